Source: an optimization exercise on an open RTL-to-GDS flow (aim: small area and a short achievable clock period). Production flows keep margins and buffers that such runs may drop. At most, simulation tests tie the RTL to the original design; equivalence was not proved. Order is by start time. A run may have started before the one above it ended, and the first run may already hold edits. The series may have gaps, and a smaller design here may also do less where the tests do not look. Function not checked in run 6: the RTL went through the layout flow alone. Power is estimated from default activity; no workload was simulated.

==> design.v <==
`timescale 1ns/100ps
package fu_pkg;
  localparam int unsigned N_BITS = 32;
  localparam int unsigned ACC_LEN_W = 16;
  localparam int unsigned SHAMT_W = 5;
  typedef logic [N_BITS-1:0] data_t;
  typedef logic [ACC_LEN_W-1:0] acc_len_t;
  typedef enum logic [3:0] {
    NOP  = 4'd0,
    ADD  = 4'd1,
    SUB  = 4'd2,
    MUL  = 4'd3,
    LSH  = 4'd4,
    ARSH = 4'd5,
    LRSH = 4'd6,
    MIN  = 4'd7,
    MAX  = 4'd8,
    ABS  = 4'd9,
    ACC  = 4'd10,
    DIV  = 4'd11,
    REM  = 4'd12
  } fu_op_e;
endpackage
`timescale 1ns/100ps
module fu_alu (
  input  fu_pkg::fu_op_e instr_i,
  input  fu_pkg::data_t  a_i,
  input  fu_pkg::data_t  b_i,
  output fu_pkg::data_t  res_o
);
  fu_pkg::data_t               add_a;
  fu_pkg::data_t               add_b;
  logic                add_cin;
  logic [fu_pkg::N_BITS:0]     add_full;
  fu_pkg::data_t               add_res;
  logic                a_lt_b;
  fu_pkg::data_t               mul_res;
  logic [fu_pkg::SHAMT_W-1:0]  shamt;
  fu_pkg::data_t               a_rev;
  logic [2*fu_pkg::N_BITS-1:0] shift_in;
  logic [2*fu_pkg::N_BITS-1:0] shift_full;
  fu_pkg::data_t               shift_res;
  fu_pkg::data_t               lsh_res;
  always_comb begin
    add_a   = a_i;
    add_b   = b_i;
    add_cin = 1'b0;
    case (instr_i)
      fu_pkg::SUB, fu_pkg::MIN, fu_pkg::MAX: begin
        add_b   = ~b_i;
        add_cin = 1'b1;
      end
      fu_pkg::ABS: begin
        add_a   = '0;
        add_b   = ~a_i;
        add_cin = 1'b1;
      end
      default: begin
        add_cin = 1'b0;
      end
    endcase
  end
  assign add_full = {add_a, add_cin} + {add_b, add_cin};
  assign add_res  = add_full[fu_pkg::N_BITS:1];
  assign a_lt_b = (a_i[fu_pkg::N_BITS-1] != b_i[fu_pkg::N_BITS-1]) ? a_i[fu_pkg::N_BITS-1] : add_res[fu_pkg::N_BITS-1];
  assign mul_res = a_i * b_i;
  assign shamt = b_i[fu_pkg::SHAMT_W-1:0];
  always_comb begin
    for (int i = 0; i < fu_pkg::N_BITS; i++) begin
      a_rev[i] = a_i[fu_pkg::N_BITS-1-i];
    end
  end
  always_comb begin
    case (instr_i)
      fu_pkg::LSH:     shift_in = {{fu_pkg::N_BITS{1'b0}}, a_rev};
      fu_pkg::LRSH:    shift_in = {{fu_pkg::N_BITS{1'b0}}, a_i};
      default: shift_in = {{fu_pkg::N_BITS{a_i[fu_pkg::N_BITS-1]}}, a_i};
    endcase
  end
  assign shift_full = shift_in >> shamt;
  assign shift_res  = shift_full[fu_pkg::N_BITS-1:0];
  always_comb begin
    for (int i = 0; i < fu_pkg::N_BITS; i++) begin
      lsh_res[i] = shift_res[fu_pkg::N_BITS-1-i];
    end
  end
  always_comb begin
    case (instr_i)
      fu_pkg::ADD, fu_pkg::ACC, fu_pkg::SUB: res_o = add_res;
      fu_pkg::MUL:           res_o = mul_res;
      fu_pkg::LSH:           res_o = lsh_res;
      fu_pkg::ARSH, fu_pkg::LRSH:    res_o = shift_res;
      fu_pkg::MIN:           res_o = a_lt_b ? a_i : b_i;
      fu_pkg::MAX:           res_o = a_lt_b ? b_i : a_i;
      fu_pkg::ABS:           res_o = a_i[fu_pkg::N_BITS-1] ? add_res : a_i;
      default:       res_o = '0;
    endcase
  end
endmodule
`timescale 1ns/100ps
module fu_acc_ctrl (
  input  logic             clk_i,
  input  logic             rst_n_i,
  input  logic             acc_en_i,
  input  logic             ops_valid_i,
  input  logic             pea_ready_i,
  input  fu_pkg::acc_len_t acc_len_i,
  output logic             acc_valid_o,
  output logic             acc_loopback_o
);
  fu_pkg::acc_len_t cnt_q;
  logic     accept;
  logic     run_end;
  assign accept = ops_valid_i & pea_ready_i;
  assign run_end = (cnt_q == acc_len_i);
  always_ff @(posedge clk_i or negedge rst_n_i) begin
    if (!rst_n_i) begin
      cnt_q          <= '0;
      acc_loopback_o <= 1'b0;
    end else if (!acc_en_i) begin
      cnt_q          <= '0;
      acc_loopback_o <= 1'b0;
    end else if (accept) begin
      if (run_end) begin
        cnt_q          <= '0;
        acc_loopback_o <= 1'b0;
      end else begin
        cnt_q          <= cnt_q + fu_pkg::acc_len_t'(1);
        acc_loopback_o <= 1'b1;
      end
    end
  end
  assign acc_valid_o = ops_valid_i & run_end;
endmodule
`timescale 1ns/100ps
module div_stage #(
  parameter int unsigned DIV_STAGE_BITS = 2
) (
  input  fu_pkg::data_t rem_i,
  input  fu_pkg::data_t quo_i,
  input  fu_pkg::data_t divisor_i,
  output fu_pkg::data_t rem_o,
  output fu_pkg::data_t quo_o
);
  fu_pkg::data_t           rem;
  fu_pkg::data_t           quo;
  logic [fu_pkg::N_BITS:0] rem_ext;
  logic [fu_pkg::N_BITS:0] diff;
  always_comb begin
    rem     = rem_i;
    quo     = quo_i;
    rem_ext = '0;
    diff    = '0;
    for (int i = 0; i < DIV_STAGE_BITS; i++) begin
      rem_ext = {rem, quo[fu_pkg::N_BITS-1]};
      quo     = {quo[fu_pkg::N_BITS-2:0], 1'b0};
      diff    = rem_ext - {1'b0, divisor_i};
      if (!diff[fu_pkg::N_BITS]) begin
        rem    = diff[fu_pkg::N_BITS-1:0];
        quo[0] = 1'b1;
      end else begin
        rem = rem_ext[fu_pkg::N_BITS-1:0];
      end
    end
  end
  assign rem_o = rem;
  assign quo_o = quo;
endmodule
`timescale 1ns/100ps
module div_pipe #(
  parameter int unsigned DIV_STAGE_BITS = 2
) (
  input  logic          clk_i,
  input  logic          rst_n_i,
  input  logic          in_valid_i,
  input  logic          pea_ready_i,
  input  fu_pkg::data_t a_i,
  input  fu_pkg::data_t b_i,
  output fu_pkg::data_t q_o,
  output fu_pkg::data_t r_o,
  output logic          valid_o
);
  localparam int unsigned N_STAGES = fu_pkg::N_BITS / DIV_STAGE_BITS;
  localparam int unsigned LAST     = N_STAGES - 1;
  logic  a_neg;
  logic  b_neg;
  fu_pkg::data_t a_abs;
  fu_pkg::data_t b_abs;
  logic  b_zero;
  fu_pkg::data_t rem_in   [N_STAGES];
  fu_pkg::data_t quo_in   [N_STAGES];
  fu_pkg::data_t dvs_in   [N_STAGES];
  logic  neg_q_in [N_STAGES];
  logic  neg_r_in [N_STAGES];
  logic  dz_in    [N_STAGES];
  logic  vld_in   [N_STAGES];
  fu_pkg::data_t rem_nxt  [N_STAGES];
  fu_pkg::data_t quo_nxt  [N_STAGES];
  fu_pkg::data_t rem_r    [N_STAGES];
  fu_pkg::data_t quo_r    [N_STAGES];
  fu_pkg::data_t dvs_r    [N_STAGES];
  logic  neg_q_r  [N_STAGES];
  logic  neg_r_r  [N_STAGES];
  logic  dz_r     [N_STAGES];
  logic  vld_r    [N_STAGES];
  fu_pkg::data_t q_fix;
  fu_pkg::data_t r_fix;
  assign a_neg  = a_i[fu_pkg::N_BITS-1];
  assign b_neg  = b_i[fu_pkg::N_BITS-1];
  assign a_abs  = a_neg ? -a_i : a_i;
  assign b_abs  = b_neg ? -b_i : b_i;
  assign b_zero = (b_i == '0);
  for (genvar k = 0; k < N_STAGES; k++) begin : g_stage
    if (k == 0) begin : g_head
      assign rem_in[k]   = '0;
      assign quo_in[k]   = a_abs;
      assign dvs_in[k]   = b_abs;
      assign neg_q_in[k] = a_neg ^ b_neg;
      assign neg_r_in[k] = a_neg;
      assign dz_in[k]    = b_zero;
      assign vld_in[k]   = in_valid_i;
    end else begin : g_link
      assign rem_in[k]   = rem_r[k-1];
      assign quo_in[k]   = quo_r[k-1];
      assign dvs_in[k]   = dvs_r[k-1];
      assign neg_q_in[k] = neg_q_r[k-1];
      assign neg_r_in[k] = neg_r_r[k-1];
      assign dz_in[k]    = dz_r[k-1];
      assign vld_in[k]   = vld_r[k-1];
    end
    div_stage #(
      .DIV_STAGE_BITS(DIV_STAGE_BITS)
    ) div_stage_inst (
      .rem_i    (rem_in[k]),
      .quo_i    (quo_in[k]),
      .divisor_i(dvs_in[k]),
      .rem_o    (rem_nxt[k]),
      .quo_o    (quo_nxt[k])
    );
    always_ff @(posedge clk_i or negedge rst_n_i) begin
      if (!rst_n_i) begin
        vld_r[k] <= 1'b0;
      end else if (pea_ready_i) begin
        vld_r[k] <= vld_in[k];
      end
    end
    always_ff @(posedge clk_i) begin
      if (pea_ready_i) begin
        rem_r[k]   <= rem_nxt[k];
        quo_r[k]   <= quo_nxt[k];
        dvs_r[k]   <= dvs_in[k];
        neg_q_r[k] <= neg_q_in[k];
        neg_r_r[k] <= neg_r_in[k];
        dz_r[k]    <= dz_in[k];
      end
    end
  end
  assign q_fix = dz_r[LAST] ? '1 : (neg_q_r[LAST] ? -quo_r[LAST] : quo_r[LAST]);
  assign r_fix = neg_r_r[LAST] ? -rem_r[LAST] : rem_r[LAST];
  always_ff @(posedge clk_i or negedge rst_n_i) begin
    if (!rst_n_i) begin
      valid_o <= 1'b0;
    end else if (pea_ready_i) begin
      valid_o <= vld_r[LAST];
    end
  end
  always_ff @(posedge clk_i) begin
    if (pea_ready_i) begin
      q_o <= q_fix;
      r_o <= r_fix;
    end
  end
endmodule
`timescale 1ns/100ps
module fu_top #(
  parameter int unsigned DIV_STAGE_BITS = 2
) (
  input  logic             clk_i,
  input  logic             rst_n_i,
  input  logic             ops_valid_i,
  input  logic             pea_ready_i,
  input  fu_pkg::data_t    a_i,
  input  fu_pkg::data_t    b_i,
  input  fu_pkg::fu_op_e   instr_i,
  input  fu_pkg::acc_len_t acc_len_i,
  output logic             valid_o,
  output logic             acc_loopback_o,
  output fu_pkg::data_t    res_o,
  output fu_pkg::data_t    rem_q_o
);
  fu_pkg::fu_op_e alu_op;
  logic   is_acc;
  logic   is_div;
  logic   is_rem;
  logic   acc_en;
  logic   acc_valid;
  logic   div_in_valid;
  logic   div_valid;
  fu_pkg::data_t  alu_res;
  fu_pkg::data_t  div_q;
  fu_pkg::data_t  div_r;
  always_comb begin
    alu_op = fu_pkg::NOP;
    is_acc = 1'b0;
    is_div = 1'b0;
    is_rem = 1'b0;
    case (instr_i)
      fu_pkg::ADD, fu_pkg::SUB, fu_pkg::MUL, fu_pkg::LSH, fu_pkg::ARSH, fu_pkg::LRSH, fu_pkg::MIN, fu_pkg::MAX, fu_pkg::ABS: begin
        alu_op = instr_i;
      end
      fu_pkg::ACC: begin
        alu_op = fu_pkg::ACC;
        is_acc = 1'b1;
      end
      fu_pkg::DIV:     is_div = 1'b1;
      fu_pkg::REM:     is_rem = 1'b1;
      default: alu_op = fu_pkg::NOP;
    endcase
  end
  assign acc_en       = is_acc;
  assign div_in_valid = ops_valid_i & (is_div | is_rem);
  fu_alu fu_alu_inst (
    .instr_i(alu_op),
    .a_i    (a_i),
    .b_i    (b_i),
    .res_o  (alu_res)
  );
  fu_acc_ctrl fu_acc_ctrl_inst (
    .clk_i         (clk_i),
    .rst_n_i       (rst_n_i),
    .acc_en_i      (acc_en),
    .ops_valid_i   (ops_valid_i),
    .pea_ready_i   (pea_ready_i),
    .acc_len_i     (acc_len_i),
    .acc_valid_o   (acc_valid),
    .acc_loopback_o(acc_loopback_o)
  );
  div_pipe #(
    .DIV_STAGE_BITS(DIV_STAGE_BITS)
  ) div_pipe_inst (
    .clk_i      (clk_i),
    .rst_n_i    (rst_n_i),
    .in_valid_i (div_in_valid),
    .pea_ready_i(pea_ready_i),
    .a_i        (a_i),
    .b_i        (b_i),
    .q_o        (div_q),
    .r_o        (div_r),
    .valid_o    (div_valid)
  );
  assign valid_o = (is_div | is_rem) ? div_valid :
                   is_acc            ? acc_valid : ops_valid_i;
  always_comb begin
    res_o   = alu_res;
    rem_q_o = '0;
    if (is_div) begin
      res_o   = div_q;
      rem_q_o = div_r;
    end else if (is_rem) begin
      res_o   = div_r;
      rem_q_o = div_q;
    end
  end
endmodule
==> run.sh <==
#!/bin/bash
# synth_recipe.tcl (not shown) runs the flow's synth.tcl, then flattens the netlist and writes it again
# the make line also repeats each setting of config.mk as NAME=value (left out here)
make -C /OpenROAD-flow-scripts/flow DESIGN_CONFIG=/design/flow/config.mk WORK_HOME=/design/flow/orfs CLKGATE_MAP_FILE= SYNTH_SCRIPT=/design/flow/synth_recipe.tcl finish
==> config.mk <==
export PLATFORM = sky130hd
export DESIGN_NAME = fu_top
export DESIGN_NICKNAME = fu_top
export VERILOG_FILES = /design/flow/design.v
export SDC_FILE = /design/flow/constraint.sdc
export NUM_CORES = 4
export LEC_CHECK = 0
export CAP_MARGIN = 20
export CORE_MARGIN = 2
export CORE_UTILIZATION = 40
export PLACE_DENSITY = 0.6
export SLEW_MARGIN = 20
==> constraint.sdc <==
create_clock -name core_clock -period 13.0 [get_ports {clk_i}]
set_input_delay 2.6000 -clock core_clock [delete_from_list [all_inputs] [get_ports {clk_i}]]
set_output_delay 2.6000 -clock core_clock [all_outputs]
set_load 0.01 [all_outputs]
==> summary.txt, run 1 <==
Port Buffers: 153
most common cell in the netlist: edfxtp_1
skew final: 0.0931 ns
chip height: 586 um
Synth cell types: 100
Global Route Usage Sum: 20.8%
post-layout min period: 12.82 ns
M2 GR Usage: 34.4%
total grt overflow: 0
Synth Register Bits: 1650
setup ws final: 0.175 ns
chip width: 586 um
mapped cell area: 0.136 sq mm
DR pass1 iterations: 6
clock tree buffer depth: 4
fraction of layout instances using a drive strength above 1: 10.9%
slowest cell delay on critical path: 0.54 ns
slew margin rel.: 28.5%
area grow syn2layout: 11.5%
first-pass GRT wire length: 563000 um
number of nets in the layout: 15400
busiest grt layer: met2
Iter 0 DRT Violations: 7039
initial antenna violation count: 15
status: no timing/DRC/antenna violations
syn_area_per_cell: 10.1 sq um
Multi-input gate area: 0.0806 sq mm
Worst Path Required: 10.40 ns
type of origin of the critical path: input port
CP Capture Type: output pin
via count: 100000
post-placement setup slack: -0.550 ns
TritonCTS clock tree: done
Top FF cell, synth: edfxtp_1
Post-synth ARST share: 2.06%
Layout fillers: 32100
pin count of the biggest net entering global routing: 173
Routed Antenna Nets: 0
Critical Path Fanout Max: 11
Synth top cells by count: 1616 x edfxtp_1, 1204 x inv_1, 1155 x ha_1, 973 x a21oi_1, 914 x nand2_1
root buffer cell: clkbuf_16
Avg Vias per Cell: 5.46
warnings from Yosys: 35
GR Util met3: 3.07%
final core utilization: 44.9%
Clock Latency Late Sink: 0.91 ns
Worst Tran Pin Value: 1.07 ns
vias in the first global route: 98000
sequential area share after synthesis: 36.4%
# setup viols final: 0
fmax: 0.0780 GHz
# DRC: 0
Final period util: 98.7%
CP max stage cell: fa_1
Clock Sink Count: 1650
core area: 0.337 sq mm
H-tree levels: 4
main area contributors after synthesis: edfxtp_1 36%, ha_1 11%, fa_1 6.5%, mux2_2 5.5%, xnor2_1 4.9%
Hold/Removal Path Class: flop to flop
WL/cell: 19.9 um
routed wire length: 365000 um
Final Hold Fails: 0
hold-fix buffer count after cts: 0
die area: 0.344 sq mm
Final HPWL DP: 288000 um
cts bufs inserted: 186
RePlAce Congestion: 0.953
CP Class: input port to output pin
# rows: 213
Post-synth EDFFs: 1616
Reg area: 0.0494 sq mm
unrepaired setup endpoints after global routing: true
met1 Usage GRT: 27.6%
Syn Inst Count: 13400
Starting Density: 40.2%
Synth area leader: edfxtp_1
Max-Cap Viols: 0
Worst-path clk slew: 0.06 ns
Placed Area: 0.145 sq mm
Worst EP arrival: 10.22 ns
Ports: 154
fin area: 0.151 sq mm
CP most frequent cell: fa_1
fin. max-slew vios: 0
Yosys top cell area share: 35.8%
logic make-up after synthesis:
group | synth area share, %
adders and majority gates | 17.2
buffers and inverters | 4.56
DFF | 36.4
muxes | 6.99
other | 0.00277
and+or+nand+nor | 11.2
xor gates and xnor gates | 6.84
AOI/OAI and AO/OA | 16.8
state kept, by name (all words and copies together) (netlist names):
register	count
div_pipe_inst.vld_r	16
fu_acc_ctrl_inst.acc_loopback_o	1
div_pipe_inst.valid_o	1
div_pipe_inst.neg_r_r	16
div_pipe_inst.r_o	32
div_pipe_inst.q_o	32
div_pipe_inst.rem_r	512
fu_acc_ctrl_inst.cnt_q	16
div_pipe_inst.dvs_r	480
div_pipe_inst.quo_r	512
div_pipe_inst.dz_r	16
div_pipe_inst.neg_q_r	16
worst max-delay path: cells and delay by family:
family / cells / cell delay (ns)
buffers and inverters: 10 / 1.87
AOI/OAI and AO/OA: 9 / 1.50
and+or+nand+nor: 2 / 0.24
xor gates and xnor gates: 1 / 0.24
adders and majority gates: 9 / 3.73
placed cells by master (no fill, tap or decap), drive strengths merged, types with 440 or more instances in the layout:
master	netlist	final
a21oi	975	975
edfxtp	1616	1616
fa	440	440
ha	1155	1155
inv	1206	1215
mux2	662	662
nand2	914	914
nor2	734	734
o21ai	667	667
xnor2	757	757
per-layer routing:
metal | vias to the layer above | share of wire, %
met5 | - | 0.0036
met4 | 2 | 3.8
met3 | 532 | 5.5
met2 | 2184 | 46
met1 | 48400 | 45
li1 | 49300 | -
what timing repair did:
item | CTS | global route
cloned | 0 | 1
endpoints found under the setup margin | 11 | 12
gates resized for setup | 21 | 49
pin swaps | 4 | 18
setup buffers | 0 | 1
hold endpoints to repair | 0 | 0
stage by stage:
| step | std cells | hold slack, ns | TNS, ns |
|---|---|---|---|
| finish | 18400 | 0.345 | 0 |
| global route | 18400 | 0.349 | -0.0766 |
| CTS | 18400 | 0.338 | 0 |
| detailed placement | 18000 | 0.405 | -3.05 |
| global placement | 18000 | 0.400 | -2.65 |
| floorplan | 13400 | 0.400 | 0 |
final timing paths:
check,from,to,slack [ns],cells past startpoint
hold reg to reg,div_pipe_inst.quo_r[12][16],div_pipe_inst.quo_r[13][18],0.34,0
hold / removal,div_pipe_inst.quo_r[12][16],div_pipe_inst.quo_r[13][18],0.34,0
max in group asynchronous,rst_n_i,div_pipe_inst.vld_r[6],10.60,1
setup reg to reg,div_pipe_inst.quo_r[14][31],div_pipe_inst.rem_r[15][24],3.43,30
min in group asynchronous,rst_n_i,div_pipe_inst.vld_r[13],1.81,1
setup / recovery,a_i[7],res_o[16],0.18,31
cell type report:
| cell class | count | share of cell area (%) |
|---|---|---|
| Antenna cell | 4 | 0.00662 |
| Clock buffer | 224 | 3.21 |
| Clock inverter | 103 | 0.716 |
| Inverter | 1208 | 3.00 |
| Multi-Input combinational cell | 10100 | 53.3 |
| Sequential cell | 1650 | 32.6 |
| Tap cell | 4515 | 3.73 |
| Timing Repair Buffer | 557 | 3.38 |
Power of run 1 is not shown: default switching activity piles up to over one toggle a cycle in this logic, so the estimate is an artifact.
==> run 2: changes to the inputs <==
--- a/design.v
+++ b/design.v
@@ -37,2 +37,4 @@
   fu_pkg::data_t               mul_res;
+  fu_pkg::data_t               pp [fu_pkg::N_BITS/2];
+  fu_pkg::data_t               pp_neg;
   logic [fu_pkg::SHAMT_W-1:0]  shamt;
@@ -65,3 +67,24 @@
   assign a_lt_b = (a_i[fu_pkg::N_BITS-1] != b_i[fu_pkg::N_BITS-1]) ? a_i[fu_pkg::N_BITS-1] : add_res[fu_pkg::N_BITS-1];
-  assign mul_res = a_i * b_i;
+  always_comb begin
+    logic [fu_pkg::N_BITS:0] bx;
+    logic bneg, bone, btwo;
+    bx = {b_i, 1'b0};
+    pp_neg = '0;
+    for (int i = 0; i < fu_pkg::N_BITS/2; i++) begin
+      bneg = bx[2*i+2];
+      bone = bx[2*i+1] ^ bx[2*i];
+      btwo = (bx[2*i+2] & ~bx[2*i+1] & ~bx[2*i]) | (~bx[2*i+2] & bx[2*i+1] & bx[2*i]);
+      pp[i] = '0;
+      for (int k = 2*i; k < fu_pkg::N_BITS; k++) begin
+        pp[i][k] = ((bone & a_i[k-2*i]) | (btwo & ((k > 2*i) ? a_i[k-2*i-1] : 1'b0))) ^ bneg;
+      end
+      pp_neg[2*i] = bneg;
+    end
+  end
+  always_comb begin
+    mul_res = pp_neg;
+    for (int i = 0; i < fu_pkg::N_BITS/2; i++) begin
+      mul_res = mul_res + pp[i];
+    end
+  end
   assign shamt = b_i[fu_pkg::SHAMT_W-1:0];
@@ -136,3 +159,3 @@
 module div_stage #(
-  parameter int unsigned DIV_STAGE_BITS = 2
+  parameter int unsigned J = 0
 ) (
@@ -144,25 +167,24 @@
 );
-  fu_pkg::data_t           rem;
-  fu_pkg::data_t           quo;
-  logic [fu_pkg::N_BITS:0] rem_ext;
-  logic [fu_pkg::N_BITS:0] diff;
+  localparam int unsigned W = J + 1;
+  logic [W-1:0] rem_ext;
+  logic [W:0]   diff;
+  logic         hi_zero;
+  logic         fits;
+  if (J == 0) begin : g_first
+    assign rem_ext = quo_i[fu_pkg::N_BITS-1];
+  end else begin : g_next
+    assign rem_ext = {rem_i[J-1:0], quo_i[fu_pkg::N_BITS-1]};
+  end
+  if (J >= fu_pkg::N_BITS - 1) begin : g_full
+    assign hi_zero = 1'b1;
+  end else begin : g_part
+    assign hi_zero = ~|divisor_i[fu_pkg::N_BITS-1:J+1];
+  end
+  assign diff = {1'b0, rem_ext} - {1'b0, divisor_i[W-1:0]};
+  assign fits = hi_zero & ~diff[W];
   always_comb begin
-    rem     = rem_i;
-    quo     = quo_i;
-    rem_ext = '0;
-    diff    = '0;
-    for (int i = 0; i < DIV_STAGE_BITS; i++) begin
-      rem_ext = {rem, quo[fu_pkg::N_BITS-1]};
-      quo     = {quo[fu_pkg::N_BITS-2:0], 1'b0};
-      diff    = rem_ext - {1'b0, divisor_i};
-      if (!diff[fu_pkg::N_BITS]) begin
-        rem    = diff[fu_pkg::N_BITS-1:0];
-        quo[0] = 1'b1;
-      end else begin
-        rem = rem_ext[fu_pkg::N_BITS-1:0];
-      end
-    end
+    rem_o        = '0;
+    rem_o[W-1:0] = fits ? diff[W-1:0] : rem_ext;
   end
-  assign rem_o = rem;
-  assign quo_o = quo;
+  assign quo_o = {quo_i[fu_pkg::N_BITS-2:0], fits};
 endmodule
@@ -170,3 +192,3 @@
 module div_pipe #(
-  parameter int unsigned DIV_STAGE_BITS = 2
+  parameter logic [31:0] REG_AFTER = 32'h11110820
 ) (
@@ -182,92 +204,77 @@
 );
-  localparam int unsigned N_STAGES = fu_pkg::N_BITS / DIV_STAGE_BITS;
-  localparam int unsigned LAST     = N_STAGES - 1;
-  logic  a_neg;
-  logic  b_neg;
-  fu_pkg::data_t a_abs;
-  fu_pkg::data_t b_abs;
-  logic  b_zero;
-  fu_pkg::data_t rem_in   [N_STAGES];
-  fu_pkg::data_t quo_in   [N_STAGES];
-  fu_pkg::data_t dvs_in   [N_STAGES];
-  logic  neg_q_in [N_STAGES];
-  logic  neg_r_in [N_STAGES];
-  logic  dz_in    [N_STAGES];
-  logic  vld_in   [N_STAGES];
-  fu_pkg::data_t rem_nxt  [N_STAGES];
-  fu_pkg::data_t quo_nxt  [N_STAGES];
-  fu_pkg::data_t rem_r    [N_STAGES];
-  fu_pkg::data_t quo_r    [N_STAGES];
-  fu_pkg::data_t dvs_r    [N_STAGES];
-  logic  neg_q_r  [N_STAGES];
-  logic  neg_r_r  [N_STAGES];
-  logic  dz_r     [N_STAGES];
-  logic  vld_r    [N_STAGES];
-  fu_pkg::data_t q_fix;
-  fu_pkg::data_t r_fix;
-  assign a_neg  = a_i[fu_pkg::N_BITS-1];
-  assign b_neg  = b_i[fu_pkg::N_BITS-1];
-  assign a_abs  = a_neg ? -a_i : a_i;
-  assign b_abs  = b_neg ? -b_i : b_i;
+  localparam int unsigned N = fu_pkg::N_BITS;
+  fu_pkg::data_t rem   [N+1];
+  fu_pkg::data_t quo   [N+1];
+  fu_pkg::data_t dvs   [N+1];
+  logic          neg_q [N+1];
+  logic          neg_r [N+1];
+  logic          vld   [N+1];
+  fu_pkg::data_t rem_nxt [N];
+  fu_pkg::data_t quo_nxt [N];
+  logic a_neg;
+  logic b_neg;
+  logic b_zero;
+  assign a_neg  = a_i[N-1];
+  assign b_neg  = b_i[N-1];
   assign b_zero = (b_i == '0);
-  for (genvar k = 0; k < N_STAGES; k++) begin : g_stage
-    if (k == 0) begin : g_head
-      assign rem_in[k]   = '0;
-      assign quo_in[k]   = a_abs;
-      assign dvs_in[k]   = b_abs;
-      assign neg_q_in[k] = a_neg ^ b_neg;
-      assign neg_r_in[k] = a_neg;
-      assign dz_in[k]    = b_zero;
-      assign vld_in[k]   = in_valid_i;
-    end else begin : g_link
-      assign rem_in[k]   = rem_r[k-1];
-      assign quo_in[k]   = quo_r[k-1];
-      assign dvs_in[k]   = dvs_r[k-1];
-      assign neg_q_in[k] = neg_q_r[k-1];
-      assign neg_r_in[k] = neg_r_r[k-1];
-      assign dz_in[k]    = dz_r[k-1];
-      assign vld_in[k]   = vld_r[k-1];
-    end
+  assign rem[0]   = '0;
+  assign quo[0]   = a_neg ? -a_i : a_i;
+  assign dvs[0]   = b_neg ? -b_i : b_i;
+  assign neg_q[0] = (a_neg ^ b_neg) & ~b_zero;
+  assign neg_r[0] = a_neg;
+  assign vld[0]   = in_valid_i;
+  for (genvar j = 0; j < N; j++) begin : g_step
     div_stage #(
-      .DIV_STAGE_BITS(DIV_STAGE_BITS)
+      .J(j)
     ) div_stage_inst (
-      .rem_i    (rem_in[k]),
-      .quo_i    (quo_in[k]),
-      .divisor_i(dvs_in[k]),
-      .rem_o    (rem_nxt[k]),
-      .quo_o    (quo_nxt[k])
+      .rem_i    (rem[j]),
+      .quo_i    (quo[j]),
+      .divisor_i(dvs[j]),
+      .rem_o    (rem_nxt[j]),
+      .quo_o    (quo_nxt[j])
     );
-    always_ff @(posedge clk_i or negedge rst_n_i) begin
-      if (!rst_n_i) begin
-        vld_r[k] <= 1'b0;
-      end else if (pea_ready_i) begin
-        vld_r[k] <= vld_in[k];
+    if (REG_AFTER[j]) begin : g_reg
+      logic [j:0]    rem_q;
+      fu_pkg::data_t quo_q;
+      fu_pkg::data_t dvs_q;
+      logic          neg_q_q;
+      logic          neg_r_q;
+      logic          vld_q;
+      always_ff @(posedge clk_i or negedge rst_n_i) begin
+        if (!rst_n_i) begin
+          vld_q <= 1'b0;
+        end else if (pea_ready_i) begin
+          vld_q <= vld[j];
+        end
       end
-    end
-    always_ff @(posedge clk_i) begin
-      if (pea_ready_i) begin
-        rem_r[k]   <= rem_nxt[k];
-        quo_r[k]   <= quo_nxt[k];
-        dvs_r[k]   <= dvs_in[k];
-        neg_q_r[k] <= neg_q_in[k];
-        neg_r_r[k] <= neg_r_in[k];
-        dz_r[k]    <= dz_in[k];
+      always_ff @(posedge clk_i) begin
+        if (pea_ready_i) begin
+          rem_q   <= rem_nxt[j][j:0];
+          quo_q   <= quo_nxt[j];
+          dvs_q   <= dvs[j];
+          neg_q_q <= neg_q[j];
+          neg_r_q <= neg_r[j];
+        end
       end
+      always_comb begin
+        rem[j+1]      = '0;
+        rem[j+1][j:0] = rem_q;
+      end
+      assign quo[j+1]   = quo_q;
+      assign dvs[j+1]   = dvs_q;
+      assign neg_q[j+1] = neg_q_q;
+      assign neg_r[j+1] = neg_r_q;
+      assign vld[j+1]   = vld_q;
+    end else begin : g_comb
+      assign rem[j+1]   = rem_nxt[j];
+      assign quo[j+1]   = quo_nxt[j];
+      assign dvs[j+1]   = dvs[j];
+      assign neg_q[j+1] = neg_q[j];
+      assign neg_r[j+1] = neg_r[j];
+      assign vld[j+1]   = vld[j];
     end
   end
-  assign q_fix = dz_r[LAST] ? '1 : (neg_q_r[LAST] ? -quo_r[LAST] : quo_r[LAST]);
-  assign r_fix = neg_r_r[LAST] ? -rem_r[LAST] : rem_r[LAST];
-  always_ff @(posedge clk_i or negedge rst_n_i) begin
-    if (!rst_n_i) begin
-      valid_o <= 1'b0;
-    end else if (pea_ready_i) begin
-      valid_o <= vld_r[LAST];
-    end
-  end
-  always_ff @(posedge clk_i) begin
-    if (pea_ready_i) begin
-      q_o <= q_fix;
-      r_o <= r_fix;
-    end
-  end
+  assign q_o     = neg_q[N] ? -quo[N] : quo[N];
+  assign r_o     = neg_r[N] ? -rem[N] : rem[N];
+  assign valid_o = vld[N];
 endmodule
@@ -337,5 +344,3 @@
   );
-  div_pipe #(
-    .DIV_STAGE_BITS(DIV_STAGE_BITS)
-  ) div_pipe_inst (
+  div_pipe div_pipe_inst (
     .clk_i      (clk_i),
==> run 2 against run 1 <==
Effect of this change: highest routed layer unchanged; critical endpoint is now res_o[31]; sequential share of layout area decreased by 14 points; non-clock buffer count rose by 897; worst hold slack better by 0.047 ns; count of clock-buffer cells in the layout fell by 163; synthesized cell count shrank 43%; utilization is 5.7 points higher; register-to-register slack worse by 3.1 ns; first-iteration DRC count is 20% lower; global-route usage rose by 6.5 points; clock skew shrank 0.0072 ns; critical path depth increased by 1.
==> summary.txt, run 2 <==
unrepaired setup endpoints after global routing: true
flop-to-flop setup slack: 0.32 ns
CP max stage cell: fa_1
Setup crit start: b_i[2]
Port Buffers: 153
Hold/Removal Path Class: flop to flop
Final HPWL DP: 197000 um
Synth cell types: 101
CP Class: input port to output pin
status: no timing/DRC/antenna violations
Internal: 11.6 mW
Leak: 36.6 nW
skew final: 0.0859 ns
DR pass1 iterations: 8
fin area: 0.0846 sq mm
Routed Antenna Nets: 0
Clock Latency Late Sink: 0.68 ns
# setup viols final: 0
Worst Tran Pin Value: 1.08 ns
CP most frequent cell: fa_1
Clk pwr share: 7.5%
syn_area_per_cell: 8.80 sq um
Pwr per Cell Area: 264 mW/mm^2
via count: 63500
Layout fillers: 15700
Worst EP arrival: 10.10 ns
fin. max-slew vios: 0
fraction of layout instances using a drive strength above 1: 23.6%
Clock Sink Count: 529
main area contributors after synthesis: edfxtp_1 23%, ha_1 13%, xnor2_1 8.5%, fa_1 6.5%, mux2_2 4.1%
post-layout instance count excluding filler cells: 11000
Worst Path Required: 10.40 ns
Switching Share: 48.1%
Seq pwr share: 9.4%
most frequent cells in the layout: 1239 x buf_4, 649 x ha_1, 644 x xnor2_1
Placed Area: 0.0796 sq mm
TritonCTS clock tree: done
Synth Register Bits: 529
Iter 0 DRT Violations: 5659
Max-Cap Viols: 0
most common cell in the netlist: ha_1
chip width: 415 um
number of nets in the layout: 9783
Syn Inst Count: 7668
Worst Reg-to-Reg Cells: 77
root buffer cell: clkbuf_16
slowest cell delay on critical path: 0.53 ns
RePlAce Congestion: 0.998
die area: 0.172 sq mm
Reg area: 0.0158 sq mm
Worst Setup EP: res_o[31]
post-layout min period: 12.70 ns
clock tree buffer depth: 3
commonest non-fill, non-tap cell in the layout: buf_4
area grow syn2layout: 25.4%
Avg Vias per Cell: 5.75
Yosys top cell area share: 22.5%
Design Power: 22.3 mW
fmax: 0.0788 GHz
Crit Reg-Reg Startpoint: div_pipe_inst.g_step[5].g_reg.rem_q[0]
Starting Density: 40.3%
cts bufs inserted: 57
total grt overflow: 0
Top FF cell, synth: edfxtp_1
Hold Path Depth: 0
initial antenna violation count: 7
Inst Count DP: 10800
WHS: 0.392 ns
core area: 0.167 sq mm
Final Hold Fails: 0
Synth area leader: edfxtp_1
routed wire length: 245000 um
H-tree levels: 2
final core utilization: 50.5%
Comb power frac: 83.1%
sequential area share after synthesis: 23.4%
Post-synth ARST share: 4.35%
worst vdd ir: 1.27 mV
chip height: 415 um
Multi-input gate area: 0.0504 sq mm
vias in the first global route: 61600
Critical Path Fanout Max: 7
slew margin rel.: 28.0%
Worst-path clk slew: 0.06 ns
pin count of the biggest net entering global routing: 189
type of origin of the critical path: input port
first-pass GRT wire length: 367000 um
warnings from Yosys: 93
Top Registers: div_pipe_inst.g_step.g_reg.dvs_q x192, div_pipe_inst.g_step.g_reg.quo_q x192, div_pipe_inst.g_step.g_reg.rem_q x110
Sw Pwr: 10.7 mW
Final period util: 97.7%
r2r endpoint: div_pipe_inst.g_step[11].g_reg.rem_q[2]
Global Route Usage Sum: 27.3%
Synth top cells by count: 681 x ha_1, 651 x xnor2_1, 563 x nand2_1, 506 x edfxtp_1, 503 x inv_1
# DRC: 0
mapped cell area: 0.0675 sq mm
Post-synth EDFFs: 506
CP Capture Type: output pin
# rows: 150
Ports: 154
WL/cell: 22.2 um
-- run 2: metal layers --
layer / share of wire [%] / routed length [um] / up-vias / GRT usage, %
met5: 0.011 / 27 / - / 0
met4: 4.8 / 11700 / 4 / 11.1
met3: 6.6 / 16300 / 480 / 4.17
met2: 47 / 115000 / 2084 / 45.9
met1: 42 / 102000 / 30700 / 35.0
li1: - / - / 30200 / -
-- run 2: cells by family (layout without fill, tap and decap cells) --
family | Yosys count | after routing | synth area share [%]
AOI/OAI and AO/OA | 2179 | 2180 | 21.2
xor gates and xnor gates | 847 | 847 | 11.0
adders and majority gates | 900 | 900 | 19.1
buffers and inverters | 900 | 2072 | 5.04
DFF | 529 | 529 | 23.4
muxes | 408 | 408 | 6.71
other | 0 | 1 | 0
and+or+nand+nor | 1905 | 1906 | 13.5
-- run 2: through the flow --
step	setup TNS (ns)	setup WS [ns]
2_1_floorplan	0	0.000288
3_3_place_gp	-26.84	-0.633
3_5_place_dp	-46.64	-0.875
4_1_cts	0	0.00254
5_1_grt	-6.02	-0.354
6_report	0	0.304
-- run 2: cell type report --
type | count | share of cell area, %
well taps | 2204 | 3.26
clock buffers | 61 | 1.70
flip-flops and latches | 529 | 18.6
clock inverters | 45 | 0.623
inverters | 512 | 2.28
multi-input cells | 6241 | 59.6
repair buffers | 1454 | 13.9
diodes | 1 | 0.00296
-- run 2: timing repair --
action / CTS / global route
endpoints found under the setup margin: 148 / 158
hold buffers: 0 / 0
resized for setup: 173 / 381
pin swaps: 93 / 250
setup buffers: 55 / 65
cloned: 4 / 1
-- run 2: worst min path at each step --
stage,slack (ns),from,endpoint
floorplan,0.40,div_pipe_inst.g_step[5].g_reg.neg_q_q,div_pipe_inst.g_step[11].g_reg.neg_q_q
global placement,0.40,div_pipe_inst.g_step[5].g_reg.quo_q[4],div_pipe_inst.g_step[11].g_reg.quo_q[10]
detailed placement,0.40,div_pipe_inst.g_step[5].g_reg.quo_q[4],div_pipe_inst.g_step[11].g_reg.quo_q[10]
CTS,0.38,div_pipe_inst.g_step[16].g_reg.dvs_q[23],div_pipe_inst.g_step[20].g_reg.dvs_q[23]
global route,0.40,div_pipe_inst.g_step[16].g_reg.dvs_q[23],div_pipe_inst.g_step[20].g_reg.dvs_q[23]
finish,0.39,div_pipe_inst.g_step[16].g_reg.dvs_q[23],div_pipe_inst.g_step[20].g_reg.dvs_q[23]
-- run 2: critical path, delay by kind of cell --
| kind | cells | cell delay, ns |
|---|---|---|
| xor+xnor | 2 | 0.27 |
| compound gates | 10 | 1.80 |
| fa+ha+maj | 8 | 3.42 |
| simple gates | 3 | 0.50 |
| buf+inv | 9 | 1.50 |
-- run 2: power by group through the flow --
| stage | sequential, mW | combinational, mW | clock [mW] |
|---|---|---|---|
| finish | 2.09 | 18.5 | 1.68 |
| floorplan | 2.08 | 9.12 | 0 |
| detailed placement | 2.13 | 16.8 | 0 |
| global route | 2.10 | 19.9 | 1.78 |
| global placement | 2.13 | 16.7 | 0 |
| CTS | 2.09 | 17.4 | 1.72 |
==> run 3: changes to the inputs <==
--- a/design.v
+++ b/design.v
@@ -159,32 +159,47 @@
 module div_stage #(
-  parameter int unsigned J = 0
+  parameter int unsigned J0 = 0,
+  parameter int unsigned N  = 1
 ) (
-  input  fu_pkg::data_t rem_i,
-  input  fu_pkg::data_t quo_i,
-  input  fu_pkg::data_t divisor_i,
-  output fu_pkg::data_t rem_o,
-  output fu_pkg::data_t quo_o
+  input  logic [((J0 > 0) ? J0 : 1)-1:0] rem_i,
+  input  logic [N-1:0]                   dvd_i,
+  input  fu_pkg::data_t                  divisor_i,
+  output logic [J0+N-1:0]                rem_o,
+  output logic [N-1:0]                   quo_o
 );
-  localparam int unsigned W = J + 1;
-  logic [W-1:0] rem_ext;
-  logic [W:0]   diff;
-  logic         hi_zero;
-  logic         fits;
-  if (J == 0) begin : g_first
-    assign rem_ext = quo_i[fu_pkg::N_BITS-1];
-  end else begin : g_next
-    assign rem_ext = {rem_i[J-1:0], quo_i[fu_pkg::N_BITS-1]};
-  end
-  if (J >= fu_pkg::N_BITS - 1) begin : g_full
-    assign hi_zero = 1'b1;
-  end else begin : g_part
-    assign hi_zero = ~|divisor_i[fu_pkg::N_BITS-1:J+1];
+  localparam int unsigned NB = fu_pkg::N_BITS;
+  fu_pkg::data_t rem [N+1];
+  if (J0 > 0) begin : g_rin
+    always_comb begin
+      rem[0]       = '0;
+      rem[0][J0-1:0] = rem_i;
+    end
+  end else begin : g_rzero
+    assign rem[0] = '0;
   end
-  assign diff = {1'b0, rem_ext} - {1'b0, divisor_i[W-1:0]};
-  assign fits = hi_zero & ~diff[W];
-  always_comb begin
-    rem_o        = '0;
-    rem_o[W-1:0] = fits ? diff[W-1:0] : rem_ext;
+  for (genvar s = 0; s < N; s++) begin : g_step
+    localparam int unsigned J = J0 + s;
+    localparam int unsigned W = J + 1;
+    logic [W-1:0] rem_ext;
+    logic [W:0]   diff;
+    logic         hi_zero;
+    logic         fits;
+    if (J == 0) begin : g_first
+      assign rem_ext = dvd_i[N-1-s];
+    end else begin : g_next
+      assign rem_ext = {rem[s][J-1:0], dvd_i[N-1-s]};
+    end
+    if (J >= NB - 1) begin : g_full
+      assign hi_zero = 1'b1;
+    end else begin : g_part
+      assign hi_zero = ~|divisor_i[NB-1:J+1];
+    end
+    assign diff = {1'b0, rem_ext} - {1'b0, divisor_i[W-1:0]};
+    assign fits = hi_zero & ~diff[W];
+    always_comb begin
+      rem[s+1]        = '0;
+      rem[s+1][W-1:0] = fits ? diff[W-1:0] : rem_ext;
+    end
+    assign quo_o[N-1-s] = fits;
   end
-  assign quo_o = {quo_i[fu_pkg::N_BITS-2:0], fits};
+  assign rem_o = rem[N][J0+N-1:0];
 endmodule
@@ -192,3 +207,3 @@
 module div_pipe #(
-  parameter logic [31:0] REG_AFTER = 32'h11110820
+  parameter logic [31:0] REG_AFTER = 32'h08420820
 ) (
@@ -204,11 +219,31 @@
 );
-  localparam int unsigned N = fu_pkg::N_BITS;
-  fu_pkg::data_t rem   [N+1];
-  fu_pkg::data_t quo   [N+1];
-  fu_pkg::data_t dvs   [N+1];
-  logic          neg_q [N+1];
-  logic          neg_r [N+1];
-  logic          vld   [N+1];
-  fu_pkg::data_t rem_nxt [N];
-  fu_pkg::data_t quo_nxt [N];
+  localparam int unsigned NB = fu_pkg::N_BITS;
+  function automatic int unsigned seg_begin(input int unsigned k);
+    int unsigned n;
+    int unsigned b;
+    n = 0;
+    b = (k == 0) ? 0 : NB;
+    for (int unsigned j = 0; j < NB - 1; j++) begin
+      if (REG_AFTER[j]) begin
+        n = n + 1;
+        if (n == k) b = j + 1;
+      end
+    end
+    seg_begin = b;
+  endfunction
+  function automatic int unsigned seg_count();
+    int unsigned n;
+    n = 1;
+    for (int unsigned j = 0; j < NB - 1; j++) begin
+      if (REG_AFTER[j]) n = n + 1;
+    end
+    seg_count = n;
+  endfunction
+  localparam int unsigned NSEG = seg_count();
+  fu_pkg::data_t rem   [NSEG+1];
+  fu_pkg::data_t quo   [NSEG+1];
+  fu_pkg::data_t dvs   [NSEG+1];
+  logic          neg_q [NSEG+1];
+  logic          neg_r [NSEG+1];
+  logic          vld   [NSEG+1];
   logic a_neg;
@@ -216,4 +251,4 @@
   logic b_zero;
-  assign a_neg  = a_i[N-1];
-  assign b_neg  = b_i[N-1];
+  assign a_neg  = a_i[NB-1];
+  assign b_neg  = b_i[NB-1];
   assign b_zero = (b_i == '0);
@@ -225,14 +260,32 @@
   assign vld[0]   = in_valid_i;
-  for (genvar j = 0; j < N; j++) begin : g_step
+  for (genvar k = 0; k < NSEG; k++) begin : g_seg
+    localparam int unsigned B = seg_begin(k);
+    localparam int unsigned E = seg_begin(k + 1);
+    localparam int unsigned N = E - B;
+    logic [((B > 0) ? B : 1)-1:0] rem_in;
+    logic [E-1:0]                 rem_nxt;
+    logic [N-1:0]                 q_bits;
+    fu_pkg::data_t                quo_nxt;
+    if (B > 0) begin : g_rin
+      assign rem_in = rem[k][B-1:0];
+    end else begin : g_rzero
+      assign rem_in = 1'b0;
+    end
     div_stage #(
-      .J(j)
+      .J0(B),
+      .N (N)
     ) div_stage_inst (
-      .rem_i    (rem[j]),
-      .quo_i    (quo[j]),
-      .divisor_i(dvs[j]),
-      .rem_o    (rem_nxt[j]),
-      .quo_o    (quo_nxt[j])
+      .rem_i    (rem_in),
+      .dvd_i    (quo[k][NB-1:NB-N]),
+      .divisor_i(dvs[k]),
+      .rem_o    (rem_nxt),
+      .quo_o    (q_bits)
     );
-    if (REG_AFTER[j]) begin : g_reg
-      logic [j:0]    rem_q;
+    if (N < NB) begin : g_shift
+      assign quo_nxt = {quo[k][NB-N-1:0], q_bits};
+    end else begin : g_whole
+      assign quo_nxt = q_bits;
+    end
+    if (REG_AFTER[E-1]) begin : g_reg
+      logic [E-1:0]  rem_q;
       fu_pkg::data_t quo_q;
@@ -246,3 +299,3 @@
         end else if (pea_ready_i) begin
-          vld_q <= vld[j];
+          vld_q <= vld[k];
         end
@@ -251,7 +304,7 @@
         if (pea_ready_i) begin
-          rem_q   <= rem_nxt[j][j:0];
-          quo_q   <= quo_nxt[j];
-          dvs_q   <= dvs[j];
-          neg_q_q <= neg_q[j];
-          neg_r_q <= neg_r[j];
+          rem_q   <= rem_nxt;
+          quo_q   <= quo_nxt;
+          dvs_q   <= dvs[k];
+          neg_q_q <= neg_q[k];
+          neg_r_q <= neg_r[k];
         end
@@ -259,22 +312,25 @@
       always_comb begin
-        rem[j+1]      = '0;
-        rem[j+1][j:0] = rem_q;
+        rem[k+1]        = '0;
+        rem[k+1][E-1:0] = rem_q;
       end
-      assign quo[j+1]   = quo_q;
-      assign dvs[j+1]   = dvs_q;
-      assign neg_q[j+1] = neg_q_q;
-      assign neg_r[j+1] = neg_r_q;
-      assign vld[j+1]   = vld_q;
+      assign quo[k+1]   = quo_q;
+      assign dvs[k+1]   = dvs_q;
+      assign neg_q[k+1] = neg_q_q;
+      assign neg_r[k+1] = neg_r_q;
+      assign vld[k+1]   = vld_q;
     end else begin : g_comb
-      assign rem[j+1]   = rem_nxt[j];
-      assign quo[j+1]   = quo_nxt[j];
-      assign dvs[j+1]   = dvs[j];
-      assign neg_q[j+1] = neg_q[j];
-      assign neg_r[j+1] = neg_r[j];
-      assign vld[j+1]   = vld[j];
+      always_comb begin
+        rem[k+1]        = '0;
+        rem[k+1][E-1:0] = rem_nxt;
+      end
+      assign quo[k+1]   = quo_nxt;
+      assign dvs[k+1]   = dvs[k];
+      assign neg_q[k+1] = neg_q[k];
+      assign neg_r[k+1] = neg_r[k];
+      assign vld[k+1]   = vld[k];
     end
   end
-  assign q_o     = neg_q[N] ? -quo[N] : quo[N];
-  assign r_o     = neg_r[N] ? -rem[N] : rem[N];
-  assign valid_o = vld[N];
+  assign q_o     = neg_q[NSEG] ? -quo[NSEG] : quo[NSEG];
+  assign r_o     = neg_r[NSEG] ? -rem[NSEG] : rem[NSEG];
+  assign valid_o = vld[NSEG];
 endmodule
--- a/config.mk
+++ b/config.mk
@@ -7,2 +7,3 @@
 export LEC_CHECK = 0
+export ABC_AREA = 1
 export CAP_MARGIN = 20
==> run 3 against run 2 <==
Effect of this change: clock power down 9.5%; utilization decreased by 3.3 points; non-clock buffer count shrank 592; setup slack got worse by 0.068 ns; final area fell by 4.0%; routed wire length rose by 22%; worst hold slack worse by 0.012 ns; die area rose by 2.9%; largest cell class unchanged; synthesized area increased by 3.0%; first-iteration DRC count rose by 19%; critical path depth down 6; highest routed layer unchanged; count of clock-buffer cells in the layout shrank 3.
==> summary.txt, run 3 <==
Internal: 8.83 mW
Critical Path Fanout Max: 10
Clock Sink Count: 439
most frequent cells in the layout: 2466 x nand2_1, 1139 x inv_1, 668 x buf_4
setup ws final: 0.236 ns
chip width: 421 um
Worst-path clk slew: 0.06 ns
hold-fix buffer count after cts: 0
Worst Path Required: 10.40 ns
vias in the first global route: 69000
commonest non-fill, non-tap cell in the layout: nand2_1
RePlAce Congestion: 1.07
Syn Inst Count: 10100
number of nets in the layout: 11700
WL/cell: 23.0 um
Clock Latency Late Sink: 0.65 ns
post-synthesis mux area share: 0.268%
Iter 0 DRT Violations: 6758
Final HPWL DP: 247000 um
total grt overflow: 0
Clk pwr share: 8.2%
mapped cell area: 0.0695 sq mm
Hold/Removal Path Class: flop to flop
largest family of logic cells by synthesized area: simple AND/OR/NAND/NOR gates
Routed Antenna Nets: 0
Post-synth EDFFs: 417
clock tree buffer depth: 3
Worst EP arrival: 10.16 ns
type of origin of the critical path: input port
xor/xnor share of the synthesized area: 10.1%
Worst Reg-to-Reg Cells: 84
Final Hold Fails: 0
fraction of layout instances using a drive strength above 1: 12.0%
skew final: 0.0506 ns
Worst Tran Pin Value: 1.12 ns
Leak: 38.9 nW
Avg Vias per Cell: 5.59
slew margin rel.: 25.1%
main area contributors after synthesis: edfxtp_1 18%, nand2_1 14%, ha_1 12%, xor2_1 7.7%, inv_1 6.3%
Hold Path Depth: 0
r2r endpoint: div_pipe_inst.g_seg[2].g_reg.rem_q[16]
post-layout min period: 12.76 ns
TritonCTS clock tree: done
post-layout instance count excluding filler cells: 13000
Post-synth ARST share: 5.01%
post-placement setup slack: -0.232 ns
routed wire length: 300000 um
chip height: 421 um
# DRC: 0
post-synthesis simple-gate area fraction: 26.4%
via count: 72900
HP Start: div_pipe_inst.g_seg[2].g_reg.quo_q[11]
# setup viols final: 0
Inst Count DP: 12900
area grow syn2layout: 16.9%
Comb power frac: 82.3%
pin count of the biggest net entering global routing: 164
warnings from Yosys: 29
Pwr per Cell Area: 228 mW/mm^2
cts bufs inserted: 49
Synth cell types: 65
Yosys top cell area share: 18.0%
Crit Reg-Reg Startpoint: div_pipe_inst.g_seg[1].g_reg.dvs_q[6]
Seq pwr share: 9.5%
# rows: 152
fin area: 0.0812 sq mm
Synth Register Bits: 439
H-tree levels: 2
die area: 0.177 sq mm
Synth area leader: edfxtp_1
flop-to-flop setup slack: 0.92 ns
post-synthesis compound-gate area fraction: 17.0%
Port Buffers: 153
Final period util: 98.2%
status: no timing/DRC/antenna violations
root buffer cell: clkbuf_16
Starting Density: 40.4%
syn_area_per_cell: 6.86 sq um
fin. max-slew vios: 0
Design Power: 18.5 mW
CP Class: input port to output pin
worst vdd ir: 0.724 mV
Worst Hold Path EP: div_pipe_inst.g_seg[3].g_reg.quo_q[16]
core area: 0.172 sq mm
Synth top cells by count: 2502 x nand2_1, 1169 x inv_1, 681 x ha_1, 659 x a21oi_1, 658 x nor2_1
sequential area share after synthesis: 18.8%
Sw Pwr: 9.70 mW
first-pass GRT wire length: 435000 um
Top Registers: div_pipe_inst.g_seg.g_reg.dvs_q x160, div_pipe_inst.g_seg.g_reg.quo_q x160, div_pipe_inst.g_seg.g_reg.rem_q x87
Placed Area: 0.0776 sq mm
Fin Setup TNS: 0 ns
CP Capture Type: output pin
Global Route Usage Sum: 32.8%
fmax: 0.0783 GHz
Top FF cell, synth: edfxtp_1
Ports: 154
most common cell in the netlist: nand2_1
initial antenna violation count: 21
DR pass1 iterations: 8
post-synthesis adder-cell area fraction: 18.6%
Max-Cap Viols: 0
Switching Share: 52.4%
==> run 3: cell types whose count changed in the layout (fill, tap and decap cells not counted), sizes merged, moves of 197 or more <==
cell   change
a22oi    -257
buf      -600
inv      +676
mux2     -239
nand2   +1993
nand3    +463
nor2     +197
o21ai    +265
o22ai    +259
xnor2    -463
xor2     +414
==> run 3: power by group through the flow <==
stage          clock network [mW]  logic, mW  registers [mW]
2_1_floorplan                   0       9.05            1.73
3_3_place_gp                    0       14.6            1.78
3_5_place_dp                    0       14.5            1.78
4_1_cts                      1.56       14.7            1.75
5_1_grt                      1.60       16.7            1.76
6_report                     1.52       15.3            1.75
==> run 3: worst max-delay path by stage <==
| stage | slack, ns | endpoint | cells past startpoint | from |
|---|---|---|---|---|
| 4_1_cts | 0.006 | div_pipe_inst.g_seg[3].g_reg.rem_q[12] | 76 | div_pipe_inst.g_seg[2].g_reg.dvs_q[2] |
| 3_5_place_dp | -0.23 | div_pipe_inst.g_seg[0].g_reg.rem_q[3] | 65 | a_i[0] |
| 2_1_floorplan | 0.98 | res_o[29] | 33 | b_i[1] |
| 6_report | 0.24 | res_o[20] | 26 | a_i[11] |
| 5_1_grt | -0.1 | rem_q_o[20] | 59 | div_pipe_inst.g_seg[4].g_reg.dvs_q[21] |
| 3_3_place_gp | -0.14 | res_o[20] | 27 | b_i[12] |
==> run 3: cells by family (layout without fill, tap and decap cells) <==
logic type,Yosys count,count (layout)
xor+xnor,798,798
flops,439,439
simple gates,4296,4298
fa+ha+maj,900,900
mux,17,17
compound gates,2090,2090
other cells,0,6
buf+inv,1579,2182
==> run 3: cell type report <==
cell class	count	area, sq um
diodes	6	15.0
clock buffers	58	1260
clock inverters	34	492
fillers	17700	90900
inverters	1228	4700
multi-input cells	8103	51500
flip-flops and latches	439	13100
well taps	2310	2890
repair buffers	862	7330
==> run 3: per-layer routing <==
metal / global-route usage, % / share of wire, % / vias up / routed length [um]
li1: - / - / 35100 / -
met1: 42.0 / 41 / 34200 / 123000
met2: 52.4 / 45 / 2884 / 134000
met3: 5.41 / 7.7 / 765 / 23200
met4: 18.3 / 6.5 / 16 / 19600
met5: 0 / 0.031 / - / 94
==> run 3: per-stage QoR <==
step	util [%]	hold WS, ns
finish	47.2	0.380
global route	47.2	0.402
floorplan	-	0.400
global placement	45.1	0.401
detailed placement	45.1	0.405
CTS	46.3	0.376
==> run 3: critical path, stage by stage <==
cell             delay [ns]
clkdlybuf4s50_1        0.56
clkinv_1               0.36
buf_4                  0.34
buf_4                  0.18
o22ai_1                0.22
xor2_1                 0.20
fa_1                   0.44
inv_1                  0.08
fa_1                   0.45
fa_1                   0.54
fa_1                   0.53
fa_1                   0.50
ha_1                   0.31
ha_1                   0.38
nand4_1                0.20
nor4_2                 0.35
a21oi_1                0.16
or2_2                  0.31
buf_4                  0.13
nand3_1                0.15
nand4_1                0.25
nand3b_1               0.28
nor2_4                 0.18
buf_4                  0.16
nand3_1                0.08
dlymetal6s2s_1         0.20
==> run 3: what timing repair did <==
item                                    CTS  global route
pin swaps                                 1            40
endpoints found under the setup margin   90           154
gates resized for setup                  50           321
setup buffers                             8            48
cloned                                    1             2
==> run 4: changes to the inputs <==
--- a/config.mk
+++ b/config.mk
@@ -12,2 +12,3 @@
 export PLACE_DENSITY = 0.6
+export SETUP_SLACK_MARGIN = 2.0
 export SLEW_MARGIN = 20
==> run 4 against run 3 <==
Effect of this change: sequential share of layout area decreased by 1.2 points; clock power increased by 3%; cell count increased by 2.7%; routed wire length increased by 5.9%; setup slack improved by 0.60 ns; synthesized area unchanged; critical path type is now flop to output pin; critical endpoint is now res_o[12]; largest power group unchanged.
==> summary.txt, run 4 <==
status: no timing/DRC/antenna violations
fmax: 0.0822 GHz
DR pass1 iterations: 8
post-layout min period: 12.17 ns
area grow syn2layout: 26.8%
first-pass GRT wire length: 453000 um
Worst Tran Pin Value: 1.10 ns
Critical Path Fanout Max: 11
main area contributors after synthesis: edfxtp_1 18%, nand2_1 14%, ha_1 12%, xor2_1 7.7%, inv_1 6.3%
Hold/Removal Path Class: flop to flop
post-layout instance count excluding filler cells: 13400
Worst-path clk slew: 0.06 ns
Reg area: 0.0131 sq mm
Inst Count DP: 12900
root buffer cell: clkbuf_16
TritonCTS clock tree: done
fraction of layout instances using a drive strength above 1: 20.6%
Global Route Usage Sum: 34.1%
Hold Path Depth: 0
worst vdd ir: 0.562 mV
number of nets in the layout: 12000
total grt overflow: 0
Worst Reg-to-Reg Cells: 78
Fin Setup TNS: 0 ns
most frequent cells in the layout: 2328 x nand2_1, 1080 x inv_1, 947 x buf_4
cts bufs inserted: 51
Syn Inst Count: 10100
core area: 0.172 sq mm
CP max stage cell: edfxtp_1
Port Buffers: 153
Design Power: 19.9 mW
Crit Reg-Reg Startpoint: div_pipe_inst.g_seg[0].g_reg.dvs_q[16]
Clock Latency Late Sink: 0.65 ns
HP Start: div_pipe_inst.g_seg[3].g_reg.quo_q[2]
chip width: 421 um
fin. max-slew vios: 0
Post-synth ARST share: 5.01%
flop-to-flop setup slack: 1.43 ns
warnings from Yosys: 29
Layout fillers: 16800
Synth cell types: 65
CP Capture Type: output pin
unrepaired setup endpoints after global routing: true
# rows: 152
sequential area share after synthesis: 18.8%
Post-synth EDFFs: 417
Worst EP arrival: 9.57 ns
pin count of the biggest net entering global routing: 187
# DRC: 0
chip height: 421 um
routed wire length: 318000 um
type of origin of the critical path: flop
fin area: 0.0881 sq mm
Iter 0 DRT Violations: 6940
Synth Register Bits: 439
Final Hold Fails: 0
Top FF cell, synth: edfxtp_1
vias in the first global route: 71500
Avg Vias per Cell: 5.67
RePlAce Congestion: 1.06
Yosys top cell area share: 18.0%
commonest non-fill, non-tap cell in the layout: nand2_1
syn_area_per_cell: 6.86 sq um
skew final: 0.0586 ns
Max-Cap Viols: 0
WL/cell: 23.7 um
Worst Hold Path EP: div_pipe_inst.g_seg[4].g_reg.quo_q[7]
most common cell in the netlist: nand2_1
Final HPWL DP: 249000 um
Starting Density: 40.4%
delay-heaviest family, CP: simple AND/OR/NAND/NOR gates
hold-fix buffer count after cts: 0
Final period util: 93.6%
die area: 0.177 sq mm
r2r endpoint: div_pipe_inst.g_seg[1].g_reg.quo_q[0]
Clock Sink Count: 439
Worst Path Required: 10.40 ns
Ports: 154
clock tree buffer depth: 3
Synth area leader: edfxtp_1
# setup viols final: 0
Routed Antenna Nets: 0
Placed Area: 0.0783 sq mm
Synth top cells by count: 2502 x nand2_1, 1169 x inv_1, 681 x ha_1, 659 x a21oi_1, 658 x nor2_1
Multi-input gate area: 0.0549 sq mm
initial antenna violation count: 15
H-tree levels: 2
via count: 76000
Top Registers: div_pipe_inst.g_seg.g_reg.dvs_q x160, div_pipe_inst.g_seg.g_reg.quo_q x160, div_pipe_inst.g_seg.g_reg.rem_q x87
mapped cell area: 0.0695 sq mm
slew margin rel.: 26.7%
Leak: 41.3 nW
slowest cell delay on critical path: 0.46 ns
Pwr per Cell Area: 226 mW/mm^2
CP bufs+invs: 17
CP Class: flop to output pin
[run 4: final cells by class]
cell class | instances | area share, %
flip-flops and latches | 439 | 14.8
multi-input cells | 8105 | 62.3
clock inverters | 39 | 0.560
repair inverters | 2 | 0.0185
inverters | 1228 | 5.47
diodes | 2 | 0.00568
repair buffers | 1215 | 12.0
clock buffers | 57 | 1.50
well taps | 2310 | 3.28
[run 4: power by group]
part	total, mW	switching [mW]	internal [mW]
Combinational	16.6	9.60	6.96
Clock	1.56	0.642	0.921
Sequential	1.76	0.0878	1.67
[run 4: stage by stage]
stage | utilization, % | hold slack (ns) | setup WS (ns)
floorplan | - | 0.400 | 2.01
global placement | 45.5 | 0.402 | -0.344
detailed placement | 45.5 | 0.405 | -0.373
CTS | 48.8 | 0.366 | 0.787
global route | 51.2 | 0.387 | 0.423
finish | 51.2 | 0.373 | 0.835
[run 4: kinds of logic after synthesis]
kind of cell / after synthesis / synth area share [%]
AOI/OAI and AO/OA: 2090 / 17.0
xor gates and xnor gates: 798 / 10.1
adders and majority gates: 900 / 18.6
buffers and inverters: 1579 / 8.88
DFF: 439 / 18.8
muxes: 17 / 0.268
and+or+nand+nor: 4296 / 26.4
[run 4: how the worst max path moves through the flow]
stage	start	end	slack, ns	cells after the start
2_1_floorplan	b_i[0]	div_pipe_inst.g_seg[0].g_reg.rem_q[3]	2.01	67
3_3_place_gp	a_i[0]	div_pipe_inst.g_seg[0].g_reg.rem_q[3]	-0.34	64
3_5_place_dp	a_i[0]	div_pipe_inst.g_seg[0].g_reg.rem_q[1]	-0.37	62
4_1_cts	div_pipe_inst.g_seg[2].g_reg.dvs_q[5]	div_pipe_inst.g_seg[3].g_reg.rem_q[10]	0.79	76
5_1_grt	div_pipe_inst.g_seg[4].g_reg.dvs_q[21]	rem_q_o[22]	0.42	70
6_report	div_pipe_inst.g_seg[4].g_reg.dvs_q[21]	res_o[12]	0.83	67
[run 4: layer usage]
metal / part of all wire [%] / up-vias / GRT usage [%] / wire (um)
met5: 0.046 / - / 0 / 147
met3: 7.0 / 860 / 4.66 / 22400
li1: - / 35800 / - / -
met2: 45 / 3330 / 55.3 / 144000
met1: 41 / 36000 / 44.0 / 131000
met4: 6.5 / 22 / 17.9 / 20600
[run 4: timing repair]
item / 4_1_cts / 5_1_grt
pin swaps: 96 / 240
hold endpoints to repair: 0 / 0
gates cloned: 15 / 19
resized for setup: 640 / 696
setup buffers: 164 / 155
endpoints found under the setup margin: 157 / 159
==> run 5: changes to the inputs <==
--- a/config.mk
+++ b/config.mk
@@ -10,5 +10,5 @@
 export CORE_MARGIN = 2
-export CORE_UTILIZATION = 40
-export PLACE_DENSITY = 0.6
-export SETUP_SLACK_MARGIN = 2.0
+export CORE_UTILIZATION = 65
+export PLACE_DENSITY = 0.8
+export SETUP_SLACK_MARGIN = 1.5
 export SLEW_MARGIN = 20
==> run 5 against run 4 <==
Effect of this change: the flow now stops in global routing; synthesized area unchanged; synthesized cell count unchanged.
==> summary.txt, run 5 <==
GRT worst endpoint: rem_q_o[22]
Worst EP kind: primary output
Port Buffers: 153
warnings from Yosys: 29
Syn Inst Count: 10100
Synth top cells by count: 2502 x nand2_1, 1169 x inv_1, 681 x ha_1, 659 x a21oi_1, 658 x nor2_1
H-tree levels: 2
Placed Area: 0.0744 sq mm
Starting Density: 65.8%
main area contributors after synthesis: edfxtp_1 18%, nand2_1 14%, ha_1 12%, xor2_1 7.7%, inv_1 6.3%
cts bufs inserted: 48
most common cell in the netlist: nand2_1
chip height: 331 um
# rows: 119
Error: [ERROR GRT-0232] Routing congestion too high. Check the congestion heatmap in the GUI.
Yosys top cell area share: 18.0%
Ports: 154
status: aborted with a tool error
Final HPWL DP: 222000 um
Global Route Usage Sum: 66.6%
Clock Sink Count: 439
Synth cell types: 65
Top FF cell, synth: edfxtp_1
hold-fix buffer count after cts: 0
Stop stage: global routing
total grt overflow: 53
pin count of the biggest net entering global routing: 209
Post-synth EDFFs: 417
Synth area leader: edfxtp_1
root buffer cell: clkbuf_16
sequential area share after synthesis: 18.8%
syn_area_per_cell: 6.86 sq um
Post-synth ARST share: 5.01%
chip width: 331 um
RePlAce Congestion: 1.20
Synth Register Bits: 439
clock tree buffer depth: 3
mapped cell area: 0.0695 sq mm
run 5: cell counts after synthesis:
No cell type changed its count.
run 5: per-layer routing:
layer / GRT overflow / global-route usage [%]
met5: 0 / 16.8
met4: 31 / 61.3
met3: 1 / 46.3
met2: 21 / 85.9
met1: 0 / 69.8
run 5: cell families after synthesis:
logic type / Yosys count / synth area share [%]
simple gates: 4296 / 26.4
xor+xnor: 798 / 10.1
fa+ha+maj: 900 / 18.6
flops: 439 / 18.8
buf+inv: 1579 / 8.88
compound gates: 2090 / 17.0
mux: 17 / 0.268
run 5: per-stage QoR:
stage	setup slack (ns)	cells	TNS, ns
floorplan	1.51	10100	0
global placement	0.220	11700	0
detailed placement	-0.0528	11700	-0.0573
CTS	1.22	12000	0
run 5: repair_timing:
item                                    4_1_cts
setup buffers                               177
endpoints found under the setup margin      156
pin swaps                                   171
cloned                                       13
gates resized for setup                     789
run 5: worst min-delay path by stage:
stage / startpoint / to / slack [ns] / cells after the start
floorplan: div_pipe_inst.g_seg[0].g_reg.neg_q_q / div_pipe_inst.g_seg[1].g_reg.neg_q_q / 0.40 / 0
global placement: div_pipe_inst.g_seg[3].g_reg.neg_r_q / div_pipe_inst.g_seg[4].g_reg.neg_r_q / 0.40 / 0
detailed placement: div_pipe_inst.g_seg[1].g_reg.quo_q[16] / div_pipe_inst.g_seg[2].g_reg.quo_q[22] / 0.40 / 0
CTS: div_pipe_inst.g_seg[3].g_reg.quo_q[11] / div_pipe_inst.g_seg[4].g_reg.quo_q[16] / 0.41 / 0
==> run 6: changes to the inputs <==
--- a/design.v
+++ b/design.v
@@ -22,2 +22,18 @@
   } fu_op_e;
+  function automatic logic [N_BITS:0] div_step(input logic [N_BITS-1:0] rem,
+                                               input logic              dvd_bit,
+                                               input logic [N_BITS-1:0] dvs,
+                                               input int unsigned       j);
+    logic [N_BITS-1:0] mask;
+    logic [N_BITS-1:0] rem_ext;
+    logic [N_BITS:0]   diff;
+    logic              hi_zero;
+    logic              fits;
+    mask    = (j >= N_BITS - 1) ? '1 : ((N_BITS'(1) << (j + 1)) - N_BITS'(1));
+    rem_ext = {rem[N_BITS-2:0], dvd_bit} & mask;
+    hi_zero = ((dvs & ~mask) == '0);
+    diff    = {1'b0, rem_ext} - {1'b0, dvs & mask};
+    fits    = hi_zero & ~diff[N_BITS];
+    div_step = {fits, (fits ? diff[N_BITS-1:0] : rem_ext) & mask};
+  endfunction
 endpackage
@@ -264,3 +280,2 @@
     localparam int unsigned N = E - B;
-    logic [((B > 0) ? B : 1)-1:0] rem_in;
     logic [E-1:0]                 rem_nxt;
@@ -268,17 +283,16 @@
     fu_pkg::data_t                quo_nxt;
-    if (B > 0) begin : g_rin
-      assign rem_in = rem[k][B-1:0];
-    end else begin : g_rzero
-      assign rem_in = 1'b0;
-    end
-    div_stage #(
-      .J0(B),
-      .N (N)
-    ) div_stage_inst (
-      .rem_i    (rem_in),
-      .dvd_i    (quo[k][NB-1:NB-N]),
-      .divisor_i(dvs[k]),
-      .rem_o    (rem_nxt),
-      .quo_o    (q_bits)
-    );
+    always_comb begin
+      fu_pkg::data_t r;
+      fu_pkg::data_t d;
+      logic [NB:0]   st;
+      r = rem[k];
+      d = quo[k];
+      for (int unsigned j = B; j < E; j++) begin
+        st = fu_pkg::div_step(r, d[NB-1], dvs[k], j);
+        r  = st[NB-1:0];
+        d  = {d[NB-2:0], st[NB]};
+      end
+      rem_nxt = r[E-1:0];
+      q_bits  = d[N-1:0];
+    end
     if (N < NB) begin : g_shift
--- a/config.mk
+++ b/config.mk
@@ -10,5 +10,5 @@
 export CORE_MARGIN = 2
-export CORE_UTILIZATION = 65
-export PLACE_DENSITY = 0.8
-export SETUP_SLACK_MARGIN = 1.5
+export CORE_UTILIZATION = 40
+export PLACE_DENSITY = 0.6
 export SLEW_MARGIN = 20
+export SYNTH_HIERARCHICAL = 1
==> run 6 against run 5 <==
Effect of this change: now clean on timing, DRC and antenna; synthesized area up 3.8%; synthesized cell count up 7.2%.
==> summary.txt, run 6 <==
die area: 0.184 sq mm
chip height: 429 um
first-pass GRT wire length: 459000 um
warnings from Yosys: 17
Ports: 154
mapped cell area: 0.0721 sq mm
most common cell in the netlist: nand2_1
# setup viols final: 0
Internal: 8.08 mW
Final HPWL DP: 257000 um
Placed Area: 0.0814 sq mm
most frequent cells in the layout: 2957 x nand2_1, 1300 x inv_1, 823 x nand3_1
Critical Path Fanout Max: 13
Iter 0 DRT Violations: 7374
root buffer cell: clkbuf_16
M2 GR Usage: 52.7%
initial antenna violation count: 19
type of origin of the critical path: input port
Levels on crit path: 29
via count: 77100
fin area: 0.0847 sq mm
status: no timing/DRC/antenna violations
Seq pwr share: 10.0%
Worst Tran Pin Value: 1.09 ns
area grow syn2layout: 17.5%
clock tree buffer depth: 3
chip width: 429 um
Post-synth EDFFs: 417
cts bufs inserted: 53
Final period util: 97.0%
hold-fix buffer count after cts: 0
Hold Path Depth: 0
fmax: 0.0793 GHz
fin. max-slew vios: 0
Global Route Usage Sum: 32.6%
skew final: 0.0495 ns
Comb power frac: 81.1%
Final Hold Fails: 0
Top FF cell, synth: edfxtp_1
Clock Sink Count: 439
CP max stage cell: clkdlybuf4s50_1
Starting Density: 40.3%
Routed Antenna Nets: 0
Hold/Removal Path Class: flop to flop
pin count of the biggest net entering global routing: 182
CP most frequent cell: nand2_1
WL/cell: 22.3 um
Layout fillers: 18700
final core utilization: 47.4%
Synth area leader: edfxtp_1
Switching Share: 54.1%
GR Util met3: 4.25%
CP bufs+invs: 5
# DRC: 0
Worst EP arrival: 10.01 ns
H-tree levels: 2
number of nets in the layout: 12500
fraction of layout instances using a drive strength above 1: 11.6%
post-layout min period: 12.61 ns
Worst Path Required: 10.40 ns
vias in the first global route: 73600
Syn Inst Count: 10800
busiest grt layer: met2
Port Buffers: 153
Pwr per Cell Area: 208 mW/mm^2
# rows: 155
Synth cell types: 73
core area: 0.179 sq mm
Clock Latency Late Sink: 0.66 ns
CP Capture Type: output pin
Top Registers: div_pipe_inst.g_seg.g_reg.dvs_q x160, div_pipe_inst.g_seg.g_reg.quo_q x160, div_pipe_inst.g_seg.g_reg.rem_q x87
sequential area share after synthesis: 18.1%
delay-heaviest family, CP: adder cells
Fin Setup TNS: 0 ns
Clk pwr share: 9.0%
CP Class: input port to output pin
Worst Reg-to-Reg Cells: 60
total grt overflow: 0
Leak: 42.2 nW
Synth Register Bits: 439
slew margin rel.: 27.2%
main area contributors after synthesis: edfxtp_1 17%, nand2_1 16%, ha_1 12%, inv_1 6.8%, xor2_1 6.6%
Yosys top cell area share: 17.4%
Post-synth ARST share: 5.01%
met1 Usage GRT: 43.3%
slowest cell delay on critical path: 0.63 ns
Max-Cap Viols: 0
Sw Pwr: 9.53 mW
TritonCTS clock tree: done
Avg Vias per Cell: 5.53
syn_area_per_cell: 6.65 sq um
Worst-path clk slew: 0.06 ns
RePlAce Congestion: 1.02
worst vdd ir: 0.490 mV
commonest non-fill, non-tap cell in the layout: nand2_1
routed wire length: 311000 um
Synth top cells by count: 2986 x nand2_1, 1315 x inv_1, 832 x nand3_1, 785 x nor2_1, 665 x ha_1
DR pass1 iterations: 8
==> run 6: cell count changes after synthesis, moves of 24 or more <==
| cell | delta |
|---|---|
| inv_1 | +146 |
| o22ai_1 | -25 |
| nand4_1 | +24 |
| o21ai_1 | -29 |
| nor3_1 | -34 |
| nor2_1 | +127 |
| a21oi_1 | -65 |
| and2_1 | +41 |
| o21ai_0 | -104 |
| clkbuf_1 | -33 |
| nand2_1 | +484 |
| xor2_1 | -68 |
| nand3_1 | +263 |
==> run 6: cells by family after synthesis <==
| group | count (synthesis) | share of synthesized area, % |
|---|---|---|
| AO/OA/AOI/OAI | 1873 | 14.8 |
| XOR/XNOR | 733 | 8.90 |
| adder cells (fa/ha/maj) | 898 | 18.0 |
| buffers and inverters | 1697 | 9.18 |
| flip-flops | 439 | 18.1 |
| multiplexers | 4 | 0.0573 |
| AND/OR/NAND/NOR | 5204 | 30.9 |
==> run 6: repair_timing <==
item,in CTS,in global routing
setup buffers,6,29
resized for setup,55,251
setup endpoints to repair,62,146
pin swaps,6,40
gates cloned,1,3
==> run 6: final timing paths <==
check / start / slack, ns / endpoint
max in group asynchronous: rst_n_i / 10.70 / fu_acc_ctrl_inst.cnt_q[5]
worst max-delay path: b_i[6] / 0.39 / res_o[24]
worst min register to register: div_pipe_inst.g_seg[0].g_reg.quo_q[15] / 0.38 / div_pipe_inst.g_seg[1].g_reg.quo_q[21]
worst min-delay path: div_pipe_inst.g_seg[0].g_reg.quo_q[15] / 0.38 / div_pipe_inst.g_seg[1].g_reg.quo_q[21]
min in group asynchronous: rst_n_i / 1.94 / fu_acc_ctrl_inst.cnt_q[13]
worst max register to register: div_pipe_inst.g_seg[2].g_reg.dvs_q[3] / 1.05 / div_pipe_inst.g_seg[3].g_reg.rem_q[8]
==> run 6: area by class of cell <==
class | count | area, sq um | share of cell area (%)
antenna | 3 | 7.51 | 0.00886
clock buffer | 59 | 1370 | 1.62
clock inverter | 39 | 470 | 0.555
inverter | 1373 | 5170 | 6.11
multi-input combinational | 8715 | 53500 | 63.1
sequential | 439 | 13100 | 15.4
tap | 2355 | 2950 | 3.48
timing repair buffer | 956 | 8180 | 9.66
==> run 6: power by group through the flow <==
stage               Sequential [mW]  Combinational [mW]  Clock (mW)
floorplan                      1.73                9.21           0
global placement               1.78                13.8           0
detailed placement             1.78                13.8           0
CTS                            1.75                13.9        1.62
global route                   1.76                15.8        1.67
finish                         1.76                14.3        1.58
==> run 6: per-layer routing <==
layer	part of all wire, %	routed length [um]
met5	0.019	59
met4	5.2	16100
met3	7.0	21800
met2	45	140000
met1	43	134000
==> run 6: Yosys stat by module, one instance, submodules excluded <==
module / flip-flops and latches / area, sq um
div_pipe: 422 / 49800
fu_alu: 0 / 19600
fu_top: 0 / 1430
fu_acc_ctrl: 17 / 1310
==> run 6: through the flow <==
stage / total power, mW / cells / worst slack (ns) / hold slack, ns
after floorplan: 10.9 / 10800 / 1.57 / 0.400
after global placement: 15.6 / 13800 / -0.206 / 0.401
after detailed placement: 15.5 / 13800 / -0.109 / 0.405
after CTS: 17.3 / 13900 / 0.00573 / 0.382
after global routing: 19.3 / 13900 / -0.0461 / 0.393
final: 17.6 / 13900 / 0.385 / 0.381
==> run 7: changes to the inputs <==
--- a/design.v
+++ b/design.v
@@ -22,18 +22,2 @@
   } fu_op_e;
-  function automatic logic [N_BITS:0] div_step(input logic [N_BITS-1:0] rem,
-                                               input logic              dvd_bit,
-                                               input logic [N_BITS-1:0] dvs,
-                                               input int unsigned       j);
-    logic [N_BITS-1:0] mask;
-    logic [N_BITS-1:0] rem_ext;
-    logic [N_BITS:0]   diff;
-    logic              hi_zero;
-    logic              fits;
-    mask    = (j >= N_BITS - 1) ? '1 : ((N_BITS'(1) << (j + 1)) - N_BITS'(1));
-    rem_ext = {rem[N_BITS-2:0], dvd_bit} & mask;
-    hi_zero = ((dvs & ~mask) == '0);
-    diff    = {1'b0, rem_ext} - {1'b0, dvs & mask};
-    fits    = hi_zero & ~diff[N_BITS];
-    div_step = {fits, (fits ? diff[N_BITS-1:0] : rem_ext) & mask};
-  endfunction
 endpackage
@@ -280,2 +264,3 @@
     localparam int unsigned N = E - B;
+    logic [((B > 0) ? B : 1)-1:0] rem_in;
     logic [E-1:0]                 rem_nxt;
@@ -283,16 +268,17 @@
     fu_pkg::data_t                quo_nxt;
-    always_comb begin
-      fu_pkg::data_t r;
-      fu_pkg::data_t d;
-      logic [NB:0]   st;
-      r = rem[k];
-      d = quo[k];
-      for (int unsigned j = B; j < E; j++) begin
-        st = fu_pkg::div_step(r, d[NB-1], dvs[k], j);
-        r  = st[NB-1:0];
-        d  = {d[NB-2:0], st[NB]};
-      end
-      rem_nxt = r[E-1:0];
-      q_bits  = d[N-1:0];
-    end
+    if (B > 0) begin : g_rin
+      assign rem_in = rem[k][B-1:0];
+    end else begin : g_rzero
+      assign rem_in = 1'b0;
+    end
+    div_stage #(
+      .J0(B),
+      .N (N)
+    ) div_stage_inst (
+      .rem_i    (rem_in),
+      .dvd_i    (quo[k][NB-1:NB-N]),
+      .divisor_i(dvs[k]),
+      .rem_o    (rem_nxt),
+      .quo_o    (q_bits)
+    );
     if (N < NB) begin : g_shift
--- a/config.mk
+++ b/config.mk
@@ -8,7 +8,7 @@
 export ABC_AREA = 1
-export CAP_MARGIN = 20
+export CAP_MARGIN = 5
 export CORE_MARGIN = 2
-export CORE_UTILIZATION = 40
-export PLACE_DENSITY = 0.6
-export SLEW_MARGIN = 20
-export SYNTH_HIERARCHICAL = 1
+export CORE_UTILIZATION = 50
+export GPL_TIMING_DRIVEN = 0
+export PLACE_DENSITY = 0.65
+export SLEW_MARGIN = 5
==> run 7 against run 6 <==
Effect of this change: the layout now fails its checks (setup timing); via count shrank 1.3%; worst hold slack improved by 0.036 ns; fmax shrank 3.2%; non-clock buffer count shrank 230; synthesized cell count is 6.7% lower; total power grew 11%; routed wire length up 2.4%; setup slack got worse by 0.42 ns; largest power group unchanged.
==> summary.txt, run 7 <==
status: finished with violations
violated checks: setup timing
Worst Tran Pin Value: 1.32 ns
skew final: 0.0235 ns
Yosys top cell area share: 18.0%
Ports: 154
Synth cell types: 65
Final HPWL DP: 255000 um
routed wire length: 319000 um
fraction of layout instances using a drive strength above 1: 13.0%
warnings from Yosys: 29
# rows: 136
slew margin rel.: 12.1%
Global Route Usage Sum: 43.3%
CP max stage cell: fa_1
Top Registers: div_pipe_inst.g_seg.g_reg.dvs_q x160, div_pipe_inst.g_seg.g_reg.quo_q x160, div_pipe_inst.g_seg.g_reg.rem_q x87
Final Hold Fails: 0
Placed Area: 0.0732 sq mm
Max-Cap Viols: 0
worst vdd ir: 1.73 mV
fin area: 0.0805 sq mm
fin. max-slew vios: 0
Top FF cell, synth: edfxtp_1
Post-synth ARST share: 5.01%
Iter 0 DRT Violations: 9209
Synth Register Bits: 439
chip width: 377 um
main area contributors after synthesis: edfxtp_1 18%, nand2_1 14%, ha_1 12%, xor2_1 7.7%, inv_1 6.3%
total grt overflow: 0
via count: 76100
DR pass1 iterations: 10
Avg Vias per Cell: 6.15
RePlAce Congestion: 1.15
# DRC: 0
Worst Path Required: 10.40 ns
pin count of the biggest net entering global routing: 125
vias in the first global route: 71500
WL/cell: 25.7 um
number of nets in the layout: 11500
TritonCTS clock tree: done
Design Power: 19.5 mW
Clock Sink Count: 439
area grow syn2layout: 15.9%
CP Class: input port to output pin
chip height: 377 um
Synth area leader: edfxtp_1
most frequent cells in the layout: 2423 x nand2_1, 1087 x inv_1, 612 x a21oi_1
hold-fix buffer count after cts: 0
final core utilization: 58.5%
Final period util: 100%
Hold/Removal Path Class: flop to flop
unrepaired setup endpoints after global routing: true
post-layout instance count excluding filler cells: 12400
Worst-path clk slew: 0.05 ns
Critical Path Fanout Max: 11
CP Capture Type: output pin
Starting Density: 50.5%
Post-synth EDFFs: 417
post-placement setup slack: -3.99 ns
WHS: 0.417 ns
die area: 0.142 sq mm
Clock Latency Late Sink: 0.62 ns
Synth top cells by count: 2502 x nand2_1, 1169 x inv_1, 681 x ha_1, 659 x a21oi_1, 658 x nor2_1
Leak: 38.0 nW
Syn Inst Count: 10100
mapped cell area: 0.0695 sq mm
fmax: 0.0767 GHz
syn_area_per_cell: 6.86 sq um
root buffer cell: clkbuf_16
Inst Count DP: 12100
type of origin of the critical path: input port
sequential area share after synthesis: 18.8%
Multi-input gate area: 0.0531 sq mm
# setup viols final: 2
setup ws final: -0.0358 ns
Reg area: 0.0131 sq mm
slowest cell delay on critical path: 0.61 ns
core area: 0.138 sq mm
Fin Setup TNS: -0.0612 ns
initial antenna violation count: 19
post-layout min period: 13.04 ns
Pwr per Cell Area: 243 mW/mm^2
Port Buffers: 140
cts bufs inserted: 48
clock tree buffer depth: 3
first-pass GRT wire length: 455000 um
H-tree levels: 2
Worst EP arrival: 10.44 ns
Layout fillers: 13100
most common cell in the netlist: nand2_1
commonest non-fill, non-tap cell in the layout: nand2_1
Routed Antenna Nets: 0
run 7: what timing repair did:
item                       CTS  global route
resized for setup          637           766
pin swaps                   35           142
setup buffers               66           167
gates cloned                 1            13
setup endpoints to repair  157           155
run 7: worst max-delay path: cells and delay by family:
family	cells	cell delay, ns
adder cells (fa/ha/maj)	8	3.44
buffers and inverters	11	2.11
AO/OA/AOI/OAI	7	1.52
AND/OR/NAND/NOR	4	0.59
XOR/XNOR	1	0.14
run 7: path summary, 6_finish.rpt:
check	start	endpoint	slack [ns]	depth (start not counted)
setup / recovery	b_i[1]	res_o[21]	-0.04	31
hold / removal	div_pipe_inst.g_seg[1].g_reg.neg_r_q	div_pipe_inst.g_seg[2].g_reg.neg_r_q	0.42	0
setup reg to reg	div_pipe_inst.g_seg[1].g_reg.dvs_q[20]	div_pipe_inst.g_seg[2].g_reg.rem_q[13]	0.39	75
hold reg to reg	div_pipe_inst.g_seg[1].g_reg.neg_r_q	div_pipe_inst.g_seg[2].g_reg.neg_r_q	0.42	0
max in group asynchronous	rst_n_i	div_pipe_inst.g_seg[0].g_reg.vld_q	9.77	1
min in group asynchronous	rst_n_i	fu_acc_ctrl_inst.cnt_q[12]	2.56	1
run 7: kinds of logic (layout without fill, tap and decap cells):
logic type | Yosys count | count (layout) | share of synthesized area [%]
other | 0 | 8 | 0
muxes | 17 | 17 | 0.268
xor gates and xnor gates | 798 | 798 | 10.1
adders and majority gates | 900 | 900 | 18.6
AOI/OAI and AO/OA | 2090 | 2090 | 17.0
DFF | 439 | 439 | 18.8
buffers and inverters | 1579 | 2041 | 8.88
and+or+nand+nor | 4296 | 4300 | 26.4
run 7: layout make-up:
class,instances,share of cell area (%)
Multi-Input combinational cell,8105,65.9
Sequential cell,439,16.2
Inverter,1228,6.08
Timing Repair Buffer,386,4.09
Buffer,340,2.89
Tap cell,1794,2.79
Clock buffer,58,1.59
Clock inverter,29,0.351
Antenna cell,8,0.0249
run 7: layer usage:
layer	up-vias	global-route usage, %	wire length, um
met5	-	0.0686	343
met4	22	28.6	27200
met3	1262	11.0	34000
met2	4333	66.9	136000
met1	35700	53.2	121000
li1	34800	-	-
run 7: where the power goes:
| part | internal, mW | leakage [nW] | switching (mW) |
|---|---|---|---|
| sequential | 1.67 | 4.40 | 0.0925 |
| combinational | 5.94 | 32.8 | 10.5 |
| clock | 0.773 | 0.767 | 0.603 |
| total | 8.38 | 38.0 | 11.2 |
==> run 8: changes to the inputs <==
--- a/design.v
+++ b/design.v
@@ -83,8 +83,547 @@
   end
-  always_comb begin
-    mul_res = pp_neg;
-    for (int i = 0; i < fu_pkg::N_BITS/2; i++) begin
-      mul_res = mul_res + pp[i];
-    end
-  end
+  fu_pkg::data_t mul_row0;
+  fu_pkg::data_t mul_row1;
+  logic t1, t2, t3, t4, t5, t6, t7, t8;
+  logic t9, t10, t11, t12, t13, t14, t15, t16;
+  logic t17, t18, t19, t20, t21, t22, t23, t24;
+  logic t25, t26, t27, t28, t29, t30, t31, t32;
+  logic t33, t34, t35, t36, t37, t38, t39, t40;
+  logic t41, t42, t43, t44, t45, t46, t47, t48;
+  logic t49, t50, t51, t52, t53, t54, t55, t56;
+  logic t57, t58, t59, t60, t61, t62, t63, t64;
+  logic t65, t66, t67, t68, t69, t70, t71, t72;
+  logic t73, t74, t75, t76, t77, t78, t79, t80;
+  logic t81, t82, t83, t84, t85, t86, t87, t88;
+  logic t89, t90, t91, t92, t93, t94, t95, t96;
+  logic t97, t98, t99, t100, t101, t102, t103, t104;
+  logic t105, t106, t107, t108, t109, t110, t111, t112;
+  logic t113, t114, t115, t116, t117, t118, t119, t120;
+  logic t121, t122, t123, t124, t125, t126, t127, t128;
+  logic t129, t130, t131, t132, t133, t134, t135, t136;
+  logic t137, t138, t139, t140, t141, t142, t143, t144;
+  logic t145, t146, t147, t148, t149, t150, t151, t152;
+  logic t153, t154, t155, t156, t157, t158, t159, t160;
+  logic t161, t162, t163, t164, t165, t166, t167, t168;
+  logic t169, t170, t171, t172, t173, t174, t175, t176;
+  logic t177, t178, t179, t180, t181, t182, t183, t184;
+  logic t185, t186, t187, t188, t189, t190, t191, t192;
+  logic t193, t194, t195, t196, t197, t198, t199, t200;
+  logic t201, t202, t203, t204, t205, t206, t207, t208;
+  logic t209, t210, t211, t212, t213, t214, t215, t216;
+  logic t217, t218, t219, t220, t221, t222, t223, t224;
+  logic t225, t226, t227, t228, t229, t230, t231, t232;
+  logic t233, t234, t235, t236, t237, t238, t239, t240;
+  logic t241, t242, t243, t244, t245, t246, t247, t248;
+  logic t249, t250, t251, t252, t253, t254, t255, t256;
+  logic t257, t258, t259, t260, t261, t262, t263, t264;
+  logic t265, t266, t267, t268, t269, t270, t271, t272;
+  logic t273, t274, t275, t276, t277, t278, t279, t280;
+  logic t281, t282, t283, t284, t285, t286, t287, t288;
+  logic t289, t290, t291, t292, t293, t294, t295, t296;
+  logic t297, t298, t299, t300, t301, t302, t303, t304;
+  logic t305, t306, t307, t308, t309, t310, t311, t312;
+  logic t313, t314, t315, t316, t317, t318, t319, t320;
+  logic t321, t322, t323, t324, t325, t326, t327, t328;
+  logic t329, t330, t331, t332, t333, t334, t335, t336;
+  logic t337, t338, t339, t340, t341, t342, t343, t344;
+  logic t345, t346, t347, t348, t349, t350, t351, t352;
+  logic t353, t354, t355, t356, t357, t358, t359, t360;
+  logic t361, t362, t363, t364, t365, t366, t367, t368;
+  logic t369, t370, t371, t372, t373, t374, t375, t376;
+  logic t377, t378, t379, t380, t381, t382, t383, t384;
+  logic t385, t386, t387, t388, t389, t390, t391, t392;
+  logic t393, t394, t395, t396, t397, t398, t399, t400;
+  logic t401, t402, t403, t404, t405, t406, t407, t408;
+  logic t409, t410, t411, t412, t413, t414, t415, t416;
+  logic t417, t418, t419, t420, t421, t422, t423, t424;
+  logic t425, t426, t427, t428, t429, t430, t431, t432;
+  logic t433, t434, t435, t436, t437, t438, t439, t440;
+  logic t441, t442, t443, t444, t445, t446, t447, t448;
+  logic t449, t450, t451, t452, t453, t454, t455, t456;
+  logic t457, t458, t459, t460, t461, t462, t463, t464;
+  logic t465, t466, t467, t468, t469, t470, t471, t472;
+  logic t473, t474, t475, t476, t477, t478, t479, t480;
+  assign t1 = pp[0][24] ^ pp[1][24];
+  assign t2 = pp[0][24] & pp[1][24];
+  assign t3 = pp[0][25] ^ pp[1][25];
+  assign t4 = pp[0][25] & pp[1][25];
+  assign t5 = pp[0][26] ^ pp[1][26] ^ pp[2][26];
+  assign t6 = (pp[0][26] & pp[1][26]) | (pp[2][26] & (pp[0][26] ^ pp[1][26]));
+  assign t7 = pp[3][26] ^ pp[4][26];
+  assign t8 = pp[3][26] & pp[4][26];
+  assign t9 = pp[0][27] ^ pp[1][27] ^ pp[2][27];
+  assign t10 = (pp[0][27] & pp[1][27]) | (pp[2][27] & (pp[0][27] ^ pp[1][27]));
+  assign t11 = pp[3][27] ^ pp[4][27];
+  assign t12 = pp[3][27] & pp[4][27];
+  assign t13 = pp[0][28] ^ pp[1][28] ^ pp[2][28];
+  assign t14 = (pp[0][28] & pp[1][28]) | (pp[2][28] & (pp[0][28] ^ pp[1][28]));
+  assign t15 = pp[3][28] ^ pp[4][28] ^ pp[5][28];
+  assign t16 = (pp[3][28] & pp[4][28]) | (pp[5][28] & (pp[3][28] ^ pp[4][28]));
+  assign t17 = pp[6][28] ^ pp[7][28];
+  assign t18 = pp[6][28] & pp[7][28];
+  assign t19 = pp[0][29] ^ pp[1][29] ^ pp[2][29];
+  assign t20 = (pp[0][29] & pp[1][29]) | (pp[2][29] & (pp[0][29] ^ pp[1][29]));
+  assign t21 = pp[3][29] ^ pp[4][29] ^ pp[5][29];
+  assign t22 = (pp[3][29] & pp[4][29]) | (pp[5][29] & (pp[3][29] ^ pp[4][29]));
+  assign t23 = pp[6][29] ^ pp[7][29];
+  assign t24 = pp[6][29] & pp[7][29];
+  assign t25 = pp[0][30] ^ pp[1][30] ^ pp[2][30];
+  assign t26 = (pp[0][30] & pp[1][30]) | (pp[2][30] & (pp[0][30] ^ pp[1][30]));
+  assign t27 = pp[3][30] ^ pp[4][30] ^ pp[5][30];
+  assign t28 = (pp[3][30] & pp[4][30]) | (pp[5][30] & (pp[3][30] ^ pp[4][30]));
+  assign t29 = pp[6][30] ^ pp[7][30] ^ pp[8][30];
+  assign t30 = (pp[6][30] & pp[7][30]) | (pp[8][30] & (pp[6][30] ^ pp[7][30]));
+  assign t31 = pp[9][30] ^ pp[10][30];
+  assign t32 = pp[9][30] & pp[10][30];
+  assign t33 = pp[0][31] ^ pp[1][31] ^ pp[2][31];
+  assign t34 = (pp[0][31] & pp[1][31]) | (pp[2][31] & (pp[0][31] ^ pp[1][31]));
+  assign t35 = pp[3][31] ^ pp[4][31] ^ pp[5][31];
+  assign t36 = (pp[3][31] & pp[4][31]) | (pp[5][31] & (pp[3][31] ^ pp[4][31]));
+  assign t37 = pp[6][31] ^ pp[7][31] ^ pp[8][31];
+  assign t38 = (pp[6][31] & pp[7][31]) | (pp[8][31] & (pp[6][31] ^ pp[7][31]));
+  assign t39 = pp[9][31] ^ pp[10][31];
+  assign t40 = pp[9][31] & pp[10][31];
+  assign t41 = pp[0][16] ^ pp[1][16];
+  assign t42 = pp[0][16] & pp[1][16];
+  assign t43 = pp[0][17] ^ pp[1][17];
+  assign t44 = pp[0][17] & pp[1][17];
+  assign t45 = pp[0][18] ^ pp[1][18] ^ pp[2][18];
+  assign t46 = (pp[0][18] & pp[1][18]) | (pp[2][18] & (pp[0][18] ^ pp[1][18]));
+  assign t47 = pp[3][18] ^ pp[4][18];
+  assign t48 = pp[3][18] & pp[4][18];
+  assign t49 = pp[0][19] ^ pp[1][19] ^ pp[2][19];
+  assign t50 = (pp[0][19] & pp[1][19]) | (pp[2][19] & (pp[0][19] ^ pp[1][19]));
+  assign t51 = pp[3][19] ^ pp[4][19];
+  assign t52 = pp[3][19] & pp[4][19];
+  assign t53 = pp[0][20] ^ pp[1][20] ^ pp[2][20];
+  assign t54 = (pp[0][20] & pp[1][20]) | (pp[2][20] & (pp[0][20] ^ pp[1][20]));
+  assign t55 = pp[3][20] ^ pp[4][20] ^ pp[5][20];
+  assign t56 = (pp[3][20] & pp[4][20]) | (pp[5][20] & (pp[3][20] ^ pp[4][20]));
+  assign t57 = pp[6][20] ^ pp[7][20];
+  assign t58 = pp[6][20] & pp[7][20];
+  assign t59 = pp[0][21] ^ pp[1][21] ^ pp[2][21];
+  assign t60 = (pp[0][21] & pp[1][21]) | (pp[2][21] & (pp[0][21] ^ pp[1][21]));
+  assign t61 = pp[3][21] ^ pp[4][21] ^ pp[5][21];
+  assign t62 = (pp[3][21] & pp[4][21]) | (pp[5][21] & (pp[3][21] ^ pp[4][21]));
+  assign t63 = pp[6][21] ^ pp[7][21];
+  assign t64 = pp[6][21] & pp[7][21];
+  assign t65 = pp[0][22] ^ pp[1][22] ^ pp[2][22];
+  assign t66 = (pp[0][22] & pp[1][22]) | (pp[2][22] & (pp[0][22] ^ pp[1][22]));
+  assign t67 = pp[3][22] ^ pp[4][22] ^ pp[5][22];
+  assign t68 = (pp[3][22] & pp[4][22]) | (pp[5][22] & (pp[3][22] ^ pp[4][22]));
+  assign t69 = pp[6][22] ^ pp[7][22] ^ pp[8][22];
+  assign t70 = (pp[6][22] & pp[7][22]) | (pp[8][22] & (pp[6][22] ^ pp[7][22]));
+  assign t71 = pp[9][22] ^ pp[10][22];
+  assign t72 = pp[9][22] & pp[10][22];
+  assign t73 = pp[0][23] ^ pp[1][23] ^ pp[2][23];
+  assign t74 = (pp[0][23] & pp[1][23]) | (pp[2][23] & (pp[0][23] ^ pp[1][23]));
+  assign t75 = pp[3][23] ^ pp[4][23] ^ pp[5][23];
+  assign t76 = (pp[3][23] & pp[4][23]) | (pp[5][23] & (pp[3][23] ^ pp[4][23]));
+  assign t77 = pp[6][23] ^ pp[7][23] ^ pp[8][23];
+  assign t78 = (pp[6][23] & pp[7][23]) | (pp[8][23] & (pp[6][23] ^ pp[7][23]));
+  assign t79 = pp[9][23] ^ pp[10][23];
+  assign t80 = pp[9][23] & pp[10][23];
+  assign t81 = pp[2][24] ^ pp[3][24] ^ pp[4][24];
+  assign t82 = (pp[2][24] & pp[3][24]) | (pp[4][24] & (pp[2][24] ^ pp[3][24]));
+  assign t83 = pp[5][24] ^ pp[6][24] ^ pp[7][24];
+  assign t84 = (pp[5][24] & pp[6][24]) | (pp[7][24] & (pp[5][24] ^ pp[6][24]));
+  assign t85 = pp[8][24] ^ pp[9][24] ^ pp[10][24];
+  assign t86 = (pp[8][24] & pp[9][24]) | (pp[10][24] & (pp[8][24] ^ pp[9][24]));
+  assign t87 = pp[11][24] ^ pp[12][24] ^ pp_neg[24];
+  assign t88 = (pp[11][24] & pp[12][24]) | (pp_neg[24] & (pp[11][24] ^ pp[12][24]));
+  assign t89 = pp[2][25] ^ pp[3][25] ^ pp[4][25];
+  assign t90 = (pp[2][25] & pp[3][25]) | (pp[4][25] & (pp[2][25] ^ pp[3][25]));
+  assign t91 = pp[5][25] ^ pp[6][25] ^ pp[7][25];
+  assign t92 = (pp[5][25] & pp[6][25]) | (pp[7][25] & (pp[5][25] ^ pp[6][25]));
+  assign t93 = pp[8][25] ^ pp[9][25] ^ pp[10][25];
+  assign t94 = (pp[8][25] & pp[9][25]) | (pp[10][25] & (pp[8][25] ^ pp[9][25]));
+  assign t95 = pp[11][25] ^ pp[12][25] ^ t3;
+  assign t96 = (pp[11][25] & pp[12][25]) | (t3 & (pp[11][25] ^ pp[12][25]));
+  assign t97 = pp[5][26] ^ pp[6][26] ^ pp[7][26];
+  assign t98 = (pp[5][26] & pp[6][26]) | (pp[7][26] & (pp[5][26] ^ pp[6][26]));
+  assign t99 = pp[8][26] ^ pp[9][26] ^ pp[10][26];
+  assign t100 = (pp[8][26] & pp[9][26]) | (pp[10][26] & (pp[8][26] ^ pp[9][26]));
+  assign t101 = pp[11][26] ^ pp[12][26] ^ pp[13][26];
+  assign t102 = (pp[11][26] & pp[12][26]) | (pp[13][26] & (pp[11][26] ^ pp[12][26]));
+  assign t103 = pp_neg[26] ^ t5 ^ t7;
+  assign t104 = (pp_neg[26] & t5) | (t7 & (pp_neg[26] ^ t5));
+  assign t105 = pp[5][27] ^ pp[6][27] ^ pp[7][27];
+  assign t106 = (pp[5][27] & pp[6][27]) | (pp[7][27] & (pp[5][27] ^ pp[6][27]));
+  assign t107 = pp[8][27] ^ pp[9][27] ^ pp[10][27];
+  assign t108 = (pp[8][27] & pp[9][27]) | (pp[10][27] & (pp[8][27] ^ pp[9][27]));
+  assign t109 = pp[11][27] ^ pp[12][27] ^ pp[13][27];
+  assign t110 = (pp[11][27] & pp[12][27]) | (pp[13][27] & (pp[11][27] ^ pp[12][27]));
+  assign t111 = t9 ^ t11 ^ t6;
+  assign t112 = (t9 & t11) | (t6 & (t9 ^ t11));
+  assign t113 = pp[8][28] ^ pp[9][28] ^ pp[10][28];
+  assign t114 = (pp[8][28] & pp[9][28]) | (pp[10][28] & (pp[8][28] ^ pp[9][28]));
+  assign t115 = pp[11][28] ^ pp[12][28] ^ pp[13][28];
+  assign t116 = (pp[11][28] & pp[12][28]) | (pp[13][28] & (pp[11][28] ^ pp[12][28]));
+  assign t117 = pp[14][28] ^ pp_neg[28] ^ t13;
+  assign t118 = (pp[14][28] & pp_neg[28]) | (t13 & (pp[14][28] ^ pp_neg[28]));
+  assign t119 = t15 ^ t17 ^ t10;
+  assign t120 = (t15 & t17) | (t10 & (t15 ^ t17));
+  assign t121 = pp[8][29] ^ pp[9][29] ^ pp[10][29];
+  assign t122 = (pp[8][29] & pp[9][29]) | (pp[10][29] & (pp[8][29] ^ pp[9][29]));
+  assign t123 = pp[11][29] ^ pp[12][29] ^ pp[13][29];
+  assign t124 = (pp[11][29] & pp[12][29]) | (pp[13][29] & (pp[11][29] ^ pp[12][29]));
+  assign t125 = pp[14][29] ^ t19 ^ t21;
+  assign t126 = (pp[14][29] & t19) | (t21 & (pp[14][29] ^ t19));
+  assign t127 = t23 ^ t14 ^ t16;
+  assign t128 = (t23 & t14) | (t16 & (t23 ^ t14));
+  assign t129 = pp[11][30] ^ pp[12][30] ^ pp[13][30];
+  assign t130 = (pp[11][30] & pp[12][30]) | (pp[13][30] & (pp[11][30] ^ pp[12][30]));
+  assign t131 = pp[14][30] ^ pp[15][30] ^ pp_neg[30];
+  assign t132 = (pp[14][30] & pp[15][30]) | (pp_neg[30] & (pp[14][30] ^ pp[15][30]));
+  assign t133 = t25 ^ t27 ^ t29;
+  assign t134 = (t25 & t27) | (t29 & (t25 ^ t27));
+  assign t135 = t31 ^ t20 ^ t22;
+  assign t136 = (t31 & t20) | (t22 & (t31 ^ t20));
+  assign t137 = pp[11][31] ^ pp[12][31] ^ pp[13][31];
+  assign t138 = (pp[11][31] & pp[12][31]) | (pp[13][31] & (pp[11][31] ^ pp[12][31]));
+  assign t139 = pp[14][31] ^ pp[15][31] ^ t33;
+  assign t140 = (pp[14][31] & pp[15][31]) | (t33 & (pp[14][31] ^ pp[15][31]));
+  assign t141 = t35 ^ t37 ^ t39;
+  assign t142 = (t35 & t37) | (t39 & (t35 ^ t37));
+  assign t143 = t26 ^ t28 ^ t30;
+  assign t144 = (t26 & t28) | (t30 & (t26 ^ t28));
+  assign t145 = pp[0][10] ^ pp[1][10];
+  assign t146 = pp[0][10] & pp[1][10];
+  assign t147 = pp[0][11] ^ pp[1][11];
+  assign t148 = pp[0][11] & pp[1][11];
+  assign t149 = pp[0][12] ^ pp[1][12] ^ pp[2][12];
+  assign t150 = (pp[0][12] & pp[1][12]) | (pp[2][12] & (pp[0][12] ^ pp[1][12]));
+  assign t151 = pp[3][12] ^ pp[4][12];
+  assign t152 = pp[3][12] & pp[4][12];
+  assign t153 = pp[0][13] ^ pp[1][13] ^ pp[2][13];
+  assign t154 = (pp[0][13] & pp[1][13]) | (pp[2][13] & (pp[0][13] ^ pp[1][13]));
+  assign t155 = pp[3][13] ^ pp[4][13];
+  assign t156 = pp[3][13] & pp[4][13];
+  assign t157 = pp[0][14] ^ pp[1][14] ^ pp[2][14];
+  assign t158 = (pp[0][14] & pp[1][14]) | (pp[2][14] & (pp[0][14] ^ pp[1][14]));
+  assign t159 = pp[3][14] ^ pp[4][14] ^ pp[5][14];
+  assign t160 = (pp[3][14] & pp[4][14]) | (pp[5][14] & (pp[3][14] ^ pp[4][14]));
+  assign t161 = pp[6][14] ^ pp[7][14];
+  assign t162 = pp[6][14] & pp[7][14];
+  assign t163 = pp[0][15] ^ pp[1][15] ^ pp[2][15];
+  assign t164 = (pp[0][15] & pp[1][15]) | (pp[2][15] & (pp[0][15] ^ pp[1][15]));
+  assign t165 = pp[3][15] ^ pp[4][15] ^ pp[5][15];
+  assign t166 = (pp[3][15] & pp[4][15]) | (pp[5][15] & (pp[3][15] ^ pp[4][15]));
+  assign t167 = pp[6][15] ^ pp[7][15];
+  assign t168 = pp[6][15] & pp[7][15];
+  assign t169 = pp[2][16] ^ pp[3][16] ^ pp[4][16];
+  assign t170 = (pp[2][16] & pp[3][16]) | (pp[4][16] & (pp[2][16] ^ pp[3][16]));
+  assign t171 = pp[5][16] ^ pp[6][16] ^ pp[7][16];
+  assign t172 = (pp[5][16] & pp[6][16]) | (pp[7][16] & (pp[5][16] ^ pp[6][16]));
+  assign t173 = pp[8][16] ^ pp_neg[16] ^ t41;
+  assign t174 = (pp[8][16] & pp_neg[16]) | (t41 & (pp[8][16] ^ pp_neg[16]));
+  assign t175 = pp[2][17] ^ pp[3][17] ^ pp[4][17];
+  assign t176 = (pp[2][17] & pp[3][17]) | (pp[4][17] & (pp[2][17] ^ pp[3][17]));
+  assign t177 = pp[5][17] ^ pp[6][17] ^ pp[7][17];
+  assign t178 = (pp[5][17] & pp[6][17]) | (pp[7][17] & (pp[5][17] ^ pp[6][17]));
+  assign t179 = pp[8][17] ^ t43 ^ t42;
+  assign t180 = (pp[8][17] & t43) | (t42 & (pp[8][17] ^ t43));
+  assign t181 = pp[5][18] ^ pp[6][18] ^ pp[7][18];
+  assign t182 = (pp[5][18] & pp[6][18]) | (pp[7][18] & (pp[5][18] ^ pp[6][18]));
+  assign t183 = pp[8][18] ^ pp[9][18] ^ pp_neg[18];
+  assign t184 = (pp[8][18] & pp[9][18]) | (pp_neg[18] & (pp[8][18] ^ pp[9][18]));
+  assign t185 = t45 ^ t47 ^ t44;
+  assign t186 = (t45 & t47) | (t44 & (t45 ^ t47));
+  assign t187 = pp[5][19] ^ pp[6][19] ^ pp[7][19];
+  assign t188 = (pp[5][19] & pp[6][19]) | (pp[7][19] & (pp[5][19] ^ pp[6][19]));
+  assign t189 = pp[8][19] ^ pp[9][19] ^ t49;
+  assign t190 = (pp[8][19] & pp[9][19]) | (t49 & (pp[8][19] ^ pp[9][19]));
+  assign t191 = t51 ^ t46 ^ t48;
+  assign t192 = (t51 & t46) | (t48 & (t51 ^ t46));
+  assign t193 = pp[8][20] ^ pp[9][20] ^ pp[10][20];
+  assign t194 = (pp[8][20] & pp[9][20]) | (pp[10][20] & (pp[8][20] ^ pp[9][20]));
+  assign t195 = pp_neg[20] ^ t53 ^ t55;
+  assign t196 = (pp_neg[20] & t53) | (t55 & (pp_neg[20] ^ t53));
+  assign t197 = t57 ^ t50 ^ t52;
+  assign t198 = (t57 & t50) | (t52 & (t57 ^ t50));
+  assign t199 = pp[8][21] ^ pp[9][21] ^ pp[10][21];
+  assign t200 = (pp[8][21] & pp[9][21]) | (pp[10][21] & (pp[8][21] ^ pp[9][21]));
+  assign t201 = t59 ^ t61 ^ t63;
+  assign t202 = (t59 & t61) | (t63 & (t59 ^ t61));
+  assign t203 = t54 ^ t56 ^ t58;
+  assign t204 = (t54 & t56) | (t58 & (t54 ^ t56));
+  assign t205 = pp[11][22] ^ pp_neg[22] ^ t65;
+  assign t206 = (pp[11][22] & pp_neg[22]) | (t65 & (pp[11][22] ^ pp_neg[22]));
+  assign t207 = t67 ^ t69 ^ t71;
+  assign t208 = (t67 & t69) | (t71 & (t67 ^ t69));
+  assign t209 = t60 ^ t62 ^ t64;
+  assign t210 = (t60 & t62) | (t64 & (t60 ^ t62));
+  assign t211 = pp[11][23] ^ t73 ^ t75;
+  assign t212 = (pp[11][23] & t73) | (t75 & (pp[11][23] ^ t73));
+  assign t213 = t77 ^ t79 ^ t66;
+  assign t214 = (t77 & t79) | (t66 & (t77 ^ t79));
+  assign t215 = t68 ^ t70 ^ t72;
+  assign t216 = (t68 & t70) | (t72 & (t68 ^ t70));
+  assign t217 = t1 ^ t81 ^ t83;
+  assign t218 = (t1 & t81) | (t83 & (t1 ^ t81));
+  assign t219 = t85 ^ t87 ^ t74;
+  assign t220 = (t85 & t87) | (t74 & (t85 ^ t87));
+  assign t221 = t76 ^ t78 ^ t80;
+  assign t222 = (t76 & t78) | (t80 & (t76 ^ t78));
+  assign t223 = t2 ^ t89 ^ t91;
+  assign t224 = (t2 & t89) | (t91 & (t2 ^ t89));
+  assign t225 = t93 ^ t95 ^ t82;
+  assign t226 = (t93 & t95) | (t82 & (t93 ^ t95));
+  assign t227 = t84 ^ t86 ^ t88;
+  assign t228 = (t84 & t86) | (t88 & (t84 ^ t86));
+  assign t229 = t4 ^ t97 ^ t99;
+  assign t230 = (t4 & t97) | (t99 & (t4 ^ t97));
+  assign t231 = t101 ^ t103 ^ t90;
+  assign t232 = (t101 & t103) | (t90 & (t101 ^ t103));
+  assign t233 = t92 ^ t94 ^ t96;
+  assign t234 = (t92 & t94) | (t96 & (t92 ^ t94));
+  assign t235 = t8 ^ t105 ^ t107;
+  assign t236 = (t8 & t105) | (t107 & (t8 ^ t105));
+  assign t237 = t109 ^ t111 ^ t98;
+  assign t238 = (t109 & t111) | (t98 & (t109 ^ t111));
+  assign t239 = t100 ^ t102 ^ t104;
+  assign t240 = (t100 & t102) | (t104 & (t100 ^ t102));
+  assign t241 = t12 ^ t113 ^ t115;
+  assign t242 = (t12 & t113) | (t115 & (t12 ^ t113));
+  assign t243 = t117 ^ t119 ^ t106;
+  assign t244 = (t117 & t119) | (t106 & (t117 ^ t119));
+  assign t245 = t108 ^ t110 ^ t112;
+  assign t246 = (t108 & t110) | (t112 & (t108 ^ t110));
+  assign t247 = t18 ^ t121 ^ t123;
+  assign t248 = (t18 & t121) | (t123 & (t18 ^ t121));
+  assign t249 = t125 ^ t127 ^ t114;
+  assign t250 = (t125 & t127) | (t114 & (t125 ^ t127));
+  assign t251 = t116 ^ t118 ^ t120;
+  assign t252 = (t116 & t118) | (t120 & (t116 ^ t118));
+  assign t253 = t24 ^ t129 ^ t131;
+  assign t254 = (t24 & t129) | (t131 & (t24 ^ t129));
+  assign t255 = t133 ^ t135 ^ t122;
+  assign t256 = (t133 & t135) | (t122 & (t133 ^ t135));
+  assign t257 = t124 ^ t126 ^ t128;
+  assign t258 = (t124 & t126) | (t128 & (t124 ^ t126));
+  assign t259 = t32 ^ t137 ^ t139;
+  assign t260 = (t32 & t137) | (t139 & (t32 ^ t137));
+  assign t261 = t141 ^ t143 ^ t130;
+  assign t262 = (t141 & t143) | (t130 & (t141 ^ t143));
+  assign t263 = t132 ^ t134 ^ t136;
+  assign t264 = (t132 & t134) | (t136 & (t132 ^ t134));
+  assign t265 = pp[0][6] ^ pp[1][6];
+  assign t266 = pp[0][6] & pp[1][6];
+  assign t267 = pp[0][7] ^ pp[1][7];
+  assign t268 = pp[0][7] & pp[1][7];
+  assign t269 = pp[0][8] ^ pp[1][8] ^ pp[2][8];
+  assign t270 = (pp[0][8] & pp[1][8]) | (pp[2][8] & (pp[0][8] ^ pp[1][8]));
+  assign t271 = pp[3][8] ^ pp[4][8];
+  assign t272 = pp[3][8] & pp[4][8];
+  assign t273 = pp[0][9] ^ pp[1][9] ^ pp[2][9];
+  assign t274 = (pp[0][9] & pp[1][9]) | (pp[2][9] & (pp[0][9] ^ pp[1][9]));
+  assign t275 = pp[3][9] ^ pp[4][9];
+  assign t276 = pp[3][9] & pp[4][9];
+  assign t277 = pp[2][10] ^ pp[3][10] ^ pp[4][10];
+  assign t278 = (pp[2][10] & pp[3][10]) | (pp[4][10] & (pp[2][10] ^ pp[3][10]));
+  assign t279 = pp[5][10] ^ pp_neg[10] ^ t145;
+  assign t280 = (pp[5][10] & pp_neg[10]) | (t145 & (pp[5][10] ^ pp_neg[10]));
+  assign t281 = pp[2][11] ^ pp[3][11] ^ pp[4][11];
+  assign t282 = (pp[2][11] & pp[3][11]) | (pp[4][11] & (pp[2][11] ^ pp[3][11]));
+  assign t283 = pp[5][11] ^ t147 ^ t146;
+  assign t284 = (pp[5][11] & t147) | (t146 & (pp[5][11] ^ t147));
+  assign t285 = pp[5][12] ^ pp[6][12] ^ pp_neg[12];
+  assign t286 = (pp[5][12] & pp[6][12]) | (pp_neg[12] & (pp[5][12] ^ pp[6][12]));
+  assign t287 = t149 ^ t151 ^ t148;
+  assign t288 = (t149 & t151) | (t148 & (t149 ^ t151));
+  assign t289 = pp[5][13] ^ pp[6][13] ^ t153;
+  assign t290 = (pp[5][13] & pp[6][13]) | (t153 & (pp[5][13] ^ pp[6][13]));
+  assign t291 = t155 ^ t150 ^ t152;
+  assign t292 = (t155 & t150) | (t152 & (t155 ^ t150));
+  assign t293 = pp_neg[14] ^ t157 ^ t159;
+  assign t294 = (pp_neg[14] & t157) | (t159 & (pp_neg[14] ^ t157));
+  assign t295 = t161 ^ t154 ^ t156;
+  assign t296 = (t161 & t154) | (t156 & (t161 ^ t154));
+  assign t297 = t163 ^ t165 ^ t167;
+  assign t298 = (t163 & t165) | (t167 & (t163 ^ t165));
+  assign t299 = t158 ^ t160 ^ t162;
+  assign t300 = (t158 & t160) | (t162 & (t158 ^ t160));
+  assign t301 = t169 ^ t171 ^ t173;
+  assign t302 = (t169 & t171) | (t173 & (t169 ^ t171));
+  assign t303 = t164 ^ t166 ^ t168;
+  assign t304 = (t164 & t166) | (t168 & (t164 ^ t166));
+  assign t305 = t175 ^ t177 ^ t179;
+  assign t306 = (t175 & t177) | (t179 & (t175 ^ t177));
+  assign t307 = t170 ^ t172 ^ t174;
+  assign t308 = (t170 & t172) | (t174 & (t170 ^ t172));
+  assign t309 = t181 ^ t183 ^ t185;
+  assign t310 = (t181 & t183) | (t185 & (t181 ^ t183));
+  assign t311 = t176 ^ t178 ^ t180;
+  assign t312 = (t176 & t178) | (t180 & (t176 ^ t178));
+  assign t313 = t187 ^ t189 ^ t191;
+  assign t314 = (t187 & t189) | (t191 & (t187 ^ t189));
+  assign t315 = t182 ^ t184 ^ t186;
+  assign t316 = (t182 & t184) | (t186 & (t182 ^ t184));
+  assign t317 = t193 ^ t195 ^ t197;
+  assign t318 = (t193 & t195) | (t197 & (t193 ^ t195));
+  assign t319 = t188 ^ t190 ^ t192;
+  assign t320 = (t188 & t190) | (t192 & (t188 ^ t190));
+  assign t321 = t199 ^ t201 ^ t203;
+  assign t322 = (t199 & t201) | (t203 & (t199 ^ t201));
+  assign t323 = t194 ^ t196 ^ t198;
+  assign t324 = (t194 & t196) | (t198 & (t194 ^ t196));
+  assign t325 = t205 ^ t207 ^ t209;
+  assign t326 = (t205 & t207) | (t209 & (t205 ^ t207));
+  assign t327 = t200 ^ t202 ^ t204;
+  assign t328 = (t200 & t202) | (t204 & (t200 ^ t202));
+  assign t329 = t211 ^ t213 ^ t215;
+  assign t330 = (t211 & t213) | (t215 & (t211 ^ t213));
+  assign t331 = t206 ^ t208 ^ t210;
+  assign t332 = (t206 & t208) | (t210 & (t206 ^ t208));
+  assign t333 = t217 ^ t219 ^ t221;
+  assign t334 = (t217 & t219) | (t221 & (t217 ^ t219));
+  assign t335 = t212 ^ t214 ^ t216;
+  assign t336 = (t212 & t214) | (t216 & (t212 ^ t214));
+  assign t337 = t223 ^ t225 ^ t227;
+  assign t338 = (t223 & t225) | (t227 & (t223 ^ t225));
+  assign t339 = t218 ^ t220 ^ t222;
+  assign t340 = (t218 & t220) | (t222 & (t218 ^ t220));
+  assign t341 = t229 ^ t231 ^ t233;
+  assign t342 = (t229 & t231) | (t233 & (t229 ^ t231));
+  assign t343 = t224 ^ t226 ^ t228;
+  assign t344 = (t224 & t226) | (t228 & (t224 ^ t226));
+  assign t345 = t235 ^ t237 ^ t239;
+  assign t346 = (t235 & t237) | (t239 & (t235 ^ t237));
+  assign t347 = t230 ^ t232 ^ t234;
+  assign t348 = (t230 & t232) | (t234 & (t230 ^ t232));
+  assign t349 = t241 ^ t243 ^ t245;
+  assign t350 = (t241 & t243) | (t245 & (t241 ^ t243));
+  assign t351 = t236 ^ t238 ^ t240;
+  assign t352 = (t236 & t238) | (t240 & (t236 ^ t238));
+  assign t353 = t247 ^ t249 ^ t251;
+  assign t354 = (t247 & t249) | (t251 & (t247 ^ t249));
+  assign t355 = t242 ^ t244 ^ t246;
+  assign t356 = (t242 & t244) | (t246 & (t242 ^ t244));
+  assign t357 = t253 ^ t255 ^ t257;
+  assign t358 = (t253 & t255) | (t257 & (t253 ^ t255));
+  assign t359 = t248 ^ t250 ^ t252;
+  assign t360 = (t248 & t250) | (t252 & (t248 ^ t250));
+  assign t361 = t259 ^ t261 ^ t263;
+  assign t362 = (t259 & t261) | (t263 & (t259 ^ t261));
+  assign t363 = t254 ^ t256 ^ t258;
+  assign t364 = (t254 & t256) | (t258 & (t254 ^ t256));
+  assign t365 = pp[0][4] ^ pp[1][4];
+  assign t366 = pp[0][4] & pp[1][4];
+  assign t367 = pp[0][5] ^ pp[1][5];
+  assign t368 = pp[0][5] & pp[1][5];
+  assign t369 = pp[2][6] ^ pp[3][6] ^ pp_neg[6];
+  assign t370 = (pp[2][6] & pp[3][6]) | (pp_neg[6] & (pp[2][6] ^ pp[3][6]));
+  assign t371 = pp[2][7] ^ pp[3][7] ^ t267;
+  assign t372 = (pp[2][7] & pp[3][7]) | (t267 & (pp[2][7] ^ pp[3][7]));
+  assign t373 = pp_neg[8] ^ t269 ^ t271;
+  assign t374 = (pp_neg[8] & t269) | (t271 & (pp_neg[8] ^ t269));
+  assign t375 = t273 ^ t275 ^ t270;
+  assign t376 = (t273 & t275) | (t270 & (t273 ^ t275));
+  assign t377 = t277 ^ t279 ^ t274;
+  assign t378 = (t277 & t279) | (t274 & (t277 ^ t279));
+  assign t379 = t281 ^ t283 ^ t278;
+  assign t380 = (t281 & t283) | (t278 & (t281 ^ t283));
+  assign t381 = t285 ^ t287 ^ t282;
+  assign t382 = (t285 & t287) | (t282 & (t285 ^ t287));
+  assign t383 = t289 ^ t291 ^ t286;
+  assign t384 = (t289 & t291) | (t286 & (t289 ^ t291));
+  assign t385 = t293 ^ t295 ^ t290;
+  assign t386 = (t293 & t295) | (t290 & (t293 ^ t295));
+  assign t387 = t297 ^ t299 ^ t294;
+  assign t388 = (t297 & t299) | (t294 & (t297 ^ t299));
+  assign t389 = t301 ^ t303 ^ t298;
+  assign t390 = (t301 & t303) | (t298 & (t301 ^ t303));
+  assign t391 = t305 ^ t307 ^ t302;
+  assign t392 = (t305 & t307) | (t302 & (t305 ^ t307));
+  assign t393 = t309 ^ t311 ^ t306;
+  assign t394 = (t309 & t311) | (t306 & (t309 ^ t311));
+  assign t395 = t313 ^ t315 ^ t310;
+  assign t396 = (t313 & t315) | (t310 & (t313 ^ t315));
+  assign t397 = t317 ^ t319 ^ t314;
+  assign t398 = (t317 & t319) | (t314 & (t317 ^ t319));
+  assign t399 = t321 ^ t323 ^ t318;
+  assign t400 = (t321 & t323) | (t318 & (t321 ^ t323));
+  assign t401 = t325 ^ t327 ^ t322;
+  assign t402 = (t325 & t327) | (t322 & (t325 ^ t327));
+  assign t403 = t329 ^ t331 ^ t326;
+  assign t404 = (t329 & t331) | (t326 & (t329 ^ t331));
+  assign t405 = t333 ^ t335 ^ t330;
+  assign t406 = (t333 & t335) | (t330 & (t333 ^ t335));
+  assign t407 = t337 ^ t339 ^ t334;
+  assign t408 = (t337 & t339) | (t334 & (t337 ^ t339));
+  assign t409 = t341 ^ t343 ^ t338;
+  assign t410 = (t341 & t343) | (t338 & (t341 ^ t343));
+  assign t411 = t345 ^ t347 ^ t342;
+  assign t412 = (t345 & t347) | (t342 & (t345 ^ t347));
+  assign t413 = t349 ^ t351 ^ t346;
+  assign t414 = (t349 & t351) | (t346 & (t349 ^ t351));
+  assign t415 = t353 ^ t355 ^ t350;
+  assign t416 = (t353 & t355) | (t350 & (t353 ^ t355));
+  assign t417 = t357 ^ t359 ^ t354;
+  assign t418 = (t357 & t359) | (t354 & (t357 ^ t359));
+  assign t419 = t361 ^ t363 ^ t358;
+  assign t420 = (t361 & t363) | (t358 & (t361 ^ t363));
+  assign t421 = pp[0][2] ^ pp[1][2];
+  assign t422 = pp[0][2] & pp[1][2];
+  assign t423 = pp[0][3] ^ pp[1][3];
+  assign t424 = pp[0][3] & pp[1][3];
+  assign t425 = pp[2][4] ^ pp_neg[4] ^ t365;
+  assign t426 = (pp[2][4] & pp_neg[4]) | (t365 & (pp[2][4] ^ pp_neg[4]));
+  assign t427 = pp[2][5] ^ t367 ^ t366;
+  assign t428 = (pp[2][5] & t367) | (t366 & (pp[2][5] ^ t367));
+  assign t429 = t265 ^ t369 ^ t368;
+  assign t430 = (t265 & t369) | (t368 & (t265 ^ t369));
+  assign t431 = t266 ^ t371 ^ t370;
+  assign t432 = (t266 & t371) | (t370 & (t266 ^ t371));
+  assign t433 = t268 ^ t373 ^ t372;
+  assign t434 = (t268 & t373) | (t372 & (t268 ^ t373));
+  assign t435 = t272 ^ t375 ^ t374;
+  assign t436 = (t272 & t375) | (t374 & (t272 ^ t375));
+  assign t437 = t276 ^ t377 ^ t376;
+  assign t438 = (t276 & t377) | (t376 & (t276 ^ t377));
+  assign t439 = t280 ^ t379 ^ t378;
+  assign t440 = (t280 & t379) | (t378 & (t280 ^ t379));
+  assign t441 = t284 ^ t381 ^ t380;
+  assign t442 = (t284 & t381) | (t380 & (t284 ^ t381));
+  assign t443 = t288 ^ t383 ^ t382;
+  assign t444 = (t288 & t383) | (t382 & (t288 ^ t383));
+  assign t445 = t292 ^ t385 ^ t384;
+  assign t446 = (t292 & t385) | (t384 & (t292 ^ t385));
+  assign t447 = t296 ^ t387 ^ t386;
+  assign t448 = (t296 & t387) | (t386 & (t296 ^ t387));
+  assign t449 = t300 ^ t389 ^ t388;
+  assign t450 = (t300 & t389) | (t388 & (t300 ^ t389));
+  assign t451 = t304 ^ t391 ^ t390;
+  assign t452 = (t304 & t391) | (t390 & (t304 ^ t391));
+  assign t453 = t308 ^ t393 ^ t392;
+  assign t454 = (t308 & t393) | (t392 & (t308 ^ t393));
+  assign t455 = t312 ^ t395 ^ t394;
+  assign t456 = (t312 & t395) | (t394 & (t312 ^ t395));
+  assign t457 = t316 ^ t397 ^ t396;
+  assign t458 = (t316 & t397) | (t396 & (t316 ^ t397));
+  assign t459 = t320 ^ t399 ^ t398;
+  assign t460 = (t320 & t399) | (t398 & (t320 ^ t399));
+  assign t461 = t324 ^ t401 ^ t400;
+  assign t462 = (t324 & t401) | (t400 & (t324 ^ t401));
+  assign t463 = t328 ^ t403 ^ t402;
+  assign t464 = (t328 & t403) | (t402 & (t328 ^ t403));
+  assign t465 = t332 ^ t405 ^ t404;
+  assign t466 = (t332 & t405) | (t404 & (t332 ^ t405));
+  assign t467 = t336 ^ t407 ^ t406;
+  assign t468 = (t336 & t407) | (t406 & (t336 ^ t407));
+  assign t469 = t340 ^ t409 ^ t408;
+  assign t470 = (t340 & t409) | (t408 & (t340 ^ t409));
+  assign t471 = t344 ^ t411 ^ t410;
+  assign t472 = (t344 & t411) | (t410 & (t344 ^ t411));
+  assign t473 = t348 ^ t413 ^ t412;
+  assign t474 = (t348 & t413) | (t412 & (t348 ^ t413));
+  assign t475 = t352 ^ t415 ^ t414;
+  assign t476 = (t352 & t415) | (t414 & (t352 ^ t415));
+  assign t477 = t356 ^ t417 ^ t416;
+  assign t478 = (t356 & t417) | (t416 & (t356 ^ t417));
+  assign t479 = t360 ^ t419 ^ t418;
+  assign t480 = (t360 & t419) | (t418 & (t360 ^ t419));
+  assign mul_row0 = {t479, t477, t475, t473, t471, t469, t467, t465, t463, t461, t459, t457, t455, t453, t451, t449, t447, t445, t443, t441, t439, t437, t435, t433, t431, t429, t427, t425, t423, pp_neg[2], pp[0][1], pp[0][0]};
+  assign mul_row1 = {t478, t476, t474, t472, t470, t468, t466, t464, t462, t460, t458, t456, t454, t452, t450, t448, t446, t444, t442, t440, t438, t436, t434, t432, t430, t428, t426, t424, t422, t421, 1'b0, pp_neg[0]};
+  assign mul_res = mul_row0 + mul_row1;
   assign shamt = b_i[fu_pkg::SHAMT_W-1:0];
--- a/config.mk
+++ b/config.mk
@@ -8,7 +8,6 @@
 export ABC_AREA = 1
-export CAP_MARGIN = 5
+export CAP_MARGIN = 20
 export CORE_MARGIN = 2
-export CORE_UTILIZATION = 50
-export GPL_TIMING_DRIVEN = 0
-export PLACE_DENSITY = 0.65
-export SLEW_MARGIN = 5
+export CORE_UTILIZATION = 40
+export PLACE_DENSITY = 0.6
+export SLEW_MARGIN = 20
==> run 8 against run 7 <==
Effect of this change: now clean on timing, DRC and antenna; global-route usage is 7.6 points lower; total power is 8.2% lower; critical path depth is 6 lower; fmax is 2.8% higher; synthesized cell count hardly changed; non-clock buffer count is 107 higher; die area is 25% higher; highest routed layer unchanged; via count is 3.7% lower; final area is 0.35% higher; register-to-register slack better by 0.61 ns.
==> summary.txt, run 8 <==
status: no timing/DRC/antenna violations
area grow syn2layout: 16.5%
Seq pwr share: 9.8%
CP most frequent cell: fa_1
WL/cell: 24.8 um
number of nets in the layout: 11600
Synth area leader: edfxtp_1
first-pass GRT wire length: 465000 um
root buffer cell: clkbuf_16
via count: 73300
Max-Cap Viols: 0
Inst Count DP: 12900
Final period util: 97.6%
total grt overflow: 0
Starting Density: 40.3%
Synth cell types: 78
Clock Sink Count: 439
Fin Setup TNS: 0 ns
Setup crit start: b_i[14]
RePlAce Congestion: 1.05
fin area: 0.0808 sq mm
Synth Register Bits: 439
Sw Pwr: 10.1 mW
fraction of layout instances using a drive strength above 1: 11.8%
Crit Reg-Reg Startpoint: div_pipe_inst.g_seg[1].g_reg.dvs_q[4]
Final HPWL DP: 265000 um
slew margin rel.: 22.9%
Port Buffers: 153
Post-synth EDFFs: 417
routed wire length: 323000 um
Design Power: 17.9 mW
main area contributors after synthesis: edfxtp_1 18%, nand2_1 13%, ha_1 12%, xor2_1 7.7%, inv_1 6.5%
warnings from Yosys: 29
CP max stage cell: clkdlybuf4s50_1
die area: 0.177 sq mm
clock tree buffer depth: 3
Pwr per Cell Area: 222 mW/mm^2
post-layout min period: 12.68 ns
syn_area_per_cell: 6.85 sq um
Placed Area: 0.0773 sq mm
vias in the first global route: 70000
sequential area share after synthesis: 18.9%
# rows: 152
Iter 0 DRT Violations: 6891
mapped cell area: 0.0693 sq mm
skew final: 0.0379 ns
most common cell in the netlist: nand2_1
fmax: 0.0788 GHz
Ports: 154
most frequent cells in the layout: 2362 x nand2_1, 1174 x inv_1, 679 x a21oi_1
WHS: 0.396 ns
Clock Latency Late Sink: 0.67 ns
Avg Vias per Cell: 5.63
cts bufs inserted: 50
# DRC: 0
slowest cell delay on critical path: 0.72 ns
core area: 0.172 sq mm
post-layout instance count excluding filler cells: 13000
Clk pwr share: 8.3%
H-tree levels: 2
# setup viols final: 0
Final Hold Fails: 0
Post-synth ARST share: 5.01%
Top FF cell, synth: edfxtp_1
Critical Path Fanout Max: 13
Routed Antenna Nets: 0
Worst Path Required: 10.40 ns
CP Class: input port to output pin
Syn Inst Count: 10100
HP Start: div_pipe_inst.g_seg[1].g_reg.quo_q[19]
Global Route Usage Sum: 35.7%
worst vdd ir: 1.04 mV
Top Registers: div_pipe_inst.g_seg.g_reg.dvs_q x160, div_pipe_inst.g_seg.g_reg.quo_q x160, div_pipe_inst.g_seg.g_reg.rem_q x87
pin count of the biggest net entering global routing: 186
DR pass1 iterations: 6
initial antenna violation count: 24
type of origin of the critical path: input port
Synth top cells by count: 2403 x nand2_1, 1195 x inv_1, 714 x a21oi_1, 710 x o21ai_0, 664 x nor2_1
Switching Share: 56.5%
Hold/Removal Path Class: flop to flop
Worst Tran Pin Value: 1.16 ns
commonest non-fill, non-tap cell in the layout: nand2_1
fin. max-slew vios: 0
Worst-path clk slew: 0.06 ns
chip width: 420 um
Worst EP arrival: 10.08 ns
Comb power frac: 82.0%
Yosys top cell area share: 18.1%
TritonCTS clock tree: done
Internal: 7.81 mW
CP Capture Type: output pin
chip height: 420 um
Leak: 38.8 nW
run 8: final cells by class:
| cell class | instances | area [sq um] |
|---|---|---|
| Timing Repair Buffer | 833 | 7080 |
| Antenna cell | 11 | 27.5 |
| Clock buffer | 57 | 1280 |
| Tap cell | 2310 | 2890 |
| Multi-Input combinational cell | 8088 | 51200 |
| Clock inverter | 34 | 418 |
| Inverter | 1249 | 4750 |
| Sequential cell | 439 | 13100 |
| Fill cell | 17900 | 91200 |
run 8: power groups by stage:
stage               clock (mW)  sequential [mW]  combinational (mW)
floorplan                    0             1.73                8.53
global placement             0             1.78                14.4
detailed placement           0             1.78                14.2
CTS                       1.52             1.75                14.4
global route              1.57             1.76                16.1
finish                    1.48             1.75                14.7
run 8: logic make-up (layout without fill, tap and decap cells):
logic type                 count (synthesis)  count (layout)  synth area share [%]
xor gates and xnor gates                 798             798                  10.1
adders and majority gates                859             859                  17.9
DFF                                      439             439                  18.9
and+or+nand+nor                         4246            4247                  26.4
muxes                                      8               8                 0.121
AOI/OAI and AO/OA                       2176            2176                  17.6
other                                      0              11                     0
buffers and inverters                   1602            2173                  9.00
run 8: final timing paths:
path / cells after the start / endpoint / slack, ns
max: 25 / res_o[23] / 0.32
min: 0 / div_pipe_inst.g_seg[2].g_reg.quo_q[25] / 0.40
max reg2reg: 78 / div_pipe_inst.g_seg[2].g_reg.rem_q[13] / 1.00
min reg2reg: 0 / div_pipe_inst.g_seg[2].g_reg.quo_q[25] / 0.40
max in group asynchronous: 1 / fu_acc_ctrl_inst.cnt_q[15] / 10.71
min in group asynchronous: 1 / div_pipe_inst.g_seg[0].g_reg.vld_q / 1.92
run 8: metrics by stage:
stage / utilization, % / worst slack (ns)
final: 47.0 / 0.316
after global routing: 47.0 / -0.0351
after CTS: 46.1 / 0.00524
after detailed placement: 44.9 / -0.527
after global placement: 44.9 / -0.471
after floorplan: - / 1.07
run 8: critical path: cells and delay by family:
kind,cells,cell delay (ns)
buf+inv,7,1.71
simple gates,6,1.40
compound gates,4,0.75
xor+xnor,1,0.22
fa+ha+maj,7,3.36
run 8: routing by layer:
metal  global-route usage (%)  part of all wire [%]
met1                     45.5                    42
met2                     57.4                    45
met3                     4.59                   5.9
met4                     21.4                   7.1
met5                        0                 0.050
run 8: what timing repair did:
action,in CTS,in global routing
pin swaps,4,39
setup buffers,7,44
cloned,0,3
resized for setup,56,348
endpoints found under the setup margin,61,154
hold buffers,0,0
==> run 9: changes to the inputs <==
--- a/config.mk
+++ b/config.mk
@@ -11,3 +11,3 @@
 export CORE_UTILIZATION = 40
-export PLACE_DENSITY = 0.6
+export PLACE_DENSITY = 0.75
 export SLEW_MARGIN = 20
==> run 9 against run 8 <==
Effect of this change: highest routed layer unchanged; total power down 11%; die area stayed put; fmax shrank 0.29%; routed wire length decreased by 12%; clock power is 7% lower; critical path depth rose by 4; non-clock buffer count shrank 224; register-to-register slack got worse by 0.07 ns; worst hold slack worse by 0.0063 ns; sequential share of layout area up 0.35 points; utilization is 0.99 points lower; setup slack got worse by 0.037 ns.
==> summary.txt, run 9 <==
Syn Inst Count: 10100
CP Capture Type: output pin
# DRC: 0
Post-synth EDFFs: 417
type of origin of the critical path: input port
final core utilization: 46.0%
core area: 0.172 sq mm
Ports: 154
Global Route Usage Sum: 30.9%
Crit Reg-Reg Startpoint: div_pipe_inst.g_seg[2].g_reg.dvs_q[13]
Comb power frac: 80.4%
Iter 0 DRT Violations: 7367
Worst Tran Pin Value: 1.09 ns
Reg area: 0.0131 sq mm
Internal: 7.11 mW
via count: 71900
sequential area share after synthesis: 18.9%
initial antenna violation count: 6
slew margin rel.: 27.0%
Worst Path Required: 10.40 ns
Post-synth ARST share: 5.01%
Synth Register Bits: 439
post-placement setup slack: -0.146 ns
Hold/Removal Path Class: flop to flop
WHS: 0.390 ns
syn_area_per_cell: 6.85 sq um
fraction of layout instances using a drive strength above 1: 9.84%
warnings from Yosys: 29
Final HPWL DP: 229000 um
most frequent cells in the layout: 2366 x nand2_1, 1159 x inv_1, 692 x a21oi_1
# rows: 152
Design Power: 16.0 mW
Synth top cells by count: 2403 x nand2_1, 1195 x inv_1, 714 x a21oi_1, 710 x o21ai_0, 664 x nor2_1
Placed Area: 0.0754 sq mm
Top FF cell, synth: edfxtp_1
CP max stage cell: fa_1
Sw Pwr: 8.86 mW
chip height: 420 um
Routed Antenna Nets: 0
routed wire length: 283000 um
# setup viols final: 0
commonest non-fill, non-tap cell in the layout: nand2_1
fmax: 0.0786 GHz
mapped cell area: 0.0693 sq mm
status: no timing/DRC/antenna violations
Yosys top cell area share: 18.1%
setup ws final: 0.280 ns
Critical Path Fanout Max: 21
Leak: 37.3 nW
Setup crit start: b_i[4]
Port Buffers: 153
WL/cell: 22.1 um
RePlAce Congestion: 1.06
Synth cell types: 78
skew final: 0.0509 ns
Avg Vias per Cell: 5.63
first-pass GRT wire length: 414000 um
Multi-input gate area: 0.0513 sq mm
most common cell in the netlist: nand2_1
die area: 0.177 sq mm
chip width: 420 um
DR pass1 iterations: 6
root buffer cell: clkbuf_16
fin. max-slew vios: 0
Synth area leader: edfxtp_1
post-layout min period: 12.72 ns
slowest cell delay on critical path: 0.57 ns
Clock Latency Late Sink: 0.64 ns
vias in the first global route: 67400
Pwr per Cell Area: 202 mW/mm^2
Inst Count DP: 12600
Hold Path Depth: 0
Seq pwr share: 11.0%
HP Start: div_pipe_inst.g_seg[0].g_reg.quo_q[12]
Layout fillers: 17500
Final period util: 97.8%
pin count of the biggest net entering global routing: 90
Worst-path clk slew: 0.06 ns
Final Hold Fails: 0
Worst Reg-to-Reg Cells: 73
Starting Density: 40.3%
cts bufs inserted: 47
area grow syn2layout: 14.0%
Fin Setup TNS: 0 ns
CP Class: input port to output pin
H-tree levels: 2
TritonCTS clock tree: done
fin area: 0.0791 sq mm
Worst EP arrival: 10.12 ns
Max-Cap Viols: 0
Clock Sink Count: 439
clock tree buffer depth: 3
Top Registers: div_pipe_inst.g_seg.g_reg.dvs_q x160, div_pipe_inst.g_seg.g_reg.quo_q x160, div_pipe_inst.g_seg.g_reg.rem_q x87
post-layout instance count excluding filler cells: 12800
Switching Share: 55.5%
worst vdd ir: 0.472 mV
number of nets in the layout: 11400
Clk pwr share: 8.7%
main area contributors after synthesis: edfxtp_1 18%, nand2_1 13%, ha_1 12%, xor2_1 7.7%, inv_1 6.5%
total grt overflow: 0
CP most frequent cell: fa_1
[run 9: path summary, 6_finish.rpt]
check / to / slack (ns)
worst min register to register: div_pipe_inst.g_seg[1].g_reg.quo_q[18] / 0.39
worst min-delay path: div_pipe_inst.g_seg[1].g_reg.quo_q[18] / 0.39
min in group asynchronous: fu_acc_ctrl_inst.cnt_q[6] / 1.97
worst max register to register: div_pipe_inst.g_seg[3].g_reg.rem_q[22] / 0.93
max in group asynchronous: fu_acc_ctrl_inst.cnt_q[1] / 10.62
worst max-delay path: res_o[25] / 0.28
[run 9: power groups by stage]
stage / sequential (mW) / clock (mW) / combinational [mW]
final: 1.75 / 1.38 / 12.8
after global routing: 1.76 / 1.45 / 14.2
after CTS: 1.75 / 1.41 / 12.5
after detailed placement: 1.78 / 0 / 12.4
after global placement: 1.78 / 0 / 12.4
after floorplan: 1.73 / 0 / 8.53
[run 9: routing by layer]
metal / track usage (%) / share of wire, %
met3: 4.54 / 7.9
met5: 0 / 0.018
met4: 17.6 / 6.6
met1: 39.4 / 41
met2: 49.7 / 45
[run 9: critical path: cells and delay by family]
kind | cells | cell delay (ns)
AO/OA/AOI/OAI | 7 | 1.34
adder cells (fa/ha/maj) | 6 | 2.90
buffers and inverters | 8 | 1.93
AND/OR/NAND/NOR | 7 | 1.15
XOR/XNOR | 1 | 0.19
[run 9: cell families (layout without fill, tap and decap cells)]
kind of cell    after synthesis  after routing  synth area share [%]
simple gates               4246           4247                  26.4
compound gates             2176           2176                  17.6
buf+inv                    1602           1942                  9.00
fa+ha+maj                   859            859                  17.9
xor+xnor                    798            798                  10.1
flops                       439            439                  18.9
mux                           8              8                 0.121
other cells                   0              5                     0
[run 9: what timing repair did]
item,4_1_cts,5_1_grt
hold endpoints to repair,0,0
cloned,1,6
endpoints found under the setup margin,49,154
hold buffers,0,0
resized for setup,34,354
pin swaps,2,25
setup buffers,4,48
[run 9: layout make-up]
class,instances,area share (%)
Multi-Input combinational cell,8088,64.9
Sequential cell,439,16.5
Timing Repair Buffer,609,6.82
Inverter,1249,6.04
Tap cell,2310,3.66
Clock buffer,53,1.52
Clock inverter,30,0.472
Antenna cell,5,0.0158
Timing Repair inverter,1,0.00950
==> run 10: changes to the inputs <==
--- a/config.mk
+++ b/config.mk
@@ -11,3 +11,3 @@
 export CORE_UTILIZATION = 40
-export PLACE_DENSITY = 0.75
+export PLACE_DENSITY = 0.7
 export SLEW_MARGIN = 20
==> run 10 against run 9 <==
Effect of this change: still clean on timing, DRC and antenna; worst hold slack lost 0.048 ns; register-to-register slack lost 0.16 ns; via count grew 2.1%; sequential share of layout area shrank 0.22 points; count of clock-buffer cells in the layout grew 2; critical path depth shrank 3; total power grew 9.1%; critical path type unchanged; largest cell class unchanged; highest routed layer unchanged.
==> summary.txt, run 10 <==
status: no timing/DRC/antenna violations
CP Class: input port to output pin
unrepaired setup endpoints after global routing: true
Layout fillers: 17500
Clock Latency Late Sink: 0.67 ns
Post-synth ARST share: 5.01%
Top Registers: div_pipe_inst.g_seg.g_reg.dvs_q x160, div_pipe_inst.g_seg.g_reg.quo_q x160, div_pipe_inst.g_seg.g_reg.rem_q x87
Pwr per Cell Area: 218 mW/mm^2
first-pass GRT wire length: 437000 um
Post-synth EDFFs: 417
type of origin of the critical path: input port
Max-Cap Viols: 0
WL/cell: 23.2 um
Starting Density: 40.3%
Worst-path clk slew: 0.06 ns
Comb power frac: 81.8%
syn_area_per_cell: 6.85 sq um
Avg Vias per Cell: 5.69
Iter 0 DRT Violations: 7180
clock tree buffer depth: 3
warnings from Yosys: 29
Worst Path Required: 10.40 ns
Worst Hold Path EP: div_pipe_inst.g_seg[2].g_reg.quo_q[17]
r2r endpoint: div_pipe_inst.g_seg[3].g_reg.rem_q[22]
Clock Sink Count: 439
Crit Reg-Reg Startpoint: div_pipe_inst.g_seg[2].g_reg.dvs_q[13]
chip width: 420 um
number of nets in the layout: 11500
Critical Path Fanout Max: 10
area grow syn2layout: 15.5%
Design Power: 17.4 mW
Routed Antenna Nets: 0
most common cell in the netlist: nand2_1
fraction of layout instances using a drive strength above 1: 11.3%
Port Buffers: 153
Ports: 154
initial antenna violation count: 21
# rows: 152
Final period util: 98.5%
Hold Path Depth: 0
# setup viols final: 0
Synth cell types: 78
Top FF cell, synth: edfxtp_1
Final Hold Fails: 0
CP most frequent cell: fa_1
CP max stage cell: clkdlybuf4s50_1
via count: 73400
Worst Tran Pin Value: 1.06 ns
fin. max-slew vios: 0
routed wire length: 299000 um
Switching Share: 56.0%
mapped cell area: 0.0693 sq mm
Synth Register Bits: 439
sequential area share after synthesis: 18.9%
Syn Inst Count: 10100
worst vdd ir: 0.670 mV
Worst EP arrival: 10.21 ns
core area: 0.172 sq mm
Worst Reg-to-Reg Cells: 76
Fin Setup TNS: 0 ns
hold-fix buffer count after cts: 0
HP Start: div_pipe_inst.g_seg[1].g_reg.quo_q[11]
Reg area: 0.0131 sq mm
Leak: 38.2 nW
Yosys top cell area share: 18.1%
post-layout instance count excluding filler cells: 12900
Synth top cells by count: 2403 x nand2_1, 1195 x inv_1, 714 x a21oi_1, 710 x o21ai_0, 664 x nor2_1
DR pass1 iterations: 7
Internal: 7.67 mW
commonest non-fill, non-tap cell in the layout: nand2_1
pin count of the biggest net entering global routing: 194
skew final: 0.0908 ns
CP Capture Type: output pin
Clk pwr share: 8.1%
main area contributors after synthesis: edfxtp_1 18%, nand2_1 13%, ha_1 12%, xor2_1 7.7%, inv_1 6.5%
Hold/Removal Path Class: flop to flop
Inst Count DP: 12700
die area: 0.177 sq mm
Seq pwr share: 10.1%
flop-to-flop setup slack: 0.77 ns
most frequent cells in the layout: 2360 x nand2_1, 1164 x inv_1, 683 x a21oi_1
Final HPWL DP: 244000 um
post-layout min period: 12.81 ns
TritonCTS clock tree: done
Sw Pwr: 9.76 mW
# DRC: 0
Multi-input gate area: 0.0515 sq mm
slowest cell delay on critical path: 0.66 ns
Synth area leader: edfxtp_1
root buffer cell: clkbuf_16
H-tree levels: 2
total grt overflow: 0
cts bufs inserted: 50
RePlAce Congestion: 1.09
Global Route Usage Sum: 32.7%
fmax: 0.0781 GHz
vias in the first global route: 70500
chip height: 420 um
slew margin rel.: 28.9%
## run 10: cell counts after synthesis
No cell type changed its count.
## run 10: layer usage
| metal | vias up | share of wire (%) | track usage (%) |
|---|---|---|---|
| met4 | 18 | 7.7 | 20.2 |
| met1 | 34500 | 40 | 40.6 |
| met3 | 902 | 7.3 | 5.43 |
| met5 | - | 0.042 | 0 |
| li1 | 34800 | - | - |
| met2 | 3190 | 45 | 52.9 |
## run 10: cells by family after synthesis
family / count (synthesis) / share of synthesized area, %
multiplexers: 8 / 0.121
AND/OR/NAND/NOR: 4246 / 26.4
AO/OA/AOI/OAI: 2176 / 17.6
XOR/XNOR: 798 / 10.1
adder cells (fa/ha/maj): 859 / 17.9
flip-flops: 439 / 18.9
buffers and inverters: 1602 / 9.00
## run 10: through the flow
| step | worst slack (ns) | hold WS (ns) | utilization [%] | instance area, sq um |
|---|---|---|---|---|
| after floorplan | 1.07 | 0.400 | - | 69300 |
| after global placement | -0.471 | 0.401 | 44.2 | 76000 |
| after detailed placement | -0.487 | 0.405 | 44.2 | 76000 |
| after CTS | -0.0433 | 0.339 | 45.5 | 78200 |
| after global routing | -0.130 | 0.363 | 46.6 | 80100 |
| final | 0.192 | 0.342 | 46.6 | 80100 |
## run 10: how the worst max path moves through the flow
stage          slack, ns  cells past startpoint                              startpoint                                     end
4_1_cts            -0.04                     64  div_pipe_inst.g_seg[4].g_reg.dvs_q[15]                               res_o[10]
2_1_floorplan       1.07                     31                                  b_i[0]                               res_o[30]
3_3_place_gp       -0.47                     26                                  b_i[2]                               res_o[30]
6_report            0.19                     26                                 b_i[11]                               res_o[27]
3_5_place_dp       -0.49                     75  div_pipe_inst.g_seg[2].g_reg.dvs_q[15]  div_pipe_inst.g_seg[3].g_reg.rem_q[18]
5_1_grt            -0.13                     63   div_pipe_inst.g_seg[4].g_reg.dvs_q[6]                               res_o[29]
## run 10: cell type report
| type | count | area share, % |
|---|---|---|
| antenna | 8 | 0.0250 |
| clock buffer | 55 | 1.59 |
| clock inverter | 35 | 0.470 |
| inverter | 1249 | 5.97 |
| multi-input combinational | 8087 | 64.3 |
| sequential | 439 | 16.3 |
| tap | 2310 | 3.61 |
| timing repair buffer | 709 | 7.69 |
| timing repair inverter | 2 | 0.0172 |
## run 10: power groups by stage
stage	Sequential (mW)	Combinational (mW)	Clock [mW]
2_1_floorplan	1.73	8.53	0
4_1_cts	1.75	13.9	1.44
3_3_place_gp	1.78	13.7	0
6_report	1.75	14.3	1.41
5_1_grt	1.76	15.7	1.49
3_5_place_dp	1.78	13.7	0
## run 10: critical path: cells and delay by family
| family | cells | cell delay [ns] |
|---|---|---|
| buffers and inverters | 7 | 1.62 |
| XOR/XNOR | 1 | 0.23 |
| AND/OR/NAND/NOR | 5 | 0.68 |
| AO/OA/AOI/OAI | 6 | 1.63 |
| adder cells (fa/ha/maj) | 7 | 3.42 |
## run 10: repair_timing
action                     CTS  global route
setup buffers               17            65
setup endpoints to repair   85           154
gates cloned                 3             5
pin swaps                    6            64
gates resized for setup     86           416

-- what the ideal ports hide --
How much do the figures lean on ideal ports? The routed layouts below were timed once more, with nothing changed but the port constraints.
Step 1 (the two cells are an assumption about what drives the block):
set clk [get_ports {clk_i}]
set_driving_cell -lib_cell sky130_fd_sc_hd__clkbuf_16 $clk
set_driving_cell -lib_cell sky130_fd_sc_hd__buf_2 [delete_from_list [all_inputs] $clk]
Step 2 moves the port delays by t, midway between the first and last clock arrival at a register: inputs arrive t later, outputs are due t later. That takes back most of the time a late clock gives input paths.
Slacks: ideal ports / drivers / drivers and shift; pairs: ideal ports / drivers.
run	t, ns	slack for setup (ns)	worst hold slack (ns)	worst register clock-pin slew, ns	worst slew at a driven data input, ns
run 1	0.948	0.175 / 0.151 / 0.151	0.345 / 0.345 / 0.345	0.08 / 0.08	0.13
run 2	0.717	0.304 / 0.227 / -0.185	0.392 / 0.392 / 0.392	0.07 / 0.07	0.16
run 3	0.706	0.236 / 0.204 / 0.204	0.380 / 0.380 / 0.380	0.07 / 0.07	0.14
run 4	0.700	0.835 / 0.756 / 0.551	0.373 / 0.373 / 0.373	0.08 / 0.08	0.14
run 6	0.732	0.385 / 0.231 / 0.210	0.381 / 0.381 / 0.381	0.07 / 0.07	0.17
run 7	0.695	-0.036 / -0.067 / -0.067	0.417 / 0.417 / 0.417	0.08 / 0.08	0.18
run 8	0.724	0.316 / 0.291 / 0.065	0.396 / 0.396 / 0.396	0.08 / 0.08	0.17
run 9	0.696	0.280 / 0.243 / 0.216	0.390 / 0.390 / 0.390	0.08 / 0.08	0.06
run 10	0.703	0.192 / 0.167 / 0.167	0.342 / 0.342 / 0.342	0.07 / 0.07	0.16
Met with ideal ports but missed after step 2: setup timing in run 2. For run 2, which loses most, drivers alone change the setup slack by -0.077 ns; drivers and shift together by -0.489 ns.
